From an optimization exercise on the open Yosys and OpenROAD flow, aimed at small area, a short achievable clock period and few clock cycles per item; shortcuts taken in it are not production practice.
RTL that was checked went through simulation tests only; none was proved equivalent to the original.
Order is by start time. A run may have started before the one above it ended, and the first run may already hold edits.
Some runs may be left out. An edit can pass the tests and still lose a function that they never use.
The RTL of runs 2 to 10, 18, 20 and 23 was laid out without a check of its function.

### flow/design.v
module sha_256_stream_core #(
  parameter int ROUNDS_PER_CYCLE = 1,
  parameter bit ENABLE_SHA224 = 1
) (
  input  logic         clk,
  input  logic         rst,
  input  logic         ena,
  input  logic [511:0] input_data,
  input  logic         input_valid,
  input  logic         input_first,
  input  logic         input_last,
  input  logic         mode_224,
  output logic         input_ready,
  output logic [255:0] output_hash,
  output logic         output_valid,
  input  logic         output_ready
);
  localparam int R = ROUNDS_PER_CYCLE;
  localparam logic [255:0] IV256 = 256'h6a09e667_bb67ae85_3c6ef372_a54ff53a_510e527f_9b05688c_1f83d9ab_5be0cd19;
  localparam logic [255:0] IV224 = 256'hc1059ed8_367cd507_3070dd17_f70e5939_ffc00b31_68581511_64f98fa7_befa4fa4;
  localparam logic [2047:0] KTAB = {
    32'h428a2f98, 32'h71374491, 32'hb5c0fbcf, 32'he9b5dba5, 32'h3956c25b, 32'h59f111f1, 32'h923f82a4, 32'hab1c5ed5,
    32'hd807aa98, 32'h12835b01, 32'h243185be, 32'h550c7dc3, 32'h72be5d74, 32'h80deb1fe, 32'h9bdc06a7, 32'hc19bf174,
    32'he49b69c1, 32'hefbe4786, 32'h0fc19dc6, 32'h240ca1cc, 32'h2de92c6f, 32'h4a7484aa, 32'h5cb0a9dc, 32'h76f988da,
    32'h983e5152, 32'ha831c66d, 32'hb00327c8, 32'hbf597fc7, 32'hc6e00bf3, 32'hd5a79147, 32'h06ca6351, 32'h14292967,
    32'h27b70a85, 32'h2e1b2138, 32'h4d2c6dfc, 32'h53380d13, 32'h650a7354, 32'h766a0abb, 32'h81c2c92e, 32'h92722c85,
    32'ha2bfe8a1, 32'ha81a664b, 32'hc24b8b70, 32'hc76c51a3, 32'hd192e819, 32'hd6990624, 32'hf40e3585, 32'h106aa070,
    32'h19a4c116, 32'h1e376c08, 32'h2748774c, 32'h34b0bcb5, 32'h391c0cb3, 32'h4ed8aa4a, 32'h5b9cca4f, 32'h682e6ff3,
    32'h748f82ee, 32'h78a5636f, 32'h84c87814, 32'h8cc70208, 32'h90befffa, 32'ha4506ceb, 32'hbef9a3f7, 32'hc67178f2
  };
  typedef enum logic [1:0] {S_IDLE, S_ROUNDS, S_FINAL, S_OUTPUT} state_t;
  state_t state, nxt;
  logic [0:7][31:0] h, v, nv;
  logic [0:15][31:0] w, nw;
  logic [5:0] cnt;
  logic last_q, mode_q, accept, m224;
  logic [255:0] iv;
  function automatic logic [31:0] kc(input logic [5:0] i);
    kc = KTAB[2047 - 32 * i -: 32];
  endfunction
  function automatic logic [31:0] ror(input logic [31:0] x, input int n);
    ror = (x >> n) | (x << (32 - n));
  endfunction
  function automatic logic [255:0] rnd(input logic [255:0] s, input logic [31:0] k, input logic [31:0] wt);
    logic [31:0] a, b, c, d, e, f, g, hh, t1, t2;
    {a, b, c, d, e, f, g, hh} = s;
    t1 = hh + (ror(e, 6) ^ ror(e, 11) ^ ror(e, 25)) + ((e & f) ^ (~e & g)) + k + wt;
    t2 = (ror(a, 2) ^ ror(a, 13) ^ ror(a, 22)) + ((a & b) ^ (a & c) ^ (b & c));
    rnd = {t1 + t2, a, b, c, d + t1, e, f, g};
  endfunction
  function automatic logic [511:0] shift(input logic [511:0] x);
    logic [31:0] x0, x1, x9, x14;
    x0 = x[511:480];
    x1 = x[479:448];
    x9 = x[223:192];
    x14 = x[63:32];
    shift = {x[479:0], (ror(x14, 17) ^ ror(x14, 19) ^ (x14 >> 10)) + x9
                     + (ror(x1, 7) ^ ror(x1, 18) ^ (x1 >> 3)) + x0};
  endfunction
  assign m224 = ENABLE_SHA224 && mode_224;
  assign iv = m224 ? IV224 : IV256;
  assign input_ready = ena && state == S_IDLE;
  assign accept = input_valid && input_ready;
  assign output_valid = state == S_OUTPUT;
  assign output_hash = mode_q ? {h[0:6], 32'h0} : h;
  always_comb begin
    nv = v;
    nw = w;
    for (int j = 0; j < R; j++) begin
      nv = rnd(nv, kc(cnt + 6'(j)), nw[0]);
      nw = shift(nw);
    end
  end
  always_comb begin
    nxt = state;
    case (state)
      S_IDLE:   nxt = input_valid ? S_ROUNDS : S_IDLE;
      S_ROUNDS: nxt = cnt == 6'(64 - R) ? S_FINAL : S_ROUNDS;
      S_FINAL:  nxt = last_q ? S_OUTPUT : S_IDLE;
      default:  nxt = output_ready ? S_IDLE : S_OUTPUT;
    endcase
  end
  always_ff @(posedge clk) begin
    if (rst) state <= S_IDLE;
    else if (ena) state <= nxt;
  end
  always_ff @(posedge clk) begin
    if (rst) begin
      h <= IV256;
      cnt <= '0;
      mode_q <= 1'b0;
      last_q <= 1'b0;
    end else if (ena) begin
      if (accept) begin
        if (input_first) begin
          h <= iv;
          mode_q <= m224;
        end
        v <= input_first ? iv : h;
        w <= input_data;
        cnt <= '0;
        last_q <= input_last;
      end else if (state == S_ROUNDS) begin
        v <= nv;
        w <= nw;
        cnt <= cnt + 6'(R);
      end else if (state == S_FINAL) begin
        for (int i = 0; i < 8; i++) h[i] <= h[i] + v[i];
      end
    end
  end
endmodule
### flow/constraint.sdc
create_clock -name core_clock -period 9.5 [get_ports {clk}]
set_input_delay 1.9000 -clock core_clock [delete_from_list [all_inputs] [get_ports {clk}]]
set_output_delay 1.9000 -clock core_clock [all_outputs]
set_load 0.01 [all_outputs]
### flow/config.mk
export PLATFORM = sky130hd
export DESIGN_NAME = sha_256_stream_core
export DESIGN_NICKNAME = sha_256_stream_core
export VERILOG_FILES = /design/flow/design.v
export SDC_FILE = /design/flow/constraint.sdc
export NUM_CORES = 4
export LEC_CHECK = 0
export CAP_MARGIN = 20
export CORE_MARGIN = 2
export CORE_UTILIZATION = 40
export SLEW_MARGIN = 20
### flow/run.sh
#!/bin/bash
# synth_recipe.tcl (not shown) runs the flow's synth.tcl, then flattens the netlist and writes it again
# the make line also repeats each setting of config.mk as NAME=value (left out here)
make -C /OpenROAD-flow-scripts/flow DESIGN_CONFIG=/design/flow/config.mk WORK_HOME=/design/flow/orfs CLKGATE_MAP_FILE= SYNTH_SCRIPT=/design/flow/synth_recipe.tcl finish
==> out/metrics.yaml, run 1 <==
crit_type: "reg -> reg"
yosysTopAreaCell: "edfxtp_1"
fp.dieW_um: 430
worstMarginPinSlew_ns: 1.22
rrSetupSlack_ns: 0.28
cp.arrival_ns: 9.76
wl_per_cell_um: 30.1
grt_pass1_wl_um: 478000
min_period_ns: 9.22
ys_seq_elements: 1034
synth_cell_types: 94
gp_congestion: 1.02
layoutNonFillerInstCount: 11500
io_buffers: 777
finish.net_count: 10100
final_antenna_net_count: 0
clkTransAtPathRegs_ns: 0.07
vias_per_cell: 5.82
status: "no timing/DRC/antenna violations"
drt-pass1-iter-count: 6
crit_top_cell: "buf_4"
cp_max_fo: 9
rows: 156
cts_inserted_buffers: 121
synth_common_cells: "nand2_1 (2006), edfxtp_1 (768), a21oi_1 (598)"
io_pins: 778
syn_inst: 8308
yosysMostFrequentCell: "nand2_1"
cts_tree: "built"
cp_data_required_time_ns: 10.04
dieArea_um2: 185000
htreeDepth: 3
core_um2: 181000
worst_path_max_delay_cell: "a311oi_1"
setup_viol: 0
cp-start-kind: "register"
cts_sinks: 1034
critPathMaxStageDelay_ns: 0.57
slew_viol_final: 0
fp.dieH_um: 430
post-route-util_pct: 49.0
hold_buffers: 0
finalHoldViolCount: 0
relSlewSlack_pct: 18.7
routed_wl_um: 347000
synth.avg_cell_area_um2: 8.73
initial_core_util_pct: 40.2
remaining_drc_errors: 0
antenna_found_initial: 64
synth_edf_count: 768
end_kind: "register"
hpwl_um: 271000
vias: 67000
drive_gt1_share_pct: 8.58
ys.flop_type: "edfxtp_1"
ys_warn_count: 1
max_freq_ghz: 0.108
grt_pass1_vias: 62700
area_delta_synth_final_pct: 21.8
cts_root_buf: "clkbuf_16"
hold_class: "reg -> reg"
grtUsageTotal_pct: 36.3
grt_overflow_total: 0
cap_violations: 0
clockBufferDepth: 3
drt_iter0_markers: 8100
synth_area_leaders: "edfxtp_1 (32%), nand2_1 (10%), dfxtp_1 (7.3%), ha_1 (6.7%), fa_1 (5.4%)"
finClkSkew_ns: 0.0679
syn_area_um2: 72600
synth_top_area_share_pct: 31.8
finalCritPeriodShare_pct: 97.0
grt_max_degree: 185
hold_slack_ns: 0.497
worst_skew_pair.late_latency_ns: 0.82
yosysSeqAreaShare_pct: 39.1
dp.cells: 11300
async_flop_share_pct: 0
-- kinds of logic after synthesis --
logic type,count (synthesis),synth area share [%]
buffers and inverters,1011,6.40
flip-flops,1034,39.1
AO/OA/AOI/OAI,1979,16.9
XOR/XNOR,583,7.06
adder cells (fa/ha/maj),585,12.1
multiplexers,53,0.766
AND/OR/NAND/NOR,3063,17.7
-- flip-flops by register name, indices dropped and copies added, names as in the netlist --
name    flops
mode_q      1
w         512
state       2
v         256
h         256
last_q      1
cnt         6
-- final cells by class --
cell class                 count  area [µm²]
sequential                  1034       28400
clock buffer                 164        3330
multi-input combinational   6263       39800
antenna                       37        92.6
timing repair buffer        1265       11700
inverter                     326        1230
fill                       17200       92200
tap                         2370        2970
clock inverter                66         815
-- metrics by stage --
stage | TNS (ns) | worst slack [ns] | area (µm²)
final | 0 | 0.281 | 88400
after global routing | -0.00374 | -0.00374 | 88400
after CTS | 0 | 0.0247 | 88100
after detailed placement | -0.173 | -0.132 | 83900
after global placement | -0.369 | -0.177 | 83900
after floorplan | -3517.84 | -4.58 | 72600
-- layer usage --
layer / global-route usage, % / vias up / wire [µm] / part of all wire (%)
met3: 6.22 / 702 / 28400 / 8.2
met2: 56.6 / 3462 / 156000 / 45
met1: 47.3 / 32900 / 139000 / 40
met5: 0 / - / 166 / 0.048
li1: - / 30000 / - / -
met4: 21.3 / 24 / 22800 / 6.6
-- what timing repair did --
item,in CTS,in global routing
setup endpoints to repair,3,12
setup buffers,0,3
pin swaps,0,7
resized for setup,1,45
-- critical path: cells and delay by family (launching register included) --
| kind | cells | cell delay [ns] |
|---|---|---|
| AO/OA/AOI/OAI | 10 | 2.22 |
| XOR/XNOR | 3 | 0.41 |
| adder cells (fa/ha/maj) | 8 | 3.16 |
| buffers and inverters | 10 | 1.37 |
| flip-flops | 1 | 0.31 |
| AND/OR/NAND/NOR | 8 | 1.47 |
-- path summary, 6_finish.rpt --
check | start | end | depth (start not counted)
worst min-delay path | h[119] | h[119] | 2
worst max register to register | cnt[0] | v[255] | 39
worst min register to register | h[119] | h[119] | 2
worst max-delay path | cnt[0] | v[255] | 39
-- cell usage in the layout (no fill, tap or decap), types with 25 or more instances in the layout --
| cell | netlist | layout |
|---|---|---|
| o211ai_1 | 49 | 49 |
| xor2_1 | 200 | 195 |
| and3_1 | 43 | 42 |
| buf_4 | 224 | 465 |
| mux2i_1 | 42 | 42 |
| nand3b_1 | 25 | 25 |
| o21bai_1 | 53 | 53 |
| ha_1 | 387 | 385 |
| fa_1 | 195 | 195 |
| a211oi_1 | 84 | 80 |
| clkdlybuf4s50_1 | 0 | 775 |
| nor3_1 | 105 | 103 |
| a21o_1 | 199 | 199 |
| or3_1 | 27 | 27 |
| nor2b_1 | 65 | 63 |
| inv_1 | 324 | 322 |
| dfxtp_1 | 266 | 265 |
| nand2b_1 | 135 | 135 |
| clkbuf_16 | 0 | 123 |
| o31ai_1 | 26 | 26 |
| xnor2_1 | 382 | 377 |
| a21oi_1 | 598 | 593 |
| clkbuf_1 | 433 | 31 |
| o21ai_0 | 508 | 500 |
| nand3_1 | 111 | 111 |
| o22ai_1 | 54 | 54 |
| o21a_1 | 59 | 59 |
| nor2_1 | 457 | 444 |
| diode_2 | 0 | 37 |
| a22oi_1 | 38 | 38 |
| edfxtp_1 | 768 | 768 |
| nand2_1 | 2006 | 2002 |
| a31oi_1 | 95 | 94 |
Testbench counts, summed over its fixed seeds: cycles 40,764, blocks 614.
Power of run 1 is left out: the tool's default activity adds up to more than one toggle a clock period on the data nets, which glitch-free logic cannot reach.
==> run 2, diff against run 1 <==
==> flow/design.v (replaced) <==
module sha_256_stream_core #(
  parameter int ROUNDS_PER_CYCLE = 1,
  parameter bit ENABLE_SHA224 = 1
) (
  input  logic         clk,
  input  logic         rst,
  input  logic         ena,
  input  logic [511:0] input_data,
  input  logic         input_valid,
  input  logic         input_first,
  input  logic         input_last,
  input  logic         mode_224,
  output logic         input_ready,
  output logic [255:0] output_hash,
  output logic         output_valid,
  input  logic         output_ready
);
  localparam logic [255:0] IV256 = 256'h6a09e667_bb67ae85_3c6ef372_a54ff53a_510e527f_9b05688c_1f83d9ab_5be0cd19;
  localparam logic [255:0] IV224 = 256'hc1059ed8_367cd507_3070dd17_f70e5939_ffc00b31_68581511_64f98fa7_befa4fa4;
  localparam logic [2047:0] KTAB = {
    32'h428a2f98, 32'h71374491, 32'hb5c0fbcf, 32'he9b5dba5, 32'h3956c25b, 32'h59f111f1, 32'h923f82a4, 32'hab1c5ed5,
    32'hd807aa98, 32'h12835b01, 32'h243185be, 32'h550c7dc3, 32'h72be5d74, 32'h80deb1fe, 32'h9bdc06a7, 32'hc19bf174,
    32'he49b69c1, 32'hefbe4786, 32'h0fc19dc6, 32'h240ca1cc, 32'h2de92c6f, 32'h4a7484aa, 32'h5cb0a9dc, 32'h76f988da,
    32'h983e5152, 32'ha831c66d, 32'hb00327c8, 32'hbf597fc7, 32'hc6e00bf3, 32'hd5a79147, 32'h06ca6351, 32'h14292967,
    32'h27b70a85, 32'h2e1b2138, 32'h4d2c6dfc, 32'h53380d13, 32'h650a7354, 32'h766a0abb, 32'h81c2c92e, 32'h92722c85,
    32'ha2bfe8a1, 32'ha81a664b, 32'hc24b8b70, 32'hc76c51a3, 32'hd192e819, 32'hd6990624, 32'hf40e3585, 32'h106aa070,
    32'h19a4c116, 32'h1e376c08, 32'h2748774c, 32'h34b0bcb5, 32'h391c0cb3, 32'h4ed8aa4a, 32'h5b9cca4f, 32'h682e6ff3,
    32'h748f82ee, 32'h78a5636f, 32'h84c87814, 32'h8cc70208, 32'h90befffa, 32'ha4506ceb, 32'hbef9a3f7, 32'hc67178f2
  };
  function automatic logic [31:0] kc(input logic [5:0] i);
    kc = KTAB[2047 - 32 * i -: 32];
  endfunction
  function automatic logic [31:0] ivw(input logic m, input logic [2:0] i);
    ivw = m ? IV224[255 - 32 * i -: 32] : IV256[255 - 32 * i -: 32];
  endfunction
  function automatic logic [31:0] ror(input logic [31:0] x, input int n);
    ror = (x >> n) | (x << (32 - n));
  endfunction
  function automatic logic [31:0] maj(input logic [31:0] x, input logic [31:0] y, input logic [31:0] z);
    maj = (x & y) | (x & z) | (y & z);
  endfunction
  logic [6:0] t;
  logic busy;           
  logic cmt;            
  logic ld;             
  logic nb;             
  logic nfirst, nmode, nlast;
  logic cfirst, clast;  
  logic mmode;          
  logic omode;          
  logic inph;           
  logic [3:0] wi;       
  logic rdy, ov;
  logic dpend;          
  logic push, ov_next;
  logic [31:0] kk;      
  logic [31:0] a, b, c, d, e, f, g, p;    
  logic [0:15][31:0] w;                   
  logic [0:3][31:0] ha, he, han, hen;     
  assign input_ready = rdy;
  assign output_valid = ov;
  assign output_hash = {ha[0], ha[1], ha[2], ha[3], he[0], he[1], he[2], omode ? 32'h0 : he[3]};
  assign push = cmt;
  logic dset;
  assign dset = (push && ld && clast || dpend) && (!rdy || ena);
  assign ov_next = dset || ov && !(ena && output_ready);
  logic [1:0] fk;
  logic [31:0] xa, xe, suma, sume;
  assign fk = 2'd3 - t[1:0] + 2'd1;    
  assign xa = cfirst ? ivw(mmode, {1'b0, fk}) : ha[3];
  assign xe = cfirst ? ivw(mmode, {1'b1, fk}) : he[3];
  assign suma = xa + a;
  assign sume = xe + e;
  assign han = push ? {suma, ha[0], ha[1], ha[2]} : ha;
  assign hen = push ? {sume, he[0], he[1], he[2]} : he;
  logic [31:0] s0, s1, ch, mj, u_s, u_c, e_s, e_c, x_s, x_c, y_s, y_c, na, ne;
  assign s1 = ror(e, 6) ^ ror(e, 11) ^ ror(e, 25);
  assign ch = (e & f) ^ (~e & g);
  assign s0 = ror(a, 2) ^ ror(a, 13) ^ ror(a, 22);
  assign mj = maj(a, b, c);
  assign u_s = p ^ s1 ^ ch;
  assign u_c = {maj(p, s1, ch), 1'b0};
  assign e_s = d ^ u_s ^ u_c;
  assign e_c = {maj(d, u_s, u_c), 1'b0};
  assign x_s = u_s ^ u_c ^ s0;
  assign x_c = {maj(u_s, u_c, s0), 1'b0};
  assign y_s = x_s ^ x_c ^ mj;
  assign y_c = {maj(x_s, x_c, mj), 1'b0};
  assign ne = e_s + e_c;
  assign na = y_s + y_c;
  logic [31:0] gop, cop, p_s, p_c;
  logic [5:0] ki;
  assign ki = t == 7'd63 ? 6'd0 : t == 7'd64 ? 6'd1 : 6'(t + 7'd2);
  assign gop = !ld ? g : nfirst ? ivw(nmode, 3'd7) : hen[3];
  assign cop = nfirst ? ivw(nmode, 3'd3) : han[3];
  assign p_s = gop ^ kk ^ w[15];
  assign p_c = {maj(gop, kk, w[15]), 1'b0};
  logic [31:0] sg0, sg1, w_s, w_c, v_s, v_c, wn, win;
  assign sg0 = ror(w[1], 7) ^ ror(w[1], 18) ^ (w[1] >> 3);
  assign sg1 = ror(w[14], 17) ^ ror(w[14], 19) ^ (w[14] >> 10);
  assign w_s = sg1 ^ w[9] ^ sg0;
  assign w_c = {maj(sg1, w[9], sg0), 1'b0};
  assign v_s = w_s ^ w_c ^ w[0];
  assign v_c = {maj(w_s, w_c, w[0]), 1'b0};
  assign win = input_data[511 - 32 * wi -: 32];
  assign wn = inph ? win : v_s + v_c;
  always_ff @(posedge clk) begin
    w <= {w[1:15], wn};
    p <= p_s + p_c;
    b <= ld ? (nfirst ? ivw(nmode, 3'd1) : han[1]) : a;
    c <= ld ? (nfirst ? ivw(nmode, 3'd2) : han[2]) : b;
    d <= ld ? cop : c;
    f <= ld ? (nfirst ? ivw(nmode, 3'd5) : hen[1]) : e;
    g <= ld ? (nfirst ? ivw(nmode, 3'd6) : hen[2]) : f;
    a <= ld ? (nfirst ? ivw(nmode, 3'd0) : han[0]) : na;
    e <= ld ? (nfirst ? ivw(nmode, 3'd4) : hen[0]) : ne;
    ha <= han;
    he <= hen;
  end
  always_ff @(posedge clk) begin
    if (rst) begin
      t <= 7'd62;
      busy <= 1'b0;
      cmt <= 1'b0;
      ld <= 1'b0;
      nb <= 1'b0;
      rdy <= 1'b0;
      ov <= 1'b0;
      dpend <= 1'b0;
      inph <= 1'b0;
    end else begin
      ov <= ov_next;
      dpend <= (push && ld && clast || dpend) && !dset;
      ld <= t == 7'd63;
      if (ena && rdy) rdy <= 1'b0;
      if (t == 7'd60) begin
        cmt <= busy && !ov_next;
        if (busy && !ov_next) rdy <= 1'b1;
      end else if (ld) begin
        cmt <= 1'b0;
      end
      if (t == 7'd61 && !cmt) begin
        busy <= 1'b0;
        t <= 7'd62;
      end else if (t == 7'd62) begin
        if (busy || (input_valid && !rdy)) begin
          t <= 7'd63;
          inph <= 1'b1;
        end
      end else if (t == 7'd63) begin
        t <= 7'd64;
        nb <= input_valid && !rdy;
      end else if (ld) begin
        busy <= nb;
        t <= nb ? 7'd0 : 7'd62;
        if (!nb) inph <= 1'b0;
      end else begin
        t <= t + 7'd1;
        if (t == 7'd13) inph <= 1'b0;
      end
    end
  end
  always_ff @(posedge clk) begin
    wi <= t == 7'd62 ? 4'd0 : wi + 4'd1;
    kk <= kc(ki);
    if (t == 7'd63) begin
      nfirst <= input_first;
      nmode <= mode_224;
      nlast <= input_last;
    end
    if (ld) begin
      if (push && clast) omode <= mmode;
      if (nb) begin
        cfirst <= nfirst;
        clast <= nlast;
        if (nfirst) mmode <= ENABLE_SHA224 && nmode;
      end
    end
  end
endmodule
--- a/flow/config.mk
+++ b/flow/config.mk
@@ -8,4 +8,5 @@
 export CAP_MARGIN = 20
 export CORE_MARGIN = 2
 export CORE_UTILIZATION = 40
+export SETUP_SLACK_MARGIN = 3
 export SLEW_MARGIN = 20
==> out/metrics.yaml, run 2 <==
status: "no timing/DRC/antenna violations"
cap_violations: 0  # unchanged
mostFrequentLayoutCell: "dfxtp_1"
core_um2: 139000  # -23%
grtUsageTotal_pct: 35.7  # -0.59 points
setup_viol: 0  # unchanged
post_dp_cell_area_um2: 65000  # -23%
gp_congestion: 1.05  # +2.3%
design_area_um2: 68800  # -22%
slew_viol_final: 0  # unchanged
vias: 46200  # -31%
drt_iter0_markers: 5265  # -35%
grt_max_degree: 106  # -43%
final_cell_mix: "dfxtp_1 (1071), clkdlybuf4s50_1 (777), o21ai_0 (376)"
yosysMostFrequentCell: "dfxtp_1"
syn_inst: 5535  # -33%
grt_setup_unrepaired: "false"
min_period_ns: 6.24  # -2.98 ns
synth_common_cells: "dfxtp_1 (1075), o21ai_0 (378), inv_1 (365)"
crit_type: "reg -> reg"
drt-pass1-iter-count: 6  # unchanged
drive_gt1_share_pct: 11.4  # +2.8 points
async_flop_share_pct: 0  # unchanged
grt_pass1_wl_um: 357000  # -25%
yosys.area_share.simple_pct: 7.10  # -11 points
rows: 137  # -12%
io_pins: 778  # unchanged
cp.arrival_ns: 6.84  # -2.92 ns
finClkSkew_ns: 0.0756  # +0.00768 ns
hold_class: "reg -> reg"
dieArea_um2: 143000  # -22%
layoutNonFillerInstCount: 8032  # -30%
finalCritPeriodShare_pct: 65.7  # -31 points
finish.net_count: 7041  # -30%
largest_reg_flops: 512  # unchanged
max_freq_ghz: 0.160  # +48%
ys_seq_elements: 1082  # +4.6%
cp_data_required_time_ns: 10.10  # +0.06 ns
cts_tree: "built"
grt_overflow_total: 0  # unchanged
synth_area_leaders: "dfxtp_1 (38%), fa_1 (7.0%), ha_1 (5.8%), xnor2_1 (5.6%), mux4_2 (5.3%)"
remaining_drc_errors: 0  # unchanged
cp_max_fo: 6  # -3
cp-start-kind: "register"
cts_root_buf: "clkbuf_16"
worst_path_max_delay_cell: "xnor2_1"
final_antenna_net_count: 0  # unchanged
crit_buf_inv: 2  # -8
clkTransAtPathRegs_ns: 0.07  # about the same
dp.cells: 7832  # -30%
routed_wl_um: 262000  # -25%
grt_pass1_vias: 44100  # -30%
worstMarginPinSlew_ns: 1.33  # +0.114 ns
wl_per_cell_um: 32.6  # +8.2%
clockBufferDepth: 3  # unchanged
synthMuxAreaShare_pct: 10.9  # +10 points
ys_warn_count: 1  # unchanged
vias_per_cell: 5.75  # -1.2%
fp.dieW_um: 379  # -12%
tns_ns: 0  # unchanged
end_kind: "register"
worst_skew_pair.late_latency_ns: 0.78  # -0.04 ns
fp.dieH_um: 379  # -12%
synth_edf_count: 7  # -99%
hpwl_um: 213000  # -21%
finalHoldViolCount: 0  # unchanged
synth_comb_area_leader: "compound AO/OA/AOI/OAI gates"
synth_xor_area_share_pct: 7.25  # +0.19 points
yosysSeqAreaShare_pct: 38.7  # -0.43 points
synth_cell_types: 103  # +9.6%
synth_compound_area_share_pct: 16.7  # -0.19 points
area_delta_synth_final_pct: 22.5
top_regs: "w: 512 flops, ha: 128 flops, he: 128 flops"
synth.avg_cell_area_um2: 10.1  # +16%
cts_inserted_buffers: 107  # -12%
cp_cell_sequence: "xnor2_1 > xnor2_1 > fa_1 > ha_1 > xor2_1 > fa_1 > inv_1 > ha_1 > inv_1 > fa_1 > nor2b_1 > o21ai_0 > a21oi_1 > o21ai_0 > o22ai_1 > o41ai_2 > o31ai_1 > o21ai_0 > mux2i_1 > o21ai_1"
relSlewSlack_pct: 10.5  # -8.2 points
regMostFlops: "w"
initial_core_util_pct: 40.3  # +0.12 points
antenna_found_initial: 46  # -28%
io_buffers: 777  # unchanged
synth_top_area_share_pct: 38.3  # +6.5 points
cp_top_family: "compound AO/OA/AOI/OAI gates"
yosysTopAreaCell: "dfxtp_1"
critPathMaxStageDelay_ns: 0.60  # +0.03 ns
syn_area_um2: 56200  # -23%
synth_fa_ha_area_share_pct: 13.2  # +1.1 points
ys.flop_type: "dfxtp_1"
htreeDepth: 3  # unchanged
n_fill_cell: 12900  # -25%
cts_sinks: 1082  # +4.6%
[run 2: cell types whose count changed in the layout (fill, tap and decap cells not counted), moves of 105 or more]
cell      change
o211ai_1    +105
dfxtp_1     +806
a21o_1      -113
buf_4       -394
mux2_2      +230
o21ai_0     -124
edfxtp_1    -761
ha_1        -130
a21oi_1     -311
mux4_2      +130
nand2b_1    -108
nand2_1    -1757
nor2_1      -145
[run 2: layout make-up]
cell class	count	area, µm²	area share (%)
repair buffers	852	8380	12.2
diodes	7	17.5	0.0255
well taps	1876	2350	3.41
flip-flops and latches	1082	21700	31.6
clock buffers	140	2950	4.29
inverters	369	1390	2.02
multi-input cells	3654	31100	45.2
clock inverters	52	832	1.21
[run 2: worst paths after layout]
| check | startpoint | endpoint | slack (ns) | cells past startpoint |
|---|---|---|---|---|
| max | e[12] | a[29] | 3.26 | 20 |
| min | w[64] | w[96] | 0.29 | 0 |
| max reg2reg | e[12] | a[29] | 3.26 | 20 |
| min reg2reg | w[64] | w[96] | 0.29 | 0 |
[run 2: layer usage]
metal  global-route usage (%)  wire (µm)  part of all wire (%)  up-vias
li1                         -          -                     -    20500
met1                     52.6     121000                    46    23200
met2                     52.2     110000                    42     2179
met3                     7.77      22400                   8.6      327
met4                     9.69       7850                   3.0       12
met5                        0         80                 0.031        -
[run 2: metrics by stage]
stage	setup slack (ns)	hold WS (ns)	utilization [%]
detailed placement	3.11	0.312	46.6
global placement	3.29	0.310	46.6
CTS	3.11	0.285	49.3
floorplan	3.75	0.310	-
finish	3.26	0.289	49.4
global route	3.07	0.300	49.4
[run 2: logic make-up after synthesis]
group	Yosys count
muxes	418
xor gates and xnor gates	464
adders and majority gates	482
and+or+nand+nor	871
DFF	1082
AOI/OAI and AO/OA	1419
buffers and inverters	799
[run 2: timing repair]
| item | in CTS | in global routing |
|---|---|---|
| hold buffers | 0 | 0 |
| endpoints found under the setup margin | 0 | 60 |
| setup buffers | 0 | 1 |
| gates resized for setup | 0 | 7 |
Power of run 2 is left out for the same reason.
==> run 3, diff against run 2 <==
--- a/flow/config.mk
+++ b/flow/config.mk
@@ -8,5 +8,5 @@
 export CAP_MARGIN = 20
 export CORE_MARGIN = 2
 export CORE_UTILIZATION = 40
-export SETUP_SLACK_MARGIN = 3
+export SETUP_SLACK_MARGIN = 5
 export SLEW_MARGIN = 20
==> out/metrics.yaml, run 3 <==
antenna_found_initial: 40  # -13%
slew_viol_final: 0  # unchanged
rows: 137  # unchanged
worst_skew_pair.late_latency_ns: 0.78  # about the same
htreeDepth: 3  # unchanged
synth.avg_cell_area_um2: 10.1  # unchanged
crit_type: "reg -> reg"
setup_viol: 0  # unchanged
grtUsageTotal_pct: 35.5  # -0.16 points
async_flop_share_pct: 0  # unchanged
relSlewSlack_pct: 17.3  # +6.8 points
postLayoutSetupSlackWorst_ns: 4.74  # +1.48 ns
grt_max_degree: 75  # -29%
grt_overflow_total: 0  # unchanged
cts_sinks: 1082  # unchanged
finalHoldViolCount: 0  # unchanged
cp-start-kind: "register"
cap_violations: 0  # unchanged
synth_top_area_share_pct: 38.3  # unchanged
remaining_drc_errors: 0  # unchanged
hpwl_um: 203000  # -4.8%
hold_slack_ns: 0.314  # +0.0249 ns
ys_warn_count: 1  # unchanged
routed_wl_um: 264000  # +0.86%
vias_per_cell: 5.74  # about the same
fp.dieH_um: 379  # unchanged
cp_data_required_time_ns: 10.09  # about the same
mostFrequentLayoutCell: "dfxtp_1"
dp_slack_ns: 3.33  # +0.219 ns
yosysMostFrequentCell: "dfxtp_1"
vias: 47100  # +2.0%
cp.arrival_ns: 5.35  # -1.49 ns
area_delta_synth_final_pct: 29.4
core_um2: 139000  # unchanged
hold_buffers: 0  # unchanged
clockBufferDepth: 3  # unchanged
tns_ns: 0  # unchanged
synth_area_leaders: "dfxtp_1 (38%), fa_1 (7.0%), ha_1 (5.8%), xnor2_1 (5.6%), mux4_2 (5.3%)"
cts_root_buf: "clkbuf_16"
yosysSeqAreaShare_pct: 38.7  # unchanged
ys_seq_elements: 1082  # unchanged
syn_inst: 5535  # unchanged
gp_congestion: 0.991  # -5.3%
drt_iter0_markers: 4705  # -11%
grt_pass1_wl_um: 358000  # +0.27%
grt_pass1_vias: 45700  # +3.5%
clkTransAtPathRegs_ns: 0.07  # about the same
wl_per_cell_um: 32.2  # -1.2%
top_regs: "w: 512 flops, ha: 128 flops, he: 128 flops"
status: "no timing/DRC/antenna violations"
synth_common_cells: "dfxtp_1 (1075), o21ai_0 (378), inv_1 (365)"
final_antenna_net_count: 0  # unchanged
io_buffers: 777  # unchanged
initial_core_util_pct: 40.3  # unchanged
drt-pass1-iter-count: 7  # +1
min_period_ns: 4.76  # -1.48 ns
grt_setup_unrepaired: "true"
max_freq_ghz: 0.210  # +31%
finish.net_count: 7180  # +2.0%
regMostFlops: "w"
cp_max_fo: 5  # -1
io_pins: 778  # unchanged
drive_gt1_share_pct: 18.7  # +7.3 points
syn_area_um2: 56200  # unchanged
synth_edf_count: 7  # unchanged
final_cell_mix: "dfxtp_1 (1011), clkdlybuf4s50_1 (777), inv_1 (355)"
cts_inserted_buffers: 111  # +3.7%
hold_class: "reg -> reg"
worstMarginPinSlew_ns: 1.21  # -0.125 ns
synth_cell_types: 103  # unchanged
finClkSkew_ns: 0.0704  # -0.00526 ns
end_kind: "register"
yosysTopAreaCell: "dfxtp_1"
ys.flop_type: "dfxtp_1"
fp.dieW_um: 379  # unchanged
largest_reg_flops: 512  # unchanged
cts_tree: "built"
dieArea_um2: 143000  # unchanged
finalCritPeriodShare_pct: 50.1  # -16 points
## run 3: worst max-delay path: stages, from the launching register on
cell and delay, ns:
dfxtp_2 0.32, buf_6 0.12, mux2_4 0.32, fa_2 0.65
ha_4 0.24, xnor2_2 0.14, fa_1 0.54, ha_4 0.21
a21o_1 0.16, a211oi_2 0.27, nor2_2 0.08, o41ai_4 0.38
o22ai_4 0.18, o41ai_4 0.36, o31ai_4 0.13, o41ai_2 0.24
xnor2_1 0.16, a2bb2oi_1 0.08
## run 3: metal layers
layer  share of wire [%]  GRT usage (%)  up-vias
met5               0.027              0        -
met3                 8.0           6.32      499
met2                  45           55.5     2416
met1                  42           47.4    23300
li1                    -              -    20800
met4                 5.8           17.2       10
## run 3: worst paths after layout
kind	from	endpoint	slack (ns)	cells after the start
worst max-delay path	e[10]	a[31]	4.74	17
worst min-delay path	w[179]	w[211]	0.31	0
worst max register to register	e[10]	a[31]	4.74	17
worst min register to register	w[179]	w[211]	0.31	0
## run 3: timing repair
item                       4_1_cts  5_1_grt
setup endpoints to repair      203      102
pin swaps                       93      101
gates cloned                     7        7
gates resized for setup        311      180
setup buffers                   72       46
## run 3: kinds of logic after synthesis
family | synth area share (%)
AOI/OAI and AO/OA | 16.7
xor gates and xnor gates | 7.25
adders and majority gates | 13.2
buffers and inverters | 6.13
DFF | 38.7
muxes | 10.9
and+or+nand+nor | 7.10
## run 3: area by class of cell
| class | instances | area [µm²] |
|---|---|---|
| well taps | 1876 | 2350 |
| flip-flops and latches | 1082 | 21900 |
| diodes | 23 | 57.6 |
| fillers | 12500 | 66700 |
| clock inverters | 64 | 876 |
| inverters | 369 | 1410 |
| repair buffers | 987 | 10000 |
| clock buffers | 145 | 3140 |
| multi-input cells | 3654 | 33000 |
## run 3: stage by stage
stage / instance area [µm²] / std cells / utilization, %
finish: 72700 / 8200 / 52.2
global route: 72700 / 8189 / 52.1
CTS: 71200 / 8124 / 51.1
detailed placement: 65100 / 7836 / 46.7
global placement: 65100 / 7836 / 46.7
floorplan: 56300 / 5535 / -
Power of run 3 is left out for the same reason.
==> run 4, diff against run 3 <==
--- a/flow/design.v
+++ b/flow/design.v
@@ -17,21 +17,95 @@
 );
   localparam logic [255:0] IV256 = 256'h6a09e667_bb67ae85_3c6ef372_a54ff53a_510e527f_9b05688c_1f83d9ab_5be0cd19;
   localparam logic [255:0] IV224 = 256'hc1059ed8_367cd507_3070dd17_f70e5939_ffc00b31_68581511_64f98fa7_befa4fa4;
-  localparam logic [2047:0] KTAB = {
-    32'h428a2f98, 32'h71374491, 32'hb5c0fbcf, 32'he9b5dba5, 32'h3956c25b, 32'h59f111f1, 32'h923f82a4, 32'hab1c5ed5,
-    32'hd807aa98, 32'h12835b01, 32'h243185be, 32'h550c7dc3, 32'h72be5d74, 32'h80deb1fe, 32'h9bdc06a7, 32'hc19bf174,
-    32'he49b69c1, 32'hefbe4786, 32'h0fc19dc6, 32'h240ca1cc, 32'h2de92c6f, 32'h4a7484aa, 32'h5cb0a9dc, 32'h76f988da,
-    32'h983e5152, 32'ha831c66d, 32'hb00327c8, 32'hbf597fc7, 32'hc6e00bf3, 32'hd5a79147, 32'h06ca6351, 32'h14292967,
-    32'h27b70a85, 32'h2e1b2138, 32'h4d2c6dfc, 32'h53380d13, 32'h650a7354, 32'h766a0abb, 32'h81c2c92e, 32'h92722c85,
-    32'ha2bfe8a1, 32'ha81a664b, 32'hc24b8b70, 32'hc76c51a3, 32'hd192e819, 32'hd6990624, 32'hf40e3585, 32'h106aa070,
-    32'h19a4c116, 32'h1e376c08, 32'h2748774c, 32'h34b0bcb5, 32'h391c0cb3, 32'h4ed8aa4a, 32'h5b9cca4f, 32'h682e6ff3,
-    32'h748f82ee, 32'h78a5636f, 32'h84c87814, 32'h8cc70208, 32'h90befffa, 32'ha4506ceb, 32'hbef9a3f7, 32'hc67178f2
-  };
   function automatic logic [31:0] kc(input logic [5:0] i);
-    kc = KTAB[2047 - 32 * i -: 32];
+    case (i)
+      6'd0: kc = 32'h428a2f98;
+      6'd1: kc = 32'h71374491;
+      6'd2: kc = 32'hb5c0fbcf;
+      6'd3: kc = 32'he9b5dba5;
+      6'd4: kc = 32'h3956c25b;
+      6'd5: kc = 32'h59f111f1;
+      6'd6: kc = 32'h923f82a4;
+      6'd7: kc = 32'hab1c5ed5;
+      6'd8: kc = 32'hd807aa98;
+      6'd9: kc = 32'h12835b01;
+      6'd10: kc = 32'h243185be;
+      6'd11: kc = 32'h550c7dc3;
+      6'd12: kc = 32'h72be5d74;
+      6'd13: kc = 32'h80deb1fe;
+      6'd14: kc = 32'h9bdc06a7;
+      6'd15: kc = 32'hc19bf174;
+      6'd16: kc = 32'he49b69c1;
+      6'd17: kc = 32'hefbe4786;
+      6'd18: kc = 32'h0fc19dc6;
+      6'd19: kc = 32'h240ca1cc;
+      6'd20: kc = 32'h2de92c6f;
+      6'd21: kc = 32'h4a7484aa;
+      6'd22: kc = 32'h5cb0a9dc;
+      6'd23: kc = 32'h76f988da;
+      6'd24: kc = 32'h983e5152;
+      6'd25: kc = 32'ha831c66d;
+      6'd26: kc = 32'hb00327c8;
+      6'd27: kc = 32'hbf597fc7;
+      6'd28: kc = 32'hc6e00bf3;
+      6'd29: kc = 32'hd5a79147;
+      6'd30: kc = 32'h06ca6351;
+      6'd31: kc = 32'h14292967;
+      6'd32: kc = 32'h27b70a85;
+      6'd33: kc = 32'h2e1b2138;
+      6'd34: kc = 32'h4d2c6dfc;
+      6'd35: kc = 32'h53380d13;
+      6'd36: kc = 32'h650a7354;
+      6'd37: kc = 32'h766a0abb;
+      6'd38: kc = 32'h81c2c92e;
+      6'd39: kc = 32'h92722c85;
+      6'd40: kc = 32'ha2bfe8a1;
+      6'd41: kc = 32'ha81a664b;
+      6'd42: kc = 32'hc24b8b70;
+      6'd43: kc = 32'hc76c51a3;
+      6'd44: kc = 32'hd192e819;
+      6'd45: kc = 32'hd6990624;
+      6'd46: kc = 32'hf40e3585;
+      6'd47: kc = 32'h106aa070;
+      6'd48: kc = 32'h19a4c116;
+      6'd49: kc = 32'h1e376c08;
+      6'd50: kc = 32'h2748774c;
+      6'd51: kc = 32'h34b0bcb5;
+      6'd52: kc = 32'h391c0cb3;
+      6'd53: kc = 32'h4ed8aa4a;
+      6'd54: kc = 32'h5b9cca4f;
+      6'd55: kc = 32'h682e6ff3;
+      6'd56: kc = 32'h748f82ee;
+      6'd57: kc = 32'h78a5636f;
+      6'd58: kc = 32'h84c87814;
+      6'd59: kc = 32'h8cc70208;
+      6'd60: kc = 32'h90befffa;
+      6'd61: kc = 32'ha4506ceb;
+      6'd62: kc = 32'hbef9a3f7;
+      6'd63: kc = 32'hc67178f2;
+      default: kc = 32'h0;
+    endcase
   endfunction
   function automatic logic [31:0] ivw(input logic m, input logic [2:0] i);
-    ivw = m ? IV224[255 - 32 * i -: 32] : IV256[255 - 32 * i -: 32];
+    case ({m, i})
+      4'd0: ivw = 32'h6a09e667;
+      4'd1: ivw = 32'hbb67ae85;
+      4'd2: ivw = 32'h3c6ef372;
+      4'd3: ivw = 32'ha54ff53a;
+      4'd4: ivw = 32'h510e527f;
+      4'd5: ivw = 32'h9b05688c;
+      4'd6: ivw = 32'h1f83d9ab;
+      4'd7: ivw = 32'h5be0cd19;
+      4'd8: ivw = 32'hc1059ed8;
+      4'd9: ivw = 32'h367cd507;
+      4'd10: ivw = 32'h3070dd17;
+      4'd11: ivw = 32'hf70e5939;
+      4'd12: ivw = 32'hffc00b31;
+      4'd13: ivw = 32'h68581511;
+      4'd14: ivw = 32'h64f98fa7;
+      4'd15: ivw = 32'hbefa4fa4;
+      default: ivw = 32'h0;
+    endcase
   endfunction
   function automatic logic [31:0] ror(input logic [31:0] x, input int n);
     ror = (x >> n) | (x << (32 - n));
@@ -54,6 +128,7 @@
   logic dpend;          
   logic push, ov_next;
   logic [31:0] kk;      
+  logic [1:0] fk;       
   logic [31:0] a, b, c, d, e, f, g, p;    
   logic [0:15][31:0] w;                   
   logic [0:3][31:0] ha, he, han, hen;     
@@ -64,9 +139,7 @@
   logic dset;
   assign dset = (push && ld && clast || dpend) && (!rdy || ena);
   assign ov_next = dset || ov && !(ena && output_ready);
-  logic [1:0] fk;
   logic [31:0] xa, xe, suma, sume;
-  assign fk = 2'd3 - t[1:0] + 2'd1;    
   assign xa = cfirst ? ivw(mmode, {1'b0, fk}) : ha[3];
   assign xe = cfirst ? ivw(mmode, {1'b1, fk}) : he[3];
   assign suma = xa + a;
@@ -163,6 +236,7 @@
   always_ff @(posedge clk) begin
     wi <= t == 7'd62 ? 4'd0 : wi + 4'd1;
     kk <= kc(ki);
+    fk <= t == 7'd60 ? 2'd3 : fk - 2'd1;
     if (t == 7'd63) begin
       nfirst <= input_first;
       nmode <= mode_224;
==> out/metrics.yaml, run 4 <==
status: "no timing/DRC/antenna violations"
regArea_um2: 21900  # about the same
synth_area_leaders: "dfxtp_1 (39%), fa_1 (6.8%), ha_1 (5.4%), xnor2_1 (5.2%), mux2_2 (4.9%)"
cp-start-kind: "register"
relSlewSlack_pct: 21.0  # +3.7 points
max_freq_ghz: 0.203  # -3.3%
grtUsageMet1_pct: 49.1  # +1.7 points
vias_per_cell: 5.82  # +1.4%
worstSetupPathDepth: 19  # +2
synth_cell_types: 102  # -0.97%
grt_overflow_total: 0  # unchanged
regMostFlops: "w"
grt_setup_unrepaired: "true"
cts_root_buf: "clkbuf_16"
use_met3_pct: 11.9  # +5.6 points
reg2regPathDepth: 19  # +2
fp.dieW_um: 378  # -0.27%
ys.flop_type: "dfxtp_1"
grt_pass1_vias: 44100  # -3.3%
finish.net_count: 7195  # +0.21%
clkTransAtPathRegs_ns: 0.07  # about the same
tns_ns: 0  # unchanged
yosysSeqAreaShare_pct: 39.0  # +0.28 points
crit_type: "reg -> reg"
gp_congestion: 1.00  # +1.4%
rrSetupSlack_ns: 4.58  # -0.16 ns
finalCritPeriodShare_pct: 51.8  # +1.7 points
synth_edf_count: 7  # unchanged
worst_skew_pair.late_latency_ns: 0.78  # about the same
cp_data_required_time_ns: 10.15  # +0.06 ns
grt_pass1_wl_um: 336000  # -6.1%
final_cell_mix: "dfxtp_1 (1023), clkdlybuf4s50_1 (777), inv_1 (352)"
vias: 47900  # +1.8%
fp.dieH_um: 378  # -0.27%
dieArea_um2: 143000  # -0.53%
slew_viol_final: 0  # unchanged
htreeDepth: 3  # unchanged
routed_wl_um: 248000  # -6.2%
yosysTopAreaCell: "dfxtp_1"
drt_iter0_markers: 5616  # +19%
final_antenna_net_count: 0  # unchanged
mostFrequentLayoutCell: "dfxtp_1"
crit_end: "a[31]"
cp_max_fo: 2  # -3
core_um2: 139000  # -0.25%
syn_area_um2: 55900  # -0.54%
finalHoldViolCount: 0  # unchanged
dp.cells: 7925  # +1.1%
setup_viol: 0  # unchanged
async_flop_share_pct: 0  # unchanged
worstMarginPinSlew_ns: 1.17  # -0.0373 ns
wl_per_cell_um: 30.1  # -6.6%
clockBufferDepth: 3  # unchanged
synth.avg_cell_area_um2: 9.91  # -2.4%
cts_tree: "built"
area_delta_synth_final_pct: 26.4
rows: 137  # unchanged
synth_common_cells: "dfxtp_1 (1077), inv_1 (360), o21ai_0 (348)"
ys_warn_count: 1  # unchanged
ys_seq_elements: 1084  # +0.18%
antenna_found_initial: 35  # -13%
cts_sinks: 1084  # +0.18%
cp_top_family: "adder cells"
crit_buf_inv: 2  # +1
r2r-start: "e[26]"
io_pins: 778  # unchanged
layoutNonFillerInstCount: 8229  # +0.35%
cp.arrival_ns: 5.57  # +0.22 ns
startpoint: "e[26]"
min_period_ns: 4.92  # +0.165 ns
n_fill_cell: 12700  # +2.1%
drive_gt1_share_pct: 15.2  # -3.5 points
hpwl_um: 193000  # -4.9%
cap_violations: 0  # unchanged
gr-max-usage-layer: "met1"
top_regs: "w: 512 flops, ha: 128 flops, he: 128 flops"
crit_top_cell: "fa_2"
cts_inserted_buffers: 108  # -2.7%
grt_max_degree: 96  # +28%
worst_path_max_delay_cell: "fa_2"
drt-pass1-iter-count: 8  # +1
yosysMostFrequentCell: "dfxtp_1"
syn_inst: 5640  # +1.9%
largest_reg_flops: 512  # unchanged
initial_core_util_pct: 40.2  # -0.12 points
grtUsageTotal_pct: 33.1  # -2.4 points
synth_top_area_share_pct: 38.6  # +0.28 points
end_kind: "register"
hold_class: "reg -> reg"
cp_cell_sequence: "xnor2_4 > xnor2_2 > fa_2 > ha_4 > xor2_2 > fa_1 > inv_1 > ha_2 > inv_2 > fa_2 > nor2b_2 > o2111ai_2 > nand4_1 > nand3_2 > a2111oi_4 > nor3_2 > o31ai_2 > nor3b_2 > a221oi_1"
multiInputGateArea_um2: 32100  # -2.6%
critPathMaxStageDelay_ns: 0.53  # -0.12 ns
finClkSkew_ns: 0.0562  # -0.0142 ns
r2r_end: "a[31]"
remaining_drc_errors: 0  # unchanged
grt_use_met2_pct: 45.0  # -11 points
io_buffers: 777  # unchanged
[run 4: kinds of logic after synthesis]
group | Yosys count | share of synthesized area, %
AO/OA/AOI/OAI | 1492 | 17.6
AND/OR/NAND/NOR | 961 | 7.79
multiplexers | 423 | 10.3
adder cells (fa/ha/maj) | 450 | 12.6
XOR/XNOR | 431 | 6.76
flip-flops | 1084 | 39.0
buffers and inverters | 799 | 6.04
[run 4: layer usage]
metal / vias up / routed length, µm
li1: 21100 / -
met1: 23900 / 113000
met2: 2646 / 99700
met3: 327 / 29400
met4: 26 / 5510
met5: - / 325
[run 4: final cells by class]
cell class              instances  area share [%]
diodes                         19          0.0673
clock buffers                 148            4.32
clock inverters                54           0.850
inverters                     364            1.97
multi-input cells            3757            45.4
flip-flops and latches       1084            31.0
well taps                    1876            3.32
repair buffers                927            13.0
[run 4: what timing repair did]
action	CTS	global route
setup endpoints to repair	199	108
gates cloned	1	3
hold buffers	0	0
pin swaps	51	72
gates resized for setup	205	149
setup buffers	44	35
[run 4: stage by stage]
step           instance area [µm²]  setup WS, ns  hold WS (ns)  util [%]
2_1_floorplan                55900          5.00         0.310         -
3_3_place_gp                 64600          3.30         0.310      46.5
3_5_place_dp                 64700          3.30         0.312      46.5
4_1_cts                      69600          4.58         0.306      50.0
5_1_grt                      70600          4.49         0.310      50.8
6_report                     70600          4.58         0.305      50.8
[run 4: worst min path at each step]
stage                 from     end  slack [ns]  depth (start not counted)
floorplan            w[68]  w[100]        0.31                          0
global placement    w[337]  w[369]        0.31                          0
detailed placement   w[88]  w[120]        0.31                          0
CTS                 w[176]  w[208]        0.31                          0
global route        w[275]  w[307]        0.31                          0
finish              w[176]  w[208]        0.30                          0
Power of run 4 is left out for the same reason.
==> run 5, diff against run 4 <==
--- a/flow/design.v
+++ b/flow/design.v
@@ -110,6 +110,27 @@
   function automatic logic [31:0] ror(input logic [31:0] x, input int n);
     ror = (x >> n) | (x << (32 - n));
   endfunction
+  function automatic logic [63:0] csa(input logic [31:0] x, input logic [31:0] y, input logic [31:0] z);
+    logic [31:0] hx, cy;
+    hx = x ^ y;
+    for (int i = 0; i < 32; i++) cy[i] = hx[i] ? z[i] : x[i];
+    csa = {hx ^ z, cy[30:0], 1'b0};
+  endfunction
+  function automatic logic [31:0] add(input logic [31:0] x, input logic [31:0] y);
+    logic [31:0] gg, pp, hx, gn, pn;
+    hx = x ^ y;
+    for (int i = 0; i < 32; i++) gg[i] = hx[i] ? 1'b0 : x[i];
+    pp = x | y;
+    for (int k = 1; k < 32; k = 2 * k) begin
+      for (int i = 0; i < 32; i++) begin
+        gn[i] = i >= k ? gg[i] | pp[i] & gg[i - k] : gg[i];
+        pn[i] = i >= k ? pp[i] & pp[i - k] : pp[i];
+      end
+      gg = gn;
+      pp = pn;
+    end
+    add = hx ^ {gg[30:0], 1'b0};
+  endfunction
   function automatic logic [31:0] maj(input logic [31:0] x, input logic [31:0] y, input logic [31:0] z);
     maj = (x & y) | (x & z) | (y & z);
   endfunction
@@ -142,8 +163,8 @@
   logic [31:0] xa, xe, suma, sume;
   assign xa = cfirst ? ivw(mmode, {1'b0, fk}) : ha[3];
   assign xe = cfirst ? ivw(mmode, {1'b1, fk}) : he[3];
-  assign suma = xa + a;
-  assign sume = xe + e;
+  assign suma = add(xa, a);
+  assign sume = add(xe, e);
   assign han = push ? {suma, ha[0], ha[1], ha[2]} : ha;
   assign hen = push ? {sume, he[0], he[1], he[2]} : he;
   logic [31:0] s0, s1, ch, mj, u_s, u_c, e_s, e_c, x_s, x_c, y_s, y_c, na, ne;
@@ -151,35 +172,28 @@
   assign ch = (e & f) ^ (~e & g);
   assign s0 = ror(a, 2) ^ ror(a, 13) ^ ror(a, 22);
   assign mj = maj(a, b, c);
-  assign u_s = p ^ s1 ^ ch;
-  assign u_c = {maj(p, s1, ch), 1'b0};
-  assign e_s = d ^ u_s ^ u_c;
-  assign e_c = {maj(d, u_s, u_c), 1'b0};
-  assign x_s = u_s ^ u_c ^ s0;
-  assign x_c = {maj(u_s, u_c, s0), 1'b0};
-  assign y_s = x_s ^ x_c ^ mj;
-  assign y_c = {maj(x_s, x_c, mj), 1'b0};
-  assign ne = e_s + e_c;
-  assign na = y_s + y_c;
+  assign {u_s, u_c} = csa(p, ch, s1);
+  assign {e_s, e_c} = csa(d, u_s, u_c);
+  assign {x_s, x_c} = csa(mj, u_c, u_s);
+  assign {y_s, y_c} = csa(x_c, x_s, s0);
+  assign ne = add(e_s, e_c);
+  assign na = add(y_s, y_c);
   logic [31:0] gop, cop, p_s, p_c;
   logic [5:0] ki;
   assign ki = t == 7'd63 ? 6'd0 : t == 7'd64 ? 6'd1 : 6'(t + 7'd2);
   assign gop = !ld ? g : nfirst ? ivw(nmode, 3'd7) : hen[3];
   assign cop = nfirst ? ivw(nmode, 3'd3) : han[3];
-  assign p_s = gop ^ kk ^ w[15];
-  assign p_c = {maj(gop, kk, w[15]), 1'b0};
+  assign {p_s, p_c} = csa(kk, w[15], gop);
   logic [31:0] sg0, sg1, w_s, w_c, v_s, v_c, wn, win;
   assign sg0 = ror(w[1], 7) ^ ror(w[1], 18) ^ (w[1] >> 3);
   assign sg1 = ror(w[14], 17) ^ ror(w[14], 19) ^ (w[14] >> 10);
-  assign w_s = sg1 ^ w[9] ^ sg0;
-  assign w_c = {maj(sg1, w[9], sg0), 1'b0};
-  assign v_s = w_s ^ w_c ^ w[0];
-  assign v_c = {maj(w_s, w_c, w[0]), 1'b0};
+  assign {w_s, w_c} = csa(w[9], w[0], sg1);
+  assign {v_s, v_c} = csa(w_s, w_c, sg0);
   assign win = input_data[511 - 32 * wi -: 32];
-  assign wn = inph ? win : v_s + v_c;
+  assign wn = inph ? win : add(v_s, v_c);
   always_ff @(posedge clk) begin
     w <= {w[1:15], wn};
-    p <= p_s + p_c;
+    p <= add(p_s, p_c);
     b <= ld ? (nfirst ? ivw(nmode, 3'd1) : han[1]) : a;
     c <= ld ? (nfirst ? ivw(nmode, 3'd2) : han[2]) : b;
     d <= ld ? cop : c;
==> out/metrics.yaml, run 5 <==
status: "no timing/DRC/antenna violations"
yosysSeqAreaShare_pct: 36.1  # -2.9 points
end_kind: "register"
grt_max_degree: 97  # +1.0%
area_delta_synth_final_pct: 29.1
yosysMostFrequentCell: "dfxtp_1"
synth_cell_types: 83  # -19%
synth_edf_count: 7  # unchanged
hold_class: "reg -> reg"
syn_inst: 6678  # +18%
largest_reg_flops: 512  # unchanged
finalCritPeriodShare_pct: 49.0  # -2.8 points
crit_type: "reg -> reg"
wl_per_cell_um: 30.9  # +2.7%
cp.arrival_ns: 5.33  # -0.24 ns
cp-start-kind: "register"
tns_ns: 0  # unchanged
setup_viol: 0  # unchanged
syn_area_um2: 60400  # +8.1%
synth_top_area_share_pct: 35.7  # -2.9 points
rows: 142  # +3.6%
yosysTopAreaCell: "dfxtp_1"
htreeDepth: 3  # unchanged
async_flop_share_pct: 0  # unchanged
grtUsageTotal_pct: 36.8  # +3.7 points
worstMarginPinSlew_ns: 1.25  # +0.0788 ns
io_buffers: 777  # unchanged
grt_pass1_vias: 50200  # +14%
max_freq_ghz: 0.215  # +5.7%
final_antenna_net_count: 0  # unchanged
gp_congestion: 1.01  # +0.44%
ys.flop_type: "dfxtp_1"
clockBufferDepth: 3  # unchanged
mostFrequentLayoutCell: "dfxtp_1"
critPathMaxStageDelay_ns: 0.82  # +0.29 ns
synth.avg_cell_area_um2: 9.04  # -8.7%
top_regs: "w: 512 flops, ha: 128 flops, he: 128 flops"
regMostFlops: "w"
cap_violations: 0  # unchanged
grt_overflow_total: 0  # unchanged
finClkSkew_ns: 0.0737  # +0.0175 ns
drt-pass1-iter-count: 6  # -2
clkTransAtPathRegs_ns: 0.07  # about the same
crit_buf_inv: 3  # +1
io_pins: 778  # unchanged
grt_setup_unrepaired: "true"
crit_top_cell: "xnor2_1"
worst_skew_pair.late_latency_ns: 0.79  # about the same
vias_per_cell: 5.73  # -1.6%
ys_seq_elements: 1084  # unchanged
relSlewSlack_pct: 16.3  # -4.8 points
cp_data_required_time_ns: 10.17  # +0.02 ns
slew_viol_final: 0  # unchanged
antenna_found_initial: 55  # +57%
final_cell_mix: "dfxtp_1 (1028), clkdlybuf4s50_1 (777), inv_1 (652)"
vias: 54600  # +14%
min_period_ns: 4.66  # -0.267 ns
synth_area_leaders: "dfxtp_1 (36%), xnor2_1 (8.6%), ha_1 (8.0%), mux2_2 (4.4%), inv_1 (4.1%)"
cp_cell_sequence: "xnor2_1 > xnor2_1 > xnor2_1 > xnor2_1 > ha_2 > inv_2 > fa_2 > nor3_4 > o31ai_4 > a21oi_4 > o31ai_4 > buf_6 > a31oi_4 > a21oi_4 > buf_6 > o21ba_4 > o21bai_1 > xnor2_1 > a2bb2oi_1"
drive_gt1_share_pct: 16.2  # +1.0 points
drt_iter0_markers: 6198  # +10%
fp.dieH_um: 393  # +3.9%
initial_core_util_pct: 40.3  # +0.082 points
worst_path_max_delay_cell: "dfxtp_1"
cts_root_buf: "clkbuf_16"
core_um2: 150000  # +7.9%
finish.net_count: 8310  # +15%
routed_wl_um: 294000  # +19%
finalHoldViolCount: 0  # unchanged
dieArea_um2: 154000  # +8.0%
ys_warn_count: 1  # unchanged
cp_top_family: "compound AO/OA/AOI/OAI gates"
cts_sinks: 1084  # unchanged
hpwl_um: 232000  # +20%
post-route-util_pct: 52.0  # +1.2 points
grt_pass1_wl_um: 399000  # +19%
cts_inserted_buffers: 109  # +0.93%
fp.dieW_um: 393  # +3.9%
synth_common_cells: "dfxtp_1 (1077), inv_1 (667), xnor2_1 (590)"
remaining_drc_errors: 0  # unchanged
n_fill_cell: 13900  # +9.0%
cts_tree: "built"
cp_max_fo: 6  # +4
==> run 5: changes by cell type in the layout (fill, tap and decap cells not counted), sizes merged, moves of 81 or more <==
cell	delta
buf	+89
fa	-185
ha	+146
inv	+302
nand2	+139
nor2	+81
o21ai	+110
xnor2	+258
xor2	+117
==> run 5: logic make-up (layout without fill, tap and decap cells) <==
| logic type | Yosys count | count (layout) | synth area share (%) |
|---|---|---|---|
| compound gates | 1605 | 1605 | 17.1 |
| xor+xnor | 809 | 809 | 11.8 |
| fa+ha+maj | 445 | 445 | 9.08 |
| buf+inv | 1096 | 1906 | 7.41 |
| flops | 1084 | 1084 | 36.1 |
| mux | 435 | 435 | 9.69 |
| other cells | 0 | 24 | 0 |
| simple gates | 1204 | 1206 | 8.87 |
==> run 5: routing by layer <==
metal  GRT usage [%]  routed length [µm]
met3            8.66               32200
met4            5.89                4800
met2            50.8              117000
met5               0                  79
met1            57.6              140000
==> run 5: through the flow <==
step / setup WS (ns) / cell area [µm²] / std cells / hold WS [ns]
3_3_place_gp: 3.26 / 69500 / 9126 / 0.310
3_5_place_dp: 3.28 / 69500 / 9126 / 0.312
6_report: 4.84 / 78000 / 9530 / 0.283
5_1_grt: 4.72 / 77900 / 9512 / 0.288
2_1_floorplan: 5.01 / 60400 / 6678 / 0.310
4_1_cts: 4.78 / 76000 / 9443 / 0.285
==> run 5: final cells by class <==
type | instances | area [µm²] | area share [%]
multi-input cells | 4500 | 36900 | 47.3
flip-flops and latches | 1084 | 21900 | 28.1
repair buffers | 1020 | 10100 | 12.9
clock buffers | 141 | 2990 | 3.83
inverters | 681 | 2610 | 3.35
well taps | 2016 | 2520 | 3.24
clock inverters | 64 | 926 | 1.19
diodes | 24 | 60.1 | 0.0770
==> run 5: worst paths after layout <==
kind	startpoint	end	slack [ns]	cells after the start
max	a[3]	a[31]	4.84	19
min	w[90]	w[122]	0.28	0
max reg2reg	a[3]	a[31]	4.84	19
min reg2reg	w[90]	w[122]	0.28	0
==> run 5: repair_timing <==
action                     CTS  global route
setup buffers              104            61
gates resized for setup    350           283
pin swaps                   76           107
hold buffers                 0             0
hold endpoints to repair     0             0
cloned                       8             1
setup endpoints to repair  157            90
==> run 5: worst reg2reg max path, cell delays in order, from the launching register on <==
cell	delay, ns
dfxtp_1	0.82
xnor2_1	0.17
xnor2_1	0.43
xnor2_1	0.20
xnor2_1	0.15
ha_2	0.22
inv_2	0.04
fa_2	0.42
nor3_4	0.27
o31ai_4	0.12
a21oi_4	0.21
o31ai_4	0.13
buf_6	0.16
a31oi_4	0.22
a21oi_4	0.14
buf_6	0.14
o21ba_4	0.18
o21bai_1	0.16
xnor2_1	0.17
a2bb2oi_1	0.19
Power of run 5 is left out for the same reason.
==> run 6, diff against run 5 <==
==> flow/design.v: back to that of run 4 <==
--- a/flow/config.mk
+++ b/flow/config.mk
@@ -7,6 +7,6 @@
 export LEC_CHECK = 0
 export CAP_MARGIN = 20
 export CORE_MARGIN = 2
-export CORE_UTILIZATION = 40
+export CORE_UTILIZATION = 55
 export SETUP_SLACK_MARGIN = 5
 export SLEW_MARGIN = 20
==> out/metrics.yaml, run 6 <==
reg2regPathDepth: 18  # -1
tns_ns: 0  # unchanged
slew_viol_final: 0  # unchanged
final_cell_mix: "dfxtp_1 (1009), clkdlybuf4s50_1 (777), inv_1 (349)"
yosysMostFrequentCell: "dfxtp_1"
yosysSeqAreaShare_pct: 39.0  # +2.9 points
finalCritPeriodShare_pct: 50.1  # +1.1 points
rows: 116  # -18%
syn_area_um2: 55900  # -7.5%
fp.dieH_um: 323  # -18%
drt_iter0_markers: 7193  # +16%
crit_type: "reg -> reg"
postLayoutSetupSlackWorst_ns: 4.74  # -0.106 ns
wl_per_cell_um: 32.0  # +3.5%
cp_data_required_time_ns: 10.14  # -0.03 ns
regMostFlops: "w"
area_delta_synth_final_pct: 25.9
dieArea_um2: 104000  # -32%
io_buffers: 777  # unchanged
cp-start-kind: "register"
worstMarginPinSlew_ns: 1.28  # +0.0337 ns
final_antenna_net_count: 0  # unchanged
grt_setup_unrepaired: "true"
io_pins: 778  # unchanged
grt_pass1_vias: 46500  # -7.4%
vias: 49600  # -9.2%
worstSetupPathDepth: 18  # -1
ys_warn_count: 1  # unchanged
routed_wl_um: 247000  # -16%
drive_gt1_share_pct: 16.0  # -0.28 points
clkTransAtPathRegs_ns: 0.07  # about the same
drt-pass1-iter-count: 8  # +2
finClkSkew_ns: 0.0742  # +0.000480 ns
multiInputGateArea_um2: 32400  # -12%
end_kind: "register"
finalHoldViolCount: 0  # unchanged
grt_max_degree: 157  # +62%
min_period_ns: 4.76  # +0.106 ns
largest_reg_flops: 512  # unchanged
status: "no timing/DRC/antenna violations"
htreeDepth: 3  # unchanged
clockBufferDepth: 3  # unchanged
n_fill_cell: 7544  # -46%
cts_tree: "built"
cts_root_buf: "clkbuf_16"
worst_skew_pair.late_latency_ns: 0.74  # -0.05 ns
initial_core_util_pct: 55.6  # +15 points
regArea_um2: 21900  # +0.13%
worst_path_max_delay_cell: "dfxtp_1"
cts_inserted_buffers: 106  # -2.8%
grt_overflow_total: 0  # unchanged
cp_max_fo: 6  # unchanged
ys.flop_type: "dfxtp_1"
yosysTopAreaCell: "dfxtp_1"
grtUsageTotal_pct: 45.0  # +8.2 points
critPathMaxStageDelay_ns: 0.78  # -0.04 ns
fp.dieW_um: 323  # -18%
synth_top_area_share_pct: 38.6  # +2.9 points
hold_buffers: 0  # unchanged
dp.cells: 7396  # -19%
ys_seq_elements: 1084  # unchanged
hold_slack_ns: 0.270  # -0.0135 ns
cp.arrival_ns: 5.40  # +0.07 ns
grt_pass1_wl_um: 333000  # -16%
core_um2: 100000  # -33%
crit_buf_inv: 3  # unchanged
cp_top_family: "adder cells"
cts_sinks: 1084  # unchanged
antenna_found_initial: 36  # -35%
syn_inst: 5640  # -16%
synth_common_cells: "dfxtp_1 (1077), inv_1 (360), o21ai_0 (348)"
cp_cell_sequence: "xnor2_1 > xnor2_1 > xor2_2 > fa_1 > inv_2 > ha_4 > inv_2 > fa_2 > nor2b_4 > o2111ai_2 > nand4_1 > buf_6 > nand3_4 > a2111oi_4 > nor3_2 > o31ai_2 > nor3b_1 > a221oi_1"
layoutNonFillerInstCount: 7711  # -19%
relSlewSlack_pct: 13.5  # -2.8 points
synth_edf_count: 7  # unchanged
async_flop_share_pct: 0  # unchanged
dp_slack_ns: 3.18  # -0.101 ns
finish.net_count: 7192  # -13%
cap_violations: 0  # unchanged
top_regs: "w: 512 flops, ha: 128 flops, he: 128 flops"
hpwl_um: 189000  # -18%
mostFrequentLayoutCell: "dfxtp_1"
remaining_drc_errors: 0  # unchanged
gp_congestion: 1.12  # +11%
synth_cell_types: 102  # +23%
setup_viol: 0  # unchanged
hold_path_depth: 0  # unchanged
max_freq_ghz: 0.210  # -2.2%
vias_per_cell: 6.43  # +12%
hold_class: "reg -> reg"
synth.avg_cell_area_um2: 9.91  # +9.5%
synth_area_leaders: "dfxtp_1 (39%), fa_1 (6.8%), ha_1 (5.4%), xnor2_1 (5.2%), mux2_2 (4.9%)"
## run 6: repair_timing
action,in CTS,in global routing
resized for setup,212,228
gates cloned,3,4
setup buffers,33,52
setup endpoints to repair,173,97
pin swaps,31,97
## run 6: cell type report
| type | count | area share, % |
|---|---|---|
| inverter | 364 | 1.98 |
| timing repair buffer | 924 | 13.1 |
| multi-input combinational | 3759 | 46.0 |
| sequential | 1084 | 31.2 |
| tap | 1357 | 2.41 |
| antenna | 28 | 0.0996 |
| clock inverter | 50 | 0.904 |
| clock buffer | 145 | 4.29 |
## run 6: worst paths after layout
kind / from / slack (ns) / to
max: a[3] / 4.74 / a[31]
min: w[344] / 0.27 / w[376]
max reg2reg: a[3] / 4.74 / a[31]
min reg2reg: w[344] / 0.27 / w[376]
## run 6: worst register-to-register path, cell delays in order, from the launching register on
cell and delay (ns):
dfxtp_1 0.78, xnor2_1 0.19, xnor2_1 0.55, xor2_2 0.16, fa_1 0.51, inv_2 0.09, ha_4 0.14, inv_2 0.04
fa_2 0.41, nor2b_4 0.13, o2111ai_2 0.17, nand4_1 0.15, buf_6 0.14, nand3_4 0.14, a2111oi_4 0.39, nor3_2 0.11
o31ai_2 0.24, nor3b_1 0.09, a221oi_1 0.23
## run 6: cell families after synthesis
logic type | Yosys count | synth area share, %
buffers and inverters | 799 | 6.04
DFF | 1084 | 39.0
and+or+nand+nor | 961 | 7.79
xor gates and xnor gates | 431 | 6.76
muxes | 423 | 10.3
AOI/OAI and AO/OA | 1492 | 17.6
adders and majority gates | 450 | 12.6
## run 6: routing by layer
layer | vias to the layer above | GRT usage, % | routed length, µm
met3 | 694 | 18.5 | 36000
met2 | 3744 | 63.4 | 102000
met4 | 28 | 22.5 | 14900
met1 | 24100 | 58.9 | 93300
li1 | 21000 | - | -
met5 | - | 4.12 | 710
## run 6: through the flow
step / cell area (µm²) / util, %
final: 70300 / 70.0
after global routing: 70300 / 70.0
after CTS: 68800 / 68.5
after detailed placement: 63900 / 63.6
after global placement: 63900 / 63.6
after floorplan: 55900 / -
Power of run 6 is left out for the same reason.
==> run 7, diff against run 6 <==
--- a/flow/design.v
+++ b/flow/design.v
@@ -110,6 +110,52 @@
   function automatic logic [31:0] ror(input logic [31:0] x, input int n);
     ror = (x >> n) | (x << (32 - n));
   endfunction
+  function automatic logic [31:0] addks(input logic [31:0] x, input logic [31:0] y);
+    logic [31:0] gg, pp, hx, gn, pn;
+    hx = x ^ y;
+    for (int i = 0; i < 32; i++) gg[i] = hx[i] ? 1'b0 : x[i];
+    pp = x | y;
+    for (int k = 1; k < 32; k = 2 * k) begin
+      for (int i = 0; i < 32; i++) begin
+        gn[i] = i >= k ? gg[i] | pp[i] & gg[i - k] : gg[i];
+        pn[i] = i >= k ? pp[i] & pp[i - k] : pp[i];
+      end
+      gg = gn;
+      pp = pn;
+    end
+    addks = hx ^ {gg[30:0], 1'b0};
+  endfunction
+  function automatic logic [31:0] addsk(input logic [31:0] x, input logic [31:0] y);
+    logic [31:0] gg, pp, hx, gn, pn;
+    hx = x ^ y;
+    gg = x & y;
+    pp = x | y;
+    for (int k = 1; k < 32; k = 2 * k) begin
+      for (int i = 0; i < 32; i++) begin
+        int j;
+        j = (i / (2 * k)) * (2 * k) + k - 1;
+        gn[i] = (i % (2 * k)) >= k ? gg[i] | pp[i] & gg[j] : gg[i];
+        pn[i] = (i % (2 * k)) >= k ? pp[i] & pp[j] : pp[i];
+      end
+      gg = gn;
+      pp = pn;
+    end
+    addsk = hx ^ {gg[30:0], 1'b0};
+  endfunction
+  function automatic logic [31:0] addcs(input logic [31:0] x, input logic [31:0] y);
+    logic [16:0] lo;
+    logic [15:0] h0, h1;
+    lo = {1'b0, x[15:0]} + {1'b0, y[15:0]};
+    h0 = x[31:16] + y[31:16];
+    h1 = x[31:16] + y[31:16] + 16'd1;
+    addcs = {lo[16] ? h1 : h0, lo[15:0]};
+  endfunction
+  function automatic logic [63:0] csa(input logic [31:0] x, input logic [31:0] y, input logic [31:0] z);
+    logic [31:0] hx, cy;
+    hx = x ^ y;
+    for (int i = 0; i < 32; i++) cy[i] = hx[i] ? z[i] : x[i];
+    csa = {hx ^ z, cy[30:0], 1'b0};
+  endfunction
   function automatic logic [31:0] maj(input logic [31:0] x, input logic [31:0] y, input logic [31:0] z);
     maj = (x & y) | (x & z) | (y & z);
   endfunction
@@ -151,16 +197,12 @@
   assign ch = (e & f) ^ (~e & g);
   assign s0 = ror(a, 2) ^ ror(a, 13) ^ ror(a, 22);
   assign mj = maj(a, b, c);
-  assign u_s = p ^ s1 ^ ch;
-  assign u_c = {maj(p, s1, ch), 1'b0};
-  assign e_s = d ^ u_s ^ u_c;
-  assign e_c = {maj(d, u_s, u_c), 1'b0};
-  assign x_s = u_s ^ u_c ^ s0;
-  assign x_c = {maj(u_s, u_c, s0), 1'b0};
-  assign y_s = x_s ^ x_c ^ mj;
-  assign y_c = {maj(x_s, x_c, mj), 1'b0};
-  assign ne = e_s + e_c;
-  assign na = y_s + y_c;
+  assign {u_s, u_c} = csa(p, ch, s1);
+  assign {e_s, e_c} = csa(d, u_s, u_c);
+  assign {x_s, x_c} = csa(mj, u_c, u_s);
+  assign {y_s, y_c} = csa(x_c, x_s, s0);
+  assign ne = addsk(e_s, e_c);
+  assign na = addsk(y_s, y_c);
   logic [31:0] gop, cop, p_s, p_c;
   logic [5:0] ki;
   assign ki = t == 7'd63 ? 6'd0 : t == 7'd64 ? 6'd1 : 6'(t + 7'd2);
--- a/flow/config.mk
+++ b/flow/config.mk
@@ -7,6 +7,6 @@
 export LEC_CHECK = 0
 export CAP_MARGIN = 20
 export CORE_MARGIN = 2
-export CORE_UTILIZATION = 55
+export CORE_UTILIZATION = 40
 export SETUP_SLACK_MARGIN = 5
 export SLEW_MARGIN = 20
==> out/metrics.yaml, run 7 <==
status: "no timing/DRC/antenna violations"
fp.dieH_um: 380  # +18%
drt-pass1-iter-count: 6  # -2
dp.cells: 8181  # +11%
vias_per_cell: 5.70  # -11%
synth_edf_count: 7  # unchanged
yosysSeqAreaShare_pct: 38.4  # -0.52 points
antenna_found_initial: 41  # +14%
worst_path_max_delay_cell: "xnor2_4"
finalCritPeriodShare_pct: 48.2  # -2.0 points
vias: 48900  # -1.4%
wl_per_cell_um: 29.6  # -7.4%
rows: 138  # +19%
area_delta_synth_final_pct: 30.3
fp.dieW_um: 380  # +18%
max_freq_ghz: 0.219  # +4.1%
hold_path_depth: 0  # unchanged
routed_wl_um: 254000  # +3.0%
clkTransAtPathRegs_ns: 0.06  # about the same
clockBufferDepth: 3  # unchanged
layoutNonFillerInstCount: 8576  # +11%
finalHoldViolCount: 0  # unchanged
finClkSkew_ns: 0.0620  # -0.0122 ns
cp_data_required_time_ns: 10.15  # about the same
relSlewSlack_pct: 23.8  # +10 points
syn_inst: 5883  # +4.3%
syn_area_um2: 56600  # +1.4%
crit_buf_inv: 3  # unchanged
synth_cell_types: 98  # -3.9%
synth_area_leaders: "dfxtp_1 (38%), xnor2_1 (6.3%), ha_1 (6.0%), mux2_2 (4.9%), mux4_2 (3.8%)"
core_um2: 141000  # +40%
cts_inserted_buffers: 107  # +0.94%
rrSetupSlack_ns: 4.93  # +0.19 ns
remaining_drc_errors: 0  # unchanged
final_antenna_net_count: 0  # unchanged
grt_pass1_vias: 45300  # -2.5%
ys_seq_elements: 1084  # unchanged
post-route-util_pct: 52.3  # -18 points
grt_max_degree: 176  # +12%
gp_congestion: 0.978  # -12%
final_cell_mix: "dfxtp_1 (1001), clkdlybuf4s50_1 (777), inv_1 (478)"
io_pins: 778  # unchanged
synth_top_area_share_pct: 38.1  # -0.52 points
synth.avg_cell_area_um2: 9.63  # -2.8%
hold_buffers: 0  # unchanged
hold_start: "w[130]"
cp_max_fo: 3  # -3
top_regs: "w: 512 flops, ha: 128 flops, he: 128 flops"
grt_overflow_total: 0  # unchanged
cp.arrival_ns: 5.23  # -0.17 ns
hpwl_um: 195000  # +3.4%
cap_violations: 0  # unchanged
ys.flop_type: "dfxtp_1"
critPathMaxStageDelay_ns: 0.39  # -0.39 ns
yosysMostFrequentCell: "dfxtp_1"
regMostFlops: "w"
min_period_ns: 4.57  # -0.188 ns
r2r_end: "a[30]"
worstMarginPinSlew_ns: 1.14  # -0.149 ns
tns_ns: 0  # unchanged
htreeDepth: 3  # unchanged
slew_viol_final: 0  # unchanged
mostFrequentLayoutCell: "dfxtp_1"
finish.net_count: 7477  # +4.0%
yosysTopAreaCell: "dfxtp_1"
cts_sinks: 1084  # unchanged
drive_gt1_share_pct: 18.4  # +2.5 points
grt_setup_unrepaired: "true"
hold_class: "reg -> reg"
worst_skew_pair.late_latency_ns: 0.77  # +0.03 ns
cp_top_family: "compound AO/OA/AOI/OAI gates"
cp_cell_sequence: "clkinvlp_4 > xnor2_4 > maj3_2 > nor2_4 > o21ai_2 > xor2_1 > xor2_2 > ha_2 > inv_1 > a221oi_4 > a311oi_4 > a211o_1 > nand4_1 > buf_6 > a31oi_4 > a21o_1 > a211oi_2 > o21bai_1 > xnor2_1 > a2bb2oi_2"
reg2regPathDepth: 20  # +2
cp-start-kind: "register"
end_kind: "register"
crit_type: "reg -> reg"
grtUsageTotal_pct: 33.3  # -12 points
async_flop_share_pct: 0  # unchanged
io_buffers: 777  # unchanged
setup_viol: 0  # unchanged
min_to: "w[162]"
dieArea_um2: 145000  # +39%
largest_reg_flops: 512  # unchanged
cts_root_buf: "clkbuf_16"
cts_tree: "built"
grt_pass1_wl_um: 346000  # +3.7%
ys_warn_count: 1  # unchanged
initial_core_util_pct: 40.1  # -15 points
r2r-start: "e[30]"
synth_common_cells: "dfxtp_1 (1077), inv_1 (494), xnor2_1 (409)"
drt_iter0_markers: 6024  # -16%
run 7: changes by cell type after synthesis, moves of 31 or more:
cell	delta
inv_1	+134
a21oi_1	-31
xor2_1	+95
maj3_1	+44
ha_1	+31
fa_1	-87
xnor2_1	+77
run 7: worst max path at each step:
stage          start    end  slack [ns]  cells past startpoint
2_1_floorplan    cmt  p[30]        4.92                     21
3_3_place_gp   fk[1]  e[31]        3.00                     17
3_5_place_dp   fk[0]  a[30]        3.25                     20
4_1_cts        e[29]  a[30]        4.94                     24
5_1_grt        e[13]  a[28]        4.81                     25
6_report       e[30]  a[30]        4.93                     20
run 7: area by class of cell:
cell class                 count  area (µm²)
timing repair buffer        1012       10200
tap                         1890        2360
clock buffer                 150        3100
fill                       12800       67300
clock inverter                51         714
multi-input combinational   3873       33400
sequential                  1084       22000
antenna                       14        35.0
inverter                     502        1930
run 7: kinds of logic after synthesis:
kind of cell | after synthesis | synth area share, %
compound gates | 1381 | 16.0
flops | 1084 | 38.4
simple gates | 1000 | 7.88
buf+inv | 928 | 6.82
xor+xnor | 606 | 9.45
mux | 445 | 10.5
fa+ha+maj | 439 | 10.8
run 7: layer usage:
metal | share of wire (%) | global-route usage, % | vias up
met1 | 47 | 51.1 | 24500
met4 | 2.3 | 7.36 | 18
met2 | 41 | 46.3 | 2476
met3 | 10 | 8.36 | 319
li1 | - | - | 21600
met5 | 0.067 | 0 | -
run 7: timing repair:
action | CTS | global route
pin swaps | 70 | 148
setup buffers | 87 | 81
cloned | 10 | 2
gates resized for setup | 331 | 310
setup endpoints to repair | 204 | 87
run 7: metrics by stage:
step	hold slack, ns	worst slack (ns)	area, µm²
final	0.307	4.93	73800
after floorplan	0.310	4.92	56600
after CTS	0.314	4.94	71600
after global routing	0.314	4.81	73700
after detailed placement	0.312	3.25	65400
after global placement	0.310	3.00	65400
Power of run 7 is left out for the same reason.
==> run 8, diff against run 7 <==
==> flow/design.v: back to that of run 4 <==
==> flow/flow/run.sh (new file) <==
#!/bin/bash
# The standard layout (standard synthesis, floorplan, placement, CTS, routing), except that
# the input and output ports are buffered with sky130_fd_sc_hd__buf_1 instead of the delay
# buffer buffer_ports picks by default.
set -euo pipefail
bash standard.sh "BUFFER_PORTS_ARGS=-buffer_cell sky130_fd_sc_hd__buf_1" finish > orfs_make.log 2>&1
==> flow/standard.sh (new file) <==
#!/bin/bash
# synth_recipe.tcl (not shown) runs the flow's synth.tcl, then flattens the netlist and writes it again
# the make line also repeats each setting of config.mk as NAME=value (left out here)
make -C /OpenROAD-flow-scripts/flow DESIGN_CONFIG=/design/flow/config.mk WORK_HOME=/design/flow/orfs CLKGATE_MAP_FILE= SYNTH_SCRIPT=/design/flow/synth_recipe.tcl "${@:-finish}"
--- a/flow/config.mk
+++ b/flow/config.mk
@@ -7,6 +7,6 @@
 export LEC_CHECK = 0
 export CAP_MARGIN = 20
 export CORE_MARGIN = 2
-export CORE_UTILIZATION = 40
+export CORE_UTILIZATION = 55
 export SETUP_SLACK_MARGIN = 5
 export SLEW_MARGIN = 20
removed: flow/run.sh
==> out/metrics.yaml, run 8 <==
rows: 116  # -16%
clockBufferDepth: 3  # unchanged
crit_type: "reg -> reg"
cap_violations: 0  # unchanged
cts_inserted_buffers: 108  # +0.93%
finish.net_count: 7196  # -3.8%
synth_cell_types: 102  # +4.1%
ys_warn_count: 1  # unchanged
initial_core_util_pct: 55.6  # +15 points
cts_tree: "built"
syn_area_um2: 55900  # -1.3%
clkTransAtPathRegs_ns: 0.06  # about the same
rrSetupSlack_ns: 4.54  # -0.39 ns
worstMarginPinSlew_ns: 1.21  # +0.0752 ns
hold_start: "w[445]"
grt_pass1_wl_um: 334000  # -3.4%
end_kind: "register"
yosysSeqAreaShare_pct: 39.0  # +0.52 points
drt-pass1-iter-count: 7  # +1
final_antenna_net_count: 0  # unchanged
grt_max_degree: 181  # +2.8%
cp-start-kind: "register"
wl_per_cell_um: 32.3  # +9.1%
grt_overflow_total: 0  # unchanged
n_fill_cell: 8004  # -38%
ys.flop_type: "dfxtp_1"
routed_wl_um: 249000  # -1.9%
slew_viol_final: 0  # unchanged
min_period_ns: 4.96  # +0.390 ns
max_freq_ghz: 0.201  # -7.9%
grt_setup_unrepaired: "true"
io_pins: 778  # unchanged
final_cell_mix: "dfxtp_1 (1006), buf_1 (777), inv_1 (348)"
antenna_found_initial: 41  # unchanged
async_flop_share_pct: 0  # unchanged
vias_per_cell: 6.48  # +14%
synth_common_cells: "dfxtp_1 (1077), inv_1 (360), o21ai_0 (348)"
cts_sinks: 1084  # unchanged
relSlewSlack_pct: 18.5  # -5.3 points
yosysTopAreaCell: "dfxtp_1"
reg2regPathDepth: 18  # -10%
grtUsageTotal_pct: 45.2  # +12 points
largest_reg_flops: 512  # unchanged
cp.arrival_ns: 5.54  # +0.31 ns
synth.avg_cell_area_um2: 9.91  # +2.9%
crit_end: "a[27]"
hpwl_um: 187000  # -4.0%
startpoint: "e[12]"
cp_max_fo: 4  # +1
regMostFlops: "w"
finClkSkew_ns: 0.104  # +0.0424 ns
drt_iter0_markers: 7358  # +22%
ys_seq_elements: 1084  # unchanged
top_regs: "w: 512 flops, ha: 128 flops, he: 128 flops"
core_um2: 100000  # -29%
synth_edf_count: 7  # unchanged
yosysMostFrequentCell: "dfxtp_1"
r2r-start: "e[12]"
r2r_end: "a[27]"
vias: 50000  # +2.2%
finalCritPeriodShare_pct: 52.3  # +4.1 points
dieArea_um2: 104000  # -28%
cp_data_required_time_ns: 10.07  # -0.08 ns
drive_gt1_share_pct: 16.4  # -2.0 points
finalHoldViolCount: 0  # unchanged
synth_area_leaders: "dfxtp_1 (39%), fa_1 (6.8%), ha_1 (5.4%), xnor2_1 (5.2%), mux2_2 (4.9%)"
hold_buffers: 0  # unchanged
syn_inst: 5640  # -4.1%
fp.dieH_um: 323  # -15%
hold_class: "reg -> reg"
status: "no timing/DRC/antenna violations"
cts_root_buf: "clkbuf_16"
mostFrequentLayoutCell: "dfxtp_1"
grt_pass1_vias: 45800  # +1.1%
tns_ns: 0  # unchanged
fp.dieW_um: 323  # -15%
remaining_drc_errors: 0  # unchanged
io_buffers: 777  # unchanged
area_delta_synth_final_pct: 17.9
htreeDepth: 3  # unchanged
gp_congestion: 1.11  # +14%
setup_viol: 0  # unchanged
worst_skew_pair.late_latency_ns: 0.77  # about the same
synth_top_area_share_pct: 38.6  # +0.52 points
[run 8: cell types whose count changed after synthesis, moves of 29 or more]
cell	previous run	this run
xor2_1	194	99
a21oi_1	292	323
ha_1	273	242
fa_1	104	191
inv_1	494	360
maj3_1	61	17
nor2_1	355	326
xnor2_1	409	332
[run 8: worst min-delay path by stage]
stage,endpoint,cells past startpoint
final,w[477],0
after global routing,w[113],0
after CTS,w[113],0
after detailed placement,w[102],0
after global placement,w[170],0
after floorplan,w[100],0
[run 8: area by class of cell]
class / count / area [µm²] / share of cell area (%)
timing repair buffer: 925 / 4380 / 6.65
antenna: 25 / 62.6 / 0.0949
inverter: 364 / 1390 / 2.11
clock inverter: 51 / 800 / 1.21
sequential: 1084 / 21900 / 33.3
clock buffer: 144 / 3040 / 4.61
multi-input combinational: 3760 / 32600 / 49.5
tap: 1357 / 1700 / 2.58
[run 8: repair_timing]
item                                    4_1_cts  5_1_grt
endpoints found under the setup margin      196      110
pin swaps                                    53       86
setup buffers                                47       42
resized for setup                           255      218
gates cloned                                  5        3
[run 8: metrics by stage]
stage                     hold WS, ns  util [%]  setup slack [ns]  instances  instance area, µm²
final                           0.282      65.6              4.54       7710               65900
after floorplan                 0.310         -              5.00       5640               55900
after global routing            0.270      65.6              4.40       7700               65900
after global placement          0.310      58.8              2.95       7393               59000
after CTS                       0.273      64.1              4.57       7640               64400
after detailed placement        0.312      58.8              3.07       7393               59000
[run 8: logic make-up (layout without fill, tap and decap cells)]
logic type               count (synthesis)  in the layout  share of synthesized area [%]
other                                    0             25                              0
flip-flops                            1084           1084                           39.0
buffers and inverters                  799           1484                           6.04
AND/OR/NAND/NOR                        961            964                           7.79
AO/OA/AOI/OAI                         1492           1492                           17.6
multiplexers                           423            423                           10.3
adder cells (fa/ha/maj)                450            450                           12.6
XOR/XNOR                               431            431                           6.76
[run 8: metal layers]
metal  wire length, µm  vias up  track usage (%)
met5               663        -             2.82
met4             15100       24             21.0
met3             37700      777             19.1
met2            102000     3901             64.1
met1             93400    24200             59.1
li1                  -    21100                -
[run 8: worst max-delay path: stages (launching register included)]
cell	delay [ns]
dfxtp_4	0.38
buf_4	0.14
buf_6	0.12
buf_8	0.14
xnor2_4	0.12
xnor2_2	0.16
fa_2	0.60
ha_4	0.21
xnor2_1	0.32
fa_1	0.55
ha_4	0.30
o2111ai_4	0.12
nand4_1	0.38
nand3_2	0.27
a2111oi_4	0.11
or3_1	0.42
a21oi_2	0.18
xor2_1	0.18
o32ai_1	0.11
Power of run 8 is left out for the same reason.
==> run 9, diff against run 8 <==
--- a/flow/design.v
+++ b/flow/design.v
@@ -110,6 +110,52 @@
   function automatic logic [31:0] ror(input logic [31:0] x, input int n);
     ror = (x >> n) | (x << (32 - n));
   endfunction
+  function automatic logic [31:0] addks(input logic [31:0] x, input logic [31:0] y);
+    logic [31:0] gg, pp, hx, gn, pn;
+    hx = x ^ y;
+    for (int i = 0; i < 32; i++) gg[i] = hx[i] ? 1'b0 : x[i];
+    pp = x | y;
+    for (int k = 1; k < 32; k = 2 * k) begin
+      for (int i = 0; i < 32; i++) begin
+        gn[i] = i >= k ? gg[i] | pp[i] & gg[i - k] : gg[i];
+        pn[i] = i >= k ? pp[i] & pp[i - k] : pp[i];
+      end
+      gg = gn;
+      pp = pn;
+    end
+    addks = hx ^ {gg[30:0], 1'b0};
+  endfunction
+  function automatic logic [31:0] addsk(input logic [31:0] x, input logic [31:0] y);
+    logic [31:0] gg, pp, hx, gn, pn;
+    hx = x ^ y;
+    gg = x & y;
+    pp = x | y;
+    for (int k = 1; k < 32; k = 2 * k) begin
+      for (int i = 0; i < 32; i++) begin
+        int j;
+        j = (i / (2 * k)) * (2 * k) + k - 1;
+        gn[i] = (i % (2 * k)) >= k ? gg[i] | pp[i] & gg[j] : gg[i];
+        pn[i] = (i % (2 * k)) >= k ? pp[i] & pp[j] : pp[i];
+      end
+      gg = gn;
+      pp = pn;
+    end
+    addsk = hx ^ {gg[30:0], 1'b0};
+  endfunction
+  function automatic logic [31:0] addcs(input logic [31:0] x, input logic [31:0] y);
+    logic [16:0] lo;
+    logic [15:0] h0, h1;
+    lo = {1'b0, x[15:0]} + {1'b0, y[15:0]};
+    h0 = x[31:16] + y[31:16];
+    h1 = x[31:16] + y[31:16] + 16'd1;
+    addcs = {lo[16] ? h1 : h0, lo[15:0]};
+  endfunction
+  function automatic logic [63:0] csa(input logic [31:0] x, input logic [31:0] y, input logic [31:0] z);
+    logic [31:0] hx, cy;
+    hx = x ^ y;
+    for (int i = 0; i < 32; i++) cy[i] = hx[i] ? z[i] : x[i];
+    csa = {hx ^ z, cy[30:0], 1'b0};
+  endfunction
   function automatic logic [31:0] maj(input logic [31:0] x, input logic [31:0] y, input logic [31:0] z);
     maj = (x & y) | (x & z) | (y & z);
   endfunction
@@ -151,16 +197,12 @@
   assign ch = (e & f) ^ (~e & g);
   assign s0 = ror(a, 2) ^ ror(a, 13) ^ ror(a, 22);
   assign mj = maj(a, b, c);
-  assign u_s = p ^ s1 ^ ch;
-  assign u_c = {maj(p, s1, ch), 1'b0};
-  assign e_s = d ^ u_s ^ u_c;
-  assign e_c = {maj(d, u_s, u_c), 1'b0};
-  assign x_s = u_s ^ u_c ^ s0;
-  assign x_c = {maj(u_s, u_c, s0), 1'b0};
-  assign y_s = x_s ^ x_c ^ mj;
-  assign y_c = {maj(x_s, x_c, mj), 1'b0};
-  assign ne = e_s + e_c;
-  assign na = y_s + y_c;
+  assign {u_s, u_c} = csa(p, ch, s1);
+  assign {e_s, e_c} = csa(d, u_s, u_c);
+  assign {x_s, x_c} = csa(mj, u_c, u_s);
+  assign {y_s, y_c} = csa(x_c, x_s, s0);
+  sha_add32 u_adde (.x(e_s), .y(e_c), .s(ne));
+  sha_add32 u_adda (.x(y_s), .y(y_c), .s(na));
   logic [31:0] gop, cop, p_s, p_c;
   logic [5:0] ki;
   assign ki = t == 7'd63 ? 6'd0 : t == 7'd64 ? 6'd1 : 6'(t + 7'd2);
@@ -252,3 +294,26 @@
     end
   end
 endmodule
+module sha_add32 (
+  input  logic [31:0] x,
+  input  logic [31:0] y,
+  output logic [31:0] s
+);
+  always_comb begin
+    logic [31:0] gg, pp, hx, gn, pn;
+    hx = x ^ y;
+    gg = x & y;
+    pp = x | y;
+    for (int k = 1; k < 32; k = 2 * k) begin
+      for (int i = 0; i < 32; i++) begin
+        int j;
+        j = (i / (2 * k)) * (2 * k) + k - 1;
+        gn[i] = (i % (2 * k)) >= k ? gg[i] | pp[i] & gg[j] : gg[i];
+        pn[i] = (i % (2 * k)) >= k ? pp[i] & pp[j] : pp[i];
+      end
+      gg = gn;
+      pp = pn;
+    end
+    s = hx ^ {gg[30:0], 1'b0};
+  end
+endmodule
==> flow/run.sh (new file) <==
#!/bin/bash
# synth_recipe.tcl (not shown) runs the flow's synth.tcl, then flattens the netlist and writes it again
# the make line also repeats each setting of config.mk as NAME=value (left out here)
make -C /OpenROAD-flow-scripts/flow DESIGN_CONFIG=/design/flow/config.mk WORK_HOME=/design/flow/orfs CLKGATE_MAP_FILE= SYNTH_SCRIPT=/design/flow/synth_recipe.tcl finish
--- a/flow/config.mk
+++ b/flow/config.mk
@@ -7,6 +7,7 @@
 export LEC_CHECK = 0
 export CAP_MARGIN = 20
 export CORE_MARGIN = 2
-export CORE_UTILIZATION = 55
+export CORE_UTILIZATION = 40
 export SETUP_SLACK_MARGIN = 5
 export SLEW_MARGIN = 20
+export SYNTH_HIERARCHICAL = 1
removed: flow/flow/run.sh
removed: flow/standard.sh
==> out/metrics.yaml, run 9 <==
n_fill_cell: 13100  # +63%
cp_cell_sequence: "buf_6 > nand2_4 > and2_4 > nor2_2 > a31oi_1 > ha_2 > nand2_2 > nor3_2 > a2111oi_4 > o31a_1 > o41ai_4 > buf_4 > a31oi_1 > xnor2_1 > mux2_2 > o221a_2"
antenna_found_initial: 48  # +17%
min_period_ns: 4.52  # -0.444 ns
finClkSkew_ns: 0.0778  # -0.0266 ns
cp_data_required_time_ns: 10.16  # +0.09 ns
final_antenna_net_count: 0  # unchanged
cts_tree: "built"
synth_edf_count: 7  # unchanged
worstMarginPinSlew_ns: 1.16  # -0.0528 ns
grt_max_degree: 157  # -13%
routed_wl_um: 258000  # +3.8%
yosysTopAreaCell: "dfxtp_1"
cts_sinks: 1084  # unchanged
synth_area_leaders: "dfxtp_1 (38%), xnor2_1 (6.0%), ha_1 (5.9%), mux2_2 (4.7%), mux4_2 (4.7%)"
grt_setup_unrepaired: "true"
ys.flop_type: "dfxtp_1"
end_kind: "register"
grt_overflow_total: 0  # unchanged
cp_max_fo: 28  # +24
tns_ns: 0  # unchanged
rows: 139  # +20%
vias: 49400  # -1.2%
startpoint: "mmode"
crit_top_cell: "a31oi_1"
syn_area_um2: 57500  # +2.9%
cap_violations: 0  # unchanged
finalHoldViolCount: 0  # unchanged
clkTransAtPathRegs_ns: 0.06  # about the same
dieArea_um2: 147000  # +41%
regMostFlops: "w"
core_um2: 143000  # +43%
cts_inserted_buffers: 111  # +2.8%
wl_per_cell_um: 30.0  # -7.3%
cp.arrival_ns: 5.18  # -0.36 ns
fp.dieW_um: 383  # +19%
initial_core_util_pct: 40.2  # -15 points
grt_pass1_wl_um: 352000  # +5.3%
synth_cell_types: 99  # -2.9%
syn_inst: 6022  # +6.8%
finalCritPeriodShare_pct: 47.6  # -4.7 points
worst_path_max_delay_cell: "edfxtp_1"
final_cell_mix: "dfxtp_1 (1028), clkdlybuf4s50_1 (777), inv_1 (450)"
reg2regPathDepth: 16  # -2
crit_end: "e[27]"
critPathMaxStageDelay_ns: 0.55  # -0.05 ns
yosysMostFrequentCell: "dfxtp_1"
r2r_end: "e[27]"
r2r-start: "mmode"
area_delta_synth_final_pct: 26.6
grt_pass1_vias: 46100  # +0.63%
vias_per_cell: 5.73  # -12%
top_regs: "w: 512 flops, ha: 128 flops, he: 128 flops"
hold_class: "reg -> reg"
setup_viol: 0  # unchanged
relSlewSlack_pct: 22.8  # +4.3 points
yosysSeqAreaShare_pct: 37.9  # -1.1 points
ys_warn_count: 8  # +7
status: "no timing/DRC/antenna violations"
drt_iter0_markers: 5856  # -20%
cts_root_buf: "clkbuf_16"
largest_reg_flops: 512  # unchanged
remaining_drc_errors: 0  # unchanged
grtUsageTotal_pct: 33.6  # -12 points
hold_buffers: 0  # unchanged
drive_gt1_share_pct: 15.4  # -0.97 points
crit_type: "reg -> reg"
rrSetupSlack_ns: 4.98  # +0.44 ns
ys_seq_elements: 1084  # unchanged
clockBufferDepth: 3  # unchanged
synth_top_area_share_pct: 37.5  # -1.1 points
synth.avg_cell_area_um2: 9.55  # -3.6%
synth_common_cells: "dfxtp_1 (1077), inv_1 (460), nand2_1 (436)"
worst_skew_pair.late_latency_ns: 0.79  # +0.02 ns
htreeDepth: 3  # unchanged
slew_viol_final: 0  # unchanged
fp.dieH_um: 383  # +19%
hpwl_um: 202000  # +8.1%
max_freq_ghz: 0.221  # +9.8%
gp_congestion: 0.997  # -10%
async_flop_share_pct: 0  # unchanged
io_buffers: 777  # unchanged
finish.net_count: 7515  # +4.4%
drt-pass1-iter-count: 8  # +1
mostFrequentLayoutCell: "dfxtp_1"
cp-start-kind: "register"
io_pins: 778  # unchanged
==> run 9: cell count changes in the layout (fill, tap and decap cells not counted), moves of 24 or more <==
| cell | previous run | this run |
|---|---|---|
| xnor2_1 | 281 | 330 |
| nor2_1 | 309 | 359 |
| nand2_1 | 292 | 423 |
| maj3_1 | 17 | 55 |
| inv_1 | 348 | 450 |
| xor2_1 | 91 | 183 |
| mux2i_1 | 83 | 54 |
| buf_1 | 777 | 0 |
| fa_1 | 181 | 106 |
| ha_1 | 204 | 258 |
| o211ai_1 | 203 | 138 |
| mux4_2 | 96 | 120 |
| clkdlybuf4s50_1 | 0 | 777 |
==> run 9: how the worst min path moves through the flow <==
| stage | startpoint | to | slack (ns) | cells after the start |
|---|---|---|---|---|
| 4_1_cts | w[84] | w[116] | 0.26 | 0 |
| 3_5_place_dp | w[78] | w[110] | 0.31 | 0 |
| 6_report | w[84] | w[116] | 0.27 | 0 |
| 3_3_place_gp | w[148] | w[180] | 0.31 | 0 |
| 5_1_grt | w[84] | w[116] | 0.27 | 0 |
| 2_1_floorplan | w[68] | w[100] | 0.31 | 0 |
==> run 9: final cells by class <==
cell class	count	area, µm²	share of cell area [%]
antenna	8	20.0	0.0275
clock buffer	145	3100	4.25
clock inverter	67	1010	1.39
inverter	464	1770	2.43
multi-input combinational	4047	33500	46.0
sequential	1084	21900	30.1
tap	1903	2380	3.27
timing repair buffer	908	9130	12.5
==> run 9: cells by family (layout without fill, tap and decap cells) <==
| family | count (synthesis) | count (layout) | synth area share [%] |
|---|---|---|---|
| AO/OA/AOI/OAI | 1414 | 1415 | 16.2 |
| XOR/XNOR | 591 | 591 | 9.00 |
| adder cells (fa/ha/maj) | 435 | 435 | 10.6 |
| buffers and inverters | 896 | 1584 | 6.61 |
| flip-flops | 1084 | 1084 | 37.9 |
| multiplexers | 416 | 416 | 10.4 |
| other | 1 | 10 | 0.00652 |
| AND/OR/NAND/NOR | 1185 | 1188 | 9.32 |
==> run 9: routing by layer <==
metal / vias up / global-route usage [%] / wire (µm)
met2: 2529 / 46.8 / 105000
li1: 22000 / - / -
met3: 380 / 10.8 / 29400
met5: - / 0.794 / 382
met1: 24400 / 49.5 / 117000
met4: 38 / 8.38 / 6980
==> run 9: critical path, delay by kind of cell, from the launching register on <==
family	cells	cell delay (ns)
flip-flops	1	0.55
AND/OR/NAND/NOR	5	0.99
multiplexers	1	0.30
adder cells (fa/ha/maj)	1	0.37
AO/OA/AOI/OAI	6	1.57
XOR/XNOR	1	0.16
buffers and inverters	2	0.48
==> run 9: timing repair <==
| item | 4_1_cts | 5_1_grt |
|---|---|---|
| cloned | 6 | 4 |
| gates resized for setup | 159 | 215 |
| setup endpoints to repair | 157 | 99 |
| pin swaps | 17 | 57 |
| setup buffers | 25 | 47 |
==> run 9: metrics by stage <==
step | area (µm²) | setup slack (ns) | util, % | std cells | hold WS [ns]
2_1_floorplan | 57500 | 5.05 | - | 6023 | 0.310
3_3_place_gp | 66100 | 3.81 | 46.2 | 8323 | 0.310
3_5_place_dp | 66100 | 3.83 | 46.2 | 8323 | 0.312
4_1_cts | 71200 | 4.98 | 49.8 | 8566 | 0.262
5_1_grt | 72800 | 4.92 | 50.8 | 8621 | 0.275
6_report | 72800 | 4.98 | 50.8 | 8626 | 0.269
==> run 9: per-module statistics from Yosys, one instance, submodules excluded <==
module,cells,flip-flops and latches,copies in the design
sha_add32,287,0,2
sha_256_stream_core,5448,1084,1
Power of run 9 is left out for the same reason.
==> run 10, diff against run 9 <==
==> flow/design.v: back to that of run 4 <==
==> flow/flow/run.sh (new file) <==
#!/bin/bash
# The standard layout (standard synthesis, floorplan, placement, CTS, routing), except that
# the input and output ports are buffered with sky130_fd_sc_hd__buf_1 instead of the delay
# buffer buffer_ports picks by default.
set -euo pipefail
bash standard.sh "BUFFER_PORTS_ARGS=-buffer_cell sky130_fd_sc_hd__buf_1" finish > orfs_make.log 2>&1
==> flow/standard.sh (new file) <==
#!/bin/bash
# synth_recipe.tcl (not shown) runs the flow's synth.tcl, then flattens the netlist and writes it again
# the make line also repeats each setting of config.mk as NAME=value (left out here)
make -C /OpenROAD-flow-scripts/flow DESIGN_CONFIG=/design/flow/config.mk WORK_HOME=/design/flow/orfs CLKGATE_MAP_FILE= SYNTH_SCRIPT=/design/flow/synth_recipe.tcl "${@:-finish}"
--- a/flow/config.mk
+++ b/flow/config.mk
@@ -7,7 +7,8 @@
 export LEC_CHECK = 0
 export CAP_MARGIN = 20
 export CORE_MARGIN = 2
-export CORE_UTILIZATION = 40
+export CORE_UTILIZATION = 55
+export CTS_BUF_LIST = sky130_fd_sc_hd__clkbuf_8
+export CTS_CLUSTER_SIZE = 24
 export SETUP_SLACK_MARGIN = 5
 export SLEW_MARGIN = 20
-export SYNTH_HIERARCHICAL = 1
removed: flow/run.sh
==> out/metrics.yaml, run 10 <==
status: "no timing/DRC/antenna violations"
synth_edf_count: 7  # unchanged
hold_class: "reg -> reg"
relSlewSlack_pct: 14.6  # -8.1 points
io_pins: 778  # unchanged
synth_top_area_share_pct: 38.6  # +1.1 points
antenna_found_initial: 50  # +4.2%
initial_core_util_pct: 55.6  # +15 points
yosysMostFrequentCell: "dfxtp_1"
cp_max_fo: 3  # -89%
min_period_ns: 5.03  # +0.506 ns
crit_buf_inv: 2  # unchanged
io_buffers: 777  # unchanged
cts_sinks: 1084  # unchanged
vias: 50200  # +1.6%
synth_cell_types: 102  # +3.0%
drt_iter0_markers: 7179  # +23%
cap_violations: 0  # unchanged
top_regs: "w: 512 flops, ha: 128 flops, he: 128 flops"
dieArea_um2: 104000  # -29%
cp_data_required_time_ns: 10.30  # +0.14 ns
synth_area_leaders: "dfxtp_1 (39%), fa_1 (6.8%), ha_1 (5.4%), xnor2_1 (5.2%), mux2_2 (4.9%)"
cts_tree: "built"
fp.dieW_um: 323  # -16%
cp-start-kind: "register"
final_antenna_net_count: 0  # unchanged
slew_viol_final: 0  # unchanged
finClkSkew_ns: 0.0693  # -0.00852 ns
core_um2: 100000  # -30%
finish.net_count: 7258  # -3.4%
drt-pass1-iter-count: 9  # +1
grt_setup_unrepaired: "true"
grt_max_degree: 181  # +15%
grt_pass1_vias: 46500  # +0.83%
final_cell_mix: "dfxtp_1 (1013), buf_1 (777), inv_1 (389)"
syn_area_um2: 55900  # -2.8%
finalCritPeriodShare_pct: 52.9  # +5.3 points
mostFrequentLayoutCell: "dfxtp_1"
cts_root_buf: "clkbuf_8"
syn_inst: 5640  # -6.3%
critPathMaxStageDelay_ns: 0.49  # -0.06 ns
fp.dieH_um: 323  # -16%
post-route-util_pct: 65.4  # +15 points
grt_overflow_total: 0  # unchanged
wl_per_cell_um: 31.4  # +5.0%
cp_top_family: "adder cells"
crit_type: "reg -> reg"
synth_common_cells: "dfxtp_1 (1077), inv_1 (360), o21ai_0 (348)"
yosysSeqAreaShare_pct: 39.0  # +1.1 points
regMostFlops: "w"
largest_reg_flops: 512  # unchanged
end_kind: "register"
worst_path_max_delay_cell: "fa_1"
grtUsageTotal_pct: 45.0  # +11 points
setup_viol: 0  # unchanged
routed_wl_um: 246000  # -4.7%
ys_warn_count: 1  # -7
remaining_drc_errors: 0  # unchanged
gp_congestion: 1.11  # +11%
grt_pass1_wl_um: 333000  # -5.4%
max_freq_ghz: 0.199  # -10%
worst_skew_pair.late_latency_ns: 0.92  # +0.13 ns
async_flop_share_pct: 0  # unchanged
vias_per_cell: 6.40  # +12%
hpwl_um: 187000  # -7.5%
clockBufferDepth: 3  # unchanged
drive_gt1_share_pct: 16.8  # +1.4 points
cts_inserted_buffers: 172  # +55%
yosysTopAreaCell: "dfxtp_1"
rows: 116  # -17%
synth.avg_cell_area_um2: 9.91  # +3.8%
hold_buffers: 0  # unchanged
area_delta_synth_final_pct: 17.6
htreeDepth: 4  # +1
ys_seq_elements: 1084  # unchanged
crit_top_cell: "fa_1"
tns_ns: 0  # unchanged
finalHoldViolCount: 0  # unchanged
cp_cell_sequence: "xnor2_4 > xnor2_2 > fa_1 > ha_1 > xor2_1 > fa_1 > inv_1 > ha_2 > inv_2 > fa_2 > nor2b_4 > o2111ai_4 > nand4_1 > nand3_2 > a2111oi_4 > nor3_2 > o31ai_2 > nor3b_1 > a221oi_1"
worstMarginPinSlew_ns: 1.27  # +0.110 ns
ys.flop_type: "dfxtp_1"
clkTransAtPathRegs_ns: 0.06  # about the same
cp.arrival_ns: 5.83  # +0.65 ns
[run 10: cell families after synthesis]
| logic type | after synthesis | synth area share, % |
|---|---|---|
| compound gates | 1492 | 17.6 |
| flops | 1084 | 39.0 |
| simple gates | 961 | 7.79 |
| buf+inv | 799 | 6.04 |
| fa+ha+maj | 450 | 12.6 |
| xor+xnor | 431 | 6.76 |
| mux | 423 | 10.3 |
[run 10: stage by stage]
step | hold slack, ns | setup slack, ns | instance area [µm²] | std cells
after floorplan | 0.310 | 5.00 | 55900 | 5640
after global placement | 0.310 | 2.95 | 59000 | 7393
after detailed placement | 0.312 | 3.07 | 59000 | 7393
after CTS | 0.282 | 4.54 | 64500 | 7753
final | 0.288 | 4.47 | 65700 | 7834
after global routing | 0.307 | 4.33 | 65600 | 7819
[run 10: worst register-to-register path, cell delays in order (launching register included)]
cell and delay [ns]:
dfxtp_4 0.39, xnor2_4 0.24, xnor2_2 0.17, fa_1 0.49
ha_1 0.31, xor2_1 0.17, fa_1 0.46, inv_1 0.07
ha_2 0.18, inv_2 0.04, fa_2 0.39, nor2b_4 0.16
o2111ai_4 0.14, nand4_1 0.33, nand3_2 0.23, a2111oi_4 0.44
nor3_2 0.12, o31ai_2 0.27, nor3b_1 0.09, a221oi_1 0.23
[run 10: layout make-up]
class | instances | area, µm²
Fill cell | 8112 | 34800
Antenna cell | 36 | 90.1
Inverter | 364 | 1390
Multi-Input combinational cell | 3759 | 32300
Clock buffer | 211 | 2900
Tap cell | 1357 | 1700
Sequential cell | 1084 | 21900
Clock inverter | 99 | 1020
Timing Repair Buffer | 924 | 4370
[run 10: path summary, 6_finish.rpt]
path | from | endpoint | slack (ns) | cells past startpoint
min reg2reg | w[111] | w[143] | 0.29 | 0
min | w[111] | w[143] | 0.29 | 0
max | e[26] | a[31] | 4.47 | 19
max reg2reg | e[26] | a[31] | 4.47 | 19
[run 10: per-layer routing]
metal	global-route usage (%)	wire length (µm)	vias up	part of all wire, %
li1	-	-	21200	-
met5	1.76	447	-	0.18
met4	22.5	14900	28	6.1
met1	58.0	93100	24300	38
met3	21.6	37700	760	15
met2	62.5	100000	3865	41
[run 10: repair_timing]
action | in CTS | in global routing
cloned | 5 | 2
pin swaps | 56 | 62
setup endpoints to repair | 199 | 100
setup buffers | 45 | 43
hold endpoints to repair | 0 | 0
gates resized for setup | 243 | 157
Power of run 10 is left out for the same reason.
==> run 11, diff against run 10 <==
--- a/flow/design.v
+++ b/flow/design.v
@@ -110,6 +110,52 @@
   function automatic logic [31:0] ror(input logic [31:0] x, input int n);
     ror = (x >> n) | (x << (32 - n));
   endfunction
+  function automatic logic [31:0] addks(input logic [31:0] x, input logic [31:0] y);
+    logic [31:0] gg, pp, hx, gn, pn;
+    hx = x ^ y;
+    for (int i = 0; i < 32; i++) gg[i] = hx[i] ? 1'b0 : x[i];
+    pp = x | y;
+    for (int k = 1; k < 32; k = 2 * k) begin
+      for (int i = 0; i < 32; i++) begin
+        gn[i] = i >= k ? gg[i] | pp[i] & gg[i - k] : gg[i];
+        pn[i] = i >= k ? pp[i] & pp[i - k] : pp[i];
+      end
+      gg = gn;
+      pp = pn;
+    end
+    addks = hx ^ {gg[30:0], 1'b0};
+  endfunction
+  function automatic logic [31:0] addsk(input logic [31:0] x, input logic [31:0] y);
+    logic [31:0] gg, pp, hx, gn, pn;
+    hx = x ^ y;
+    gg = x & y;
+    pp = x | y;
+    for (int k = 1; k < 32; k = 2 * k) begin
+      for (int i = 0; i < 32; i++) begin
+        int j;
+        j = (i / (2 * k)) * (2 * k) + k - 1;
+        gn[i] = (i % (2 * k)) >= k ? gg[i] | pp[i] & gg[j] : gg[i];
+        pn[i] = (i % (2 * k)) >= k ? pp[i] & pp[j] : pp[i];
+      end
+      gg = gn;
+      pp = pn;
+    end
+    addsk = hx ^ {gg[30:0], 1'b0};
+  endfunction
+  function automatic logic [31:0] addcs(input logic [31:0] x, input logic [31:0] y);
+    logic [16:0] lo;
+    logic [15:0] h0, h1;
+    lo = {1'b0, x[15:0]} + {1'b0, y[15:0]};
+    h0 = x[31:16] + y[31:16];
+    h1 = x[31:16] + y[31:16] + 16'd1;
+    addcs = {lo[16] ? h1 : h0, lo[15:0]};
+  endfunction
+  function automatic logic [63:0] csa(input logic [31:0] x, input logic [31:0] y, input logic [31:0] z);
+    logic [31:0] hx, cy;
+    hx = x ^ y;
+    for (int i = 0; i < 32; i++) cy[i] = hx[i] ? z[i] : x[i];
+    csa = {hx ^ z, cy[30:0], 1'b0};
+  endfunction
   function automatic logic [31:0] maj(input logic [31:0] x, input logic [31:0] y, input logic [31:0] z);
     maj = (x & y) | (x & z) | (y & z);
   endfunction
@@ -140,8 +186,8 @@
   assign dset = (push && ld && clast || dpend) && (!rdy || ena);
   assign ov_next = dset || ov && !(ena && output_ready);
   logic [31:0] xa, xe, suma, sume;
-  assign xa = cfirst ? ivw(mmode, {1'b0, fk}) : ha[3];
-  assign xe = cfirst ? ivw(mmode, {1'b1, fk}) : he[3];
+  logic [1:0] fkn;
+  assign fkn = t == 7'd60 ? 2'd3 : fk - 2'd1;
   assign suma = xa + a;
   assign sume = xe + e;
   assign han = push ? {suma, ha[0], ha[1], ha[2]} : ha;
@@ -151,16 +197,12 @@
   assign ch = (e & f) ^ (~e & g);
   assign s0 = ror(a, 2) ^ ror(a, 13) ^ ror(a, 22);
   assign mj = maj(a, b, c);
-  assign u_s = p ^ s1 ^ ch;
-  assign u_c = {maj(p, s1, ch), 1'b0};
-  assign e_s = d ^ u_s ^ u_c;
-  assign e_c = {maj(d, u_s, u_c), 1'b0};
-  assign x_s = u_s ^ u_c ^ s0;
-  assign x_c = {maj(u_s, u_c, s0), 1'b0};
-  assign y_s = x_s ^ x_c ^ mj;
-  assign y_c = {maj(x_s, x_c, mj), 1'b0};
-  assign ne = e_s + e_c;
-  assign na = y_s + y_c;
+  assign {u_s, u_c} = csa(p, ch, s1);
+  assign {e_s, e_c} = csa(d, u_s, u_c);
+  assign {x_s, x_c} = csa(mj, u_c, u_s);
+  assign {y_s, y_c} = csa(x_c, x_s, s0);
+  sha_add32 u_adde (.x(e_s), .y(e_c), .s(ne));
+  sha_add32 u_adda (.x(y_s), .y(y_c), .s(na));
   logic [31:0] gop, cop, p_s, p_c;
   logic [5:0] ki;
   assign ki = t == 7'd63 ? 6'd0 : t == 7'd64 ? 6'd1 : 6'(t + 7'd2);
@@ -236,7 +278,9 @@
   always_ff @(posedge clk) begin
     wi <= t == 7'd62 ? 4'd0 : wi + 4'd1;
     kk <= kc(ki);
-    fk <= t == 7'd60 ? 2'd3 : fk - 2'd1;
+    fk <= fkn;
+    xa <= cfirst ? ivw(mmode, {1'b0, fkn}) : han[3];
+    xe <= cfirst ? ivw(mmode, {1'b1, fkn}) : hen[3];
     if (t == 7'd63) begin
       nfirst <= input_first;
       nmode <= mode_224;
@@ -252,3 +296,26 @@
     end
   end
 endmodule
+module sha_add32 (
+  input  logic [31:0] x,
+  input  logic [31:0] y,
+  output logic [31:0] s
+);
+  always_comb begin
+    logic [31:0] gg, pp, hx, gn, pn;
+    hx = x ^ y;
+    gg = x & y;
+    pp = x | y;
+    for (int k = 1; k < 32; k = 2 * k) begin
+      for (int i = 0; i < 32; i++) begin
+        int j;
+        j = (i / (2 * k)) * (2 * k) + k - 1;
+        gn[i] = (i % (2 * k)) >= k ? gg[i] | pp[i] & gg[j] : gg[i];
+        pn[i] = (i % (2 * k)) >= k ? pp[i] & pp[j] : pp[i];
+      end
+      gg = gn;
+      pp = pn;
+    end
+    s = hx ^ {gg[30:0], 1'b0};
+  end
+endmodule
==> flow/flow/run.sh (replaced) <==
#!/bin/bash
# The standard layout (standard synthesis, floorplan, placement, CTS, routing), except that
# the input and output ports are buffered with sky130_fd_sc_hd__buf_1 instead of the delay
# buffer buffer_ports picks by default, and timing repair aims at a 6 ns setup margin.
set -euo pipefail
bash standard.sh "BUFFER_PORTS_ARGS=-buffer_cell sky130_fd_sc_hd__buf_1" SETUP_SLACK_MARGIN=6 finish > orfs_make.log 2>&1
--- a/flow/config.mk
+++ b/flow/config.mk
@@ -8,7 +8,6 @@
 export CAP_MARGIN = 20
 export CORE_MARGIN = 2
 export CORE_UTILIZATION = 55
-export CTS_BUF_LIST = sky130_fd_sc_hd__clkbuf_8
-export CTS_CLUSTER_SIZE = 24
 export SETUP_SLACK_MARGIN = 5
 export SLEW_MARGIN = 20
+export SYNTH_HIERARCHICAL = 1
==> out/metrics.yaml, run 11 <==
status: "no timing/DRC/antenna violations"
routed_wl_um: 285000  # +16%
hold_class: "reg -> reg"
cp_cell_sequence: "xnor2_1 > xnor2_1 > xor2_1 > xnor2_2 > inv_1 > ha_1 > nor2_2 > o2111ai_4 > nand3_4 > and4_4 > buf_12 > o211ai_1 > buf_4 > a211o_1 > o311a_1 > a22o_1"
end_kind: "register"
yosysMostFrequentCell: "dfxtp_1"
post-route-util_pct: 68.2  # +2.8 points
synth.avg_cell_area_um2: 9.68  # -2.3%
initial_core_util_pct: 55.5  # -0.11 points
finalCritPeriodShare_pct: 50.5  # -2.4 points
drive_gt1_share_pct: 21.1  # +4.3 points
async_flop_share_pct: 0  # unchanged
final_cell_mix: "dfxtp_1 (1062), buf_1 (744), inv_1 (477)"
hold_buffers: 0  # unchanged
synth_edf_count: 7  # unchanged
hpwl_um: 201000  # +7.4%
dp.cells: 7955  # +7.6%
fp.dieH_um: 333  # +3.2%
cts_root_buf: "clkbuf_16"
clkTransAtPathRegs_ns: 0.07  # about the same
antenna_found_initial: 66  # +32%
gp_congestion: 1.09  # -2.2%
cp-start-kind: "register"
syn_inst: 6149  # +9.0%
io_buffers: 777  # unchanged
synth_common_cells: "dfxtp_1 (1141), inv_1 (488), nand2_1 (476)"
grt_max_degree: 112  # -38%
remaining_drc_errors: 0  # unchanged
grt_setup_unrepaired: "true"
syn_area_um2: 59500  # +6.5%
ys_seq_elements: 1148  # +5.9%
crit_top_cell: "xnor2_1"
mostFrequentLayoutCell: "dfxtp_1"
final_antenna_net_count: 0  # unchanged
design_area_um2: 73100  # +11%
clockBufferDepth: 3  # unchanged
finClkSkew_ns: 0.111  # +0.0420 ns
yosysTopAreaCell: "dfxtp_1"
dieArea_um2: 111000  # +6.5%
cts_sinks: 1148  # +5.9%
min_period_ns: 4.80  # -0.225 ns
cts_inserted_buffers: 112  # -35%
crit_type: "reg -> reg"
largest_reg_flops: 512  # unchanged
cap_violations: 0  # unchanged
area_delta_synth_final_pct: 22.8
rows: 120  # +3.4%
tns_ns: 0  # unchanged
drt_iter0_markers: 8561  # +19%
vias: 56000  # +12%
relSlewSlack_pct: 17.7  # +3.1 points
ys.flop_type: "dfxtp_1"
grt_pass1_wl_um: 379000  # +14%
cp_max_fo: 6  # +3
finish.net_count: 7786  # +7.3%
vias_per_cell: 6.65  # +3.9%
layoutNonFillerInstCount: 8411  # +7.4%
synth_cell_types: 111  # +8.8%
io_pins: 778  # unchanged
ys_warn_count: 8  # +7
yosysSeqAreaShare_pct: 38.7  # -0.24 points
top_regs: "w: 512 flops, ha: 128 flops, he: 128 flops"
cp_top_family: "XOR/XNOR gates"
worst_skew_pair.late_latency_ns: 0.78  # -0.14 ns
synth_top_area_share_pct: 38.4  # -0.21 points
fp.dieW_um: 333  # +3.2%
cp_data_required_time_ns: 10.13  # -0.17 ns
cp.arrival_ns: 5.43  # -0.40 ns
slew_viol_final: 0  # unchanged
grtUsageTotal_pct: 47.6  # +2.5 points
max_freq_ghz: 0.208  # +4.7%
synth_area_leaders: "dfxtp_1 (38%), ha_1 (5.7%), xnor2_1 (5.5%), mux4_2 (4.8%), mux2_2 (4.4%)"
htreeDepth: 3  # -1
grt_overflow_total: 0  # unchanged
worstMarginPinSlew_ns: 1.22  # -0.0455 ns
finalHoldViolCount: 0  # unchanged
crit_buf_inv: 3  # +1
regMostFlops: "w"
setup_viol: 0  # unchanged
critPathMaxStageDelay_ns: 0.92  # +0.43 ns
cts_tree: "built"
drt-pass1-iter-count: 12  # +3
worst_path_max_delay_cell: "xnor2_1"
post_dp_cell_area_um2: 63400  # +7.4%
core_um2: 107000  # +6.7%
grt_pass1_vias: 52900  # +14%
wl_per_cell_um: 33.9  # +7.8%
[run 11: cell types whose count changed after synthesis, moves of 32 or more]
cell,previous run,this run
xnor2_1,332,377
a21oi_1,323,268
dfxtp_1,1077,1141
xor2_1,99,177
o211ai_1,203,146
mux4_2,96,128
fa_1,191,106
mux2i_1,84,52
inv_1,360,488
buf_2,12,60
nand2_1,302,476
clkbuf_1,284,228
[run 11: stage by stage]
stage | hold slack, ns | worst slack [ns]
after floorplan | 0.310 | 5.54
after global placement | 0.310 | 4.32
after detailed placement | 0.312 | 4.24
after CTS | 0.253 | 5.11
final | 0.244 | 4.70
after global routing | 0.276 | 4.70
[run 11: path summary, 6_finish.rpt]
path | slack (ns) | startpoint | to | cells after the start
worst max-delay path | 4.70 | a[6] | a[22] | 16
worst min register to register | 0.24 | w[164] | w[196] | 0
worst min-delay path | 0.24 | w[164] | w[196] | 0
worst max register to register | 4.70 | a[6] | a[22] | 16
[run 11: logic make-up after synthesis]
kind of cell,Yosys count,share of synthesized area [%]
other,1,0.00630
flip-flops,1148,38.7
XOR/XNOR,564,8.54
buffers and inverters,927,6.70
multiplexers,414,10.1
AND/OR/NAND/NOR,1210,9.36
adder cells (fa/ha/maj),410,9.82
AO/OA/AOI/OAI,1475,16.7
[run 11: per-module statistics from Yosys, one instance, submodules excluded]
module | cell area [µm²] | flops+latches | times used | cells
sha_add32 | 2070 | 0 | 2 | 287
sha_256_stream_core | 55400 | 1148 | 1 | 5575
[run 11: area by class of cell]
type | count | area [µm²]
timing repair buffer | 1051 | 6060
sequential | 1148 | 23300
clock buffer | 153 | 3240
fill | 7640 | 34100
antenna | 26 | 65.1
multi-input combinational | 4079 | 36000
clock inverter | 55 | 848
tap | 1403 | 1760
timing repair inverter | 1 | 8.76
inverter | 495 | 1890
[run 11: layer usage]
metal,GRT usage (%),wire length [µm],vias up
met3,17.7,40200,1360
met1,59.7,104000,27100
li1,-,-,22800
met4,28.7,23500,26
met2,69.4,117000,4686
met5,0,233,-
[run 11: what timing repair did]
item                                    in CTS  in global routing
pin swaps                                  142                150
endpoints found under the setup margin     230                201
gates resized for setup                    500                258
endpoints found under the hold margin        0                  0
gates cloned                                16                  4
setup buffers                              131                 71
[run 11: worst register-to-register path: cells and delay by family, from the launching register on]
kind	cells	cell delay, ns
DFF	1	0.77
and+or+nand+nor	3	0.62
xor gates and xnor gates	4	1.69
buffers and inverters	3	0.39
adders and majority gates	1	0.21
AOI/OAI and AO/OA	5	0.99
Testbench counts for the RTL of run 11, summed over its fixed seeds: cycles 39,942, blocks 614.
Power of run 11 is left out for the same reason.
==> run 12, diff against run 11 <==
==> flow/flow/run.sh (replaced) <==
#!/bin/bash
# The standard layout (standard synthesis, floorplan, placement, CTS, routing), except that
# the input and output ports are buffered with sky130_fd_sc_hd__buf_1 instead of the delay
# buffer buffer_ports picks by default.
set -euo pipefail
bash standard.sh "BUFFER_PORTS_ARGS=-buffer_cell sky130_fd_sc_hd__buf_1" finish > orfs_make.log 2>&1
==> out/metrics.yaml, run 12 <==
synth_area_leaders: "dfxtp_1 (38%), ha_1 (5.7%), xnor2_1 (5.5%), mux4_2 (4.8%), mux2_2 (4.4%)"
rows: 120  # unchanged
design_area_um2: 68400  # -6.5%
synth_common_cells: "dfxtp_1 (1141), inv_1 (488), nand2_1 (476)"
max_freq_ghz: 0.214  # +2.9%
hold_buffers: 0  # unchanged
cap_violations: 0  # unchanged
ys_seq_elements: 1148  # unchanged
finalHoldViolCount: 0  # unchanged
finClkSkew_ns: 0.0627  # -0.0485 ns
final_cell_mix: "dfxtp_1 (1089), buf_1 (777), inv_1 (486)"
crit_top_cell: "xnor2_4"
r2r-start: "e[27]"
synth_cell_types: 111  # unchanged
min_period_ns: 4.67  # -0.136 ns
dieArea_um2: 111000  # unchanged
wl_per_cell_um: 30.3  # -11%
drive_gt1_share_pct: 13.7  # -7.5 points
initial_core_util_pct: 55.5  # unchanged
core_um2: 107000  # unchanged
htreeDepth: 3  # unchanged
ys.flop_type: "dfxtp_1"
io_buffers: 777  # unchanged
post_dp_cell_area_um2: 62700  # -1.2%
io_pins: 778  # unchanged
cts_sinks: 1148  # unchanged
routed_wl_um: 250000  # -12%
cp.arrival_ns: 5.25  # -0.18 ns
tns_ns: 0  # unchanged
vias_per_cell: 6.33  # -4.9%
cts_tree: "built"
dp_slack_ns: 4.13  # -0.110 ns
synth_edf_count: 7  # unchanged
regMostFlops: "w"
finish.net_count: 7624  # -2.1%
syn_inst: 6149  # unchanged
critPathMaxStageDelay_ns: 0.46  # -0.46 ns
mostFrequentLayoutCell: "dfxtp_1"
area_delta_synth_final_pct: 14.9
yosysMostFrequentCell: "dfxtp_1"
cp_max_fo: 4  # -2
final_antenna_net_count: 0  # unchanged
synth.avg_cell_area_um2: 9.68  # unchanged
cp_cell_sequence: "xnor2_4 > xnor2_4 > xor3_1 > or2_4 > nand2_8 > xor2_4 > xor2_2 > xnor2_2 > ha_2 > or2_1 > o2111ai_2 > nand3_2 > and4_4 > or4_4 > a21oi_4 > xnor2_1 > nor2b_1 > or3_1"
crit_type: "reg -> reg"
yosysSeqAreaShare_pct: 38.7  # unchanged
hpwl_um: 192000  # -4.4%
finalCritPeriodShare_pct: 49.1  # -1.4 points
n_fill_cell: 8501  # +11%
post-route-util_pct: 63.8  # -4.4 points
vias: 52100  # -6.8%
clkTransAtPathRegs_ns: 0.07  # about the same
cp-start-kind: "register"
grt_pass1_vias: 48500  # -8.2%
drt-pass1-iter-count: 9  # -3
yosysTopAreaCell: "dfxtp_1"
grtUsageTotal_pct: 42.7  # -4.8 points
gp_congestion: 1.04  # -4.3%
top_regs: "w: 512 flops, ha: 128 flops, he: 128 flops"
worstMarginPinSlew_ns: 1.22  # +0.00304 ns
async_flop_share_pct: 0  # unchanged
fp.dieH_um: 333  # unchanged
grt_setup_unrepaired: "true"
clockBufferDepth: 3  # unchanged
remaining_drc_errors: 0  # unchanged
startpoint: "e[27]"
worst_path_max_delay_cell: "or4_4"
hold_start: "w[77]"
slew_viol_final: 0  # unchanged
worst_skew_pair.late_latency_ns: 0.74  # -0.04 ns
cp_top_family: "simple AND/OR/NAND/NOR gates"
postLayoutSetupSlackWorst_ns: 4.83  # +0.136 ns
grt_overflow_total: 0  # unchanged
relSlewSlack_pct: 16.0  # -1.7 points
cp_data_required_time_ns: 10.09  # -0.04 ns
crit_buf_inv: 0  # -3
largest_reg_flops: 512  # unchanged
synth_top_area_share_pct: 38.4  # unchanged
setup_viol: 0  # unchanged
syn_area_um2: 59500  # unchanged
grt_max_degree: 112  # unchanged
cts_inserted_buffers: 109  # -2.7%
fp.dieW_um: 333  # unchanged
end_kind: "register"
grt_pass1_wl_um: 342000  # -9.6%
antenna_found_initial: 47  # -29%
cts_root_buf: "clkbuf_16"
drt_iter0_markers: 7279  # -15%
hold_class: "reg -> reg"
ys_warn_count: 8  # unchanged
status: "no timing/DRC/antenna violations"
-- run 12: final cells by class --
type | count | area [µm²] | area share, %
flip-flops and latches | 1148 | 23200 | 33.9
inverters | 495 | 1870 | 2.73
diodes | 16 | 40.0 | 0.0586
clock buffers | 145 | 3060 | 4.48
well taps | 1403 | 1760 | 2.57
multi-input cells | 4077 | 33600 | 49.1
repair buffers | 895 | 4070 | 5.95
clock inverters | 61 | 790 | 1.15
-- run 12: per-layer routing --
layer | part of all wire [%] | vias to the layer above | wire length [µm] | track usage (%)
li1 | - | 22500 | - | -
met1 | 39 | 25300 | 98200 | 58.2
met2 | 41 | 3674 | 101000 | 60.3
met3 | 14 | 676 | 35200 | 15.1
met4 | 5.9 | 14 | 14700 | 19.9
met5 | 0.035 | - | 87 | 0
-- run 12: logic make-up (layout without fill, tap and decap cells) --
| group | after synthesis | count (layout) | synth area share [%] |
|---|---|---|---|
| compound gates | 1475 | 1475 | 16.7 |
| xor+xnor | 564 | 564 | 8.54 |
| fa+ha+maj | 410 | 410 | 9.82 |
| buf+inv | 927 | 1596 | 6.70 |
| flops | 1148 | 1148 | 38.7 |
| mux | 414 | 414 | 10.1 |
| other cells | 1 | 18 | 0.00630 |
| simple gates | 1210 | 1212 | 9.36 |
-- run 12: final timing paths --
check | slack [ns] | endpoint | cells past startpoint
worst min register to register | 0.28 | w[109] | 0
worst max-delay path | 4.83 | a[19] | 18
worst max register to register | 4.83 | a[19] | 18
worst min-delay path | 0.28 | w[109] | 0
-- run 12: through the flow --
stage               std cells  hold slack, ns
floorplan                6150           0.310
global placement         7959           0.310
detailed placement       7959           0.312
CTS                      8192           0.272
global route             8232           0.290
finish                   8240           0.275
-- run 12: Yosys stat by module, one instance, submodules excluded --
| module | area, µm² | cells | times used | flip-flops and latches |
|---|---|---|---|---|
| sha_add32 | 2070 | 287 | 2 | 0 |
| sha_256_stream_core | 55400 | 5575 | 1 | 1148 |
-- run 12: worst reg2reg max path, delay by kind of cell (launching register included) --
family / cells / cell delay (ns)
and+or+nand+nor: 8 / 2.05
xor gates and xnor gates: 7 / 1.45
DFF: 1 / 0.41
AOI/OAI and AO/OA: 2 / 0.40
adders and majority gates: 1 / 0.23
-- run 12: timing repair --
| action | in CTS | in global routing |
|---|---|---|
| resized for setup | 101 | 185 |
| pin swaps | 11 | 35 |
| endpoints found under the hold margin | 0 | 0 |
| setup buffers | 23 | 29 |
| gates cloned | 4 | 3 |
| endpoints found under the setup margin | 74 | 82 |
Power of run 12 is left out for the same reason.
==> run 13, diff against run 12 <==
--- a/flow/design.v
+++ b/flow/design.v
@@ -187,7 +187,18 @@
   assign ov_next = dset || ov && !(ena && output_ready);
   logic [31:0] xa, xe, suma, sume;
   logic [1:0] fkn;
+  logic [7:0] ivs;
   assign fkn = t == 7'd60 ? 2'd3 : fk - 2'd1;
+  always_comb begin
+    xa = cfirst ? 32'h0 : ha[3];
+    xe = cfirst ? 32'h0 : he[3];
+    for (int j = 0; j < 8; j++) begin
+      if (ivs[j]) begin
+        xa = xa | ivw(j[2], {1'b0, j[1:0]});
+        xe = xe | ivw(j[2], {1'b1, j[1:0]});
+      end
+    end
+  end
   assign suma = xa + a;
   assign sume = xe + e;
   assign han = push ? {suma, ha[0], ha[1], ha[2]} : ha;
@@ -279,8 +290,7 @@
     wi <= t == 7'd62 ? 4'd0 : wi + 4'd1;
     kk <= kc(ki);
     fk <= fkn;
-    xa <= cfirst ? ivw(mmode, {1'b0, fkn}) : han[3];
-    xe <= cfirst ? ivw(mmode, {1'b1, fkn}) : hen[3];
+    ivs <= cfirst ? 8'b1 << {mmode, fkn} : 8'b0;
     if (t == 7'd63) begin
       nfirst <= input_first;
       nmode <= mode_224;
==> out/metrics.yaml, run 13 <==
drt-pass1-iter-count: 8  # -1
worstSetupPathDepth: 15  # -3
worst_skew_pair.late_latency_ns: 0.74  # about the same
crit_type: "reg -> reg"
synth.avg_cell_area_um2: 9.48  # -2.1%
finalCritPeriodShare_pct: 48.0  # -1.1 points
max_freq_ghz: 0.219  # +2.2%
relSlewSlack_pct: 20.8  # +4.8 points
yosysMostFrequentCell: "dfxtp_1"
grt_pass1_vias: 46900  # -3.3%
dieArea_um2: 107000  # -3.3%
synth_edf_count: 7  # unchanged
crit_buf_inv: 3  # +3
worst_path_max_delay_cell: "o2111ai_1"
routed_wl_um: 239000  # -4.2%
remaining_drc_errors: 0  # unchanged
final_cell_mix: "dfxtp_1 (1024), buf_1 (777), nand2_1 (474)"
rrSetupSlack_ns: 4.94  # +0.10 ns
n_fill_cell: 8663  # +1.9%
io_buffers: 777  # unchanged
cp_cell_sequence: "buf_8 > inv_1 > buf_8 > a21oi_1 > nand3_2 > ha_1 > a211oi_1 > o21ai_0 > o21ai_1 > a31oi_1 > o2111ai_1 > a21oi_2 > a31oi_1 > mux2_2 > a31oi_1"
cp_data_required_time_ns: 10.15  # +0.06 ns
cp_max_fo: 29  # +25
finalHoldViolCount: 0  # unchanged
worstMarginPinSlew_ns: 1.18  # -0.0494 ns
ys_seq_elements: 1092  # -4.9%
synth_common_cells: "dfxtp_1 (1085), nand2_1 (482), inv_1 (475)"
hpwl_um: 185000  # -3.9%
regArea_um2: 22100  # -4.8%
crit_top_cell: "a31oi_1"
drive_gt1_share_pct: 14.2  # +0.55 points
min_period_ns: 4.56  # -0.102 ns
grt_overflow_total: 0  # unchanged
cts_inserted_buffers: 109  # unchanged
area_delta_synth_final_pct: 16.2
hold_path_depth: 0  # unchanged
grt_pass1_wl_um: 330000  # -3.7%
antenna_found_initial: 38  # -19%
cts_sinks: 1092  # -4.9%
htreeDepth: 3  # unchanged
final_antenna_net_count: 0  # unchanged
synth_top_area_share_pct: 37.8  # -0.60 points
finClkSkew_ns: 0.0606  # -0.00214 ns
grt_setup_unrepaired: "true"
slew_viol_final: 0  # unchanged
postLayoutSetupSlackWorst_ns: 4.94  # +0.102 ns
vias_per_cell: 6.24  # -1.4%
regMostFlops: "w"
synth_area_leaders: "dfxtp_1 (38%), xnor2_1 (6.3%), ha_1 (5.9%), mux2_2 (4.3%), mux4_2 (3.8%)"
cts_root_buf: "clkbuf_16"
cp_top_family: "compound AO/OA/AOI/OAI gates"
initial_core_util_pct: 55.5  # about the same
synth_cell_types: 108  # -2.7%
fp.dieH_um: 327  # -1.7%
vias: 50800  # -2.6%
largest_reg_flops: 512  # unchanged
ys_warn_count: 8  # unchanged
cap_violations: 0  # unchanged
yosysTopAreaCell: "dfxtp_1"
syn_inst: 6068  # -1.3%
end_kind: "register"
hold_start: "w[376]"
syn_area_um2: 57500  # -3.4%
cp-start-kind: "register"
tns_ns: 0  # unchanged
min_to: "w[408]"
post-route-util_pct: 64.4  # +0.66 points
setup_viol: 0  # unchanged
reg2regPathDepth: 15  # -3
clkTransAtPathRegs_ns: 0.06  # about the same
io_pins: 778  # unchanged
r2r-start: "cfirst"
rows: 118  # -1.7%
critPathMaxStageDelay_ns: 0.53  # +0.07 ns
multiInputGateArea_um2: 33200  # -1.2%
top_regs: "w: 512 flops, ha: 128 flops, he: 128 flops"
cts_tree: "built"
wl_per_cell_um: 29.4  # -3.1%
finish.net_count: 7548  # -1.0%
grtUsageTotal_pct: 42.5  # -0.16 points
ys.flop_type: "dfxtp_1"
r2r_end: "e[29]"
status: "no timing/DRC/antenna violations"
dp_slack_ns: 4.34  # +0.214 ns
post_dp_cell_area_um2: 60700  # -3.1%
design_area_um2: 66800  # -2.3%
drt_iter0_markers: 7041  # -3.3%
grt_max_degree: 178  # +59%
hold_class: "reg -> reg"
mostFrequentLayoutCell: "dfxtp_1"
cp.arrival_ns: 5.21  # -0.04 ns
hold_buffers: 0  # unchanged
yosysSeqAreaShare_pct: 38.1  # -0.59 points
core_um2: 104000  # -3.3%
async_flop_share_pct: 0  # unchanged
clockBufferDepth: 3  # unchanged
fp.dieW_um: 327  # -1.7%
gp_congestion: 1.07  # +3.1%
==> run 13: cell types whose count changed in the layout (fill, tap and decap cells not counted), moves of 31 or more <==
cell and delta:
a21o_1 -38, a21oi_1 +45, dfxtp_1 -65, mux4_2 -31
o211ai_1 +70, o21ai_0 +54
==> run 13: Yosys stat by module, one instance, submodules excluded <==
module               flip-flops and latches  times used  cells
sha_256_stream_core                    1092           1   5494
sha_add32                                 0           2    287
==> run 13: area by class of cell <==
type	count	area share [%]
multi-input cells	4077	49.7
flip-flops and latches	1092	33.1
repair buffers	896	6.27
clock buffers	149	4.61
inverters	476	2.70
well taps	1380	2.58
clock inverters	51	0.976
diodes	24	0.0899
==> run 13: worst register-to-register path, delay by kind of cell (launching register included) <==
kind | cells | cell delay [ns]
and+or+nand+nor | 1 | 0.22
AOI/OAI and AO/OA | 9 | 2.56
adders and majority gates | 1 | 0.30
DFF | 1 | 0.36
muxes | 1 | 0.39
buffers and inverters | 3 | 0.66
==> run 13: per-layer routing <==
| layer | wire length [µm] | GRT usage (%) |
|---|---|---|
| met1 | 97400 | 59.6 |
| met2 | 93900 | 58.2 |
| met3 | 35300 | 16.1 |
| met4 | 12400 | 18.2 |
| met5 | 109 | 0 |
==> run 13: repair_timing <==
action / 4_1_cts / 5_1_grt
gates cloned: 4 / 7
setup buffers: 9 / 48
endpoints found under the setup margin: 91 / 91
resized for setup: 146 / 222
pin swaps: 9 / 53
==> run 13: worst max path at each step <==
stage / slack, ns / endpoint / from
2_1_floorplan: 5.01 / p[21] / cmt
3_3_place_gp: 4.42 / p[30] / nfirst
3_5_place_dp: 4.34 / p[30] / nfirst
4_1_cts: 4.91 / p[30] / nfirst
5_1_grt: 4.90 / a[29] / e[0]
6_report: 4.94 / e[29] / cfirst
==> run 13: kinds of logic after synthesis <==
| logic type | share of synthesized area, % |
|---|---|
| multiplexers | 9.52 |
| other | 0.00652 |
| flip-flops | 38.1 |
| XOR/XNOR | 9.08 |
| AO/OA/AOI/OAI | 16.9 |
| adder cells (fa/ha/maj) | 10.4 |
| AND/OR/NAND/NOR | 9.33 |
| buffers and inverters | 6.62 |
==> run 13: through the flow <==
stage               hold slack [ns]  cells
floorplan                     0.310   6069
global placement              0.310   7853
detailed placement            0.312   7853
CTS                           0.284   8066
global route                  0.301   8136
finish                        0.284   8145
Testbench counts for the RTL of run 13, summed over its fixed seeds: cycles 39,942, blocks 614.
Power of run 13 is left out for the same reason.
==> run 14, diff against run 13 <==
==> flow/run.sh (new file) <==
#!/bin/bash
# synth_recipe.tcl (not shown) runs the flow's synth.tcl, then flattens the netlist and writes it again
# the make line also repeats each setting of config.mk as NAME=value (left out here)
make -C /OpenROAD-flow-scripts/flow DESIGN_CONFIG=/design/flow/config.mk WORK_HOME=/design/flow/orfs CLKGATE_MAP_FILE= SYNTH_SCRIPT=/design/flow/synth_recipe.tcl finish
removed: flow/flow/run.sh
removed: flow/standard.sh
==> out/metrics.yaml, run 14 <==
relSlewSlack_pct: 19.9  # -0.86 points
antenna_found_initial: 40  # +5.3%
postLayoutSetupSlackWorst_ns: 4.78  # -0.154 ns
synth_top_area_share_pct: 37.8  # unchanged
yosysSeqAreaShare_pct: 38.1  # unchanged
gp_congestion: 1.03  # -4.0%
grt_setup_unrepaired: "true"
area_delta_synth_final_pct: 24.6
cp_max_fo: 8  # -72%
synth_common_cells: "dfxtp_1 (1085), nand2_1 (482), inv_1 (475)"
crit_end: "e[29]"
r2r_end: "e[29]"
worst_path_max_delay_cell: "nor3_4"
synth_edf_count: 7  # unchanged
remaining_drc_errors: 0  # unchanged
yosysTopAreaCell: "dfxtp_1"
clockBufferDepth: 3  # unchanged
end_kind: "register"
grt_max_degree: 154  # -13%
finish.net_count: 7555  # +0.093%
clkTransAtPathRegs_ns: 0.07  # about the same
startpoint: "ivs[0]"
synth_compound_area_share_pct: 16.9  # unchanged
final_cell_mix: "dfxtp_1 (1025), clkdlybuf4s50_1 (777), nand2_1 (475)"
grt_overflow_total: 0  # unchanged
grt_pass1_vias: 49600  # +5.6%
ys.flop_type: "dfxtp_1"
crit_type: "reg -> reg"
post_dp_cell_area_um2: 65500  # +8.0%
rrSetupSlack_ns: 4.78  # -0.15 ns
drt_iter0_markers: 8307  # +18%
grtUsageTotal_pct: 45.3  # +2.8 points
critPathMaxStageDelay_ns: 0.57  # +0.04 ns
synth_comb_area_leader: "compound AO/OA/AOI/OAI gates"
syn_inst: 6068  # unchanged
top_regs: "w: 512 flops, ha: 128 flops, he: 128 flops"
fp.dieH_um: 327  # unchanged
worstMarginPinSlew_ns: 1.19  # +0.0127 ns
finalHoldViolCount: 0  # unchanged
initial_core_util_pct: 55.5  # unchanged
yosysMostFrequentCell: "dfxtp_1"
synth_fa_ha_area_share_pct: 10.4  # unchanged
synth.avg_cell_area_um2: 9.48  # unchanged
grt_pass1_wl_um: 351000  # +6.6%
mostFrequentLayoutCell: "dfxtp_1"
routed_wl_um: 260000  # +8.9%
ys_seq_elements: 1092  # unchanged
wl_per_cell_um: 32.0  # +8.9%
ys_warn_count: 8  # unchanged
io_buffers: 777  # unchanged
vias: 53000  # +4.4%
dieArea_um2: 107000  # unchanged
syn_area_um2: 57500  # unchanged
tns_ns: 0  # unchanged
r2r-start: "ivs[0]"
drt-pass1-iter-count: 9  # +1
cts_root_buf: "clkbuf_16"
io_pins: 778  # unchanged
synth_xor_area_share_pct: 9.08  # unchanged
synth_cell_types: 108  # unchanged
regMostFlops: "w"
finalCritPeriodShare_pct: 49.7  # +1.6 points
drive_gt1_share_pct: 14.3  # +0.11 points
reg2regPathDepth: 13  # -2
cts_tree: "built"
setup_viol: 0  # unchanged
synthMuxAreaShare_pct: 9.52  # unchanged
cp-start-kind: "register"
status: "no timing/DRC/antenna violations"
cts_sinks: 1092  # unchanged
finClkSkew_ns: 0.0716  # +0.0110 ns
rows: 118  # unchanged
final_antenna_net_count: 0  # unchanged
worst_skew_pair.late_latency_ns: 0.77  # +0.03 ns
hold_buffers: 0  # unchanged
core_um2: 104000  # unchanged
dp_slack_ns: 4.02  # -0.322 ns
cp_data_required_time_ns: 10.14  # about the same
post-route-util_pct: 69.1  # +4.7 points
htreeDepth: 3  # unchanged
cp_cell_sequence: "buf_4 > nor3_4 > o21ai_0 > ha_1 > a211oi_1 > o21ai_0 > o21ai_1 > a31oi_1 > o2111ai_1 > a21oi_2 > a31oi_1 > mux2_2 > a31oi_1"
cp.arrival_ns: 5.35  # +0.14 ns
synth_area_leaders: "dfxtp_1 (38%), xnor2_1 (6.3%), ha_1 (5.9%), mux2_2 (4.3%), mux4_2 (3.8%)"
cap_violations: 0  # unchanged
min_period_ns: 4.72  # +0.154 ns
hold_class: "reg -> reg"
yosys.area_share.simple_pct: 9.33  # unchanged
crit_top_cell: "a31oi_1"
max_freq_ghz: 0.212  # -3.3%
vias_per_cell: 6.51  # +4.4%
fp.dieW_um: 327  # unchanged
hpwl_um: 193000  # +4.5%
slew_viol_final: 0  # unchanged
async_flop_share_pct: 0  # unchanged
largest_reg_flops: 512  # unchanged
cts_inserted_buffers: 106  # -2.8%
design_area_um2: 71600  # +7.3%
==> run 14: area by class of cell <==
cell class | instances | area [µm²]
diodes | 21 | 52.6
clock buffers | 136 | 2940
clock inverters | 58 | 788
fillers | 7380 | 32000
inverters | 476 | 1810
multi-input cells | 4075 | 33100
flip-flops and latches | 1092 | 22100
well taps | 1380 | 1730
repair buffers | 907 | 9130
repair inverters | 1 | 5.00
==> run 14: cells by family after synthesis <==
group	count (synthesis)
other	1
flip-flops	1092
XOR/XNOR	592
adder cells (fa/ha/maj)	425
AO/OA/AOI/OAI	1472
buffers and inverters	905
multiplexers	397
AND/OR/NAND/NOR	1184
==> run 14: how the worst min path moves through the flow <==
| stage | from | cells past startpoint | to | slack [ns] |
|---|---|---|---|---|
| 5_1_grt | w[380] | 0 | w[412] | 0.29 |
| 6_report | w[380] | 0 | w[412] | 0.27 |
| 3_5_place_dp | w[89] | 0 | w[121] | 0.31 |
| 4_1_cts | w[380] | 0 | w[412] | 0.28 |
| 3_3_place_gp | w[298] | 0 | w[330] | 0.31 |
| 2_1_floorplan | w[68] | 0 | w[100] | 0.31 |
==> run 14: through the flow <==
stage | hold WS [ns] | std cells
global route | 0.292 | 8133
detailed placement | 0.312 | 7851
finish | 0.267 | 8146
global placement | 0.310 | 7851
CTS | 0.282 | 8068
floorplan | 0.310 | 6069
==> run 14: repair_timing <==
action | in CTS | in global routing
cloned | 3 | 6
pin swaps | 12 | 38
gates resized for setup | 145 | 203
setup buffers | 20 | 51
setup endpoints to repair | 126 | 99
==> run 14: critical path, delay by kind of cell (launching register included) <==
kind                     cells  cell delay [ns]
multiplexers                 1             0.38
buffers and inverters        1             0.25
AND/OR/NAND/NOR              1             0.57
adder cells (fa/ha/maj)      1             0.36
flip-flops                   1             0.40
AO/OA/AOI/OAI                9             2.64
==> run 14: per-module statistics from Yosys (local to each module, per instance) <==
module | flops+latches | cell area, µm² | cells | copies in the design
sha_256_stream_core | 1092 | 53400 | 5494 | 1
sha_add32 | 0 | 2070 | 287 | 2
==> run 14: metal layers <==
metal  up-vias  wire (µm)  global-route usage (%)
li1      22200          -                       -
met1     25400     100000                    61.7
met2      4410     106000                    65.2
met3      1068      36400                    14.6
met4        20      17500                    21.0
met5         -        194                       0
Power of run 14 is left out for the same reason.
==> run 15, diff against run 14 <==
==> flow/flow/run.sh (new file) <==
#!/bin/bash
# The standard layout (standard synthesis, floorplan, placement, CTS, routing), except that
# the input and output ports are buffered with sky130_fd_sc_hd__buf_1 instead of the delay
# buffer buffer_ports picks by default.
set -euo pipefail
bash standard.sh "BUFFER_PORTS_ARGS=-buffer_cell sky130_fd_sc_hd__buf_1" finish > orfs_make.log 2>&1
==> flow/standard.sh (new file) <==
#!/bin/bash
# synth_recipe.tcl (not shown) runs the flow's synth.tcl, then flattens the netlist and writes it again
# the make line also repeats each setting of config.mk as NAME=value (left out here)
make -C /OpenROAD-flow-scripts/flow DESIGN_CONFIG=/design/flow/config.mk WORK_HOME=/design/flow/orfs CLKGATE_MAP_FILE= SYNTH_SCRIPT=/design/flow/synth_recipe.tcl "${@:-finish}"
--- a/flow/config.mk
+++ b/flow/config.mk
@@ -7,7 +7,9 @@
 export LEC_CHECK = 0
 export CAP_MARGIN = 20
 export CORE_MARGIN = 2
-export CORE_UTILIZATION = 55
+export CORE_UTILIZATION = 60
+export CTS_CLUSTER_DIAMETER = 90
+export CTS_CLUSTER_SIZE = 25
 export SETUP_SLACK_MARGIN = 5
 export SLEW_MARGIN = 20
 export SYNTH_HIERARCHICAL = 1
removed: flow/run.sh
==> out/metrics.yaml, run 15 <==
synth_cell_types: 108  # unchanged
worstMarginPinSlew_ns: 1.23  # +0.0441 ns
io_buffers: 777  # unchanged
synth_common_cells: "dfxtp_1 (1085), nand2_1 (482), inv_1 (475)"
vias_per_cell: 6.48  # -0.54%
gp_congestion: 1.05  # +1.9%
final_antenna_net_count: 0  # unchanged
dieArea_um2: 98300  # -8.2%
synth_top_area_share_pct: 37.8  # unchanged
status: "no timing/DRC/antenna violations"
htreeDepth: 2  # -1
clockBufferDepth: 3  # unchanged
r2r_end: "e[29]"
cp.arrival_ns: 5.26  # -0.09 ns
fp.dieW_um: 314  # -4.2%
worst_path_max_delay_cell: "a31oi_1"
hpwl_um: 188000  # -2.6%
multiInputGateArea_um2: 33200  # +0.26%
drt_iter0_markers: 7913  # -4.7%
rows: 113  # -4.2%
grt_pass1_vias: 47400  # -4.3%
crit_buf_inv: 2  # +1
reg2regPathDepth: 15  # +2
cts_root_buf: "clkbuf_16"
syn_inst: 6068  # unchanged
grt_pass1_wl_um: 329000  # -6.4%
cts_tree: "built"
finalCritPeriodShare_pct: 48.6  # -1.0 points
r2r-start: "ivs[6]"
mostFrequentLayoutCell: "dfxtp_1"
worst_skew_pair.late_latency_ns: 0.75  # -0.02 ns
min_to: "w[426]"
n_fill_cell: 7402  # +0.30%
regMostFlops: "w"
ys_seq_elements: 1092  # unchanged
top_regs: "w: 512 flops, ha: 128 flops, he: 128 flops"
synth_area_leaders: "dfxtp_1 (38%), xnor2_1 (6.3%), ha_1 (5.9%), mux2_2 (4.3%), mux4_2 (3.8%)"
yosysMostFrequentCell: "dfxtp_1"
cts_inserted_buffers: 55  # -48%
ys.flop_type: "dfxtp_1"
io_pins: 778  # unchanged
grtUsageTotal_pct: 46.4  # +1.1 points
remaining_drc_errors: 0  # unchanged
yosysSeqAreaShare_pct: 38.1  # unchanged
synth.avg_cell_area_um2: 9.48  # unchanged
largest_reg_flops: 512  # unchanged
yosysTopAreaCell: "dfxtp_1"
async_flop_share_pct: 0  # unchanged
grt_overflow_total: 0  # unchanged
drive_gt1_share_pct: 13.1  # -1.2 points
grt_setup_unrepaired: "true"
synth_edf_count: 7  # unchanged
cp-start-kind: "register"
cp_top_family: "compound AO/OA/AOI/OAI gates"
finalHoldViolCount: 0  # unchanged
final_cell_mix: "dfxtp_1 (1029), buf_1 (777), nand2_1 (472)"
crit_type: "reg -> reg"
tns_ns: 0  # unchanged
hold_class: "reg -> reg"
setup_viol: 0  # unchanged
finClkSkew_ns: 0.0741  # +0.00253 ns
drt-pass1-iter-count: 7  # -2
slew_viol_final: 0  # unchanged
wl_per_cell_um: 30.6  # -4.2%
vias: 51300  # -3.3%
cp_max_fo: 12  # +4
cap_violations: 0  # unchanged
end_kind: "register"
clkTransAtPathRegs_ns: 0.10  # +0.03 ns
core_um2: 95000  # -8.3%
hold_buffers: 0  # unchanged
max_freq_ghz: 0.216  # +2.1%
critPathMaxStageDelay_ns: 0.44  # -0.13 ns
antenna_found_initial: 55  # +38%
regArea_um2: 22100  # about the same
grt_max_degree: 102  # -34%
hold_path_depth: 0  # unchanged
crit_top_cell: "a31oi_1"
relSlewSlack_pct: 17.5  # -2.5 points
cp_cell_sequence: "buf_4 > nor3_4 > buf_4 > nand2_1 > nor2_1 > o21ai_0 > ha_1 > nand3_1 > o21a_1 > a31oi_1 > o2111ai_1 > a21oi_2 > a31oi_1 > mux2_2 > a31oi_1"
area_delta_synth_final_pct: 12.5
ys_warn_count: 8  # unchanged
syn_area_um2: 57500  # unchanged
fp.dieH_um: 314  # -4.2%
cts_sinks: 1092  # unchanged
initial_core_util_pct: 60.5  # +5.0 points
rrSetupSlack_ns: 4.88  # +0.10 ns
min_period_ns: 4.62  # -0.0974 ns
hold_start: "w[394]"
cp_data_required_time_ns: 10.14  # about the same
finish.net_count: 7504  # -0.68%
routed_wl_um: 242000  # -6.9%
## run 15: cell counts after synthesis
No cell type changed its count.
## run 15: stage by stage
step                      hold slack (ns)  utilization [%]  instance area (µm²)  worst slack, ns  cells
final                               0.305             68.1                64700             4.88   7921
after global routing                0.309             68.1                64700             4.79   7914
after CTS                           0.297             66.2                62900             4.86   7831
after detailed placement            0.312             63.7                60500             4.15   7740
after global placement              0.309             63.7                60500             4.28   7740
after floorplan                     0.310                -                57500             5.01   6069
## run 15: per-module statistics from Yosys, one instance, submodules excluded
module	flip-flops and latches	cell area [µm²]	times used
sha_256_stream_core	1092	53400	1
sha_add32	0	2070	2
## run 15: layout make-up
type	instances	area share [%]
multi-input cells	4076	51.3
clock buffers	60	2.17
flip-flops and latches	1092	34.1
clock inverters	18	0.443
diodes	27	0.104
inverters	476	2.81
repair buffers	907	6.54
well taps	1265	2.45
## run 15: worst max-delay path by stage
stage / startpoint / cells past startpoint / end / slack, ns
final: ivs[6] / 15 / e[29] / 4.88
after global routing: e[4] / 19 / a[31] / 4.79
after CTS: cmt / 19 / p[21] / 4.86
after detailed placement: ld / 13 / p[21] / 4.15
after global placement: ld / 13 / p[21] / 4.28
after floorplan: cmt / 21 / p[21] / 5.01
## run 15: timing repair
| item | CTS | global route |
|---|---|---|
| endpoints found under the setup margin | 92 | 89 |
| hold endpoints to repair | 0 | 0 |
| gates cloned | 1 | 8 |
| setup buffers | 12 | 54 |
| pin swaps | 7 | 61 |
| gates resized for setup | 129 | 238 |
## run 15: logic make-up after synthesis
group	Yosys count	synth area share, %
compound gates	1472	16.9
simple gates	1184	9.33
flops	1092	38.1
buf+inv	905	6.62
xor+xnor	592	9.08
fa+ha+maj	425	10.4
mux	397	9.52
other cells	1	0.00652
## run 15: routing by layer
layer	global-route usage, %	vias to the layer above	share of wire [%]
li1	-	22000	-
met1	61.3	24700	38
met2	63.8	3780	39
met3	18.5	754	16
met4	27.2	20	7.5
met5	0.580	-	0.052
Power of run 15 is left out for the same reason.
==> run 16, diff against run 15 <==
==> flow/flow/run.sh (replaced) <==
#!/bin/bash
# The standard layout (standard synthesis, floorplan, placement, CTS, routing), except that
# the input and output ports are buffered with sky130_fd_sc_hd__buf_1 instead of the delay
# buffer buffer_ports picks by default, and timing repair aims at a 5.4 ns setup margin.
set -euo pipefail
bash standard.sh "BUFFER_PORTS_ARGS=-buffer_cell sky130_fd_sc_hd__buf_1" SETUP_SLACK_MARGIN=5.4 finish > orfs_make.log 2>&1
--- a/flow/config.mk
+++ b/flow/config.mk
@@ -7,7 +7,7 @@
 export LEC_CHECK = 0
 export CAP_MARGIN = 20
 export CORE_MARGIN = 2
-export CORE_UTILIZATION = 60
+export CORE_UTILIZATION = 55
 export CTS_CLUSTER_DIAMETER = 90
 export CTS_CLUSTER_SIZE = 25
 export SETUP_SLACK_MARGIN = 5
==> out/metrics.yaml, run 16 <==
slew_viol_final: 0  # unchanged
layoutNonFillerInstCount: 8164  # +3.1%
cp_max_fo: 5  # -7
cp.arrival_ns: 5.20  # -0.06 ns
remaining_drc_errors: 0  # unchanged
yosysMostFrequentCell: "dfxtp_1"
synthMuxAreaShare_pct: 9.52  # unchanged
cp_data_required_time_ns: 10.13  # about the same
ys_warn_count: 8  # unchanged
clockBufferDepth: 3  # unchanged
min_period_ns: 4.56  # -0.0583 ns
end_kind: "register"
synth_fa_ha_area_share_pct: 10.4  # unchanged
fp.dieH_um: 327  # +4.4%
vias: 52400  # +2.1%
grt_overflow_total: 0  # unchanged
status: "no timing/DRC/antenna violations"
vias_per_cell: 6.42  # -0.95%
cts_root_buf: "clkbuf_16"
regMostFlops: "w"
wl_per_cell_um: 31.3  # +2.3%
syn_inst: 6068  # unchanged
initial_core_util_pct: 55.5  # -5.0 points
clkTransAtPathRegs_ns: 0.11  # about the same
drive_gt1_share_pct: 18.4  # +5.3 points
synth_common_cells: "dfxtp_1 (1085), nand2_1 (482), inv_1 (475)"
cts_tree: "built"
setup_viol: 0  # unchanged
grt_setup_unrepaired: "true"
cts_inserted_buffers: 53  # -3.6%
fp.dieW_um: 327  # +4.4%
antenna_found_initial: 45  # -18%
min_to: "w[471]"
cp-start-kind: "register"
yosys.area_share.simple_pct: 9.33  # unchanged
syn_area_um2: 57500  # unchanged
synth_edf_count: 7  # unchanged
worst_skew_pair.late_latency_ns: 0.73  # -0.02 ns
drt-pass1-iter-count: 7  # unchanged
rows: 118  # +4.4%
hold_start: "w[439]"
io_pins: 778  # unchanged
max_freq_ghz: 0.219  # +1.3%
synth_area_leaders: "dfxtp_1 (38%), xnor2_1 (6.3%), ha_1 (5.9%), mux2_2 (4.3%), mux4_2 (3.8%)"
ys_seq_elements: 1092  # unchanged
top_regs: "w: 512 flops, ha: 128 flops, he: 128 flops"
cts_sinks: 1092  # unchanged
hpwl_um: 188000  # +0.28%
cap_violations: 0  # unchanged
yosysSeqAreaShare_pct: 38.1  # unchanged
io_buffers: 777  # unchanged
synth.avg_cell_area_um2: 9.48  # unchanged
reg2regPathDepth: 21  # +6
drt_iter0_markers: 7983  # +0.88%
synth_top_area_share_pct: 37.8  # unchanged
hold_path_depth: 0  # unchanged
mostFrequentLayoutCell: "dfxtp_1"
worstMarginPinSlew_ns: 1.14  # -0.0963 ns
synth_compound_area_share_pct: 16.9  # unchanged
dieArea_um2: 107000  # +9.0%
grtUsageTotal_pct: 44.6  # -1.8 points
grt_max_degree: 100  # -2.0%
grt_pass1_vias: 48100  # +1.4%
relSlewSlack_pct: 24.1  # +6.6 points
gp_congestion: 1.06  # +0.75%
finalCritPeriodShare_pct: 48.0  # -0.61 points
routed_wl_um: 256000  # +5.5%
crit_type: "reg -> reg"
synth_xor_area_share_pct: 9.08  # unchanged
async_flop_share_pct: 0  # unchanged
finish.net_count: 7636  # +1.8%
final_cell_mix: "dfxtp_1 (1006), buf_1 (777), nand2_1 (459)"
grt_pass1_wl_um: 344000  # +4.5%
core_um2: 104000  # +9.1%
ys.flop_type: "dfxtp_1"
hold_class: "reg -> reg"
synth_comb_area_leader: "compound AO/OA/AOI/OAI gates"
largest_reg_flops: 512  # unchanged
area_delta_synth_final_pct: 18.2
finClkSkew_ns: 0.0803  # +0.00616 ns
dp.cells: 7847  # +1.4%
yosysTopAreaCell: "dfxtp_1"
r2r_end: "a[22]"
rrSetupSlack_ns: 4.94  # +0.06 ns
r2r-start: "e[30]"
htreeDepth: 2  # unchanged
final_antenna_net_count: 0  # unchanged
synth_cell_types: 108  # unchanged
finalHoldViolCount: 0  # unchanged
tns_ns: 0  # unchanged
-- run 16: cell type report --
type / instances / area (µm²)
fill: 8083 / 35700
multi-input combinational: 4076 / 34900
sequential: 1092 / 22200
timing repair buffer: 1040 / 5690
inverter: 476 / 1820
tap: 1380 / 1730
clock buffer: 58 / 1360
clock inverter: 13 / 238
antenna: 28 / 70.1
timing repair inverter: 1 / 5.00
-- run 16: kinds of logic (layout without fill, tap and decap cells) --
kind of cell             count (synthesis)  count (layout)
flip-flops                            1092            1092
multiplexers                           397             397
AO/OA/AOI/OAI                         1472            1473
adder cells (fa/ha/maj)                425             425
XOR/XNOR                               592             593
other                                    1              30
buffers and inverters                  905            1588
AND/OR/NAND/NOR                       1184            1186
-- run 16: critical path, stage by stage (launching register included) --
cell        delay [ns]
dfxtp_4           0.38
clkinvlp_4        0.25
xnor2_4           0.39
xnor2_2           0.11
xor2_1            0.14
buf_4             0.15
or2_4             0.24
nand2_4           0.10
xnor2_4           0.14
nor2_2            0.07
o21ai_2           0.19
inv_2             0.10
ha_4              0.18
nor4_4            0.36
o2111ai_2         0.20
nand3_4           0.18
and4_4            0.33
o211ai_1          0.17
buf_4             0.17
a211o_1           0.26
o311a_1           0.14
a22o_1            0.23
-- run 16: what timing repair did --
item	CTS	global route
setup endpoints to repair	168	102
cloned	15	6
pin swaps	99	145
gates resized for setup	430	345
hold buffers	0	0
setup buffers	100	97
-- run 16: per-stage QoR --
stage / utilization [%] / setup WS, ns / hold WS (ns) / instance area (µm²)
2_1_floorplan: - / 5.40 / 0.310 / 57500
3_3_place_gp: 58.5 / 3.54 / 0.310 / 60700
3_5_place_dp: 58.5 / 3.40 / 0.312 / 60700
4_1_cts: 63.0 / 5.23 / 0.280 / 65300
5_1_grt: 65.6 / 4.88 / 0.290 / 68000
6_report: 65.6 / 4.94 / 0.280 / 68000
-- run 16: Yosys stat by module, one instance, submodules excluded --
module | cells | area, µm² | times used | flip-flops and latches
sha_add32 | 287 | 2070 | 2 | 0
sha_256_stream_core | 5494 | 53400 | 1 | 1092
-- run 16: worst max path at each step --
stage / start / endpoint / slack (ns) / cells after the start
2_1_floorplan: cmt / p[21] / 5.40 / 21
3_3_place_gp: nfirst / p[30] / 3.54 / 16
3_5_place_dp: nfirst / p[30] / 3.40 / 16
4_1_cts: w[467] / w[31] / 5.23 / 16
5_1_grt: e[13] / a[23] / 4.88 / 21
6_report: e[30] / a[22] / 4.94 / 21
-- run 16: layer usage --
metal	routed length [µm]	vias up	GRT usage, %
li1	-	22300	-
met1	100000	25400	61.4
met2	101000	3882	61.8
met3	36600	772	15.7
met4	17000	10	21.8
met5	375	-	0
Power of run 16 is left out for the same reason.
==> run 17, diff against run 16 <==
==> flow/run.sh (new file) <==
#!/bin/bash
# synth_recipe.tcl (not shown) runs the flow's synth.tcl, then flattens the netlist and writes it again
# the make line also repeats each setting of config.mk as NAME=value (left out here)
make -C /OpenROAD-flow-scripts/flow DESIGN_CONFIG=/design/flow/config.mk WORK_HOME=/design/flow/orfs CLKGATE_MAP_FILE= SYNTH_SCRIPT=/design/flow/synth_recipe.tcl finish
removed: flow/flow/run.sh
removed: flow/standard.sh
==> out/metrics.yaml, run 17 <==
fp.dieW_um: 327  # unchanged
clkTransAtPathRegs_ns: 0.10  # about the same
crit_top_cell: "buf_4"
critPathMaxStageDelay_ns: 0.40  # about the same
vias_per_cell: 6.42  # about the same
dieArea_um2: 107000  # unchanged
synth_common_cells: "dfxtp_1 (1085), nand2_1 (482), inv_1 (475)"
cp_data_required_time_ns: 10.13  # about the same
largest_reg_flops: 512  # unchanged
cap_violations: 0  # unchanged
grt_overflow_total: 0  # unchanged
io_pins: 778  # unchanged
cp.arrival_ns: 5.21  # about the same
worst_skew_pair.late_latency_ns: 0.73  # about the same
finClkSkew_ns: 0.0676  # -0.0127 ns
worstMarginPinSlew_ns: 1.23  # +0.0933 ns
clockBufferDepth: 3  # unchanged
grt_max_degree: 154  # +54%
cts_tree: "built"
min_period_ns: 4.58  # +0.0188 ns
yosysTopAreaCell: "dfxtp_1"
area_delta_synth_final_pct: 21.2
grt_pass1_wl_um: 343000  # -0.18%
synth.avg_cell_area_um2: 9.48  # unchanged
regMostFlops: "w"
drt_iter0_markers: 8108  # +1.6%
reg2regPathDepth: 21  # unchanged
cp-start-kind: "register"
max_freq_ghz: 0.218  # -0.41%
synth_cell_types: 108  # unchanged
htreeDepth: 2  # unchanged
grtUsageTotal_pct: 44.2  # -0.36 points
wl_per_cell_um: 31.2  # -0.30%
ys.flop_type: "dfxtp_1"
mostFrequentLayoutCell: "dfxtp_1"
r2r-start: "e[30]"
worst_path_max_delay_cell: "dfxtp_4"
cp_cell_sequence: "clkinvlp_4 > buf_4 > xnor2_4 > buf_4 > a21oi_1 > or2_2 > nand2_2 > xnor2_2 > nor2_1 > o21ai_1 > inv_1 > ha_2 > nor4_4 > o2111ai_2 > nand3_2 > and4_4 > o211ai_4 > o211a_1 > a311oi_2 > o21ai_0 > a31oi_1"
final_antenna_net_count: 0  # unchanged
grt_setup_unrepaired: "true"
hold_class: "reg -> reg"
cts_inserted_buffers: 53  # unchanged
final_cell_mix: "dfxtp_1 (1022), clkdlybuf4s50_1 (777), nand2_1 (475)"
crit_type: "reg -> reg"
synth_top_area_share_pct: 37.8  # unchanged
top_regs: "w: 512 flops, ha: 128 flops, he: 128 flops"
status: "no timing/DRC/antenna violations"
syn_area_um2: 57500  # unchanged
r2r_end: "a[29]"
worstSetupPathDepth: 21  # unchanged
finalHoldViolCount: 0  # unchanged
initial_core_util_pct: 55.5  # unchanged
rows: 118  # unchanged
relSlewSlack_pct: 17.2  # -6.9 points
core_um2: 104000  # unchanged
io_buffers: 777  # unchanged
tns_ns: 0  # unchanged
hpwl_um: 193000  # +2.4%
startpoint: "e[30]"
cts_root_buf: "clkbuf_16"
fp.dieH_um: 327  # unchanged
end_kind: "register"
crit_buf_inv: 4  # unchanged
async_flop_share_pct: 0  # unchanged
crit_end: "a[29]"
n_fill_cell: 7770  # -3.9%
setup_viol: 0  # unchanged
ys_seq_elements: 1092  # unchanged
cts_sinks: 1092  # unchanged
remaining_drc_errors: 0  # unchanged
rrSetupSlack_ns: 4.92  # -0.02 ns
routed_wl_um: 251000  # -1.9%
finalCritPeriodShare_pct: 48.2  # +0.20 points
synth_area_leaders: "dfxtp_1 (38%), xnor2_1 (6.3%), ha_1 (5.9%), mux2_2 (4.3%), mux4_2 (3.8%)"
antenna_found_initial: 43  # -4.4%
hold_start: "w[407]"
gp_congestion: 1.03  # -2.6%
syn_inst: 6068  # unchanged
drive_gt1_share_pct: 13.2  # -5.1 points
slew_viol_final: 0  # unchanged
cp_max_fo: 8  # +3
ys_warn_count: 8  # unchanged
cp_top_family: "compound AO/OA/AOI/OAI gates"
yosysSeqAreaShare_pct: 38.1  # unchanged
yosysMostFrequentCell: "dfxtp_1"
drt-pass1-iter-count: 8  # +1
synth_edf_count: 7  # unchanged
grt_pass1_vias: 48400  # +0.64%
vias: 51600  # -1.6%
finish.net_count: 7509  # -1.7%
==> run 17: kinds of logic after synthesis <==
family                     Yosys count  share of synthesized area, %
and+or+nand+nor                   1184                          9.33
other                                1                       0.00652
buffers and inverters              905                          6.62
xor gates and xnor gates           592                          9.08
muxes                              397                          9.52
adders and majority gates          425                          10.4
AOI/OAI and AO/OA                 1472                          16.9
DFF                               1092                          38.1
==> run 17: metrics by stage <==
step           instances  cell area [µm²]  hold slack (ns)  utilization (%)  setup WS, ns
3_5_place_dp        7851            65500            0.312             63.2          4.02
6_report            8030            69700            0.303             67.3          4.92
5_1_grt             8021            69700            0.314             67.2          4.80
3_3_place_gp        7851            65500            0.310             63.2          4.15
4_1_cts             7945            68000            0.298             65.6          4.90
2_1_floorplan       6069            57500            0.310                -          5.01
==> run 17: Yosys stat by module (local to each module, per instance) <==
module               area (µm²)  flops+latches
sha_add32                  2070              0
sha_256_stream_core       53400           1092
==> run 17: final cells by class <==
type	instances	area [µm²]	share of cell area, %
Clock inverter	13	203	0.291
Multi-Input combinational cell	4074	33200	47.6
Antenna cell	21	52.6	0.0754
Sequential cell	1092	22100	31.7
Timing Repair Buffer	915	9270	13.3
Timing Repair inverter	1	5.00	0.00718
Tap cell	1380	1730	2.48
Clock buffer	58	1350	1.93
Inverter	476	1810	2.60
==> run 17: layer usage <==
layer | GRT usage (%) | vias up | share of wire [%]
met5 | 0.222 | - | 0.067
met4 | 19.6 | 22 | 5.8
met3 | 13.8 | 770 | 14
met2 | 63.3 | 3900 | 41
met1 | 61.0 | 24800 | 39
li1 | - | 22000 | -
==> run 17: worst min path at each step <==
stage / slack (ns) / cells after the start / end
detailed placement: 0.31 / 0 / w[121]
global route: 0.31 / 0 / w[412]
global placement: 0.31 / 0 / w[330]
floorplan: 0.31 / 0 / w[100]
finish: 0.30 / 0 / w[439]
CTS: 0.30 / 0 / w[439]
==> run 17: what timing repair did <==
item,4_1_cts,5_1_grt
setup endpoints to repair,127,102
pin swaps,12,58
gates resized for setup,148,231
setup buffers,21,58
hold buffers,0,0
cloned,2,6
Power of run 17 is left out for the same reason.
==> run 18, diff against run 17 <==
--- a/flow/design.v
+++ b/flow/design.v
@@ -318,10 +318,8 @@
     pp = x | y;
     for (int k = 1; k < 32; k = 2 * k) begin
       for (int i = 0; i < 32; i++) begin
-        int j;
-        j = (i / (2 * k)) * (2 * k) + k - 1;
-        gn[i] = (i % (2 * k)) >= k ? gg[i] | pp[i] & gg[j] : gg[i];
-        pn[i] = (i % (2 * k)) >= k ? pp[i] & pp[j] : pp[i];
+        gn[i] = i >= k ? gg[i] | pp[i] & gg[i - k] : gg[i];
+        pn[i] = i >= k ? pp[i] & pp[i - k] : pp[i];
       end
       gg = gn;
       pp = pn;
==> flow/flow/run.sh (new file) <==
#!/bin/bash
# The standard layout (standard synthesis, floorplan, placement, CTS, routing), except that
# the input and output ports are buffered with sky130_fd_sc_hd__buf_1 instead of the delay
# buffer buffer_ports picks by default.
set -euo pipefail
bash standard.sh "BUFFER_PORTS_ARGS=-buffer_cell sky130_fd_sc_hd__buf_1" finish > orfs_make.log 2>&1
==> flow/standard.sh (new file) <==
#!/bin/bash
# synth_recipe.tcl (not shown) runs the flow's synth.tcl, then flattens the netlist and writes it again
# the make line also repeats each setting of config.mk as NAME=value (left out here)
make -C /OpenROAD-flow-scripts/flow DESIGN_CONFIG=/design/flow/config.mk WORK_HOME=/design/flow/orfs CLKGATE_MAP_FILE= SYNTH_SCRIPT=/design/flow/synth_recipe.tcl "${@:-finish}"
removed: flow/run.sh
==> out/metrics.yaml, run 18 <==
status: "no timing/DRC/antenna violations"
core_um2: 105000  # +1.3%
drt_iter0_markers: 8882  # +9.5%
cts_root_buf: "clkbuf_16"
slew_viol_final: 0  # unchanged
grt_pass1_wl_um: 363000  # +5.7%
cp_data_required_time_ns: 10.14  # about the same
cap_violations: 0  # unchanged
ys.flop_type: "dfxtp_1"
end_kind: "register"
hpwl_um: 216000  # +12%
cp_cell_sequence: "clkinvlp_4 > xnor2_4 > xnor2_2 > xor2_2 > buf_6 > maj3_2 > xor2_2 > xnor2_2 > inv_1 > ha_4 > nor2b_2 > nor4b_4 > a21boi_4 > o21bai_4 > a211oi_4 > nor2_1 > xnor2_1 > nor2b_1 > a31o_2"
cp_max_fo: 4  # -4
hold_class: "reg -> reg"
clockBufferDepth: 3  # unchanged
design_area_um2: 66500  # -4.6%
yosysMostFrequentCell: "dfxtp_1"
grt_overflow_total: 0  # unchanged
finalHoldViolCount: 0  # unchanged
fp.dieW_um: 329  # +0.39%
initial_core_util_pct: 55.2  # -0.26 points
finalCritPeriodShare_pct: 48.3  # +0.098 points
min_to: "w[136]"
hold_path_depth: 0  # unchanged
largest_reg_flops: 512  # unchanged
grt_setup_unrepaired: "true"
gp_congestion: 1.08  # +5.1%
yosysSeqAreaShare_pct: 37.8  # -0.30 points
grt_max_degree: 118  # -23%
yosysTopAreaCell: "dfxtp_1"
ys_warn_count: 8  # unchanged
remaining_drc_errors: 0  # unchanged
grtUsageTotal_pct: 47.8  # +3.6 points
synth_common_cells: "dfxtp_1 (1085), nand2_1 (468), inv_1 (465)"
hold_start: "w[104]"
cts_inserted_buffers: 54  # +1.9%
cts_tree: "built"
top_regs: "w: 512 flops, ha: 128 flops, he: 128 flops"
rrSetupSlack_ns: 4.91  # about the same
htreeDepth: 2  # unchanged
worstMarginPinSlew_ns: 1.43  # +0.203 ns
worst_skew_pair.late_latency_ns: 0.74  # about the same
syn_inst: 6057  # -0.18%
min_period_ns: 4.59  # +0.00932 ns
setup_viol: 0  # unchanged
rows: 119  # +0.85%
drt-pass1-iter-count: 9  # +1
met3_length_um: 49200  # +42%
final_cell_mix: "dfxtp_1 (1014), buf_1 (777), inv_1 (458)"
r2r_end: "a[22]"
hold_slack_ns: 0.282  # -0.0218 ns
area_delta_synth_final_pct: 14.7
routed_wl_um: 274000  # +9.4%
critPathMaxStageDelay_ns: 0.41  # about the same
cp.arrival_ns: 5.23  # +0.02 ns
vias_per_cell: 6.60  # +2.8%
met1_length_um: 108000  # +9.7%
regMostFlops: "w"
antenna_found_initial: 58  # +35%
io_pins: 778  # unchanged
synth_edf_count: 7  # unchanged
fp.dieH_um: 329  # +0.39%
finClkSkew_ns: 0.0802  # +0.0125 ns
drive_gt1_share_pct: 16.1  # +2.8 points
regArea_um2: 22100  # +0.16%
multiInputGateArea_um2: 34600  # +4.3%
final_antenna_net_count: 0  # unchanged
ys_seq_elements: 1092  # unchanged
synth.avg_cell_area_um2: 9.57  # +0.98%
dieArea_um2: 108000  # +0.79%
cp-start-kind: "register"
synth_top_area_share_pct: 37.5  # -0.30 points
wl_per_cell_um: 34.0  # +8.7%
cts_sinks: 1092  # unchanged
finish.net_count: 7530  # +0.28%
n_fill_cell: 8771  # +13%
vias: 53300  # +3.4%
worst_path_max_delay_cell: "dfxtp_4"
r2r-start: "e[29]"
relSlewSlack_pct: 4.09  # -13 points
post_dp_cell_area_um2: 61100  # -6.7%
reg2regPathDepth: 19  # -9.5%
io_buffers: 777  # unchanged
crit_type: "reg -> reg"
synth_cell_types: 100  # -7.4%
max_freq_ghz: 0.218  # -0.20%
synth_area_leaders: "dfxtp_1 (37%), xnor2_1 (6.5%), ha_1 (6.1%), mux4_2 (5.1%), mux2_2 (4.4%)"
async_flop_share_pct: 0  # unchanged
post-route-util_pct: 63.3  # -3.9 points
grt_pass1_vias: 47600  # -1.7%
mostFrequentLayoutCell: "dfxtp_1"
syn_area_um2: 58000  # +0.80%
top_layer: "met5"
tns_ns: 0  # unchanged
met2_length_um: 103000  # +0.72%
clkTransAtPathRegs_ns: 0.11  # about the same
==> run 18: changes by cell type after synthesis, moves of 18 or more <==
cell and change:
mux2i_1 -28, xnor2_1 +21, buf_2 -18, o211ai_1 -56
nor2b_1 +19, mux4_2 +33
==> run 18: through the flow <==
step	setup WS (ns)	std cells
after global routing	4.81	8068
after CTS	4.90	7954
after detailed placement	4.07	7849
after floorplan	5.02	6058
final	4.91	8080
after global placement	4.15	7849
==> run 18: modules after synthesis, one instance, submodules excluded <==
module / flops+latches / area (µm²) / times used / cells inside
sha_add32: 0 / 2520 / 2 / 356
sha_256_stream_core: 1092 / 52900 / 1 / 5345
==> run 18: final cells by class <==
class	count	share of cell area, %
timing repair buffer	936	6.70
multi-input combinational	4075	52.1
inverter	469	2.68
antenna	46	0.173
sequential	1092	33.3
clock buffer	58	2.07
clock inverter	13	0.395
tap	1391	2.62
==> run 18: critical path, delay by kind of cell (launching register included) <==
kind / cells / cell delay, ns
buf+inv: 3 / 0.51
flops: 1 / 0.41
simple gates: 4 / 0.79
xor+xnor: 6 / 1.22
compound gates: 4 / 0.99
fa+ha+maj: 2 / 0.56
==> run 18: cell families after synthesis <==
family,count (synthesis),synth area share (%)
buf+inv,893,6.47
compound gates,1435,16.4
xor+xnor,616,9.33
simple gates,1176,9.15
mux,403,10.3
other cells,1,0.00647
flops,1092,37.8
fa+ha+maj,441,10.5
==> run 18: worst max-delay path by stage <==
stage	from	endpoint	slack [ns]	cells after the start
after floorplan	cmt	p[31]	5.02	21
after global placement	nfirst	p[31]	4.15	20
after detailed placement	nfirst	p[31]	4.07	20
after CTS	ld	p[31]	4.90	17
after global routing	e[30]	a[22]	4.81	19
final	e[29]	a[22]	4.91	19
==> run 18: per-layer routing <==
metal  vias up  GRT usage (%)
met3       729           24.2
met5         -           4.21
met4        32           17.6
met1     26000           67.6
met2      4427           60.8
li1      22100              -
==> run 18: what timing repair did <==
| action | 4_1_cts | 5_1_grt |
|---|---|---|
| hold buffers | 0 | 0 |
| pin swaps | 42 | 89 |
| endpoints found under the hold margin | 0 | 0 |
| setup endpoints to repair | 104 | 67 |
| cloned | 2 | 7 |
| setup buffers | 32 | 73 |
| gates resized for setup | 250 | 328 |
Power of run 18 is left out for the same reason.
==> run 19, diff against run 18 <==
--- a/flow/design.v
+++ b/flow/design.v
@@ -318,8 +318,10 @@
     pp = x | y;
     for (int k = 1; k < 32; k = 2 * k) begin
       for (int i = 0; i < 32; i++) begin
-        gn[i] = i >= k ? gg[i] | pp[i] & gg[i - k] : gg[i];
-        pn[i] = i >= k ? pp[i] & pp[i - k] : pp[i];
+        int j;
+        j = (i / (2 * k)) * (2 * k) + k - 1;
+        gn[i] = (i % (2 * k)) >= k ? gg[i] | pp[i] & gg[j] : gg[i];
+        pn[i] = (i % (2 * k)) >= k ? pp[i] & pp[j] : pp[i];
       end
       gg = gn;
       pp = pn;
==> out/metrics.yaml, run 19 <==
routed_wl_um: 237000  # -14%
antenna_found_initial: 41  # -29%
cap_violations: 0  # unchanged
remaining_drc_errors: 0  # unchanged
wl_per_cell_um: 29.5  # -13%
yosysMostFrequentCell: "dfxtp_1"
finalCritPeriodShare_pct: 47.6  # -0.69 points
hold_buffers: 0  # unchanged
finalHoldViolCount: 0  # unchanged
min_period_ns: 4.52  # -0.0660 ns
clkTransAtPathRegs_ns: 0.10  # about the same
grt_pass1_vias: 46000  # -3.3%
layoutNonFillerInstCount: 8041  # -0.48%
syn_inst: 6068  # +0.18%
synth.avg_cell_area_um2: 9.48  # -0.97%
synth_cell_types: 108  # +8.0%
grt_overflow_total: 0  # unchanged
cts_sinks: 1092  # unchanged
drt_iter0_markers: 7128  # -20%
grt_setup_unrepaired: "true"
drive_gt1_share_pct: 13.3  # -2.8 points
dieArea_um2: 107000  # -0.78%
fp.dieH_um: 327  # -0.39%
yosysSeqAreaShare_pct: 38.1  # +0.30 points
cp-start-kind: "register"
worst_path_max_delay_cell: "dfxtp_4"
cp_cell_sequence: "xnor2_4 > xnor2_2 > xnor2_1 > xor2_1 > or2_4 > nand2_2 > xnor2_1 > ha_1 > or2_1 > o2111ai_2 > nand3_2 > and4_4 > o211ai_4 > buf_4 > o21ai_1 > a311oi_1 > o21ai_0 > a31oi_1"
synth_top_area_share_pct: 37.8  # +0.30 points
status: "no timing/DRC/antenna violations"
synth_common_cells: "dfxtp_1 (1085), nand2_1 (482), inv_1 (475)"
n_fill_cell: 8940  # +1.9%
regMostFlops: "w"
cts_inserted_buffers: 55  # +1.9%
hold_class: "reg -> reg"
worst_skew_pair.late_latency_ns: 0.75  # about the same
grtUsageTotal_pct: 42.0  # -5.8 points
dp.cells: 7853  # +0.051%
worstMarginPinSlew_ns: 1.16  # -0.277 ns
grt_pass1_wl_um: 325000  # -10%
vias: 50200  # -5.9%
top_regs: "w: 512 flops, ha: 128 flops, he: 128 flops"
gp_congestion: 1.07  # -0.92%
ys_seq_elements: 1092  # unchanged
grt_max_degree: 178  # +51%
relSlewSlack_pct: 22.2  # +18 points
synth_area_leaders: "dfxtp_1 (38%), xnor2_1 (6.3%), ha_1 (5.9%), mux2_2 (4.3%), mux4_2 (3.8%)"
post-route-util_pct: 62.7  # -0.68 points
synth_edf_count: 7  # unchanged
final_antenna_net_count: 0  # unchanged
finish.net_count: 7512  # -0.24%
async_flop_share_pct: 0  # unchanged
cp_data_required_time_ns: 10.14  # about the same
clockBufferDepth: 3  # unchanged
ys.flop_type: "dfxtp_1"
postLayoutSetupSlackWorst_ns: 4.98  # +0.0660 ns
crit_top_cell: "xnor2_1"
tns_ns: 0  # unchanged
initial_core_util_pct: 55.5  # +0.26 points
dp_slack_ns: 4.34  # +0.275 ns
largest_reg_flops: 512  # unchanged
io_buffers: 777  # unchanged
ys_warn_count: 8  # unchanged
hpwl_um: 185000  # -14%
drt-pass1-iter-count: 8  # -1
finClkSkew_ns: 0.0748  # -0.00539 ns
end_kind: "register"
core_um2: 104000  # -1.3%
cts_root_buf: "clkbuf_16"
io_pins: 778  # unchanged
slew_viol_final: 0  # unchanged
htreeDepth: 2  # unchanged
cp_top_family: "compound AO/OA/AOI/OAI gates"
vias_per_cell: 6.24  # -5.4%
critPathMaxStageDelay_ns: 0.50  # +0.09 ns
mostFrequentLayoutCell: "dfxtp_1"
area_delta_synth_final_pct: 13.0
crit_type: "reg -> reg"
cts_tree: "built"
cp_max_fo: 8  # +4
fp.dieW_um: 327  # -0.39%
crit_buf_inv: 1  # -2
rows: 118  # -0.84%
syn_area_um2: 57500  # -0.79%
yosysTopAreaCell: "dfxtp_1"
cp.arrival_ns: 5.16  # -0.07 ns
final_cell_mix: "dfxtp_1 (1021), buf_1 (777), nand2_1 (473)"
setup_viol: 0  # unchanged
max_freq_ghz: 0.221  # +1.5%
[run 19: cell types whose count changed after synthesis, moves of 18 or more]
cell and change:
buf_2 +18, mux2i_1 +28, mux4_2 -33, nor2b_1 -19, o211ai_1 +56, xnor2_1 -21
[run 19: metrics by stage]
step | hold slack [ns] | area, µm²
floorplan | 0.310 | 57500
global placement | 0.310 | 60700
detailed placement | 0.312 | 60700
CTS | 0.285 | 63200
global route | 0.280 | 64900
finish | 0.277 | 65000
[run 19: cell families after synthesis]
family | count (synthesis) | share of synthesized area, %
buf+inv | 905 | 6.62
compound gates | 1472 | 16.9
xor+xnor | 592 | 9.08
flops | 1092 | 38.1
fa+ha+maj | 425 | 10.4
other cells | 1 | 0.00652
mux | 397 | 9.52
simple gates | 1184 | 9.33
[run 19: what timing repair did]
item	4_1_cts	5_1_grt
gates resized for setup	148	238
setup buffers	8	67
endpoints found under the hold margin	0	0
cloned	4	7
pin swaps	6	62
endpoints found under the setup margin	94	87
[run 19: final cells by class]
type / count / area [µm²] / share of cell area, %
Multi-Input combinational cell: 4077 / 33300 / 51.2
Antenna cell: 27 / 67.6 / 0.104
Tap cell: 1380 / 1730 / 2.66
Timing Repair Buffer: 914 / 4340 / 6.68
Clock inverter: 18 / 284 / 0.437
Clock buffer: 57 / 1380 / 2.13
Inverter: 476 / 1810 / 2.78
Sequential cell: 1092 / 22100 / 34.0
[run 19: per-layer routing]
metal  track usage, %  up-vias  part of all wire [%]
li1                 -    22000                     -
met1             59.7    24400                    41
met2             57.1     3331                    39
met3             14.7      445                    14
met4             18.1       12                   5.2
met5                0        -                 0.035
[run 19: worst paths after layout]
kind           from  endpoint  slack [ns]  cells past startpoint
min          w[376]    w[408]        0.28                      0
max reg2reg   e[27]     e[29]        4.98                     18
min reg2reg  w[376]    w[408]        0.28                      0
max           e[27]     e[29]        4.98                     18
[run 19: modules after synthesis (local to each module, per instance)]
module,area [µm²],cells,copies in the design,flip-flops and latches
sha_add32,2070,287,2,0
sha_256_stream_core,53400,5494,1,1092
Testbench counts for the RTL of run 19, summed over its fixed seeds: cycles 39,942, blocks 614.
Power of run 19 is left out for the same reason.
==> run 20, diff against run 19 <==
--- a/flow/design.v
+++ b/flow/design.v
@@ -217,7 +217,9 @@
   logic [31:0] gop, cop, p_s, p_c;
   logic [5:0] ki;
   assign ki = t == 7'd63 ? 6'd0 : t == 7'd64 ? 6'd1 : 6'(t + 7'd2);
-  assign gop = !ld ? g : nfirst ? ivw(nmode, 3'd7) : hen[3];
+  logic gsg, gs2, gs3, gs6, gs4;
+  assign gop = {32{gsg}} & g | {32{gs2}} & he[2] | {32{gs3}} & he[3]
+             | {32{gs6}} & ivw(1'b0, 3'd7) | {32{gs4}} & ivw(1'b1, 3'd7);
   assign cop = nfirst ? ivw(nmode, 3'd3) : han[3];
   assign p_s = gop ^ kk ^ w[15];
   assign p_c = {maj(gop, kk, w[15]), 1'b0};
@@ -291,6 +293,11 @@
     kk <= kc(ki);
     fk <= fkn;
     ivs <= cfirst ? 8'b1 << {mmode, fkn} : 8'b0;
+    gsg <= rst || t != 7'd63;
+    gs2 <= !rst && t == 7'd63 && !input_first && cmt;
+    gs3 <= !rst && t == 7'd63 && !input_first && !cmt;
+    gs6 <= !rst && t == 7'd63 && input_first && !mode_224;
+    gs4 <= !rst && t == 7'd63 && input_first && mode_224;
     if (t == 7'd63) begin
       nfirst <= input_first;
       nmode <= mode_224;
==> out/metrics.yaml, run 20 <==
status: "no timing/DRC/antenna violations"
fp.dieW_um: 328  # +0.20%
final_antenna_net_count: 0  # unchanged
cts_root_buf: "clkbuf_16"
largest_reg_flops: 512  # unchanged
synth_common_cells: "dfxtp_1 (1058), inv_1 (497), nand2_1 (488)"
tns_ns: 0  # unchanged
worstMarginPinSlew_ns: 1.16  # +0.00365 ns
synth.avg_cell_area_um2: 9.59  # +1.1%
cts_sinks: 1097  # +0.46%
hold_path_depth: 0  # unchanged
setup_viol: 0  # unchanged
yosysMostFrequentCell: "dfxtp_1"
yosysSeqAreaShare_pct: 38.7  # +0.57 points
grtUsageTotal_pct: 43.5  # +1.6 points
synth_cell_types: 100  # -7.4%
grt_overflow_total: 0  # unchanged
finish.net_count: 7418  # -1.3%
drive_gt1_share_pct: 12.4  # -0.90 points
top_regs: "w: 512 flops, ha: 128 flops, he: 128 flops"
min_period_ns: 4.66  # +0.132 ns
syn_area_um2: 57700  # +0.42%
io_buffers: 777  # unchanged
vias_per_cell: 6.33  # +1.3%
ys_seq_elements: 1097  # +0.46%
grt_pass1_vias: 45600  # -0.94%
crit_type: "reg -> reg"
drt_iter0_markers: 7875  # +10%
reg2regPathDepth: 11  # -7
grt_max_degree: 152  # -15%
regMostFlops: "w"
hpwl_um: 195000  # +5.5%
core_um2: 104000  # +0.14%
wl_per_cell_um: 30.7  # +4.0%
cp-start-kind: "register"
vias: 50300  # +0.21%
grt_setup_unrepaired: "true"
cts_inserted_buffers: 53  # -3.6%
finClkSkew_ns: 0.0710  # -0.00372 ns
dieArea_um2: 108000  # +0.41%
ys_warn_count: 8  # unchanged
finalHoldViolCount: 0  # unchanged
max_freq_ghz: 0.215  # -2.8%
ys.flop_type: "dfxtp_1"
fp.dieH_um: 328  # +0.20%
cp.arrival_ns: 5.26  # +0.10 ns
routed_wl_um: 244000  # +2.8%
async_flop_share_pct: 0  # unchanged
synth_top_area_share_pct: 36.7  # -1.1 points
cts_tree: "built"
finalCritPeriodShare_pct: 49.0  # +1.4 points
htreeDepth: 2  # unchanged
yosysTopAreaCell: "dfxtp_1"
rows: 118  # unchanged
initial_core_util_pct: 55.6  # +0.15 points
mostFrequentLayoutCell: "dfxtp_1"
syn_inst: 6024  # -0.73%
remaining_drc_errors: 0  # unchanged
final_cell_mix: "dfxtp_1 (1006), buf_1 (777), inv_1 (492)"
drt-pass1-iter-count: 6  # -2
synth_edf_count: 39  # +32
relSlewSlack_pct: 22.4  # +0.29 points
area_delta_synth_final_pct: 11.2
synth_area_leaders: "dfxtp_1 (37%), xnor2_1 (6.4%), ha_1 (5.9%), mux4_2 (5.0%), mux2_2 (4.2%)"
slew_viol_final: 0  # unchanged
antenna_found_initial: 52  # +27%
cp_max_fo: 11  # +3
hold_class: "reg -> reg"
clockBufferDepth: 3  # unchanged
gp_congestion: 1.06  # -1.0%
grt_pass1_wl_um: 335000  # +3.1%
io_pins: 778  # unchanged
clkTransAtPathRegs_ns: 0.10  # about the same
worst_skew_pair.late_latency_ns: 0.73  # -0.02 ns
cap_violations: 0  # unchanged
cp_data_required_time_ns: 10.11  # -0.03 ns
end_kind: "register"
[run 20: changes by cell type after synthesis, sizes merged, moves of 15 or more]
| cell | before | now |
|---|---|---|
| mux4 | 97 | 128 |
| inv | 476 | 499 |
| a21oi | 318 | 301 |
| dfxtp | 1085 | 1058 |
| mux2i | 76 | 47 |
| edfxtp | 7 | 39 |
| a21o | 65 | 80 |
| o211ai | 218 | 144 |
| o21ai | 412 | 382 |
[run 20: area by class of cell]
type / count / area [µm²]
Multi-Input combinational cell: 4004 / 32800
Sequential cell: 1097 / 22500
Clock inverter: 11 / 193
Timing Repair Buffer: 862 / 3610
Tap cell: 1380 / 1730
Clock buffer: 67 / 1410
Inverter: 503 / 1900
Antenna cell: 26 / 65.1
Timing Repair inverter: 1 / 5.00
Fill cell: 8967 / 39600
[run 20: timing repair]
| action | CTS | global route |
|---|---|---|
| pin swaps | 2 | 41 |
| hold buffers | 0 | 0 |
| gates resized for setup | 91 | 211 |
| cloned | 0 | 2 |
| setup buffers | 2 | 24 |
| endpoints found under the setup margin | 85 | 87 |
[run 20: per-stage QoR]
| step | area [µm²] | setup slack, ns | cells | hold WS, ns | util, % |
|---|---|---|---|---|---|
| 3_5_place_dp | 60900 | 3.64 | 7819 | 0.312 | 58.7 |
| 4_1_cts | 63000 | 4.85 | 7899 | 0.282 | 60.7 |
| 5_1_grt | 64200 | 4.88 | 7937 | 0.288 | 61.8 |
| 3_3_place_gp | 60900 | 3.24 | 7819 | 0.310 | 58.7 |
| 2_1_floorplan | 57700 | 5.44 | 6025 | 0.310 | - |
| 6_report | 64200 | 4.84 | 7951 | 0.291 | 61.9 |
[run 20: critical path, cell delays in order (launching register included)]
cell,delay (ns)
dfxtp_1,0.58
nor2_1,1.00
nand3_1,0.20
ha_1,0.39
a21oi_1,0.19
o211ai_1,0.20
a21oi_1,0.37
o21ai_1,0.26
a21oi_2,0.32
o21ai_1,0.22
o311ai_2,0.55
o221a_2,0.28
[run 20: modules after synthesis, one instance, submodules excluded]
module	flops+latches	cell area [µm²]	cells	copies in the design
sha_add32	0	2070	287	2
sha_256_stream_core	1097	53600	5450	1
[run 20: worst paths after layout]
| kind | startpoint | endpoint | slack (ns) |
|---|---|---|---|
| setup reg to reg | ivs[5] | e[29] | 4.84 |
| setup / recovery | ivs[5] | e[29] | 4.84 |
| hold / removal | w[336] | w[368] | 0.29 |
| hold reg to reg | w[336] | w[368] | 0.29 |
[run 20: per-layer routing]
layer / vias up / GRT usage, % / part of all wire (%)
met5: - / 0 / 0.066
met4: 24 / 13.0 / 3.8
met3: 457 / 16.6 / 16
met2: 3472 / 57.2 / 38
met1: 24600 / 65.0 / 42
li1: 21700 / - / -
[run 20: logic make-up (layout without fill, tap and decap cells)]
| kind of cell | after synthesis | after routing | synth area share [%] |
|---|---|---|---|
| compound gates | 1372 | 1373 | 15.6 |
| xor+xnor | 600 | 600 | 9.11 |
| fa+ha+maj | 424 | 424 | 10.4 |
| buf+inv | 925 | 1444 | 6.76 |
| flops | 1097 | 1097 | 38.7 |
| mux | 389 | 389 | 9.98 |
| other cells | 1 | 28 | 0.00649 |
| simple gates | 1216 | 1216 | 9.51 |
Power of run 20 is left out for the same reason.
==> run 21, diff against run 20 <==
--- a/flow/design.v
+++ b/flow/design.v
@@ -217,9 +217,7 @@
   logic [31:0] gop, cop, p_s, p_c;
   logic [5:0] ki;
   assign ki = t == 7'd63 ? 6'd0 : t == 7'd64 ? 6'd1 : 6'(t + 7'd2);
-  logic gsg, gs2, gs3, gs6, gs4;
-  assign gop = {32{gsg}} & g | {32{gs2}} & he[2] | {32{gs3}} & he[3]
-             | {32{gs6}} & ivw(1'b0, 3'd7) | {32{gs4}} & ivw(1'b1, 3'd7);
+  assign gop = !ld ? g : nfirst ? ivw(nmode, 3'd7) : hen[3];
   assign cop = nfirst ? ivw(nmode, 3'd3) : han[3];
   assign p_s = gop ^ kk ^ w[15];
   assign p_c = {maj(gop, kk, w[15]), 1'b0};
@@ -293,11 +291,6 @@
     kk <= kc(ki);
     fk <= fkn;
     ivs <= cfirst ? 8'b1 << {mmode, fkn} : 8'b0;
-    gsg <= rst || t != 7'd63;
-    gs2 <= !rst && t == 7'd63 && !input_first && cmt;
-    gs3 <= !rst && t == 7'd63 && !input_first && !cmt;
-    gs6 <= !rst && t == 7'd63 && input_first && !mode_224;
-    gs4 <= !rst && t == 7'd63 && input_first && mode_224;
     if (t == 7'd63) begin
       nfirst <= input_first;
       nmode <= mode_224;
--- a/flow/config.mk
+++ b/flow/config.mk
@@ -10,6 +10,7 @@
 export CORE_UTILIZATION = 55
 export CTS_CLUSTER_DIAMETER = 90
 export CTS_CLUSTER_SIZE = 25
+export PLACE_DENSITY = 0.75
 export SETUP_SLACK_MARGIN = 5
 export SLEW_MARGIN = 20
 export SYNTH_HIERARCHICAL = 1
==> out/metrics.yaml, run 21 <==
cap_violations: 0  # unchanged
gp_congestion: 1.05  # -1.1%
startpoint: "ivs[7]"
multiInputGateArea_um2: 33400  # +1.8%
io_buffers: 777  # unchanged
drive_gt1_share_pct: 13.4  # +1.0 points
hold_class: "reg -> reg"
grt_max_degree: 172  # +13%
syn_inst: 6068  # +0.73%
post_dp_cell_area_um2: 60700  # -0.40%
finalCritPeriodShare_pct: 49.4  # +0.37 points
cts_root_buf: "clkbuf_16"
yosysTopAreaCell: "dfxtp_1"
hpwl_um: 197000  # +1.0%
top_regs: "w: 512 flops, ha: 128 flops, he: 128 flops"
wl_per_cell_um: 31.3  # +2.2%
grtUsageTotal_pct: 44.3  # +0.79 points
min_to: "w[120]"
fp.dieH_um: 327  # -0.20%
ys_warn_count: 8  # unchanged
cp_max_fo: 14  # +3
clkTransAtPathRegs_ns: 0.12  # +0.02 ns
final_antenna_net_count: 0  # unchanged
n_fill_cell: 8653  # -3.5%
synth_area_leaders: "dfxtp_1 (38%), xnor2_1 (6.3%), ha_1 (5.9%), mux2_2 (4.3%), mux4_2 (3.8%)"
critPathMaxStageDelay_ns: 0.89  # -0.11 ns
synth.avg_cell_area_um2: 9.48  # -1.1%
grt_pass1_wl_um: 341000  # +1.9%
hold_path_depth: 0  # unchanged
cp-start-kind: "register"
crit_type: "reg -> reg"
initial_core_util_pct: 55.5  # -0.15 points
synth_top_area_share_pct: 37.8  # +1.1 points
async_flop_share_pct: 0  # unchanged
r2r_end: "e[31]"
clockBufferDepth: 3  # unchanged
core_um2: 104000  # -0.14%
drt_iter0_markers: 7903  # +0.36%
vias_per_cell: 6.45  # +1.8%
ys_seq_elements: 1092  # -0.46%
relSlewSlack_pct: 19.6  # -2.8 points
syn_area_um2: 57500  # -0.41%
synth_edf_count: 7  # -82%
regArea_um2: 22100  # -1.7%
yosysMostFrequentCell: "dfxtp_1"
max_freq_ghz: 0.213  # -0.75%
rrSetupSlack_ns: 4.81  # -0.04 ns
rows: 118  # unchanged
worst_skew_pair.late_latency_ns: 0.70  # -0.03 ns
design_area_um2: 64800  # +0.95%
antenna_found_initial: 39  # -25%
cts_inserted_buffers: 53  # unchanged
slew_viol_final: 0  # unchanged
largest_reg_flops: 512  # unchanged
remaining_drc_errors: 0  # unchanged
drt-pass1-iter-count: 7  # +1
grt_overflow_total: 0  # unchanged
hold_start: "w[88]"
cts_tree: "built"
synth_common_cells: "dfxtp_1 (1085), nand2_1 (482), inv_1 (475)"
finClkSkew_ns: 0.0326  # -0.0385 ns
final_cell_mix: "dfxtp_1 (1020), buf_1 (777), nand2_1 (474)"
regMostFlops: "w"
r2r-start: "ivs[7]"
grt_setup_unrepaired: "true"
vias: 51600  # +2.6%
worstMarginPinSlew_ns: 1.19  # +0.0353 ns
finish.net_count: 7498  # +1.1%
cp_cell_sequence: "buf_4 > nor2_4 > buf_4 > nand2_1 > nor3_2 > o21ai_0 > ha_1 > and2_1 > nor2b_1 > o41ai_1 > xnor2_1 > mux2_2 > mux2_2 > a21o_1"
worst_path_max_delay_cell: "o41ai_1"
mostFrequentLayoutCell: "dfxtp_1"
grt_pass1_vias: 47200  # +3.6%
routed_wl_um: 251000  # +3.0%
htreeDepth: 2  # unchanged
io_pins: 778  # unchanged
cp_data_required_time_ns: 10.10  # about the same
dieArea_um2: 107000  # -0.41%
reg2regPathDepth: 14  # +3
ys.flop_type: "dfxtp_1"
cp.arrival_ns: 5.29  # +0.03 ns
synth_cell_types: 108  # +8.0%
fp.dieW_um: 327  # -0.20%
cts_sinks: 1092  # -0.46%
tns_ns: 0  # unchanged
min_period_ns: 4.69  # +0.0354 ns
yosysSeqAreaShare_pct: 38.1  # -0.57 points
end_kind: "register"
area_delta_synth_final_pct: 12.8
setup_viol: 0  # unchanged
finalHoldViolCount: 0  # unchanged
status: "no timing/DRC/antenna violations"
==> run 21: area by class of cell <==
| cell class | instances | area share, % |
|---|---|---|
| clock buffers | 56 | 2.08 |
| inverters | 476 | 2.81 |
| flip-flops and latches | 1092 | 34.1 |
| repair inverters | 1 | 0.00772 |
| clock inverters | 14 | 0.328 |
| repair buffers | 903 | 6.40 |
| multi-input cells | 4075 | 51.6 |
| well taps | 1380 | 2.66 |
| diodes | 14 | 0.0540 |
==> run 21: worst max-delay path, delay by kind of cell (launching register included) <==
family | cells | cell delay (ns)
compound gates | 3 | 1.30
mux | 2 | 0.60
flops | 1 | 0.32
simple gates | 5 | 1.23
buf+inv | 2 | 0.55
fa+ha+maj | 1 | 0.38
xor+xnor | 1 | 0.20
==> run 21: layer usage <==
layer / vias up / share of wire [%] / track usage [%]
li1: 22000 / - / -
met3: 539 / 16 / 16.9
met4: 24 / 2.8 / 9.49
met1: 25300 / 43 / 66.8
met2: 3816 / 39 / 59.3
met5: - / 0.089 / 0
==> run 21: cell families (layout without fill, tap and decap cells) <==
family	count (synthesis)	after routing	share of synthesized area, %
fa+ha+maj	425	425	10.4
mux	397	397	9.52
xor+xnor	592	592	9.08
simple gates	1184	1186	9.33
other cells	1	16	0.00652
flops	1092	1092	38.1
buf+inv	905	1450	6.62
compound gates	1472	1473	16.9
==> run 21: Yosys stat by module, one instance, submodules excluded <==
module / flip-flops and latches / copies in the design / cell area, µm² / cells
sha_256_stream_core: 1092 / 1 / 53400 / 5494
sha_add32: 0 / 2 / 2070 / 287
==> run 21: what timing repair did <==
item / CTS / global route
gates cloned: 3 / 5
endpoints found under the setup margin: 103 / 87
pin swaps: 13 / 65
resized for setup: 159 / 264
endpoints found under the hold margin: 0 / 0
setup buffers: 11 / 54
hold buffers: 0 / 0
==> run 21: worst max-delay path by stage <==
stage,to,cells after the start
3_5_place_dp,p[30],16
5_1_grt,a[29],20
3_3_place_gp,p[30],16
6_report,e[31],14
4_1_cts,p[30],17
2_1_floorplan,p[21],21
==> run 21: per-stage QoR <==
| step | cells | utilization (%) | hold slack, ns | setup slack, ns |
|---|---|---|---|---|
| after floorplan | 6069 | - | 0.310 | 5.01 |
| after global placement | 7854 | 58.6 | 0.310 | 4.23 |
| after detailed placement | 7854 | 58.6 | 0.312 | 4.17 |
| after CTS | 7938 | 60.9 | 0.326 | 4.84 |
| after global routing | 7998 | 62.5 | 0.334 | 4.87 |
| final | 8011 | 62.6 | 0.324 | 4.81 |
Testbench counts for the RTL of run 21, summed over its fixed seeds: cycles 39,942, blocks 614.
Power of run 21 is left out for the same reason.
==> run 22, diff against run 21 <==
--- a/flow/config.mk
+++ b/flow/config.mk
@@ -10,7 +10,7 @@
 export CORE_UTILIZATION = 55
 export CTS_CLUSTER_DIAMETER = 90
 export CTS_CLUSTER_SIZE = 25
-export PLACE_DENSITY = 0.75
+export GPL_ROUTABILITY_DRIVEN = 0
 export SETUP_SLACK_MARGIN = 5
 export SLEW_MARGIN = 20
 export SYNTH_HIERARCHICAL = 1
==> out/metrics.yaml, run 22 <==
finish.net_count: 7472  # -0.35%
hpwl_um: 179000  # -9.0%
critPathMaxStageDelay_ns: 0.44  # -0.45 ns
r2r-start: "e[29]"
grt_overflow_total: 0  # unchanged
cp-start-kind: "register"
yosysTopAreaCell: "dfxtp_1"
cp.arrival_ns: 5.20  # -0.09 ns
largest_reg_flops: 512  # unchanged
drt-pass1-iter-count: 9  # +2
worst_skew_pair.late_latency_ns: 0.74  # +0.04 ns
top_layer: "met5"
rows: 118  # unchanged
cp_max_fo: 10  # -4
antenna_found_initial: 48  # +23%
hold_start: "w[344]"
fp.dieW_um: 327  # unchanged
syn_inst: 6068  # unchanged
cts_tree: "built"
yosysSeqAreaShare_pct: 38.1  # unchanged
ys.flop_type: "dfxtp_1"
tns_ns: 0  # unchanged
synth.avg_cell_area_um2: 9.48  # unchanged
clkTransAtPathRegs_ns: 0.10  # -0.02 ns
async_flop_share_pct: 0  # unchanged
grt_max_degree: 121  # -30%
cts_inserted_buffers: 54  # +1.9%
finalCritPeriodShare_pct: 47.6  # -1.8 points
grt_pass1_vias: 45400  # -3.8%
crit_type: "reg -> reg"
max_freq_ghz: 0.221  # +3.7%
fp.dieH_um: 327  # unchanged
top_regs: "w: 512 flops, ha: 128 flops, he: 128 flops"
worstMarginPinSlew_ns: 1.29  # +0.0950 ns
area_delta_synth_final_pct: 11.7
slew_viol_final: 0  # unchanged
grtUsageTotal_pct: 40.7  # -3.6 points
initial_core_util_pct: 55.5  # unchanged
regMostFlops: "w"
cp_cell_sequence: "clkinvlp_4 > buf_12 > xnor2_4 > xnor2_1 > xor2_2 > buf_4 > maj3_1 > xor2_1 > xnor2_1 > inv_1 > ha_1 > and2b_2 > o21ai_1 > nand3_4 > and4_4 > o211ai_4 > buf_4 > nor2_1 > a311oi_1 > o21ai_0 > a21bo_1"
syn_area_um2: 57500  # unchanged
remaining_drc_errors: 0  # unchanged
vias_per_cell: 6.24  # -3.2%
end_kind: "register"
final_cell_mix: "dfxtp_1 (1019), buf_1 (777), nand2_1 (478)"
drt_iter0_markers: 7300  # -7.6%
final_antenna_net_count: 0  # unchanged
min_period_ns: 4.52  # -0.169 ns
synth_common_cells: "dfxtp_1 (1085), nand2_1 (482), inv_1 (475)"
yosysMostFrequentCell: "dfxtp_1"
synth_edf_count: 7  # unchanged
grt_pass1_wl_um: 316000  # -7.4%
io_pins: 778  # unchanged
hold_class: "reg -> reg"
vias: 50000  # -3.2%
grt_setup_unrepaired: "true"
met2_length_um: 91000  # -6.1%
finalHoldViolCount: 0  # unchanged
setup_viol: 0  # unchanged
ys_warn_count: 8  # unchanged
core_um2: 104000  # unchanged
met3_length_um: 32700  # -18%
dieArea_um2: 107000  # unchanged
cts_root_buf: "clkbuf_16"
synth_cell_types: 108  # unchanged
htreeDepth: 2  # unchanged
drive_gt1_share_pct: 12.0  # -1.4 points
met1_length_um: 94400  # -12%
cp_data_required_time_ns: 10.17  # +0.07 ns
relSlewSlack_pct: 13.2  # -6.4 points
io_buffers: 777  # unchanged
cts_sinks: 1092  # unchanged
startpoint: "e[29]"
status: "no timing/DRC/antenna violations"
routed_wl_um: 230000  # -8.4%
ys_seq_elements: 1092  # unchanged
worst_path_max_delay_cell: "dfxtp_4"
synth_area_leaders: "dfxtp_1 (38%), xnor2_1 (6.3%), ha_1 (5.9%), mux2_2 (4.3%), mux4_2 (3.8%)"
wl_per_cell_um: 28.7  # -8.4%
finClkSkew_ns: 0.0554  # +0.0228 ns
cap_violations: 0  # unchanged
mostFrequentLayoutCell: "dfxtp_1"
synth_top_area_share_pct: 37.8  # unchanged
clockBufferDepth: 3  # unchanged
## run 22: final timing paths
kind | depth (start not counted) | slack, ns | endpoint
worst max-delay path | 21 | 4.98 | a[27]
worst min-delay path | 0 | 0.29 | w[376]
worst max register to register | 21 | 4.98 | a[27]
worst min register to register | 0 | 0.29 | w[376]
## run 22: final cells by class
class,count,area [µm²]
Fill cell,9101,39400
Multi-Input combinational cell,4074,32900
Antenna cell,33,82.6
Timing Repair Buffer,876,3990
Clock inverter,14,243
Clock buffer,61,1390
Tap cell,1380,1730
Timing Repair inverter,2,10.0
Inverter,476,1810
Sequential cell,1092,22100
## run 22: cell families after synthesis
group,synth area share (%)
AO/OA/AOI/OAI,16.9
flip-flops,38.1
other,0.00652
XOR/XNOR,9.08
AND/OR/NAND/NOR,9.33
adder cells (fa/ha/maj),10.4
multiplexers,9.52
buffers and inverters,6.62
## run 22: what timing repair did
action | 4_1_cts | 5_1_grt
gates cloned | 2 | 7
setup buffers | 6 | 37
hold buffers | 0 | 0
gates resized for setup | 121 | 192
pin swaps | 3 | 25
setup endpoints to repair | 99 | 83
## run 22: per-module statistics from Yosys, one instance, submodules excluded
module	cell area, µm²	flops+latches	cells	copies in the design
sha_256_stream_core	53400	1092	5494	1
sha_add32	2070	0	287	2
## run 22: metrics by stage
stage / std cells / utilization, % / worst slack, ns / area (µm²) / hold slack, ns
3_3_place_gp: 7848 / 58.5 / 4.32 / 60700 / 0.310
4_1_cts: 7931 / 60.6 / 4.92 / 62900 / 0.268
2_1_floorplan: 6069 / - / 5.01 / 57500 / 0.310
6_report: 8008 / 62.0 / 4.98 / 64200 / 0.287
3_5_place_dp: 7848 / 58.5 / 4.26 / 60700 / 0.312
5_1_grt: 8001 / 61.9 / 4.80 / 64200 / 0.283
## run 22: layer usage
metal | GRT usage (%) | vias to the layer above
li1 | - | 22000
met1 | 56.1 | 24000
met2 | 55.8 | 3371
met3 | 16.3 | 574
met4 | 16.6 | 38
met5 | 5.72 | -
## run 22: critical path: cells and delay by family, from the launching register on
| family | cells | cell delay [ns] |
|---|---|---|
| xor gates and xnor gates | 5 | 0.98 |
| DFF | 1 | 0.44 |
| AOI/OAI and AO/OA | 5 | 1.12 |
| adders and majority gates | 2 | 0.52 |
| buffers and inverters | 5 | 0.69 |
| and+or+nand+nor | 4 | 0.71 |
Power of run 22 is left out for the same reason.
==> run 23, diff against run 22 <==
--- a/flow/design.v
+++ b/flow/design.v
@@ -217,7 +217,9 @@
   logic [31:0] gop, cop, p_s, p_c;
   logic [5:0] ki;
   assign ki = t == 7'd63 ? 6'd0 : t == 7'd64 ? 6'd1 : 6'(t + 7'd2);
-  assign gop = !ld ? g : nfirst ? ivw(nmode, 3'd7) : hen[3];
+  logic gsg, gs2, gs3, gs6, gs4;
+  assign gop = {32{gsg}} & g | {32{gs2}} & he[2] | {32{gs3}} & he[3]
+             | {32{gs6}} & ivw(1'b0, 3'd7) | {32{gs4}} & ivw(1'b1, 3'd7);
   assign cop = nfirst ? ivw(nmode, 3'd3) : han[3];
   assign p_s = gop ^ kk ^ w[15];
   assign p_c = {maj(gop, kk, w[15]), 1'b0};
@@ -291,6 +293,11 @@
     kk <= kc(ki);
     fk <= fkn;
     ivs <= cfirst ? 8'b1 << {mmode, fkn} : 8'b0;
+    gsg <= rst || t != 7'd63;
+    gs2 <= !rst && t == 7'd63 && !input_first && cmt;
+    gs3 <= !rst && t == 7'd63 && !input_first && !cmt;
+    gs6 <= !rst && t == 7'd63 && input_first && !mode_224;
+    gs4 <= !rst && t == 7'd63 && input_first && mode_224;
     if (t == 7'd63) begin
       nfirst <= input_first;
       nmode <= mode_224;
==> out/metrics.yaml, run 23 <==
relSlewSlack_pct: 31.0  # +18 points
ys_seq_elements: 1097  # +0.46%
yosysTopAreaCell: "dfxtp_1"
synth_xor_area_share_pct: 9.11  # +0.036 points
synth_compound_area_share_pct: 15.6  # -1.3 points
core_um2: 104000  # +0.14%
synth_common_cells: "dfxtp_1 (1058), inv_1 (497), nand2_1 (488)"
htreeDepth: 2  # unchanged
multiInputGateArea_um2: 32800  # -0.24%
cts_inserted_buffers: 55  # +1.9%
cp_data_required_time_ns: 10.19  # +0.02 ns
mostFrequentLayoutCell: "dfxtp_1"
regArea_um2: 22500  # +1.7%
routed_wl_um: 240000  # +4.2%
syn_area_um2: 57700  # +0.42%
tns_ns: 0  # unchanged
synth_area_leaders: "dfxtp_1 (37%), xnor2_1 (6.4%), ha_1 (5.9%), mux4_2 (5.0%), mux2_2 (4.2%)"
hpwl_um: 191000  # +6.7%
synth_top_area_share_pct: 36.7  # -1.1 points
min_period_ns: 4.46  # -0.0581 ns
max_freq_ghz: 0.224  # +1.3%
crit_type: "reg -> reg"
initial_core_util_pct: 55.6  # +0.15 points
fp.dieW_um: 328  # +0.20%
syn_inst: 6024  # -0.73%
rows: 118  # unchanged
finalCritPeriodShare_pct: 47.0  # -0.61 points
cts_root_buf: "clkbuf_16"
grt_pass1_wl_um: 329000  # +4.1%
finish.net_count: 7418  # -0.72%
synth_cell_types: 100  # -7.4%
fp.dieH_um: 328  # +0.20%
async_flop_share_pct: 0  # unchanged
synth_comb_area_leader: "compound AO/OA/AOI/OAI gates"
status: "no timing/DRC/antenna violations"
ys_warn_count: 8  # unchanged
ys.flop_type: "dfxtp_1"
drt-pass1-iter-count: 6  # -3
vias_per_cell: 6.32  # +1.3%
vias: 50400  # +0.79%
grt_setup_unrepaired: "true"
grt_max_degree: 150  # +24%
dieArea_um2: 108000  # +0.41%
cp.arrival_ns: 5.16  # -0.04 ns
cts_sinks: 1097  # +0.46%
synth_edf_count: 39  # +32
finalHoldViolCount: 0  # unchanged
synthMuxAreaShare_pct: 9.98  # +0.46 points
end_kind: "register"
yosysSeqAreaShare_pct: 38.7  # +0.57 points
area_delta_synth_final_pct: 11.4
clockBufferDepth: 3  # unchanged
cap_violations: 0  # unchanged
wl_per_cell_um: 30.1  # +4.7%
clkTransAtPathRegs_ns: 0.10  # about the same
largest_reg_flops: 512  # unchanged
final_cell_mix: "dfxtp_1 (996), buf_1 (777), inv_1 (494)"
worstMarginPinSlew_ns: 1.02  # -0.265 ns
grt_overflow_total: 0  # unchanged
antenna_found_initial: 50  # +4.2%
cp_max_fo: 10  # unchanged
remaining_drc_errors: 0  # unchanged
synth_fa_ha_area_share_pct: 10.4  # -0.060 points
finClkSkew_ns: 0.0774  # +0.0220 ns
io_buffers: 777  # unchanged
yosys.area_share.simple_pct: 9.51  # +0.18 points
cp-start-kind: "register"
cts_tree: "built"
drive_gt1_share_pct: 12.5  # +0.49 points
n_fill_cell: 9040  # -0.67%
setup_viol: 0  # unchanged
io_pins: 778  # unchanged
top_regs: "w: 512 flops, ha: 128 flops, he: 128 flops"
grt_pass1_vias: 45000  # -0.86%
yosysMostFrequentCell: "dfxtp_1"
post-route-util_pct: 62.0  # about the same
final_antenna_net_count: 0  # unchanged
worst_skew_pair.late_latency_ns: 0.75  # about the same
grtUsageTotal_pct: 42.7  # +2.0 points
drt_iter0_markers: 7576  # +3.8%
hold_class: "reg -> reg"
regMostFlops: "w"
slew_viol_final: 0  # unchanged
synth.avg_cell_area_um2: 9.59  # +1.1%
==> run 23: cell count changes in the layout (fill, tap and decap cells not counted), sizes merged, moves of 11 or more <==
cell / previous run / this run
dfxtp: 1085 / 1058
o211ai: 218 / 145
a21o: 65 / 80
nand4: 18 / 30
inv: 479 / 506
o21bai: 27 / 16
edfxtp: 7 / 39
a21oi: 318 / 301
xnor2: 411 / 423
a22oi: 13 / 24
mux4: 97 / 128
o21ai: 412 / 382
mux2i: 76 / 47
nand3: 88 / 99
==> run 23: Yosys stat by module (local to each module, per instance) <==
module | area [µm²] | cells | flip-flops and latches
sha_add32 | 2070 | 287 | 0
sha_256_stream_core | 53600 | 5450 | 1097
==> run 23: area by class of cell <==
cell class	instances	share of cell area, %
inverters	503	2.95
repair buffers	860	5.60
well taps	1380	2.68
clock inverters	16	0.411
multi-input cells	4004	51.0
repair inverters	1	0.00778
diodes	43	0.167
clock buffers	66	2.25
flip-flops and latches	1097	34.9
==> run 23: cell families after synthesis <==
logic type	after synthesis
other	1
buffers and inverters	925
XOR/XNOR	600
AND/OR/NAND/NOR	1216
flip-flops	1097
multiplexers	389
adder cells (fa/ha/maj)	424
AO/OA/AOI/OAI	1372
==> run 23: critical path, stage by stage, from the launching register on <==
cell	delay [ns]
dfxtp_1	0.55
nor3_4	0.31
nand2_1	0.30
nor2_4	0.36
o21ai_0	0.15
ha_1	0.41
a21oi_1	0.28
o221ai_1	0.17
a21oi_1	0.31
o21ai_1	0.23
a21oi_1	0.37
o21ai_1	0.24
o311ai_2	0.46
o221a_2	0.25
==> run 23: layer usage <==
metal	share of wire [%]	wire length (µm)	track usage (%)	up-vias
li1	-	-	-	21700
met1	42	102000	62.5	24400
met2	38	90100	54.9	3745
met3	16	37600	18.7	512
met4	3.9	9430	13.9	40
met5	0.44	1050	4.39	-
==> run 23: what timing repair did <==
| action | in CTS | in global routing |
|---|---|---|
| setup buffers | 4 | 24 |
| hold buffers | 0 | 0 |
| cloned | 2 | 0 |
| resized for setup | 93 | 204 |
| hold endpoints to repair | 0 | 0 |
| pin swaps | 6 | 38 |
| setup endpoints to repair | 107 | 90 |
==> run 23: path summary, 6_finish.rpt <==
check                           startpoint      to  slack, ns  cells after the start
worst min-delay path                w[382]  w[414]       0.31                      0
worst max register to register      ivs[2]   e[29]       5.04                     13
worst min register to register      w[382]  w[414]       0.31                      0
worst max-delay path                ivs[2]   e[29]       5.04                     13
==> run 23: metrics by stage <==
stage	area, µm²	hold slack (ns)	setup WS (ns)	instances
after CTS	63100	0.309	4.96	7903
after floorplan	57700	0.310	5.44	6025
after global placement	60900	0.310	3.56	7815
after detailed placement	60900	0.312	3.88	7815
after global routing	64300	0.309	4.91	7949
final	64300	0.312	5.04	7970
Power of run 23 is left out for the same reason.
==> run 24, diff against run 23 <==
--- a/flow/design.v
+++ b/flow/design.v
@@ -217,9 +217,7 @@
   logic [31:0] gop, cop, p_s, p_c;
   logic [5:0] ki;
   assign ki = t == 7'd63 ? 6'd0 : t == 7'd64 ? 6'd1 : 6'(t + 7'd2);
-  logic gsg, gs2, gs3, gs6, gs4;
-  assign gop = {32{gsg}} & g | {32{gs2}} & he[2] | {32{gs3}} & he[3]
-             | {32{gs6}} & ivw(1'b0, 3'd7) | {32{gs4}} & ivw(1'b1, 3'd7);
+  assign gop = !ld ? g : nfirst ? ivw(nmode, 3'd7) : hen[3];
   assign cop = nfirst ? ivw(nmode, 3'd3) : han[3];
   assign p_s = gop ^ kk ^ w[15];
   assign p_c = {maj(gop, kk, w[15]), 1'b0};
@@ -293,11 +291,6 @@
     kk <= kc(ki);
     fk <= fkn;
     ivs <= cfirst ? 8'b1 << {mmode, fkn} : 8'b0;
-    gsg <= rst || t != 7'd63;
-    gs2 <= !rst && t == 7'd63 && !input_first && cmt;
-    gs3 <= !rst && t == 7'd63 && !input_first && !cmt;
-    gs6 <= !rst && t == 7'd63 && input_first && !mode_224;
-    gs4 <= !rst && t == 7'd63 && input_first && mode_224;
     if (t == 7'd63) begin
       nfirst <= input_first;
       nmode <= mode_224;
--- a/flow/config.mk
+++ b/flow/config.mk
@@ -7,7 +7,7 @@
 export LEC_CHECK = 0
 export CAP_MARGIN = 20
 export CORE_MARGIN = 2
-export CORE_UTILIZATION = 55
+export CORE_UTILIZATION = 60
 export CTS_CLUSTER_DIAMETER = 90
 export CTS_CLUSTER_SIZE = 25
 export GPL_ROUTABILITY_DRIVEN = 0
==> out/metrics.yaml, run 24 <==
synth.avg_cell_area_um2: 9.48  # -1.1%
syn_area_um2: 57500  # -0.41%
min_period_ns: 4.59  # +0.130 ns
grt_pass1_wl_um: 319000  # -3.1%
wl_per_cell_um: 29.4  # -2.4%
end_kind: "register"
relSlewSlack_pct: 10.7  # -20 points
fp.dieH_um: 314  # -4.4%
final_antenna_net_count: 0  # unchanged
ys_seq_elements: 1092  # -0.46%
yosysMostFrequentCell: "dfxtp_1"
cp_top_family: "compound AO/OA/AOI/OAI gates"
worstMarginPinSlew_ns: 1.33  # +0.301 ns
cts_sinks: 1092  # -0.46%
dieArea_um2: 98300  # -8.6%
finClkSkew_ns: 0.0420  # -0.0354 ns
cp.arrival_ns: 5.15  # about the same
synth_top_area_share_pct: 37.8  # +1.1 points
hold_slack_ns: 0.302  # -0.0103 ns
hold_path_depth: 0  # unchanged
crit_buf_inv: 1  # +1
drive_gt1_share_pct: 12.5  # +0.013 points
cts_root_buf: "clkbuf_16"
top_regs: "w: 512 flops, ha: 128 flops, he: 128 flops"
io_buffers: 777  # unchanged
grt_overflow_total: 0  # unchanged
syn_inst: 6068  # +0.73%
cts_tree: "built"
synth_cell_types: 108  # +8.0%
largest_reg_flops: 512  # unchanged
slew_viol_final: 0  # unchanged
initial_core_util_pct: 60.5  # +4.9 points
worst_path_max_delay_cell: "dfxtp_1"
htreeDepth: 2  # unchanged
met3_length_um: 37100  # -1.5%
core_um2: 95000  # -8.5%
routed_wl_um: 232000  # -3.1%
worst_skew_pair.late_latency_ns: 0.71  # -0.04 ns
cp_data_required_time_ns: 10.05  # -0.14 ns
finish.net_count: 7474  # +0.75%
worstSetupPathDepth: 14  # +1
remaining_drc_errors: 0  # unchanged
hold_buffers: 0  # unchanged
status: "no timing/DRC/antenna violations"
postLayoutSetupSlackWorst_ns: 4.91  # -0.130 ns
drt-pass1-iter-count: 9  # +3
vias_per_cell: 6.40  # +1.3%
vias: 50700  # +0.55%
cts_inserted_buffers: 53  # -3.6%
clkTransAtPathRegs_ns: 0.10  # about the same
final_cell_mix: "dfxtp_1 (1024), buf_1 (777), nand2_1 (474)"
dp_slack_ns: 4.32  # +0.438 ns
antenna_found_initial: 66  # +32%
top_layer: "met5"
mostFrequentLayoutCell: "dfxtp_1"
finalHoldViolCount: 0  # unchanged
critPathMaxStageDelay_ns: 0.83  # +0.28 ns
yosysSeqAreaShare_pct: 38.1  # -0.57 points
area_delta_synth_final_pct: 11.7
yosysTopAreaCell: "dfxtp_1"
rows: 113  # -4.2%
grt_pass1_vias: 45500  # +1.1%
setup_viol: 0  # unchanged
hpwl_um: 178000  # -6.7%
reg2regPathDepth: 14  # +1
synth_common_cells: "dfxtp_1 (1085), nand2_1 (482), inv_1 (475)"
grt_max_degree: 89  # -41%
grt_setup_unrepaired: "true"
cp-start-kind: "register"
post_dp_cell_area_um2: 60500  # -0.67%
met2_length_um: 89000  # -1.2%
grtUsageTotal_pct: 45.1  # +2.3 points
met1_length_um: 88200  # -13%
ys.flop_type: "dfxtp_1"
cap_violations: 0  # unchanged
drt_iter0_markers: 8185  # +8.0%
synth_area_leaders: "dfxtp_1 (38%), xnor2_1 (6.3%), ha_1 (5.9%), mux2_2 (4.3%), mux4_2 (3.8%)"
crit_type: "reg -> reg"
fp.dieW_um: 314  # -4.4%
max_freq_ghz: 0.218  # -2.8%
clockBufferDepth: 3  # unchanged
hold_class: "reg -> reg"
finalCritPeriodShare_pct: 48.4  # +1.4 points
tns_ns: 0  # unchanged
synth_edf_count: 7  # -82%
ys_warn_count: 8  # unchanged
design_area_um2: 64200  # -0.10%
io_pins: 778  # unchanged
cp_cell_sequence: "nor3_2 > nand3_1 > ha_1 > inv_1 > fa_1 > nor2b_1 > o31ai_2 > a211oi_1 > o211ai_1 > a31oi_1 > o41ai_2 > and4b_1 > o41ai_2 > a31oi_1"
async_flop_share_pct: 0  # unchanged
cp_max_fo: 10  # unchanged
regMostFlops: "w"
## run 24: changes by cell type in the layout (fill, tap and decap cells not counted), sizes merged, moves of 12 or more
cell	before	now
a21o	80	65
a21oi	301	318
buf	860	874
dfxtp	1058	1085
edfxtp	39	7
inv	506	471
mux2i	47	76
mux4	128	97
nand4	30	18
o211ai	145	218
o21ai	382	412
xnor2	423	411
## run 24: final cells by class
| class | count | area [µm²] |
|---|---|---|
| tap | 1265 | 1580 |
| timing repair buffer | 880 | 3970 |
| fill | 7923 | 30800 |
| timing repair inverter | 2 | 10.0 |
| inverter | 476 | 1820 |
| multi-input combinational | 4073 | 33100 |
| antenna | 51 | 128 |
| sequential | 1092 | 22100 |
| clock inverter | 16 | 256 |
| clock buffer | 57 | 1350 |
## run 24: per-layer routing
metal,up-vias,global-route usage (%)
li1,22000,-
met5,-,6.38
met3,737,21.1
met4,38,25.5
met2,3712,60.1
met1,24200,58.8
## run 24: cell families (layout without fill, tap and decap cells)
family / after synthesis / in the layout / share of synthesized area, %
AO/OA/AOI/OAI: 1472 / 1472 / 16.9
XOR/XNOR: 592 / 592 / 9.08
adder cells (fa/ha/maj): 425 / 425 / 10.4
buffers and inverters: 905 / 1431 / 6.62
flip-flops: 1092 / 1092 / 38.1
multiplexers: 397 / 397 / 9.52
other: 1 / 53 / 0.00652
AND/OR/NAND/NOR: 1184 / 1185 / 9.33
## run 24: metrics by stage
stage | util (%) | instances
after detailed placement | 63.7 | 7732
after global routing | 67.6 | 7893
final | 67.6 | 7912
after floorplan | - | 6069
after global placement | 63.7 | 7732
after CTS | 66.0 | 7820
## run 24: per-module statistics from Yosys (local to each module, per instance)
module / area, µm² / cells inside / times used
sha_256_stream_core: 53400 / 5494 / 1
sha_add32: 2070 / 287 / 2
## run 24: what timing repair did
item / CTS / global route
setup buffers: 11 / 35
cloned: 4 / 6
endpoints found under the setup margin: 97 / 97
pin swaps: 3 / 49
resized for setup: 102 / 228
## run 24: worst paths after layout
check | from | end | slack, ns
max | ivs[4] | e[30] | 4.91
max reg2reg | ivs[4] | e[30] | 4.91
min | w[162] | w[194] | 0.30
min reg2reg | w[162] | w[194] | 0.30
Testbench counts for the RTL of run 24, summed over its fixed seeds: cycles 39,942, blocks 614.
Power of run 24 is left out for the same reason.
==> run 25, diff against run 24 <==
==> flow/run.sh (new file) <==
#!/bin/bash
# synth_recipe.tcl (not shown) runs the flow's synth.tcl, then flattens the netlist and writes it again
# the make line also repeats each setting of config.mk as NAME=value (left out here)
make -C /OpenROAD-flow-scripts/flow DESIGN_CONFIG=/design/flow/config.mk WORK_HOME=/design/flow/orfs CLKGATE_MAP_FILE= SYNTH_SCRIPT=/design/flow/synth_recipe.tcl finish
--- a/flow/config.mk
+++ b/flow/config.mk
@@ -7,7 +7,7 @@
 export LEC_CHECK = 0
 export CAP_MARGIN = 20
 export CORE_MARGIN = 2
-export CORE_UTILIZATION = 60
+export CORE_UTILIZATION = 55
 export CTS_CLUSTER_DIAMETER = 90
 export CTS_CLUSTER_SIZE = 25
 export GPL_ROUTABILITY_DRIVEN = 0
removed: flow/flow/run.sh
removed: flow/standard.sh
==> out/metrics.yaml, run 25 <==
status: "no timing/DRC/antenna violations"
hold_start: "w[375]"
syn_area_um2: 57500  # unchanged
hold_buffers: 0  # unchanged
final_antenna_net_count: 0  # unchanged
grt_max_degree: 97  # +9.0%
vias_per_cell: 6.26  # -2.3%
ys.flop_type: "dfxtp_1"
r2r-start: "ivs[6]"
finalHoldViolCount: 0  # unchanged
yosysMostFrequentCell: "dfxtp_1"
regMostFlops: "w"
max_freq_ghz: 0.215  # -1.1%
drive_gt1_share_pct: 12.7  # +0.21 points
synth_common_cells: "dfxtp_1 (1085), nand2_1 (482), inv_1 (475)"
io_pins: 778  # unchanged
cp-start-kind: "register"
initial_core_util_pct: 55.5  # -5.0 points
async_flop_share_pct: 0  # unchanged
design_area_um2: 69400  # +8.0%
synth_top_area_share_pct: 37.8  # unchanged
hold_path_depth: 0  # unchanged
finClkSkew_ns: 0.0594  # +0.0174 ns
cp.arrival_ns: 5.24  # +0.09 ns
cts_inserted_buffers: 54  # +1.9%
grtUsageTotal_pct: 40.8  # -4.3 points
grt_pass1_vias: 45700  # +0.34%
htreeDepth: 2  # unchanged
io_buffers: 777  # unchanged
ys_warn_count: 8  # unchanged
wl_per_cell_um: 28.7  # -2.2%
worst_skew_pair.late_latency_ns: 0.73  # +0.02 ns
cp_max_fo: 12  # +2
hold_class: "reg -> reg"
cap_violations: 0  # unchanged
clockBufferDepth: 3  # unchanged
fp.dieW_um: 327  # +4.4%
core_um2: 104000  # +9.1%
setup_viol: 0  # unchanged
cts_tree: "built"
crit_type: "reg -> reg"
largest_reg_flops: 512  # unchanged
routed_wl_um: 230000  # -0.98%
synth_area_leaders: "dfxtp_1 (38%), xnor2_1 (6.3%), ha_1 (5.9%), mux2_2 (4.3%), mux4_2 (3.8%)"
finalCritPeriodShare_pct: 48.9  # +0.53 points
cts_sinks: 1092  # unchanged
relSlewSlack_pct: 21.3  # +11 points
synth_cell_types: 108  # unchanged
yosysTopAreaCell: "dfxtp_1"
grt_setup_unrepaired: "true"
area_delta_synth_final_pct: 20.6
fp.dieH_um: 327  # +4.4%
n_fill_cell: 8463  # +6.8%
min_period_ns: 4.65  # +0.0505 ns
cts_root_buf: "clkbuf_16"
post_dp_cell_area_um2: 65500  # +8.3%
worstMarginPinSlew_ns: 1.18  # -0.149 ns
drt_iter0_markers: 7446  # -9.0%
clkTransAtPathRegs_ns: 0.11  # about the same
cp_data_required_time_ns: 10.09  # +0.04 ns
dieArea_um2: 107000  # +9.0%
top_regs: "w: 512 flops, ha: 128 flops, he: 128 flops"
tns_ns: 0  # unchanged
vias: 50100  # -1.1%
remaining_drc_errors: 0  # unchanged
grt_overflow_total: 0  # unchanged
startpoint: "ivs[6]"
finish.net_count: 7494  # +0.27%
hpwl_um: 178000  # about the same
yosysSeqAreaShare_pct: 38.1  # unchanged
slew_viol_final: 0  # unchanged
grt_pass1_wl_um: 317000  # -0.47%
synth_edf_count: 7  # unchanged
antenna_found_initial: 35  # -47%
end_kind: "register"
reg2regPathDepth: 14  # unchanged
mostFrequentLayoutCell: "dfxtp_1"
synth.avg_cell_area_um2: 9.48  # unchanged
syn_inst: 6068  # unchanged
drt-pass1-iter-count: 11  # +2
rows: 118  # +4.4%
ys_seq_elements: 1092  # unchanged
final_cell_mix: "dfxtp_1 (1024), clkdlybuf4s50_1 (777), nand2_1 (475)"
==> run 25: layout make-up <==
cell class,instances,area [µm²],share of cell area [%]
multi-input combinational,4075,33100,47.8
sequential,1092,22100,31.8
timing repair buffer,898,8950,12.9
inverter,476,1810,2.61
tap,1380,1730,2.49
clock buffer,58,1390,2.00
clock inverter,14,240,0.346
antenna,16,40.0,0.0577
timing repair inverter,1,5.00,0.00722
==> run 25: critical path: stages (launching register included) <==
cell and delay, ns:
dfxtp_2 0.51, nor3_2 0.29, buf_4 0.25, nand2_1 0.18, nor2_1 0.43, o21ai_0 0.18, ha_1 0.26, a21o_1 0.18
a311o_1 0.42, o211ai_1 0.43, a31oi_1 0.21, o41ai_2 0.46, nor3_1 0.12, o41ai_2 0.43, a31oi_1 0.14
==> run 25: metrics by stage <==
| step | util [%] | instances | hold WS (ns) | setup slack, ns |
|---|---|---|---|---|
| final | 66.9 | 8010 | 0.307 | 4.85 |
| after global routing | 66.9 | 8001 | 0.311 | 4.88 |
| after global placement | 63.2 | 7847 | 0.309 | 4.33 |
| after floorplan | - | 6069 | 0.310 | 5.01 |
| after CTS | 65.4 | 7930 | 0.305 | 4.89 |
| after detailed placement | 63.2 | 7847 | 0.312 | 4.22 |
==> run 25: kinds of logic (layout without fill, tap and decap cells) <==
kind of cell / Yosys count / count (layout) / share of synthesized area, %
buffers and inverters: 905 / 1447 / 6.62
multiplexers: 397 / 397 / 9.52
AO/OA/AOI/OAI: 1472 / 1473 / 16.9
flip-flops: 1092 / 1092 / 38.1
XOR/XNOR: 592 / 592 / 9.08
adder cells (fa/ha/maj): 425 / 425 / 10.4
other: 1 / 18 / 0.00652
AND/OR/NAND/NOR: 1184 / 1186 / 9.33
==> run 25: Yosys stat by module (local to each module, per instance) <==
module,cells,times used
sha_add32,287,2
sha_256_stream_core,5494,1
==> run 25: final timing paths <==
kind | slack, ns | endpoint
worst min-delay path | 0.31 | w[407]
worst max register to register | 4.85 | e[30]
worst max-delay path | 4.85 | e[30]
worst min register to register | 0.31 | w[407]
==> run 25: repair_timing <==
item                                    CTS  global route
setup buffers                             8            57
endpoints found under the setup margin   90            92
gates resized for setup                 125           217
pin swaps                                 3            52
cloned                                    3             6
==> run 25: metal layers <==
layer / share of wire [%] / GRT usage [%] / wire length (µm) / up-vias
met4: 4.8 / 15.3 / 11100 / 14
met1: 41 / 56.7 / 93200 / 24100
met3: 15 / 15.7 / 33700 / 576
li1: - / - / - / 22000
met2: 40 / 56.7 / 91700 / 3441
met5: 0.11 / 2.09 / 253 / -
Power of run 25 is left out for the same reason.

[port drivers added, routing unchanged]
How much do the figures lean on ideal ports? The routed layouts below were timed once more, with nothing changed but the port constraints. Step 1, drivers: a clkbuf_16 drives clk and a buf_2 each remaining input, both assumed. Step 2 moves the port delays by t, midway between the first and last clock arrival at a register: inputs arrive t later, outputs are due t later. That takes back most of the time a late clock gives input paths. Three values: ideal, step 1, step 2; two values: the first two.
run	shift t [ns]	setup slack, ns	hold WS [ns]	latest minus earliest clock arrival (ns)	cell pins on the clock port's net
run 1	0.883	0.281 / 0.281 / 0.281	0.497 / 0.497 / 0.497	0.070 / 0.070	1
run 2	0.814	3.261 / 3.261 / 3.261	0.289 / 0.289 / 0.289	0.087 / 0.087	1
run 3	0.826	4.741 / 4.741 / 4.741	0.314 / 0.314 / 0.314	0.071 / 0.071	1
run 4	0.834	4.576 / 4.576 / 4.576	0.305 / 0.305 / 0.305	0.063 / 0.063	1
run 5	0.843	4.844 / 4.844 / 4.795	0.283 / 0.283 / 0.283	0.082 / 0.081	1
run 6	0.789	4.737 / 4.737 / 4.575	0.270 / 0.270 / 0.270	0.077 / 0.077	1
run 7	0.836	4.925 / 4.925 / 4.860	0.307 / 0.307 / 0.307	0.064 / 0.064	1
run 8	0.800	4.535 / 4.535 / 4.535	0.282 / 0.282 / 0.282	0.107 / 0.106	1
run 9	0.834	4.980 / 4.980 / 4.948	0.269 / 0.269 / 0.269	0.078 / 0.078	1
run 10	0.955	4.474 / 4.474 / 4.474	0.288 / 0.288 / 0.288	0.069 / 0.069	1
run 11	0.804	4.699 / 4.699 / 4.699	0.244 / 0.244 / 0.244	0.111 / 0.112	1
run 12	0.782	4.835 / 4.835 / 4.835	0.275 / 0.275 / 0.275	0.065 / 0.066	1
run 13	0.794	4.936 / 4.936 / 4.936	0.284 / 0.284 / 0.284	0.063 / 0.062	1
run 14	0.822	4.783 / 4.783 / 4.783	0.267 / 0.267 / 0.267	0.072 / 0.072	1
run 15	0.794	4.880 / 4.880 / 4.880	0.305 / 0.305 / 0.305	0.074 / 0.075	1
run 16	0.774	4.938 / 4.938 / 4.938	0.280 / 0.280 / 0.280	0.084 / 0.084	1
run 17	0.781	4.919 / 4.870 / 4.793	0.303 / 0.303 / 0.303	0.072 / 0.071	1
run 18	0.784	4.910 / 4.910 / 4.910	0.282 / 0.282 / 0.282	0.087 / 0.087	1
run 19	0.791	4.976 / 4.976 / 4.976	0.277 / 0.277 / 0.277	0.075 / 0.075	1
run 20	0.770	4.844 / 4.844 / 4.844	0.291 / 0.291 / 0.291	0.077 / 0.077	1
run 21	0.774	4.808 / 4.808 / 4.808	0.324 / 0.324 / 0.324	0.046 / 0.045	1
run 22	0.790	4.977 / 4.977 / 4.977	0.287 / 0.287 / 0.287	0.060 / 0.059	1
run 23	0.791	5.035 / 5.035 / 5.035	0.312 / 0.312 / 0.312	0.078 / 0.078	1
run 24	0.758	4.905 / 4.905 / 4.905	0.302 / 0.302 / 0.302	0.044 / 0.044	1
run 25	0.790	4.855 / 4.855 / 4.779	0.307 / 0.307 / 0.307	0.060 / 0.059	1
After both steps every run listed still meets setup and hold. For run 6, which loses most, drivers alone change the setup slack by 0.000 ns; drivers and shift together by -0.162 ns.
